From an optimization exercise on the open Yosys and OpenROAD flow, aimed at small area, a short achievable clock period and few clock cycles per item; shortcuts taken in it are not production practice. In this exercise RTL edits were held to simulation tests only and were not proved equivalent to the original. Runs are listed by start time; runs that overlapped did not see each other's results, and the first one shown may already differ from the original design. Not every run is shown, and edits may drop behaviour that the tests do not exercise.

`design/flow/run.sh`:
```
#!/bin/bash
# synth_recipe.tcl (not shown) runs the flow's synth.tcl, then flattens the netlist and writes it again
# the make line also repeats each setting of config.mk as NAME=value (left out here)
make -C /OpenROAD-flow-scripts/flow DESIGN_CONFIG=/design/flow/config.mk WORK_HOME=/design/flow/orfs CLKGATE_MAP_FILE= SYNTH_SCRIPT=/design/flow/synth_recipe.tcl finish
```
`design/flow/config.mk`:
```
export PLATFORM = sky130hd
export DESIGN_NAME = aesEncryptCore
export DESIGN_NICKNAME = aesEncryptCore
export VERILOG_FILES = /design/flow/design.v
export SDC_FILE = /design/flow/constraint.sdc
export NUM_CORES = 4
export LEC_CHECK = 0
export CAP_MARGIN = 20
export CELL_PAD_IN_SITES_DETAIL_PLACEMENT = 2
export CELL_PAD_IN_SITES_GLOBAL_PLACEMENT = 3
export CORE_MARGIN = 2
export CORE_UTILIZATION = 28
export PLACE_DENSITY = 0.38
export SLEW_MARGIN = 20
```
`design/flow/constraint.sdc`:
```
create_clock -name core_clock -period 20.0 [get_ports {clk}]
set_input_delay 4.0000 -clock core_clock [delete_from_list [all_inputs] [get_ports {clk}]]
set_output_delay 4.0000 -clock core_clock [all_outputs]
set_load 0.01 [all_outputs]
```
`design/flow/design.v`:
```
package aesPkg;
  typedef logic [32-1:0] aesWord;
  typedef union packed {
    logic [128-1:0] flat;
    aesWord [0:3]               cols;
  } aesBlock;
  typedef logic [4-1:0] roundIdx;
  function automatic logic [7:0] xtime(input logic [7:0] b);
    xtime = {b[6:0], 1'b0} ^ (b[7] ? 8'h1B : 8'h00);
  endfunction
endpackage
`timescale 1ns/10ps
module sBox (
  input  logic [7:0] in,
  output logic [7:0] out
);
  logic U0, U1, U2, U3, U4, U5, U6, U7;
  logic S0, S1, S2, S3, S4, S5, S6, S7;
  logic L0, L1, L2, L3, L4, L5, L6, L7, L8, L9, L10, L11, L12, L13, L14, L15, L16, L17, L18, L19, L20, L21, L22, L23, L24, L25, L26, L27, L28, L29, M1, M2, M3, M4, M5, M6, M7, M8, M9, M10, M11, M12, M13, M14, M15, M16, M17, M18, M19, M20, M21, M22, M23, M24, M25, M26, M27, M28, M29, M30, M31, M32, M33, M34, M35, M36, M37, M38, M39, M40, M41, M42, M43, M44, M45, M46, M47, M48, M49, M50, M51, M52, M53, M54, M55, M56, M57, M58, M59, M60, M61, M62, M63, T1, T2, T3, T4, T5, T6, T7, T8, T9, T10, T11, T12, T13, T14, T15, T16, T17, T18, T19, T20, T21, T22, T23, T24, T25, T26, T27;
  assign {U0, U1, U2, U3, U4, U5, U6, U7} = in;
  assign T1 = U0 ^ U3;
  assign T2 = U0 ^ U5;
  assign T3 = U0 ^ U6;
  assign T4 = U3 ^ U5;
  assign T5 = U4 ^ U6;
  assign T6 = T1 ^ T5;
  assign T7 = U1 ^ U2;
  assign T8 = U7 ^ T6;
  assign T9 = U7 ^ T7;
  assign T10 = T6 ^ T7;
  assign T11 = U1 ^ U5;
  assign T12 = U2 ^ U5;
  assign T13 = T3 ^ T4;
  assign T14 = T6 ^ T11;
  assign T15 = T5 ^ T11;
  assign T16 = T5 ^ T12;
  assign T17 = T9 ^ T16;
  assign T18 = U3 ^ U7;
  assign T19 = T7 ^ T18;
  assign T20 = T1 ^ T19;
  assign T21 = U6 ^ U7;
  assign T22 = T7 ^ T21;
  assign T23 = T2 ^ T22;
  assign T24 = T2 ^ T10;
  assign T25 = T20 ^ T17;
  assign T26 = T3 ^ T16;
  assign T27 = T1 ^ T12;
  assign M1 = T13 & T6;
  assign M2 = T23 & T8;
  assign M3 = T14 ^ M1;
  assign M4 = T19 & U7;
  assign M5 = M4 ^ M1;
  assign M6 = T3 & T16;
  assign M7 = T22 & T9;
  assign M8 = T26 ^ M6;
  assign M9 = T20 & T17;
  assign M10 = M9 ^ M6;
  assign M11 = T1 & T15;
  assign M12 = T4 & T27;
  assign M13 = M12 ^ M11;
  assign M14 = T2 & T10;
  assign M15 = M14 ^ M11;
  assign M16 = M3 ^ M2;
  assign M17 = M5 ^ T24;
  assign M18 = M8 ^ M7;
  assign M19 = M10 ^ M15;
  assign M20 = M16 ^ M13;
  assign M21 = M17 ^ M15;
  assign M22 = M18 ^ M13;
  assign M23 = M19 ^ T25;
  assign M24 = M22 ^ M23;
  assign M25 = M22 & M20;
  assign M26 = M21 ^ M25;
  assign M27 = M20 ^ M21;
  assign M28 = M23 ^ M25;
  assign M29 = M28 & M27;
  assign M30 = M26 & M24;
  assign M31 = M20 & M23;
  assign M32 = M27 & M31;
  assign M33 = M27 ^ M25;
  assign M34 = M21 & M22;
  assign M35 = M24 & M34;
  assign M36 = M24 ^ M25;
  assign M37 = M21 ^ M29;
  assign M38 = M32 ^ M33;
  assign M39 = M23 ^ M30;
  assign M40 = M35 ^ M36;
  assign M41 = M38 ^ M40;
  assign M42 = M37 ^ M39;
  assign M43 = M37 ^ M38;
  assign M44 = M39 ^ M40;
  assign M45 = M42 ^ M41;
  assign M46 = M44 & T6;
  assign M47 = M40 & T8;
  assign M48 = M39 & U7;
  assign M49 = M43 & T16;
  assign M50 = M38 & T9;
  assign M51 = M37 & T17;
  assign M52 = M42 & T15;
  assign M53 = M45 & T27;
  assign M54 = M41 & T10;
  assign M55 = M44 & T13;
  assign M56 = M40 & T23;
  assign M57 = M39 & T19;
  assign M58 = M43 & T3;
  assign M59 = M38 & T22;
  assign M60 = M37 & T20;
  assign M61 = M42 & T1;
  assign M62 = M45 & T4;
  assign M63 = M41 & T2;
  assign L0 = M61 ^ M62;
  assign L1 = M50 ^ M56;
  assign L2 = M46 ^ M48;
  assign L3 = M47 ^ M55;
  assign L4 = M54 ^ M58;
  assign L5 = M49 ^ M61;
  assign L6 = M62 ^ L5;
  assign L7 = M46 ^ L3;
  assign L8 = M51 ^ M59;
  assign L9 = M52 ^ M53;
  assign L10 = M53 ^ L4;
  assign L11 = M60 ^ L2;
  assign L12 = M48 ^ M51;
  assign L13 = M50 ^ L0;
  assign L14 = M52 ^ M61;
  assign L15 = M55 ^ L1;
  assign L16 = M56 ^ L0;
  assign L17 = M57 ^ L1;
  assign L18 = M58 ^ L8;
  assign L19 = M63 ^ L4;
  assign L20 = L0 ^ L1;
  assign L21 = L1 ^ L7;
  assign L22 = L3 ^ L12;
  assign L23 = L18 ^ L2;
  assign L24 = L15 ^ L9;
  assign L25 = L6 ^ L10;
  assign L26 = L7 ^ L9;
  assign L27 = L8 ^ L10;
  assign L28 = L11 ^ L14;
  assign L29 = L11 ^ L17;
  assign S0 = L6 ^ L24;
  assign S1 = ~(L16 ^ L26);
  assign S2 = ~(L19 ^ L28);
  assign S3 = L6 ^ L21;
  assign S4 = L20 ^ L22;
  assign S5 = L25 ^ L29;
  assign S6 = ~(L13 ^ L27);
  assign S7 = ~(L6 ^ L23);
  assign out = {S0, S1, S2, S3, S4, S5, S6, S7};
endmodule
`timescale 1ns/10ps
module keyExpand (
  input  logic            clk,
  input  logic            start,
  input  logic [7:0]      rcon,
  input  aesPkg::aesBlock key,
  output aesPkg::aesBlock roundKey,
  output aesPkg::aesBlock keyOut
);
  aesPkg::aesBlock keyQ;
  aesPkg::aesBlock keyNext;
  aesPkg::aesWord  rotWord;
  aesPkg::aesWord  subWord;
  aesPkg::aesWord  prefix [4];
  assign rotWord = {keyQ.cols[3][23:0], keyQ.cols[3][31:24]};
  for (genvar i = 0; i < 4; i++) begin : gSubWord
    sBox i_sBox (
      .in  (rotWord[8*i +: 8]),
      .out (subWord[8*i +: 8])
    );
  end
  always_comb begin
    prefix[0] = keyQ.cols[0] ^ {rcon, 24'h000000};
    for (int c = 1; c < 4; c++) begin
      prefix[c] = prefix[c-1] ^ keyQ.cols[c];
    end
    for (int c = 0; c < 4; c++) begin
      keyNext.cols[c] = prefix[c] ^ subWord;
    end
  end
  assign roundKey = keyNext;
  assign keyOut   = keyQ;
  always_ff @(posedge clk) begin
    if (start) begin
      keyQ <= key;
    end else begin
      keyQ <= keyNext;
    end
  end
endmodule
`timescale 1ns/10ps
module roundDatapath (
  input  logic            clk,
  input  logic            start,
  input  logic            lastRound,
  input  aesPkg::aesBlock data,
  input  aesPkg::aesBlock key,
  input  aesPkg::aesBlock roundKey,
  output aesPkg::aesBlock dataOut
);
  aesPkg::aesBlock state;
  aesPkg::aesBlock subbed;
  aesPkg::aesBlock shifted;
  aesPkg::aesBlock mixed;
  aesPkg::aesBlock roundOut;
  function automatic aesPkg::aesWord mixColumn(input aesPkg::aesWord col, input logic skip);
    logic [7:0] a [4];
    logic [7:0] all;
    for (int i = 0; i < 4; i++) begin
      a[i] = col[8*(3-i) +: 8];
    end
    all = a[0] ^ a[1] ^ a[2] ^ a[3];
    for (int i = 0; i < 4; i++) begin
      mixColumn[8*(3-i) +: 8] = a[i] ^
        ((aesPkg::xtime(a[i] ^ a[(i+1)%4]) ^ all) & {8{!skip}});
    end
  endfunction
  for (genvar i = 0; i < 16; i++) begin : gSubBytes
    sBox i_sBox (
      .in  (state.flat[8*i +: 8]),
      .out (subbed.flat[8*i +: 8])
    );
  end
  always_comb begin
    for (int c = 0; c < 4; c++) begin
      for (int r = 0; r < 4; r++) begin
        shifted.cols[c][8*(3-r) +: 8] = subbed.cols[(c+r)%4][8*(3-r) +: 8];
      end
    end
  end
  always_comb begin
    for (int c = 0; c < 4; c++) begin
      mixed.cols[c] = mixColumn(shifted.cols[c], lastRound);
    end
  end
  assign roundOut.flat = mixed.flat ^ roundKey.flat;
  always_ff @(posedge clk) begin
    if (start) begin
      state.flat <= data.flat ^ key.flat;
    end else begin
      state <= roundOut;
    end
  end
  assign dataOut = state;
endmodule
`timescale 1ns/10ps
module roundControl (
  input  logic       clk,
  input  logic       arstN,
  input  logic       validIn,
  output logic       start,
  output logic [7:0] rcon,
  output logic       lastRound,
  output logic       busy,
  output logic       validOut
);
  assign start = validIn && !busy;
  assign lastRound = (rcon == 8'h36);
  always_ff @(posedge clk or negedge arstN) begin
    if (!arstN) begin
      busy     <= 1'b0;
      validOut <= 1'b0;
    end else begin
      validOut <= busy && lastRound;
      busy     <= start || (busy && !lastRound);
    end
  end
  always_ff @(posedge clk) begin
    if (start) begin
      rcon <= 8'h01;
    end else begin
      rcon <= aesPkg::xtime(rcon);
    end
  end
endmodule
`timescale 1ns/10ps
module aesEncryptCore (
  input  logic    clk,
  input  logic    arstN,
  input  logic    validIn,
  input  aesPkg::aesBlock key,
  input  aesPkg::aesBlock data,
  output aesPkg::aesBlock dataOut,
  output aesPkg::aesBlock keyOut,
  output logic    validOut,
  output logic    busy
);
  logic            start;
  logic [7:0]      rcon;
  logic            lastRound;
  aesPkg::aesBlock roundKey;
  roundControl i_roundControl (
    .clk       (clk),
    .arstN     (arstN),
    .validIn   (validIn),
    .start     (start),
    .rcon      (rcon),
    .lastRound (lastRound),
    .busy      (busy),
    .validOut  (validOut)
  );
  keyExpand i_keyExpand (
    .clk      (clk),
    .start    (start),
    .rcon     (rcon),
    .key      (key),
    .roundKey (roundKey),
    .keyOut   (keyOut)
  );
  roundDatapath i_roundDatapath (
    .clk       (clk),
    .start     (start),
    .lastRound (lastRound),
    .data      (data),
    .key       (key),
    .roundKey  (roundKey),
    .dataOut   (dataOut)
  );
endmodule
```
==> metrics.log, run 1 <==
[metrics] status: finished clean
[metrics] critical path's slowest cell: dfxtp_1
[metrics] critical path class: flop to flop
[metrics] most common cell in the synthesized netlist: xnor2_1
[metrics] Die X: 451 um
[metrics] parity-gate share of the synthesized area counting xor and xnor cells: 0.443
[metrics] Max transition margin: 0.220
[metrics] global-route wire length before repair: 448000 um
[metrics] slew of the pin with the lowest slew margin: 1.16 ns
[metrics] Hold Crit Class: flop to flop
[metrics] Die Area: 0.204 mm2
[metrics] final critical delay including setup and external delays: 8.65 ns
[metrics] Max Cap Violations: 0
[metrics] remaining global-route overflow: 0
[metrics] list of most frequent post-synthesis cells: xnor2_1, nor2_1, nand2_1, xor2_1, a21oi_1
[metrics] Post-route DRC: 0
[metrics] Vias/cell: 5.55
[metrics] final clock period utilization by the worst path: 0.433
[metrics] largest cells by area after synthesis: xnor2_1, xnor3_1, xor2_1
[metrics] Die Span Y: 451 um
[metrics] register area share after synthesis: 0.0953
[metrics] largest net degree at the start of global routing: between 100 and 150
[metrics] number of global-route vias before repair: 57979
[metrics] fin nets: 7618
[metrics] Num CTS Buffers: 44
[metrics] Async S/R FF share, synth: 0.00752
[metrics] area growth from synthesis to layout: 16.9%
[metrics] start of the worst register-to-register path: i_keyExpand.keyQ[23]
[metrics] # rows: 164
[metrics] endpoint arrival time on the critical path: 9.18 ns
[metrics] total routing usage reported by global routing: 0.300
[metrics] antenna violations before repair: 7
[metrics] # fillers: 22683
[metrics] CP max stage delay: 0.99 ns
[metrics] maximum clock insertion buffer count: 3
[metrics] number of buffers and inverters on the critical path: 0
[metrics] upper clock frequency limit: 116 MHz
[metrics] total of warnings raised by yosys: 8
[metrics] type of origin of the critical path: flop
[metrics] post-route setup TNS: 0 ns
[metrics] complex-gate fraction of the synthesized area: 0.212
[metrics] post-CTS setup repair buffer count: 0
[metrics] Clk Latency, worst-skew pair: around 0.68 ns
[metrics] worst hold path cell count: 1
[metrics] top-area cell type share of the netlist area: 0.171
[metrics] H-tree Lvls: 2
[metrics] cells on worst reg2reg path: 17
[metrics] Top FF cell, synth: dfxtp_1
[metrics] summed instance area of the synthesized netlist: 0.0560 mm2
[metrics] number of iterations in the first detailed-routing pass: 7
[metrics] largest fanout of any net on the critical path: 15
[metrics] remaining antenna violation count after routing: 0
[metrics] gate family responsible for the most delay along the worst path: XOR/XNOR gates
[metrics] Port Buffer Count: 516
[metrics] Yosys cell types: 117
[metrics] crit path launch: i_keyExpand.keyQ[23]
[metrics] total vias in the final route: 55523
[metrics] register bit total from synthesis: roughly 270
[metrics] initial cell density of the core: 0.281
[metrics] setup slack on the worst flop-to-flop path: 11.35 ns
[metrics] Root Buffer Master: clkbuf_16
[metrics] area taken by multi-input logic gates: 0.0484 mm2
[metrics] final setup vio count: 0
[metrics] post-layout utilization of the core: 0.328
[metrics] setup repair after global routing missed its margin: no
[metrics] ratio of cells with drive above 1 in the final layout: 0.0805
[metrics] combinational family with the most area after synthesis: XOR/XNOR gates
[metrics] required time of the critical path: just over 20 ns
[metrics] fin. max-slew vios: 0
[metrics] hold-fix buffers at CTS: 0
[metrics] Worst Skew: 0.0538 ns
[metrics] adder-cell area share of the yosys netlist: 0.0136
[metrics] cells resized by post-CTS repair: 0
[metrics] top cell type by total area after synthesis: xnor2_1
[metrics] number of failing hold endpoints at the final stage: 0
[metrics] Clock transition at path regs: ~0.07 ns
[metrics] type of destination of the critical path: flop
[metrics] wire length reported by the detailed router: 316000 um
[metrics] synthesized netlist cell count: 7046
[metrics] initial DRC count: 3484
[metrics] TritonCTS clock tree: done
[metrics] Critical Path Stages: 17
[metrics] clock sinks: 266
[metrics] CP Cell Sequence: xnor3_1, xor2_1, xor2_1, ha_1, xnor3_1, xnor3_1, nor2_1, nand4_1, o21ai_0, nor4_2, xnor2_1, xnor3_1, xor2_1, xor2_2, xor2_1, xnor2_1, o21ai_0
[metrics] simple-gate area share of the yosys netlist: 0.168
[metrics] placer congestion estimate: 0.940
[metrics] number of enable-type register cells in the synthesized netlist: 0
[metrics] number of nets in the synthesized netlist: 7345
[metrics] Avg WL per Cell: 31.6 um
[metrics] io pins: 517
[metrics] register area: 0.00534 mm2
[metrics] multiplexer area fraction after synthesis: 0.0241
[metrics] core area: ~0.20 mm2
[metrics] dpl hpwl: 258000 um
[metrics] destination of the critical timing path: i_roundDatapath.state[57]
[metrics] R2R Path End: i_roundDatapath.state[57]
[metrics] mean area per synthesized cell: 7.95 um2
==> how the worst min path moves through the flow <==
stage | start | end | slack, ns
2_1_floorplan | i_roundControl.rcon[1] | i_roundControl.rcon[2] | 0.46
3_3_place_gp | i_roundControl.rcon[1] | i_roundControl.rcon[2] | 0.50
3_5_place_dp | i_roundControl.rcon[1] | i_roundControl.rcon[2] | 0.50
4_1_cts | i_roundControl.rcon[6] | i_roundControl.rcon[7] | 0.51
5_1_grt | i_roundControl.rcon[6] | i_roundControl.rcon[7] | 0.53
6_report | i_roundControl.rcon[6] | i_roundControl.rcon[7] | 0.51
==> registers in the layout, indices dropped and copies added (netlist names) <==
register                 count
i_keyExpand.keyQ           128
i_roundDatapath.state      128
i_roundControl.rcon          8
i_roundControl.busy          1
i_roundControl.validOut      1
==> worst register-to-register path, cell delays in order, from the launching register on <==
cell and delay, ns:
dfxtp_1 0.99, xnor3_1 0.58, xor2_1 0.61, xor2_1 0.46
ha_1 0.33, xnor3_1 0.47, xnor3_1 0.70, nor2_1 0.22
nand4_1 0.15, o21ai_0 0.11, nor4_2 0.55, xnor2_1 0.24
xnor3_1 0.83, xor2_1 0.81, xor2_2 0.66, xor2_1 0.18
xnor2_1 0.50, o21ai_0 0.15
==> logic make-up after synthesis <==
family	count (synthesis)
XOR/XNOR	2169
AND/OR/NAND/NOR	2061
AO/OA/AOI/OAI	1808
buffers and inverters	548
flip-flops	266
multiplexers	128
adder cells (fa/ha/maj)	66
==> layout make-up <==
type	count	area share
well taps	2656	0.0508
diodes	3	0.000115
repair buffers	716	0.102
clock buffers	58	0.0187
inverters	59	0.00338
flip-flops and latches	266	0.0815
multi-input cells	6232	0.740
clock inverters	21	0.00359
==> placed cells by master (no fill, tap or decap), drive strengths merged, types with 58 or more instances in the layout <==
cell type / Yosys / layout
xnor2: 1182 / 1182
nand3: 193 / 193
mux2i: 99 / 99
nor2: 673 / 673
xor2: 656 / 656
o211ai: 82 / 82
buf: 254 / 200
nor3: 155 / 155
or3: 63 / 63
dfxtp: 264 / 264
a21oi: 469 / 469
xnor3: 276 / 276
nand2: 654 / 654
clkbuf: 235 / 58
clkdlybuf4s50: 0 / 516
o21ai: 449 / 449
a31oi: 90 / 90
o22ai: 101 / 101
inv: 59 / 61
a211oi: 100 / 100
==> per-stage QoR <==
step / instance area [um2] / cells / hold slack, ns / worst slack (ns)
2_1_floorplan: 56000 / 7046 / 0.464 / 13.74
3_3_place_gp: 63900 / 9925 / 0.500 / 11.08
3_5_place_dp: 64000 / 9929 / 0.504 / 11.41
4_1_cts: 65400 / 10008 / 0.508 / 11.41
5_1_grt: 65400 / 10010 / 0.528 / 10.99
6_report: 65400 / 10011 / 0.509 / 11.35
==> metal layers <==
layer	part of all wire	GRT usage	routed length, um
met5	0	0	0
met1	0.43	0.377	136000
met3	0.028	0.0230	8870
met2	0.48	0.513	152000
met4	0.060	0.154	18900
Testbench counts, summed over its fixed seeds: cycles 5,640, blocks 512.
Power of run 1 is not shown: default switching activity piles up to over one toggle a cycle in this logic, so the estimate is an artifact.
==> run 2, diff against run 1 <==
==> design/flow/design.v (replaced) <==
package aesPkg;
  typedef logic [32-1:0] aesWord;
  typedef union packed {
    logic [128-1:0] flat;
    aesWord [0:3]               cols;
  } aesBlock;
  typedef logic [4-1:0] roundIdx;
  function automatic logic [7:0] xtime(input logic [7:0] b);
    xtime = {b[6:0], 1'b0} ^ (b[7] ? 8'h1B : 8'h00);
  endfunction
endpackage
`timescale 1ns/10ps
module gXor (input logic a, input logic b, output logic y);
  assign y = a ^ b;
endmodule
module gXnor (input logic a, input logic b, output logic y);
  assign y = ~(a ^ b);
endmodule
module gNand (input logic a, input logic b, output logic y);
  assign y = ~(a & b);
endmodule
module gNor (input logic a, input logic b, output logic y);
  assign y = ~(a | b);
endmodule
module sBox (
  input  logic [7:0] in,
  output logic [7:0] out
);
  logic U0, U1, U2, U3, U4, U5, U6, U7;
  logic S0, S1, S2, S3, S4, S5, S6, S7;
  logic L0, L1, L2, L3, L4, L5, L6, L7, L8, L9, L10, L11;
  logic L12, L13, L14, L15, L16, L17, L18, L19, L20, L21, L22, L23;
  logic L24, L25, L26, L27, L28, L29, M1, M2, M3, M4, M5, M6;
  logic M7, M8, M9, M10, M11, M12, M13, M14, M15, M16, M17, M18;
  logic M19, M20, M21, M22, M23, M24, M25, M26, M27, M28, M29, M30;
  logic M31, M32, M33, M34, M35, M36, M37, M38, M39, M40, M41, M42;
  logic M43, M44, M45, M46, M47, M48, M49, M50, M51, M52, M53, M54;
  logic M55, M56, M57, M58, M59, M60, M61, M62, M63, T1, T2, T3;
  logic T4, T5, T6, T7, T8, T9, T10, T11, T12, T13, T14, T15;
  logic T16, T17, T18, T19, T20, T21, T22, T23, T24, T25, T26, T27;
  assign {U0, U1, U2, U3, U4, U5, U6, U7} = in;
  gXor gT1 (.a(U0), .b(U3), .y(T1));
  gXor gT2 (.a(U0), .b(U5), .y(T2));
  gXor gT3 (.a(U0), .b(U6), .y(T3));
  gXor gT4 (.a(U3), .b(U5), .y(T4));
  gXor gT5 (.a(U4), .b(U6), .y(T5));
  gXor gT6 (.a(T1), .b(T5), .y(T6));
  gXor gT7 (.a(U1), .b(U2), .y(T7));
  gXor gT8 (.a(U7), .b(T6), .y(T8));
  gXor gT9 (.a(U7), .b(T7), .y(T9));
  gXor gT10 (.a(T6), .b(T7), .y(T10));
  gXor gT11 (.a(U1), .b(U5), .y(T11));
  gXor gT12 (.a(U2), .b(U5), .y(T12));
  gXor gT13 (.a(T3), .b(T4), .y(T13));
  gXor gT14 (.a(T6), .b(T11), .y(T14));
  gXor gT15 (.a(T5), .b(T11), .y(T15));
  gXor gT16 (.a(T5), .b(T12), .y(T16));
  gXor gT17 (.a(T9), .b(T16), .y(T17));
  gXor gT18 (.a(U3), .b(U7), .y(T18));
  gXor gT19 (.a(T7), .b(T18), .y(T19));
  gXor gT20 (.a(T1), .b(T19), .y(T20));
  gXor gT21 (.a(U6), .b(U7), .y(T21));
  gXor gT22 (.a(T7), .b(T21), .y(T22));
  gXor gT23 (.a(T2), .b(T22), .y(T23));
  gXor gT24 (.a(T2), .b(T10), .y(T24));
  gXor gT25 (.a(T20), .b(T17), .y(T25));
  gXor gT26 (.a(T3), .b(T16), .y(T26));
  gXor gT27 (.a(T1), .b(T12), .y(T27));
  gNand gM1 (.a(T13), .b(T6), .y(M1));
  gNand gM2 (.a(T23), .b(T8), .y(M2));
  gXnor gM3 (.a(T14), .b(M1), .y(M3));
  gNand gM4 (.a(T19), .b(U7), .y(M4));
  gXor gM5 (.a(M4), .b(M1), .y(M5));
  gNand gM6 (.a(T3), .b(T16), .y(M6));
  gNand gM7 (.a(T22), .b(T9), .y(M7));
  gXnor gM8 (.a(T26), .b(M6), .y(M8));
  gNand gM9 (.a(T20), .b(T17), .y(M9));
  gXor gM10 (.a(M9), .b(M6), .y(M10));
  gNand gM11 (.a(T1), .b(T15), .y(M11));
  gNand gM12 (.a(T4), .b(T27), .y(M12));
  gXor gM13 (.a(M12), .b(M11), .y(M13));
  gNand gM14 (.a(T2), .b(T10), .y(M14));
  gXor gM15 (.a(M14), .b(M11), .y(M15));
  gXnor gM16 (.a(M3), .b(M2), .y(M16));
  gXor gM17 (.a(M5), .b(T24), .y(M17));
  gXnor gM18 (.a(M8), .b(M7), .y(M18));
  gXor gM19 (.a(M10), .b(M15), .y(M19));
  gXor gM20 (.a(M16), .b(M13), .y(M20));
  gXor gM21 (.a(M17), .b(M15), .y(M21));
  gXor gM22 (.a(M18), .b(M13), .y(M22));
  gXor gM23 (.a(M19), .b(T25), .y(M23));
  gXnor gM24 (.a(M22), .b(M23), .y(M24));
  gNand gM25 (.a(M22), .b(M20), .y(M25));
  gXor gM26 (.a(M21), .b(M25), .y(M26));
  gXnor gM27 (.a(M20), .b(M21), .y(M27));
  gXor gM28 (.a(M23), .b(M25), .y(M28));
  gNor gM29 (.a(M28), .b(M27), .y(M29));
  gNor gM30 (.a(M26), .b(M24), .y(M30));
  gNand gM31 (.a(M20), .b(M23), .y(M31));
  gNor gM32 (.a(M27), .b(M31), .y(M32));
  gXor gM33 (.a(M27), .b(M25), .y(M33));
  gNand gM34 (.a(M21), .b(M22), .y(M34));
  gNor gM35 (.a(M24), .b(M34), .y(M35));
  gXor gM36 (.a(M24), .b(M25), .y(M36));
  gXor gM37 (.a(M21), .b(M29), .y(M37));
  gXor gM38 (.a(M32), .b(M33), .y(M38));
  gXor gM39 (.a(M23), .b(M30), .y(M39));
  gXor gM40 (.a(M35), .b(M36), .y(M40));
  gXor gM41 (.a(M38), .b(M40), .y(M41));
  gXor gM42 (.a(M37), .b(M39), .y(M42));
  gXor gM43 (.a(M37), .b(M38), .y(M43));
  gXor gM44 (.a(M39), .b(M40), .y(M44));
  gXor gM45 (.a(M42), .b(M41), .y(M45));
  gNand gM46 (.a(M44), .b(T6), .y(M46));
  gNand gM47 (.a(M40), .b(T8), .y(M47));
  gNand gM48 (.a(M39), .b(U7), .y(M48));
  gNand gM49 (.a(M43), .b(T16), .y(M49));
  gNand gM50 (.a(M38), .b(T9), .y(M50));
  gNand gM51 (.a(M37), .b(T17), .y(M51));
  gNand gM52 (.a(M42), .b(T15), .y(M52));
  gNand gM53 (.a(M45), .b(T27), .y(M53));
  gNand gM54 (.a(M41), .b(T10), .y(M54));
  gNand gM55 (.a(M44), .b(T13), .y(M55));
  gNand gM56 (.a(M40), .b(T23), .y(M56));
  gNand gM57 (.a(M39), .b(T19), .y(M57));
  gNand gM58 (.a(M43), .b(T3), .y(M58));
  gNand gM59 (.a(M38), .b(T22), .y(M59));
  gNand gM60 (.a(M37), .b(T20), .y(M60));
  gNand gM61 (.a(M42), .b(T1), .y(M61));
  gNand gM62 (.a(M45), .b(T4), .y(M62));
  gNand gM63 (.a(M41), .b(T2), .y(M63));
  gXor gL0 (.a(M61), .b(M62), .y(L0));
  gXor gL1 (.a(M50), .b(M56), .y(L1));
  gXor gL2 (.a(M46), .b(M48), .y(L2));
  gXor gL3 (.a(M47), .b(M55), .y(L3));
  gXor gL4 (.a(M54), .b(M58), .y(L4));
  gXor gL5 (.a(M49), .b(M61), .y(L5));
  gXnor gL6 (.a(M62), .b(L5), .y(L6));
  gXnor gL7 (.a(M46), .b(L3), .y(L7));
  gXor gL8 (.a(M51), .b(M59), .y(L8));
  gXor gL9 (.a(M52), .b(M53), .y(L9));
  gXnor gL10 (.a(M53), .b(L4), .y(L10));
  gXnor gL11 (.a(M60), .b(L2), .y(L11));
  gXor gL12 (.a(M48), .b(M51), .y(L12));
  gXnor gL13 (.a(M50), .b(L0), .y(L13));
  gXor gL14 (.a(M52), .b(M61), .y(L14));
  gXnor gL15 (.a(M55), .b(L1), .y(L15));
  gXnor gL16 (.a(M56), .b(L0), .y(L16));
  gXnor gL17 (.a(M57), .b(L1), .y(L17));
  gXnor gL18 (.a(M58), .b(L8), .y(L18));
  gXnor gL19 (.a(M63), .b(L4), .y(L19));
  gXor gL20 (.a(L0), .b(L1), .y(L20));
  gXor gL21 (.a(L1), .b(L7), .y(L21));
  gXor gL22 (.a(L3), .b(L12), .y(L22));
  gXor gL23 (.a(L18), .b(L2), .y(L23));
  gXor gL24 (.a(L15), .b(L9), .y(L24));
  gXor gL25 (.a(L6), .b(L10), .y(L25));
  gXor gL26 (.a(L7), .b(L9), .y(L26));
  gXor gL27 (.a(L8), .b(L10), .y(L27));
  gXor gL28 (.a(L11), .b(L14), .y(L28));
  gXor gL29 (.a(L11), .b(L17), .y(L29));
  gXor gS0 (.a(L6), .b(L24), .y(S0));
  gXnor gS1 (.a(L16), .b(L26), .y(S1));
  gXnor gS2 (.a(L19), .b(L28), .y(S2));
  gXor gS3 (.a(L6), .b(L21), .y(S3));
  gXor gS4 (.a(L20), .b(L22), .y(S4));
  gXor gS5 (.a(L25), .b(L29), .y(S5));
  gXnor gS6 (.a(L13), .b(L27), .y(S6));
  gXnor gS7 (.a(L6), .b(L23), .y(S7));
  assign out = {S0, S1, S2, S3, S4, S5, S6, S7};
endmodule
`timescale 1ns/10ps
module keyExpand (
  input  aesPkg::aesBlock keyQ,
  input  logic [7:0]      rcon,
  output aesPkg::aesBlock keyNext
);
  aesPkg::aesWord rotWord;
  aesPkg::aesWord subWord;
  aesPkg::aesWord prefix [4];
  assign rotWord = {keyQ.cols[3][23:0], keyQ.cols[3][31:24]};
  for (genvar i = 0; i < 4; i++) begin : gSubWord
    sBox i_sBox (
      .in  (rotWord[8*i +: 8]),
      .out (subWord[8*i +: 8])
    );
  end
  always_comb begin
    prefix[0] = keyQ.cols[0] ^ {rcon, 24'h000000};
    for (int c = 1; c < 4; c++) begin
      prefix[c] = prefix[c-1] ^ keyQ.cols[c];
    end
    for (int c = 0; c < 4; c++) begin
      keyNext.cols[c] = prefix[c] ^ subWord;
    end
  end
endmodule
`timescale 1ns/10ps
module roundDatapath (
  input  aesPkg::aesBlock state,
  input  logic            lastRound,
  output aesPkg::aesBlock roundOut
);
  aesPkg::aesBlock subbed;
  aesPkg::aesBlock shifted;
  for (genvar i = 0; i < 16; i++) begin : gSubBytes
    sBox i_sBox (
      .in  (state.flat[8*i +: 8]),
      .out (subbed.flat[8*i +: 8])
    );
  end
  always_comb begin
    for (int c = 0; c < 4; c++) begin
      for (int r = 0; r < 4; r++) begin
        shifted.cols[c][8*(3-r) +: 8] = subbed.cols[(c+r)%4][8*(3-r) +: 8];
      end
    end
  end
  for (genvar c = 0; c < 4; c++) begin : gMix
    mixColumn i_mixColumn (
      .col  (shifted.cols[c]),
      .skip (lastRound),
      .out  (roundOut.cols[c])
    );
  end
endmodule
module mixColumn (
  input  aesPkg::aesWord col,
  input  logic           skip,
  output aesPkg::aesWord out
);
  logic [7:0] a [4];
  logic [7:0] d [4];
  logic [7:0] all;
  always_comb begin
    for (int i = 0; i < 4; i++) begin
      a[i] = col[8*(3-i) +: 8];
    end
    for (int i = 0; i < 4; i++) begin
      d[i] = a[i] ^ a[(i+1)%4];
    end
    all = d[0] ^ d[2];
    for (int i = 0; i < 4; i++) begin
      out[8*(3-i) +: 8] = a[i] ^ ((aesPkg::xtime(d[i]) ^ all) & {8{!skip}});
    end
  end
endmodule
`timescale 1ns/10ps
module roundControl (
  input  logic       validIn,
  input  logic       busy,
  input  logic [7:0] rcon,
  output logic       lastRound,
  output logic       busyNext,
  output logic       validNext
);
  assign lastRound = (rcon == 8'h36);
  assign busyNext  = (validIn && !busy) || (busy && !lastRound);
  assign validNext = busy && lastRound;
endmodule
`timescale 1ns/10ps
module aesEncryptCore (
  input  logic    clk,
  input  logic    arstN,
  input  logic    validIn,
  input  aesPkg::aesBlock key,
  input  aesPkg::aesBlock data,
  output aesPkg::aesBlock dataOut,
  output aesPkg::aesBlock keyOut,
  output logic    validOut,
  output logic    busy
);
  aesPkg::aesBlock state;
  aesPkg::aesBlock keyQ;
  logic [7:0]      rcon;
  logic            lastRound;
  logic            busyNext;
  logic            validNext;
  aesPkg::aesBlock roundOut;
  aesPkg::aesBlock keyNext;
  aesPkg::aesBlock keyD;
  aesPkg::aesBlock stateD;
  roundControl i_roundControl (
    .validIn   (validIn),
    .busy      (busy),
    .rcon      (rcon),
    .lastRound (lastRound),
    .busyNext  (busyNext),
    .validNext (validNext)
  );
  keyExpand i_keyExpand (
    .keyQ    (keyQ),
    .rcon    (rcon),
    .keyNext (keyNext)
  );
  roundDatapath i_roundDatapath (
    .state     (state),
    .lastRound (lastRound),
    .roundOut  (roundOut)
  );
  assign keyD        = busy ? keyNext : key;
  assign stateD.flat = (busy ? roundOut.flat : data.flat) ^ keyD.flat;
  always_ff @(posedge clk or negedge arstN) begin
    if (!arstN) begin
      busy     <= 1'b0;
      validOut <= 1'b0;
    end else begin
      busy     <= busyNext;
      validOut <= validNext;
    end
  end
  always_ff @(posedge clk) begin
    rcon  <= busy ? aesPkg::xtime(rcon) : 8'(8'h01);
    keyQ  <= keyD;
    state <= stateD;
  end
  assign dataOut = state;
  assign keyOut  = keyQ;
endmodule
--- a/design/flow/config.mk
+++ b/design/flow/config.mk
@@ -13,2 +13,3 @@
 export PLACE_DENSITY = 0.38
 export SLEW_MARGIN = 20
+export SYNTH_HIERARCHICAL = 1
==> metrics.log, run 2 <==
[metrics] status: finished clean
[metrics] io pins: ~520
[metrics] Clock transition at path regs: 0.06 ns
[metrics] Min Hold Slack: 0.555 ns
[metrics] most common cell in the synthesized netlist: xor2_1
[metrics] setup repair after global routing missed its margin: no
[metrics] remaining global-route overflow: 0
[metrics] Yosys cell types: 26
[metrics] number of buffers and inverters on the critical path: 0
[metrics] Die X: 373 um
[metrics] Worst Hold Launch: rcon[5]
[metrics] wire length reported by the detailed router: 171000 um
[metrics] initial cell density of the core: 0.282
[metrics] register area share after synthesis: 0.140
[metrics] initial DRC count: 1043
[metrics] post-CTS setup repair buffer count: 0
[metrics] Post-route DRC: 0
[metrics] Root Buffer Master: clkbuf_16
[metrics] number of enable-type register cells in the synthesized netlist: 0
[metrics] R2R Path End: state[76]
[metrics] CP Cell Sequence: xor2_1, xor2_1, xor2_1, nand2_1, xor2_1, xor2_1, xor2_1, xnor2_1, xor2_1, xor2_1, xor2_1, xor2_1, nand2_1, xnor2_1, xor2_1, xor2_1, xnor2_1, xnor2_1, nor2_1, xor2_1, xnor2_1, mux2i_1
[metrics] fin nets: 5018
[metrics] cells resized by post-CTS repair: 0
[metrics] top-area cell type share of the netlist area: 0.409
[metrics] area after detailed placement: 0.0443 mm2
[metrics] total vias in the final route: between 20000 and 30000
[metrics] start of the worst register-to-register path: state[95]
[metrics] most repeated library cell on the critical path: xor2_1
[metrics] list of most frequent post-synthesis cells: xor2_1, xnor2_1, nand2_1, dfxtp_1, nor2_1
[metrics] largest net degree at the start of global routing: 129
[metrics] crit path launch: state[95]
[metrics] Num CTS Buffers: 43
[metrics] area growth from synthesis to layout: 20.0%
[metrics] Max Cap Violations: 0
[metrics] setup slack on the worst flop-to-flop path: 11.96 ns
[metrics] Clk Latency, worst-skew pair: around 0.63 ns
[metrics] Async S/R FF share, synth: 0.00752
[metrics] final critical delay including setup and external delays: 8.04 ns
[metrics] type of origin of the critical path: flop
[metrics] Vias/cell: ~4.4
[metrics] CP max stage delay: 0.69 ns
[metrics] met1 global-route usage: 0.321
[metrics] layer with the highest usage: met2
[metrics] placer congestion estimate: a little under 0.9
[metrics] most frequent cells in the layout: xor2_1, xnor2_1, nand2_1, clkdlybuf4s50_1, dfxtp_1
[metrics] # rows: about 140
[metrics] required time of the critical path: 20.44 ns
[metrics] critical path's slowest cell: mux2i_1
[metrics] gate family responsible for the most delay along the worst path: XOR/XNOR gates
[metrics] met3 usage: 0.0301
[metrics] Worst Skew: roughly 0.032 ns
[metrics] ratio of cells with drive above 1 in the final layout: 0.0564
[metrics] H-tree Lvls: 2
[metrics] Die Span Y: 373 um
[metrics] top cell type by total area after synthesis: xor2_1
[metrics] upper clock frequency limit: between 100 and 150 MHz
[metrics] antenna violations before repair: 9
[metrics] clock sinks: between 200 and 300
[metrics] largest cells by area after synthesis: xor2_1, xnor2_1, dfxtp_1
[metrics] global-route wire length before repair: 242000 um
[metrics] cells on worst reg2reg path: 22
[metrics] number of iterations in the first detailed-routing pass: 5
[metrics] final setup vio count: 0
[metrics] summed instance area of the synthesized netlist: 0.0381 mm2
[metrics] number of nets in the synthesized netlist: 4625
[metrics] TritonCTS clock tree: done
[metrics] endpoint arrival time on the critical path: 8.48 ns
[metrics] fin. max-slew vios: 0
[metrics] register bit total from synthesis: 266
[metrics] commonest non-fill, non-tap cell in the layout: xor2_1
[metrics] number of global-route vias before repair: ~32000
[metrics] Die Area: 0.139 mm2
[metrics] dpl hpwl: 150000 um
[metrics] core area: 0.135 mm2
[metrics] type of destination of the critical path: flop
[metrics] Top FF cell, synth: dfxtp_1
[metrics] worst hold path cell count: 1
[metrics] remaining antenna violation count after routing: 0
[metrics] final clock period utilization by the worst path: 0.402
[metrics] total routing usage reported by global routing: 0.240
[metrics] number of failing hold endpoints at the final stage: 0
[metrics] Port Buffer Count: around 520
[metrics] synthesized netlist cell count: 4366
[metrics] Hold Crit Class: flop to flop
[metrics] slew of the pin with the lowest slew margin: 1.14 ns
[metrics] hold-fix buffers at CTS: 0
[metrics] registers with the most flip-flops: keyQ x128, state x128, rcon x8
[metrics] post-route setup TNS: 0 ns
[metrics] global-route met2 utilization: 0.422
[metrics] Avg WL per Cell: 26.0 um
[metrics] maximum clock insertion buffer count: 3
[metrics] final cell area excluding filler cells: 0.0458 mm2
[metrics] largest fanout of any net on the critical path: 5
[metrics] # fillers: 15257
[metrics] critical path class: flop to flop
[metrics] Max transition margin: 0.234
[metrics] mean area per synthesized cell: 8.73 um2
[metrics] terminating pin of the worst hold path: rcon[6]
[metrics] total of warnings raised by yosys: 13
run 2: worst max path at each step:
stage	cells after the start	slack [ns]	endpoint
after global routing	22	11.39	state[76]
after CTS	20	11.96	state[38]
final	22	11.96	state[76]
after global placement	20	12.05	state[38]
after floorplan	24	14.28	state[122]
after detailed placement	22	12.01	state[76]
run 2: cell families after synthesis:
logic type / synth area share
AO/OA/AOI/OAI: 0.000755
AND/OR/NAND/NOR: 0.0825
multiplexers: 0.0836
XOR/XNOR: 0.653
flip-flops: 0.140
buffers and inverters: 0.0404
run 2: area by class of cell:
cell class                 instances  area [um2]  area share
multi-input combinational       3897       31300       0.684
inverter                           1        3.75   0.0000820
sequential                       266        5340       0.117
clock buffer                      63        1260      0.0276
tap                             1781        2230      0.0487
timing repair buffer             550        5450       0.119
antenna                            2        5.00    0.000109
clock inverter                    14         193     0.00421
run 2: stage by stage:
step / worst slack, ns / utilization / instances
floorplan: 14.28 / - / 4366
global placement: 12.05 / 0.327 / 6494
detailed placement: 12.01 / 0.327 / 6494
CTS: 11.96 / 0.338 / 6571
global route: 11.39 / 0.338 / 6572
finish: 11.96 / 0.338 / 6574
run 2: metal layers:
metal,routed length [um],share of wire,up-vias
li1,-,-,14037
met1,81400,0.48,14351
met2,83100,0.49,384
met3,5040,0.029,72
met4,1600,0.0094,2
met5,20,0.00012,-
run 2: per-module statistics from Yosys (local to each module, per instance), a selection:
module          area [um2]  cells inside  times used  flip-flops and latches
roundControl          50.0             7           1                       0
gXor                  8.76             1        1480                       0
aesEncryptCore       11100           819           1                     266
gNor                  3.75             1          80                       0
sBox                  60.1             8          20                       0
gNand                 3.75             1         600                       0
gXnor                 8.76             1         400                       0
mixColumn             1220           155           4                       0
keyExpand             1870           200           1                       0
Testbench counts for the RTL of run 2, summed over its fixed seeds: cycles 5,640, blocks 512.
Power of run 2 is left out for the same reason.
==> run 3, diff against run 2 <==
==> design/flow/config.mk (replaced) <==
export PLATFORM = sky130hd
export DESIGN_NAME = aesEncryptCore
export DESIGN_NICKNAME = aesEncryptCore
export VERILOG_FILES = /design/flow/design.v
export SDC_FILE = /design/flow/constraint.sdc
export NUM_CORES = 4
export LEC_CHECK = 0
export CAP_MARGIN = 20
export CELL_PAD_IN_SITES_DETAIL_PLACEMENT = 0
export CELL_PAD_IN_SITES_GLOBAL_PLACEMENT = 0
export CORE_MARGIN = 2
export CORE_UTILIZATION = 50
export PLACE_DENSITY = 0.65
export SLEW_MARGIN = 20
export SYNTH_HIERARCHICAL = 1
==> metrics.log, run 3 <==
[metrics] placer congestion estimate: 0.990
[metrics] final critical delay including setup and external delays: 7.68 ns
[metrics] simple-gate area share of the yosys netlist: 0.0825
[metrics] # rows: between 100 and 150
[metrics] Clk Latency, worst-skew pair: between 0.5 and 0.6 ns
[metrics] number of failing hold endpoints at the final stage: 0
[metrics] slew of the pin with the lowest slew margin: 1.12 ns
[metrics] Avg WL per Cell: 21.6 um
[metrics] combinational family with the most area after synthesis: XOR/XNOR gates
[metrics] remaining global-route overflow: 0
[metrics] synthesized netlist cell count: 4366
[metrics] final cell area excluding filler cells: 0.0443 mm2
[metrics] area growth from synthesis to layout: 16.2%
[metrics] list of most frequent post-synthesis cells: xor2_1, xnor2_1, nand2_1, dfxtp_1, nor2_1
[metrics] multiplexer area fraction after synthesis: 0.0836
[metrics] cells on worst reg2reg path: 23
[metrics] total vias in the final route: 28475
[metrics] commonest non-fill, non-tap cell in the layout: xor2_1
[metrics] mean area per synthesized cell: 8.73 um2
[metrics] Max Cap Violations: 0
[metrics] antenna violations before repair: 0
[metrics] Hold Crit Class: flop to flop
[metrics] required time of the critical path: slightly above 20 ns
[metrics] summed instance area of the synthesized netlist: 0.0381 mm2
[metrics] Die Span Y: 280 um
[metrics] number of nets in the synthesized netlist: between 4000 and 5000
[metrics] critical path class: flop to flop
[metrics] TritonCTS clock tree: done
[metrics] Worst Skew: 0.0121 ns
[metrics] register bit total from synthesis: 266
[metrics] Clock transition at path regs: roughly 0.060 ns
[metrics] most common cell in the synthesized netlist: xor2_1
[metrics] cells resized by post-CTS repair: 0
[metrics] upper clock frequency limit: 130 MHz
[metrics] final clock period utilization by the worst path: 0.384
[metrics] register area share after synthesis: 0.140
[metrics] Worst Setup Slack post-DPL: 12.33 ns
[metrics] Top FF cell, synth: dfxtp_1
[metrics] Num CTS Buffers: 35
[metrics] largest fanout of any net on the critical path: 5
[metrics] total of warnings raised by yosys: 13
[metrics] setup slack on the worst flop-to-flop path: 12.32 ns
[metrics] number of iterations in the first detailed-routing pass: 6
[metrics] ratio of cells with drive above 1 in the final layout: 0.0506
[metrics] type of origin of the critical path: flop
[metrics] R2R Path End: state[71]
[metrics] hold-fix buffers at CTS: 0
[metrics] remaining antenna violation count after routing: 0
[metrics] total routing usage reported by global routing: 0.307
[metrics] type of destination of the critical path: flop
[metrics] Post-route DRC: 0
[metrics] Port Buffer Count: 516
[metrics] final setup vio count: 0
[metrics] global-route wire length before repair: roughly 180000 um
[metrics] adder-cell area share of the yosys netlist: 0
[metrics] endpoint arrival time on the critical path: 8.09 ns
[metrics] io pins: 517
[metrics] initial cell density of the core: 0.504
[metrics] number of global-route vias before repair: 28745
[metrics] Async S/R FF share, synth: 0.00752
[metrics] Die Area: 0.0785 mm2
[metrics] top-area cell type share of the netlist area: 0.409
[metrics] maximum clock insertion buffer count: 3
[metrics] H-tree Lvls: 2
[metrics] setup repair after global routing missed its margin: no
[metrics] top cell type by total area after synthesis: xor2_1
[metrics] largest net degree at the start of global routing: 68
[metrics] worst hold path cell count: 1
[metrics] Vias/cell: 4.96
[metrics] terminating pin of the worst hold path: rcon[6]
[metrics] clock sinks: 266
[metrics] initial DRC count: 1611
[metrics] registers with the most flip-flops: keyQ x128, state x128, rcon x8
[metrics] number of enable-type register cells in the synthesized netlist: 0
[metrics] post-CTS setup repair buffer count: 0
[metrics] Worst Hold Launch: rcon[5]
[metrics] Root Buffer Master: clkbuf_16
[metrics] parity-gate share of the synthesized area counting xor and xnor cells: 0.653
[metrics] complex-gate fraction of the synthesized area: 0.000755
[metrics] largest cells by area after synthesis: xor2_1, xnor2_1, dfxtp_1
[metrics] Worst Slack Setup Final: 12.32 ns
[metrics] most frequent cells in the layout: xor2_1, xnor2_1, nand2_1, clkdlybuf4s50_1, dfxtp_1
[metrics] fin nets: 4994
[metrics] dpl hpwl: 106000 um
[metrics] start of the worst register-to-register path: state[55]
[metrics] Die X: 280 um
[metrics] wire length reported by the detailed router: around 120000 um
[metrics] Max transition margin: 0.232
[metrics] Yosys cell types: 26
[metrics] fin. max-slew vios: 0
[metrics] area after detailed placement: 0.0431 mm2
[metrics] status: finished clean
[metrics] post-route setup TNS: 0 ns
[metrics] core area: 0.0757 mm2
[run 3: cell counts after synthesis]
No cell type changed its count.
[run 3: per-stage QoR]
stage | instances | hold slack [ns] | utilization
6_report | 5738 | 0.544 | 0.585
5_1_grt | 5737 | 0.563 | 0.585
4_1_cts | 5737 | 0.551 | 0.585
3_5_place_dp | 5676 | 0.546 | 0.570
3_3_place_gp | 5676 | 0.536 | 0.570
2_1_floorplan | 4366 | 0.511 | -
[run 3: worst max-delay path by stage]
stage / from / to / slack (ns)
final: state[55] / state[71] / 12.32
after global routing: state[55] / state[71] / 11.67
after CTS: state[55] / state[71] / 12.28
after detailed placement: state[55] / state[71] / 12.33
after global placement: state[55] / state[71] / 12.29
after floorplan: state[124] / state[122] / 14.28
[run 3: critical path, stage by stage (launching register included)]
cell     delay [ns]
dfxtp_1        0.62
xor2_1         0.46
xor2_1         0.51
xor2_1         0.34
nand2_1        0.11
xor2_1         0.25
xor2_1         0.20
xor2_1         0.37
xnor2_1        0.22
xor2_1         0.20
xor2_1         0.35
xor2_1         0.34
xor2_1         0.21
nand2_1        0.13
xor2_1         0.28
xor2_1         0.22
xor2_1         0.67
xnor2_2        0.30
xnor2_2        0.39
xnor2_1        0.12
nor2_1         0.13
xor2_1         0.61
xnor2_1        0.13
mux2i_1        0.37
[run 3: kinds of logic (layout without fill, tap and decap cells)]
family	Yosys count	count (layout)
other cells	0	1
compound gates	5	5
flops	266	266
buf+inv	203	596
xor+xnor	2811	2811
mux	256	256
simple gates	825	825
[run 3: area by class of cell]
cell class | count | area [um2]
fill | 6954 | 31400
multi-input combinational | 3897 | 31300
sequential | 266 | 5340
timing repair buffer | 534 | 5300
tap | 978 | 1220
clock buffer | 48 | 1020
clock inverter | 13 | 140
inverter | 1 | 3.75
antenna | 1 | 2.50
[run 3: Yosys stat by module, one instance, submodules excluded, a selection]
module          times used  flip-flops and latches  cells
sBox                    20                       0      8
gNand                  600                       0      1
gXor                  1480                       0      1
gNor                    80                       0      1
roundControl             1                       0      7
gXnor                  400                       0      1
mixColumn                4                       0    155
aesEncryptCore           1                     266    819
keyExpand                1                       0    200
[run 3: per-layer routing]
layer  global-route usage  up-vias  wire length [um]
li1                     -    14033                 -
met1                0.404    13578             55600
met2                0.527      717             59000
met3               0.0355      147              5510
met4               0.0872        0              3720
met5                    0        -                 0
Power of run 3 is left out for the same reason.
==> run 4, diff against run 3 <==
--- a/design/flow/design.v
+++ b/design/flow/design.v
@@ -199,9 +199,9 @@
 module roundDatapath (
   input  aesPkg::aesBlock state,
-  input  logic            lastRound,
-  output aesPkg::aesBlock roundOut
+  input  logic            mixEn,
+  output aesPkg::aesBlock shifted,
+  output aesPkg::aesBlock mixTerm
 );
   aesPkg::aesBlock subbed;
-  aesPkg::aesBlock shifted;
   for (genvar i = 0; i < 16; i++) begin : gSubBytes
     sBox i_sBox (
@@ -220,6 +220,6 @@
     mixColumn i_mixColumn (
       .col  (shifted.cols[c]),
-      .skip (lastRound),
-      .out  (roundOut.cols[c])
+      .en   (mixEn),
+      .term (mixTerm.cols[c])
     );
   end
@@ -227,6 +227,6 @@
 module mixColumn (
   input  aesPkg::aesWord col,
-  input  logic           skip,
-  output aesPkg::aesWord out
+  input  logic           en,
+  output aesPkg::aesWord term
 );
   logic [7:0] a [4];
@@ -242,5 +242,5 @@
     all = d[0] ^ d[2];
     for (int i = 0; i < 4; i++) begin
-      out[8*(3-i) +: 8] = a[i] ^ ((aesPkg::xtime(d[i]) ^ all) & {8{!skip}});
+      term[8*(3-i) +: 8] = (aesPkg::xtime(d[i]) ^ all) & {8{en}};
     end
   end
@@ -277,5 +277,7 @@
   logic            busyNext;
   logic            validNext;
-  aesPkg::aesBlock roundOut;
+  aesPkg::aesBlock shifted;
+  aesPkg::aesBlock mixTerm;
+  aesPkg::aesBlock base;
   aesPkg::aesBlock keyNext;
   aesPkg::aesBlock keyD;
@@ -296,9 +298,11 @@
   roundDatapath i_roundDatapath (
     .state     (state),
-    .lastRound (lastRound),
-    .roundOut  (roundOut)
+    .mixEn     (busy && !lastRound),
+    .shifted   (shifted),
+    .mixTerm   (mixTerm)
   );
   assign keyD        = busy ? keyNext : key;
-  assign stateD.flat = (busy ? roundOut.flat : data.flat) ^ keyD.flat;
+  assign base.flat   = (busy ? shifted.flat : data.flat) ^ keyD.flat;
+  assign stateD.flat = base.flat ^ mixTerm.flat;
   always_ff @(posedge clk or negedge arstN) begin
     if (!arstN) begin
--- a/design/flow/config.mk
+++ b/design/flow/config.mk
@@ -12,4 +12,4 @@
 export CORE_UTILIZATION = 50
 export PLACE_DENSITY = 0.65
-export SLEW_MARGIN = 20
+export SLEW_MARGIN = 80
 export SYNTH_HIERARCHICAL = 1
==> metrics.log, run 4 <==
[metrics] status: finished clean
[metrics] Port Buffer Count: 516
[metrics] Clk Latency, worst-skew pair: 0.58 ns
[metrics] fin nets: 5508
[metrics] critical path's slowest cell: dfxtp_2
[metrics] post-CTS setup repair buffer count: 0
[metrics] post-route insts no fill: 6259
[metrics] Worst Hold Launch: rcon[4]
[metrics] register bit total from synthesis: 266
[metrics] Yosys cell types: 23
[metrics] list of most frequent post-synthesis cells: xor2_1, xnor2_1, nand2_1, dfxtp_1, buf_4
[metrics] R2R Path End: state[79]
[metrics] slew of the pin with the lowest slew margin: 0.464 ns
[metrics] wire length reported by the detailed router: 184000 um
[metrics] final setup vio count: 0
[metrics] total routing usage reported by global routing: 0.391
[metrics] type of destination of the critical path: flop
[metrics] global-route wire length before repair: 224000 um
[metrics] Vias/cell: 5.62
[metrics] number of enable-type register cells in the synthesized netlist: 0
[metrics] placer congestion estimate: 1.04
[metrics] upper clock frequency limit: between 100 and 150 MHz
[metrics] area after detailed placement: 0.0592 mm2
[metrics] Die X: 280 um
[metrics] Die Span Y: ~280 um
[metrics] Num CTS Buffers: 37
[metrics] hold-fix buffers at CTS: 0
[metrics] critical path class: flop to flop
[metrics] most common cell in the synthesized netlist: xor2_1
[metrics] cells on worst reg2reg path: 28
[metrics] H-tree Lvls: 2
[metrics] initial DRC count: 3413
[metrics] final cell area excluding filler cells: about 0.068 mm2
[metrics] number of nets in the synthesized netlist: 4610
[metrics] summed instance area of the synthesized netlist: about 0.038 mm2
[metrics] required time of the critical path: 20.49 ns
[metrics] Avg WL per Cell: 29.4 um
[metrics] initial cell density of the core: 0.503
[metrics] synthesized netlist cell count: 4351
[metrics] ratio of cells with drive above 1 in the final layout: 0.489
[metrics] cells resized by post-CTS repair: 0
[metrics] Root Buffer Master: clkbuf_16
[metrics] total vias in the final route: between 30000 and 40000
[metrics] terminating pin of the worst hold path: rcon[5]
[metrics] most frequent cells in the layout: xor2_1, xor2_4, nand2_1, xor2_2, clkdlybuf4s50_1
[metrics] dpl hpwl: 132000 um
[metrics] TritonCTS clock tree: done
[metrics] Post-route DRC: 0
[metrics] final critical delay including setup and external delays: 7.25 ns
[metrics] clock sinks: 266
[metrics] Worst Skew: 0.0216 ns
[metrics] largest fanout of any net on the critical path: 5
[metrics] number of iterations in the first detailed-routing pass: 6
[metrics] most repeated library cell on the critical path: xor2_4
[metrics] io pins: 517
[metrics] post-route setup TNS: 0 ns
[metrics] crit path launch: state[95]
[metrics] top cell type by total area after synthesis: xor2_1
[metrics] Top FF cell, synth: dfxtp_1
[metrics] maximum clock insertion buffer count: 3
[metrics] commonest non-fill, non-tap cell in the layout: xor2_1
[metrics] # rows: 101
[metrics] number of failing hold endpoints at the final stage: 0
[metrics] setup slack on the worst flop-to-flop path: between 10 and 15 ns
[metrics] remaining antenna violation count after routing: 0
[metrics] largest net degree at the start of global routing: 38
[metrics] setup repair after global routing missed its margin: no
[metrics] start of the worst register-to-register path: state[95]
[metrics] remaining global-route overflow: 0
[metrics] total instance count after detailed placement: 6060
[metrics] mean area per synthesized cell: 8.73 um2
[metrics] area growth from synthesis to layout: 78.0%
[metrics] Die Area: between 0.07 and 0.08 mm2
[metrics] antenna violations before repair: 14
[metrics] Clock transition at path regs: 0.07 ns
[metrics] Max Cap Violations: 0
[metrics] CP max stage delay: 0.49 ns
[metrics] number of global-route vias before repair: 34718
[metrics] core area: between 0.07 and 0.08 mm2
[metrics] registers with the most flip-flops: keyQ x128, state x128, rcon x8
[metrics] fin. max-slew vios: 0
[metrics] Max transition margin: 0.689
[metrics] final clock period utilization by the worst path: 0.362
[metrics] register area share after synthesis: 0.140
[metrics] # fillers: about 2900
[metrics] endpoint arrival time on the critical path: 7.74 ns
[metrics] total of warnings raised by yosys: 13
[metrics] Async S/R FF share, synth: 0.00752
[metrics] largest cells by area after synthesis: xor2_1, xnor2_1, dfxtp_1
[metrics] type of origin of the critical path: flop
[metrics] top-area cell type share of the netlist area: 0.431
[metrics] Hold Crit Class: flop to flop
[metrics] worst hold path cell count: 1
run 4: worst max-delay path by stage:
stage | end | slack [ns] | depth (start not counted)
global route | state[79] | 12.51 | 28
detailed placement | state[4] | 13.33 | 27
CTS | state[4] | 13.28 | 27
global placement | state[18] | 12.72 | 22
finish | state[79] | 12.75 | 28
floorplan | state[2] | 14.44 | 23
run 4: routing by layer:
layer / part of all wire / global-route usage / up-vias
li1: - / - / 14212
met2: 0.47 / 0.630 / 2314
met1: 0.33 / 0.487 / 17760
met4: 0.10 / 0.256 / 8
met5: 0.00026 / 0 / -
met3: 0.093 / 0.0646 / 903
run 4: stage by stage:
step            util  hold slack [ns]  worst slack (ns)
2_1_floorplan      -            0.511             14.44
3_3_place_gp   0.568            0.526             12.72
3_5_place_dp   0.783            0.557             13.33
4_1_cts        0.800            0.568             13.28
5_1_grt        0.895            0.602             12.51
6_report       0.895            0.595             12.75
run 4: cell families after synthesis:
logic type | count (synthesis) | share of synthesized area
and+or+nand+nor | 822 | 0.0907
buffers and inverters | 203 | 0.0429
xor gates and xnor gates | 2803 | 0.654
muxes | 256 | 0.0717
AOI/OAI and AO/OA | 1 | 0.000231
DFF | 266 | 0.140
run 4: final cells by class:
type / count / area, um2 / area share
tap: 978 / 1220 / 0.0181
inverter: 1 / 3.75 / 0.0000555
antenna: 6 / 15.0 / 0.000222
clock buffer: 51 / 1100 / 0.0163
clock inverter: 14 / 163 / 0.00241
sequential: 266 / 5740 / 0.0848
timing repair buffer: 1061 / 8160 / 0.121
multi-input combinational: 3882 / 51200 / 0.758
run 4: critical path, delay by kind of cell (launching register included):
kind | cells | cell delay [ns]
xor+xnor | 17 | 4.27
buf+inv | 9 | 1.91
flops | 1 | 0.49
simple gates | 2 | 0.50
run 4: Yosys stat by module, one instance, submodules excluded, excerpt:
module,cell area [um2],copies in the design
gXor,8.76,1480
gNor,3.75,80
mixColumn,992,4
gXnor,8.76,400
keyExpand,1870,1
roundControl,50.0,1
aesEncryptCore,11900,1
sBox,60.1,20
gNand,3.75,600
Testbench counts for the RTL of run 4, summed over its fixed seeds: cycles 5,640, blocks 512.
Power of run 4 is left out for the same reason.
==> run 5, diff against run 4 <==
--- a/design/flow/config.mk
+++ b/design/flow/config.mk
@@ -12,4 +12,4 @@
 export CORE_UTILIZATION = 50
 export PLACE_DENSITY = 0.65
-export SLEW_MARGIN = 80
+export SLEW_MARGIN = 20
 export SYNTH_HIERARCHICAL = 1
==> metrics.log, run 5 <==
[metrics] TritonCTS clock tree: done
[metrics] final cell area excluding filler cells: 0.0442 mm2
[metrics] total routing usage reported by global routing: 0.337
[metrics] area growth from synthesis to layout: 16.3%
[metrics] Num CTS Buffers: 38
[metrics] Die Span Y: 280 um
[metrics] terminating pin of the worst hold path: rcon[6]
[metrics] start of the worst register-to-register path: keyQ[12]
[metrics] cells on worst reg2reg path: 22
[metrics] register area share after synthesis: 0.140
[metrics] largest fanout of any net on the critical path: 5
[metrics] # rows: 101
[metrics] most frequent cells in the layout: xor2_1, xnor2_1, nand2_1, clkdlybuf4s50_1, dfxtp_1
[metrics] Root Buffer Master: clkbuf_16
[metrics] cells resized by post-CTS repair: 0
[metrics] number of nets in the synthesized netlist: 4610
[metrics] setup repair after global routing missed its margin: no
[metrics] summed instance area of the synthesized netlist: 0.0380 mm2
[metrics] number of failing hold endpoints at the final stage: 0
[metrics] required time of the critical path: 20.46 ns
[metrics] type of origin of the critical path: flop
[metrics] antenna violations before repair: 8
[metrics] Worst Hold Launch: rcon[5]
[metrics] maximum clock insertion buffer count: 3
[metrics] initial DRC count: just over 2000
[metrics] Hold Crit Class: flop to flop
[metrics] mean area per synthesized cell: 8.73 um2
[metrics] core area: 0.0756 mm2
[metrics] critical path class: flop to flop
[metrics] post-layout utilization of the core: 0.585
[metrics] Clock transition at path regs: 0.07 ns
[metrics] register area: 0.00534 mm2
[metrics] Min Hold Slack: 0.520 ns
[metrics] upper clock frequency limit: ~140 MHz
[metrics] Die X: approximately 280 um
[metrics] fin. max-slew vios: 0
[metrics] hold-fix buffers at CTS: 0
[metrics] top cell type by total area after synthesis: xor2_1
[metrics] Die Area: 0.0782 mm2
[metrics] post-CTS setup repair buffer count: 0
[metrics] number of global-route vias before repair: 29318
[metrics] synthesized netlist cell count: ~4400
[metrics] top-area cell type share of the netlist area: 0.431
[metrics] placer congestion estimate: 1.04
[metrics] Vias/cell: approximately 5.0
[metrics] dpl hpwl: ~120000 um
[metrics] R2R Path End: state[18]
[metrics] Worst Skew: 0.0302 ns
[metrics] status: finished clean
[metrics] most common cell in the synthesized netlist: xor2_1
[metrics] type of destination of the critical path: flop
[metrics] registers with the most flip-flops: keyQ x128, state x128, rcon x8
[metrics] area after detailed placement: 0.0429 mm2
[metrics] setup slack on the worst flop-to-flop path: 12.65 ns
[metrics] final setup vio count: 0
[metrics] wire length reported by the detailed router: 135000 um
[metrics] Port Buffer Count: 516
[metrics] number of enable-type register cells in the synthesized netlist: 0
[metrics] ratio of cells with drive above 1 in the final layout: 0.0505
[metrics] largest cells by area after synthesis: xor2_1, xnor2_1, dfxtp_1
[metrics] commonest non-fill, non-tap cell in the layout: xor2_1
[metrics] initial cell density of the core: 0.503
[metrics] Yosys cell types: 23
[metrics] # fillers: 7118
[metrics] endpoint arrival time on the critical path: 7.82 ns
[metrics] Avg WL per Cell: 23.6 um
[metrics] number of iterations in the first detailed-routing pass: 5
[metrics] Post-route DRC: 0
[metrics] Max Cap Violations: 0
[metrics] post-route setup TNS: 0 ns
[metrics] remaining antenna violation count after routing: 0
[metrics] list of most frequent post-synthesis cells: xor2_1, xnor2_1, nand2_1, dfxtp_1, buf_4
[metrics] slew of the pin with the lowest slew margin: 1.22 ns
[metrics] register bit total from synthesis: 266
[metrics] H-tree Lvls: 2
[metrics] final clock period utilization by the worst path: 0.368
[metrics] Max transition margin: 0.184
[metrics] global-route wire length before repair: 194000 um
[metrics] worst hold path cell count: 1
[metrics] fin nets: 4983
[metrics] Top FF cell, synth: dfxtp_1
[metrics] Async S/R FF share, synth: 0.00752
[metrics] total of warnings raised by yosys: 13
[metrics] final critical delay including setup and external delays: ~7.4 ns
[metrics] largest net degree at the start of global routing: 140
[metrics] io pins: 517
[metrics] remaining global-route overflow: 0
[metrics] Clk Latency, worst-skew pair: 0.58 ns
[metrics] area taken by multi-input logic gates: 0.0310 mm2
[metrics] clock sinks: 266
[metrics] total vias in the final route: 28888
==> run 5: cell families after synthesis <==
group	synth area share
AO/OA/AOI/OAI	0.000231
XOR/XNOR	0.654
buffers and inverters	0.0429
flip-flops	0.140
multiplexers	0.0717
AND/OR/NAND/NOR	0.0907
==> run 5: critical path, cell delays in order, from the launching register on <==
cell     delay (ns)
dfxtp_1        0.53
xor2_1         0.48
xor2_1         0.53
xor2_1         0.36
nand2_1        0.11
xor2_1         0.27
xor2_1         0.21
xor2_1         0.42
xnor2_1        0.23
xor2_1         0.20
xor2_1         0.36
xor2_1         0.33
xor2_1         0.23
nand2_1        0.13
xnor2_1        0.50
xor2_1         0.21
xor2_1         0.45
xnor2_1        0.21
xnor2_1        0.78
xor2_1         0.26
xor2_1         0.17
mux2i_1        0.10
xnor2_1        0.16
==> run 5: stage by stage <==
step | worst slack, ns | instances
2_1_floorplan | 14.44 | 4351
3_3_place_gp | 12.72 | 5662
3_5_place_dp | 12.77 | 5662
4_1_cts | 12.72 | 5730
5_1_grt | 12.28 | 5731
6_report | 12.65 | 5733
==> run 5: worst max path at each step <==
stage	slack, ns	endpoint	start
floorplan	14.44	state[2]	keyQ[28]
global placement	12.72	state[18]	keyQ[12]
detailed placement	12.77	state[18]	keyQ[12]
CTS	12.72	state[18]	keyQ[12]
global route	12.28	state[18]	keyQ[12]
finish	12.65	state[18]	keyQ[12]
==> run 5: area by class of cell <==
cell class,count,area share
Tap cell,978,0.0277
Clock inverter,19,0.00439
Antenna cell,3,0.000170
Sequential cell,266,0.121
Inverter,1,0.0000849
Clock buffer,49,0.0241
Multi-Input combinational cell,3882,0.702
Timing Repair Buffer,535,0.120
==> run 5: per-layer routing <==
metal,up-vias,track usage,routed length (um),share of wire
met5,-,0,7,0.000052
met2,877,0.562,62400,0.46
li1,14002,-,-,-
met4,2,0.145,6770,0.050
met1,13788,0.429,58200,0.43
met3,219,0.0530,8030,0.059
==> run 5: modules after synthesis, one instance, submodules excluded, excerpt <==
module,cells inside,copies in the design
gXnor,1,400
gNor,1,80
roundControl,7,1
gXor,1,1480
aesEncryptCore,948,1
gNand,1,600
mixColumn,119,4
sBox,8,20
keyExpand,200,1
Power of run 5 is left out for the same reason.
==> run 6, diff against run 5 <==
==> design/flow/flow/run.sh (new file) <==
#!/bin/bash
set -euo pipefail
MARGIN=$(cat flow/margin.txt)
bash standard.sh synth > synth.log 2>&1
bash standard.sh SETUP_SLACK_MARGIN=$MARGIN finish > layout.log 2>&1
==> design/flow/flow/margin.txt (new file) <==
14
==> design/flow/standard.sh (new file) <==
#!/bin/bash
# synth_recipe.tcl (not shown) runs the flow's synth.tcl, then flattens the netlist and writes it again
# the make line also repeats each setting of config.mk as NAME=value (left out here)
make -C /OpenROAD-flow-scripts/flow DESIGN_CONFIG=/design/flow/config.mk WORK_HOME=/design/flow/orfs CLKGATE_MAP_FILE= SYNTH_SCRIPT=/design/flow/synth_recipe.tcl "${@:-finish}"
removed: design/flow/run.sh
==> metrics.log, run 6 <==
[metrics] post-route setup TNS: 0 ns
[metrics] register bit total from synthesis: 266
[metrics] Yosys cell types: 23
[metrics] final setup vio count: 0
[metrics] most common cell in the synthesized netlist: xor2_1
[metrics] core area: 0.0756 mm2
[metrics] Die Area: 0.0782 mm2
[metrics] remaining antenna violation count after routing: 0
[metrics] Avg WL per Cell: 23.8 um
[metrics] Max Cap Violations: 0
[metrics] CP max stage delay: 0.77 ns
[metrics] number of enable-type register cells in the synthesized netlist: 0
[metrics] required time of the critical path: 16.00 ns
[metrics] registers with the most flip-flops: keyQ x128, state x128, rcon x8
[metrics] total of warnings raised by yosys: 13
[metrics] number of failing hold endpoints at the final stage: 0
[metrics] status: finished clean
[metrics] adder-cell area share of the yosys netlist: 0
[metrics] parity-gate share of the synthesized area counting xor and xnor cells: 0.654
[metrics] total vias in the final route: 30955
[metrics] number of global-route vias before repair: 30480
[metrics] Die Span Y: between 200 and 300 um
[metrics] summed instance area of the synthesized netlist: 0.0380 mm2
[metrics] Clock transition at path regs: 0.07 ns
[metrics] wire length reported by the detailed router: 145000 um
[metrics] total routing usage reported by global routing: 0.350
[metrics] fin. max-slew vios: 0
[metrics] area growth from synthesis to layout: 43.2%
[metrics] initial DRC count: 2406
[metrics] Vias/cell: 5.08
[metrics] Post-route DRC: 0
[metrics] placer congestion estimate: 1.04
[metrics] post-route insts no fill: 6099
[metrics] critical path's slowest cell: dfxtp_1
[metrics] Max transition margin: 0.299
[metrics] antenna violations before repair: 5
[metrics] largest fanout of any net on the critical path: 4
[metrics] H-tree Lvls: 2
[metrics] clock sinks: 266
[metrics] multiplexer area fraction after synthesis: 0.0717
[metrics] upper clock frequency limit: around 170 MHz
[metrics] type of destination of the critical path: output pin
[metrics] TritonCTS clock tree: done
[metrics] CP Cell Sequence: clkdlybuf4s50_1
[metrics] mean area per synthesized cell: 8.73 um2
[metrics] top cell type by total area after synthesis: xor2_1
[metrics] ratio of cells with drive above 1 in the final layout: 0.292
[metrics] final clock period utilization by the worst path: 0.302
[metrics] io pins: between 500 and 600
[metrics] setup repair after global routing missed its margin: yes
[metrics] Num CTS Buffers: 38
[metrics] most frequent cells in the layout: xor2_1, xnor2_1, nand2_1, clkdlybuf4s50_1, xor2_2
[metrics] largest net degree at the start of global routing: 140
[metrics] global-route wire length before repair: 200000 um
[metrics] Root Buffer Master: clkbuf_16
[metrics] # rows: between 100 and 150
[metrics] top-area cell type share of the netlist area: 0.431
[metrics] number of buffers and inverters on the critical path: 1
[metrics] remaining global-route overflow: 0
[metrics] Port Buffer Count: 516
[metrics] complex-gate fraction of the synthesized area: 0.000231
[metrics] combinational family with the most area after synthesis: XOR/XNOR gates
[metrics] Async S/R FF share, synth: 0.00752
[metrics] Worst Skew: between 0.03 and 0.04 ns
[metrics] Worst Slack Setup Final: 13.96 ns
[metrics] Top FF cell, synth: dfxtp_1
[metrics] simple-gate area share of the yosys netlist: 0.0907
[metrics] number of iterations in the first detailed-routing pass: 6
[metrics] register area share after synthesis: 0.140
[metrics] Min Hold Slack: slightly above 0.5 ns
[metrics] dpl hpwl: 116000 um
[metrics] largest cells by area after synthesis: xor2_1, xnor2_1, dfxtp_1
[metrics] Worst Setup Slack post-DPL: 12.77 ns
[metrics] list of most frequent post-synthesis cells: xor2_1, xnor2_1, nand2_1, dfxtp_1, buf_4
[metrics] slew of the pin with the lowest slew margin: 1.05 ns
[metrics] Hold Crit Class: flop to flop
[metrics] commonest non-fill, non-tap cell in the layout: xor2_1
[metrics] number of nets in the synthesized netlist: roughly 4600
[metrics] total instance count after detailed placement: 5662
[metrics] synthesized netlist cell count: 4351
[metrics] Die X: 280 um
[metrics] critical path class: flop to output pin
[metrics] gate family responsible for the most delay along the worst path: flip-flops
[metrics] Clk Latency, worst-skew pair: between 0.5 and 0.6 ns
[metrics] maximum clock insertion buffer count: 3
[metrics] endpoint arrival time on the critical path: just over 2 ns
[metrics] initial cell density of the core: 0.503
[metrics] fin nets: 5348
[metrics] type of origin of the critical path: flop
[metrics] final critical delay including setup and external delays: around 6.0 ns
-- run 6: cell counts after synthesis --
No cell type changed its count.
-- run 6: path summary, 6_finish.rpt --
kind / from / end / slack, ns / cells past startpoint
worst max-delay path: keyQ[100] / keyOut[100] / 13.96 / 1
worst min-delay path: rcon[1] / rcon[2] / 0.52 / 1
worst min register to register: rcon[1] / rcon[2] / 0.52 / 1
max in group asynchronous: arstN / busy / 16.27 / 1
min in group asynchronous: arstN / validOut / 3.59 / 1
worst max register to register: state[79] / state[12] / 14.16 / 22
-- run 6: final cells by class --
| class | instances | area (um2) |
|---|---|---|
| multi-input cells | 3882 | 38100 |
| fillers | 5804 | 21200 |
| repair buffers | 900 | 8300 |
| flip-flops and latches | 266 | 5520 |
| well taps | 978 | 1220 |
| clock buffers | 49 | 1070 |
| clock inverters | 19 | 194 |
| diodes | 4 | 10.0 |
| inverters | 1 | 3.75 |
-- run 6: per-module statistics from Yosys, one instance, submodules excluded, a selection --
module,cells,cell area (um2)
sBox,8,60.1
gXnor,1,8.76
keyExpand,200,1870
gNand,1,3.75
mixColumn,119,992
gNor,1,3.75
-- run 6: cells by family after synthesis --
family                    Yosys count
buffers and inverters             203
DFF                               266
xor gates and xnor gates         2803
muxes                             256
and+or+nand+nor                   822
AOI/OAI and AO/OA                   1
-- run 6: per-stage QoR --
stage               utilization  instance area, um2
floorplan                     -               38000
global placement          0.568               42900
detailed placement        0.568               42900
CTS                       0.641               48500
global route              0.720               54400
finish                    0.720               54400
-- run 6: layer usage --
metal / part of all wire / vias up / GRT usage
li1: - / 14261 / -
met1: 0.40 / 15236 / 0.438
met2: 0.47 / 1155 / 0.572
met3: 0.070 / 303 / 0.0626
met4: 0.063 / 0 / 0.185
met5: 0 / - / 0
-- run 6: timing repair --
| item | CTS | global route |
|---|---|---|
| hold buffers | 0 | 0 |
| pin swaps | 89 | 173 |
| gates resized for setup | 463 | 559 |
| setup endpoints to repair | 219 | 174 |
| setup buffers | 105 | 260 |
Power of run 6 is left out for the same reason.
==> run 7, diff against run 6 <==
--- a/design/flow/design.v
+++ b/design/flow/design.v
@@ -232,15 +232,34 @@
   logic [7:0] a [4];
   logic [7:0] d [4];
+  logic [7:0] x [4];
+  logic [7:0] termN [4];
   logic [7:0] all;
-  always_comb begin
-    for (int i = 0; i < 4; i++) begin
-      a[i] = col[8*(3-i) +: 8];
-    end
-    for (int i = 0; i < 4; i++) begin
-      d[i] = a[i] ^ a[(i+1)%4];
+  logic       enN;
+  assign enN = !en;
+  for (genvar i = 0; i < 4; i++) begin : gByte
+    assign a[i] = col[8*(3-i) +: 8];
+  end
+  for (genvar i = 0; i < 4; i++) begin : gPair
+    for (genvar k = 0; k < 8; k++) begin : gBit
+      gXor i_d (.a(a[i][k]), .b(a[(i+1)%4][k]), .y(d[i][k]));
     end
-    all = d[0] ^ d[2];
-    for (int i = 0; i < 4; i++) begin
-      term[8*(3-i) +: 8] = (aesPkg::xtime(d[i]) ^ all) & {8{en}};
+  end
+  for (genvar k = 0; k < 8; k++) begin : gAll
+    gXor i_all (.a(d[0][k]), .b(d[2][k]), .y(all[k]));
+  end
+  for (genvar i = 0; i < 4; i++) begin : gXtime
+    assign x[i][0] = d[i][7];
+    assign x[i][2] = d[i][1];
+    assign x[i][5] = d[i][4];
+    assign x[i][6] = d[i][5];
+    assign x[i][7] = d[i][6];
+    gXor i_x1 (.a(d[i][0]), .b(d[i][7]), .y(x[i][1]));
+    gXor i_x3 (.a(d[i][2]), .b(d[i][7]), .y(x[i][3]));
+    gXor i_x4 (.a(d[i][3]), .b(d[i][7]), .y(x[i][4]));
+  end
+  for (genvar i = 0; i < 4; i++) begin : gTerm
+    for (genvar k = 0; k < 8; k++) begin : gBit
+      gXnor i_t (.a(x[i][k]), .b(all[k]), .y(termN[i][k]));
+      gNor  i_e (.a(termN[i][k]), .b(enN), .y(term[8*(3-i) + k]));
     end
   end
==> design/flow/run.sh (new file) <==
#!/bin/bash
# synth_recipe.tcl (not shown) runs the flow's synth.tcl, then flattens the netlist and writes it again
# the make line also repeats each setting of config.mk as NAME=value (left out here)
make -C /OpenROAD-flow-scripts/flow DESIGN_CONFIG=/design/flow/config.mk WORK_HOME=/design/flow/orfs CLKGATE_MAP_FILE= SYNTH_SCRIPT=/design/flow/synth_recipe.tcl finish
--- a/design/flow/config.mk
+++ b/design/flow/config.mk
@@ -10,6 +10,6 @@
 export CELL_PAD_IN_SITES_GLOBAL_PLACEMENT = 0
 export CORE_MARGIN = 2
-export CORE_UTILIZATION = 50
-export PLACE_DENSITY = 0.65
+export CORE_UTILIZATION = 65
+export PLACE_DENSITY = 0.8
 export SLEW_MARGIN = 20
 export SYNTH_HIERARCHICAL = 1
removed: design/flow/flow/run.sh
removed: design/flow/flow/margin.txt
removed: design/flow/standard.sh
==> metrics.log, run 7 <==
[metrics] most common cell in the synthesized netlist: xor2_1
[metrics] type of origin of the critical path: flop
[metrics] endpoint arrival time on the critical path: slightly below 8 ns
[metrics] worst hold path cell count: 1
[metrics] Worst Hold Launch: rcon[1]
[metrics] top cell type by total area after synthesis: xor2_1
[metrics] placer congestion estimate: 1.06
[metrics] routed length on met3: about 11000 um
[metrics] Die X: between 200 and 250 um
[metrics] Clk Latency, worst-skew pair: around 0.57 ns
[metrics] TritonCTS clock tree: done
[metrics] Vias/cell: 5.44
[metrics] core area: 0.0574 mm2
[metrics] antenna violations before repair: 3
[metrics] largest fanout of any net on the critical path: 5
[metrics] dpl hpwl: 105000 um
[metrics] initial cell density of the core: 0.653
[metrics] Top FF cell, synth: dfxtp_1
[metrics] total of warnings raised by yosys: 17
[metrics] Port Buffer Count: approximately 520
[metrics] synthesized netlist cell count: 4343
[metrics] final setup vio count: 0
[metrics] Avg WL per Cell: 23.0 um
[metrics] global-route wire length before repair: 185000 um
[metrics] Hold Crit Class: flop to flop
[metrics] Worst Skew: 0.0200 ns
[metrics] Async S/R FF share, synth: 0.00752
[metrics] total routing usage reported by global routing: 0.412
[metrics] cells resized by post-CTS repair: 0
[metrics] top-area cell type share of the netlist area: 0.476
[metrics] status: finished clean
[metrics] fin. max-slew vios: 0
[metrics] hold-fix buffers at CTS: 0
[metrics] clock sinks: 266
[metrics] number of global-route vias before repair: 29705
[metrics] total vias in the final route: 30053
[metrics] Clock transition at path regs: 0.06 ns
[metrics] mean area per synthesized cell: 8.63 um2
[metrics] final clock period utilization by the worst path: 0.373
[metrics] gate family responsible for the most delay along the worst path: XOR/XNOR gates
[metrics] post-CTS setup repair buffer count: 0
[metrics] fin nets: 4987
[metrics] number of nets in the synthesized netlist: 4602
[metrics] summed instance area of the synthesized netlist: between 0.03 and 0.04 mm2
[metrics] largest cells by area after synthesis: xor2_1, xnor2_1, dfxtp_1
[metrics] start of the worst register-to-register path: keyQ[28]
[metrics] remaining global-route overflow: 0
[metrics] wire length reported by the detailed router: roughly 130000 um
[metrics] setup slack on the worst flop-to-flop path: 12.53 ns
[metrics] highest metal layer with signal wires: met5
[metrics] Max transition margin: 0.162
[metrics] Die Area: 0.0596 mm2
[metrics] Critical Path Stages: 22
[metrics] CP max stage delay: 0.65 ns
[metrics] slew of the pin with the lowest slew margin: 1.25 ns
[metrics] critical path's slowest cell: xnor2_1
[metrics] terminating pin of the worst hold path: rcon[2]
[metrics] initial DRC count: 2308
[metrics] CP Cell Sequence: xor2_1, xor2_1, xor2_1, nand2_1, xor2_1, xor2_1, xor2_1, xnor2_1, xor2_1, xor2_1, xor2_1, xor2_1, nand2_1, xor2_1, xor2_1, xor2_1, xnor2_1, xnor2_1, xor2_1, xor2_1, mux2i_1, xnor2_1
[metrics] number of buffers and inverters on the critical path: 0
[metrics] area growth from synthesis to layout: 16.0%
[metrics] most frequent cells in the layout: xor2_1, xnor2_1, nand2_1, clkdlybuf4s50_1, dfxtp_1
[metrics] Die Span Y: approximately 240 um
[metrics] Max Cap Violations: 0
[metrics] largest net degree at the start of global routing: 144
[metrics] Yosys cell types: 22
[metrics] Root Buffer Master: clkbuf_16
[metrics] met2 wire length: 55400 um
[metrics] critical path class: flop to flop
[metrics] post-route setup TNS: 0 ns
[metrics] Worst Slack Setup Final: 12.53 ns
[metrics] register bit total from synthesis: around 270
[metrics] setup repair after global routing missed its margin: no
[metrics] ratio of cells with drive above 1 in the final layout: 0.0482
[metrics] most repeated library cell on the critical path: xor2_1
[metrics] H-tree Lvls: 2
[metrics] Num CTS Buffers: 35
[metrics] sum of routed wire segments on met1: 52300 um
[metrics] number of enable-type register cells in the synthesized netlist: 0
[metrics] final critical delay including setup and external delays: between 7 and 8 ns
[metrics] cells on worst reg2reg path: 22
[metrics] io pins: ~520
[metrics] maximum clock insertion buffer count: 3
[metrics] number of failing hold endpoints at the final stage: 0
[metrics] remaining antenna violation count after routing: 0
[metrics] required time of the critical path: 20.43 ns
[metrics] Post-route DRC: 0
[metrics] # rows: 88
[metrics] register area share after synthesis: 0.142
[metrics] list of most frequent post-synthesis cells: xor2_1, xnor2_1, nand2_1, dfxtp_1, nor2_1
[metrics] upper clock frequency limit: 134 MHz
[metrics] R2R Path End: state[3]
[metrics] type of destination of the critical path: flop
[metrics] commonest non-fill, non-tap cell in the layout: xor2_1
[metrics] Worst Setup Slack post-DPL: about 13 ns
[metrics] number of iterations in the first detailed-routing pass: 5
[metrics] registers with the most flip-flops: keyQ x128, state x128, rcon x8
-- run 7: Yosys stat by module, one instance, submodules excluded, a selection --
| module | cells inside | cell area (um2) | times used | flip-flops and latches |
|---|---|---|---|---|
| gNand | 1 | 3.75 | 600 | 0 |
| sBox | 8 | 60.1 | 20 | 0 |
| gNor | 1 | 3.75 | 208 | 0 |
| keyExpand | 200 | 1870 | 1 | 0 |
| gXnor | 1 | 8.76 | 528 | 0 |
| roundControl | 7 | 50.0 | 1 | 0 |
| mixColumn | 1 | 3.75 | 4 | 0 |
| gXor | 1 | 8.76 | 1688 | 0 |
| aesEncryptCore | 948 | 11900 | 1 | 266 |
-- run 7: worst max path at each step --
| stage | from | end | slack, ns |
|---|---|---|---|
| after floorplan | state[44] | state[103] | 14.43 |
| after CTS | keyQ[28] | state[3] | 12.68 |
| after global placement | keyQ[28] | state[3] | 12.63 |
| final | keyQ[28] | state[3] | 12.53 |
| after detailed placement | keyQ[28] | state[3] | 12.73 |
| after global routing | keyQ[28] | state[3] | 12.19 |
-- run 7: cells by family (layout without fill, tap and decap cells) --
logic type,Yosys count,after routing,synth area share
xor+xnor,2803,2803,0.658
other cells,0,2,0
flops,266,266,0.142
compound gates,1,1,0.000234
mux,256,256,0.0727
buf+inv,195,606,0.0427
simple gates,822,822,0.0835
-- run 7: worst register-to-register path, delay by kind of cell, from the launching register on --
kind	cells	cell delay [ns]
xor+xnor	19	6.47
flops	1	0.53
mux	1	0.11
simple gates	2	0.23
-- run 7: metrics by stage --
stage | cell area, um2 | hold WS (ns) | cells | util
3_3_place_gp | 42200 | 0.530 | 5456 | 0.735
3_5_place_dp | 42200 | 0.538 | 5456 | 0.735
5_1_grt | 43500 | 0.566 | 5520 | 0.758
6_report | 43500 | 0.541 | 5521 | 0.758
2_1_floorplan | 37500 | 0.511 | 4343 | -
4_1_cts | 43500 | 0.546 | 5519 | 0.758
-- run 7: cell type report --
type / instances / area [um2]
Clock inverter: 16 / 260
Inverter: 5 / 18.8
Sequential cell: 266 / 5340
Antenna cell: 2 / 5.00
Fill cell: 4469 / 13900
Tap cell: 765 / 957
Clock buffer: 47 / 1020
Multi-Input combinational cell: 3882 / 30500
Timing Repair Buffer: 538 / 5340
-- run 7: per-layer routing --
metal,vias up,global-route usage
met1,14323,0.533
met3,339,0.0664
met4,2,0.249
met5,-,0
li1,14012,-
met2,1377,0.643
Testbench counts for the RTL of run 7, summed over its fixed seeds: cycles 5,640, blocks 512.
Power of run 7 is left out for the same reason.
==> run 8, diff against run 7 <==
==> design/flow/flow/run.sh (new file) <==
#!/bin/bash
# The standard layout, except that the port buffers are the smallest
# plain buffer (buf_1) instead of the delay buffer buffer_ports picks by
# default. Every port still gets its own buffer; the SDC, the clock period
# and every other step are the standard ones.
set -euo pipefail
bash standard.sh synth > synth.log 2>&1
bash standard.sh "BUFFER_PORTS_ARGS=-buffer_cell sky130_fd_sc_hd__buf_1" finish > layout.log 2>&1
==> design/flow/standard.sh (new file) <==
#!/bin/bash
# synth_recipe.tcl (not shown) runs the flow's synth.tcl, then flattens the netlist and writes it again
# the make line also repeats each setting of config.mk as NAME=value (left out here)
make -C /OpenROAD-flow-scripts/flow DESIGN_CONFIG=/design/flow/config.mk WORK_HOME=/design/flow/orfs CLKGATE_MAP_FILE= SYNTH_SCRIPT=/design/flow/synth_recipe.tcl "${@:-finish}"
--- a/design/flow/config.mk
+++ b/design/flow/config.mk
@@ -10,6 +10,6 @@
 export CELL_PAD_IN_SITES_GLOBAL_PLACEMENT = 0
 export CORE_MARGIN = 2
-export CORE_UTILIZATION = 65
-export PLACE_DENSITY = 0.8
+export CORE_UTILIZATION = 50
+export PLACE_DENSITY = 0.65
 export SLEW_MARGIN = 20
 export SYNTH_HIERARCHICAL = 1
removed: design/flow/run.sh
==> metrics.log, run 8 <==
[metrics] top cell type by total area after synthesis: xor2_1
[metrics] type of origin of the critical path: flop
[metrics] # fillers: 7197
[metrics] most common cell in the synthesized netlist: xor2_1
[metrics] Async S/R FF share, synth: 0.00752
[metrics] post-layout utilization of the core: 0.543
[metrics] final setup vio count: 0
[metrics] placer congestion estimate: 1.06
[metrics] summed instance area of the synthesized netlist: approximately 0.037 mm2
[metrics] initial DRC count: 2170
[metrics] # rows: 100
[metrics] critical path class: flop to flop
[metrics] largest net degree at the start of global routing: 128
[metrics] Top FF cell, synth: dfxtp_1
[metrics] global-route wire length before repair: between 150000 and 200000 um
[metrics] Worst Setup Slack post-DPL: ~13 ns
[metrics] type of destination of the critical path: flop
[metrics] parity-gate share of the synthesized area counting xor and xnor cells: 0.658
[metrics] initial cell density of the core: 0.504
[metrics] area taken by multi-input logic gates: 0.0305 mm2
[metrics] number of nets in the synthesized netlist: approximately 4600
[metrics] setup repair after global routing missed its margin: no
[metrics] Die Area: 0.0771 mm2
[metrics] synthesized netlist cell count: 4343
[metrics] list of most frequent post-synthesis cells: xor2_1, xnor2_1, nand2_1, dfxtp_1, nor2_1
[metrics] endpoint arrival time on the critical path: 7.99 ns
[metrics] Die Span Y: around 280 um
[metrics] largest cells by area after synthesis: xor2_1, xnor2_1, dfxtp_1
[metrics] cells resized by post-CTS repair: 0
[metrics] mean area per synthesized cell: 8.63 um2
[metrics] register bit total from synthesis: between 200 and 300
[metrics] Post-route DRC: 0
[metrics] slew of the pin with the lowest slew margin: about 1.2 ns
[metrics] Worst Slack Setup Final: ~12 ns
[metrics] Yosys cell types: 22
[metrics] top-area cell type share of the netlist area: 0.476
[metrics] fin nets: 4976
[metrics] antenna violations before repair: 2
[metrics] register area share after synthesis: 0.142
[metrics] multiplexer area fraction after synthesis: 0.0727
[metrics] register area: 0.00534 mm2
[metrics] Max transition margin: 0.192
[metrics] dpl hpwl: 113000 um
[metrics] Port Buffer Count: 516
[metrics] area growth from synthesis to layout: 7.76%
[metrics] core area: roughly 0.074 mm2
[metrics] total vias in the final route: between 20000 and 30000
[metrics] Clock transition at path regs: 0.06 ns
[metrics] fin. max-slew vios: 0
[metrics] largest fanout of any net on the critical path: 5
[metrics] number of failing hold endpoints at the final stage: 0
[metrics] Max Cap Violations: 0
[metrics] Avg WL per Cell: 23.1 um
[metrics] number of iterations in the first detailed-routing pass: 5
[metrics] registers with the most flip-flops: keyQ x128, state x128, rcon x8
[metrics] Worst Skew: 0.0286 ns
[metrics] complex-gate fraction of the synthesized area: 0.000234
[metrics] final critical delay including setup and external delays: approximately 7.6 ns
[metrics] final cell area excluding filler cells: 0.0404 mm2
[metrics] remaining antenna violation count after routing: 0
[metrics] H-tree Lvls: 2
[metrics] total routing usage reported by global routing: 0.330
[metrics] maximum clock insertion buffer count: 3
[metrics] remaining global-route overflow: 0
[metrics] final clock period utilization by the worst path: 0.378
[metrics] setup slack on the worst flop-to-flop path: 12.45 ns
[metrics] status: finished clean
[metrics] area after detailed placement: 0.0391 mm2
[metrics] commonest non-fill, non-tap cell in the layout: xor2_1
[metrics] number of global-route vias before repair: 28876
[metrics] io pins: 517
[metrics] Clk Latency, worst-skew pair: approximately 0.57 ns
[metrics] most frequent cells in the layout: xor2_1, xnor2_1, nand2_1, buf_1, dfxtp_1
[metrics] Hold Crit Class: flop to flop
[metrics] Die X: 278 um
[metrics] post-route setup TNS: 0 ns
[metrics] combinational family with the most area after synthesis: XOR/XNOR gates
[metrics] post-CTS setup repair buffer count: 0
[metrics] ratio of cells with drive above 1 in the final layout: 0.0453
[metrics] simple-gate area share of the yosys netlist: 0.0835
[metrics] clock sinks: 266
[metrics] hold-fix buffers at CTS: 0
[metrics] Num CTS Buffers: 35
[metrics] number of enable-type register cells in the synthesized netlist: 0
[metrics] Vias/cell: 5.08
[metrics] upper clock frequency limit: ~130 MHz
[metrics] total of warnings raised by yosys: 17
[metrics] wire length reported by the detailed router: 132000 um
[metrics] Root Buffer Master: clkbuf_16
[metrics] adder-cell area share of the yosys netlist: 0
[metrics] required time of the critical path: 20.44 ns
[metrics] TritonCTS clock tree: done
==> run 8: path summary, 6_finish.rpt <==
check / endpoint / from / cells past startpoint
setup / recovery: state[86] / keyQ[15] / 21
hold / removal: rcon[5] / rcon[4] / 1
setup reg to reg: state[86] / keyQ[15] / 21
hold reg to reg: rcon[5] / rcon[4] / 1
max in group asynchronous: busy / arstN / 1
min in group asynchronous: validOut / arstN / 1
==> run 8: per-stage QoR <==
stage          instances  hold WS [ns]
2_1_floorplan       4343         0.511
3_3_place_gp        5649         0.521
3_5_place_dp        5649         0.526
4_1_cts             5712         0.539
5_1_grt             5712         0.556
6_report            5714         0.540
==> run 8: kinds of logic (layout without fill, tap and decap cells) <==
logic type | after synthesis | in the layout
muxes | 256 | 256
AOI/OAI and AO/OA | 1 | 1
and+or+nand+nor | 822 | 822
other | 0 | 2
xor gates and xnor gates | 2803 | 2803
DFF | 266 | 266
buffers and inverters | 195 | 595
==> run 8: cell type report <==
cell class	instances	share of cell area
clock buffers	48	0.0247
clock inverters	15	0.00545
repair buffers	527	0.0503
diodes	2	0.000124
inverters	5	0.000465
multi-input cells	3882	0.757
well taps	969	0.0300
flip-flops and latches	266	0.132
==> run 8: per-module statistics from Yosys, one instance, submodules excluded, a selection <==
module	cells	area, um2	flip-flops and latches	times used
mixColumn	1	3.75	0	4
gNand	1	3.75	0	600
gXor	1	8.76	0	1688
gNor	1	3.75	0	208
sBox	8	60.1	0	20
gXnor	1	8.76	0	528
aesEncryptCore	948	11900	266	1
==> run 8: worst max-delay path: stages, from the launching register on <==
cell,delay [ns]
dfxtp_1,0.54
xor2_1,0.46
xor2_1,0.51
xor2_1,0.36
nand2_1,0.11
xor2_1,0.26
xor2_1,0.20
xor2_1,0.41
xnor2_1,0.23
xor2_1,0.20
xor2_1,0.34
xor2_1,0.30
xor2_1,0.21
nand2_1,0.12
xor2_1,0.41
xnor2_1,0.16
xnor2_1,0.53
xnor2_1,0.23
xnor2_1,0.80
xor2_1,0.54
mux2i_1,0.29
xnor2_1,0.19
==> run 8: metal layers <==
layer  part of all wire  global-route usage  vias up
met3              0.070              0.0489      197
met2               0.45               0.540      995
met1               0.43               0.431    13866
li1                   -                   -    13995
met5                  0                   0        -
met4              0.047               0.142        0
Power of run 8 is left out for the same reason.
==> run 9, diff against run 8 <==
--- a/design/flow/design.v
+++ b/design/flow/design.v
@@ -171,12 +171,9 @@
 endmodule
 `timescale 1ns/10ps
-module keyExpand (
+module keySubWord (
   input  aesPkg::aesBlock keyQ,
-  input  logic [7:0]      rcon,
-  output aesPkg::aesBlock keyNext
+  output aesPkg::aesWord  subWord
 );
   aesPkg::aesWord rotWord;
-  aesPkg::aesWord subWord;
-  aesPkg::aesWord prefix [4];
   assign rotWord = {keyQ.cols[3][23:0], keyQ.cols[3][31:24]};
   for (genvar i = 0; i < 4; i++) begin : gSubWord
@@ -186,9 +183,17 @@
     );
   end
+endmodule
+module keyExpand (
+  input  aesPkg::aesBlock keyQ,
+  input  aesPkg::aesWord  subWord,
+  input  logic [7:0]      rcon,
+  output aesPkg::aesBlock keyNext
+);
+  aesPkg::aesWord prefix [4];
   always_comb begin
     prefix[0] = keyQ.cols[0] ^ {rcon, 24'h000000};
-    for (int c = 1; c < 4; c++) begin
-      prefix[c] = prefix[c-1] ^ keyQ.cols[c];
-    end
+    prefix[1] = prefix[0] ^ keyQ.cols[1];
+    prefix[2] = prefix[0] ^ (keyQ.cols[1] ^ keyQ.cols[2]);
+    prefix[3] = prefix[1] ^ (keyQ.cols[2] ^ keyQ.cols[3]);
     for (int c = 0; c < 4; c++) begin
       keyNext.cols[c] = prefix[c] ^ subWord;
@@ -197,11 +202,8 @@
 endmodule
 `timescale 1ns/10ps
-module roundDatapath (
+module subBytes (
   input  aesPkg::aesBlock state,
-  input  logic            mixEn,
-  output aesPkg::aesBlock shifted,
-  output aesPkg::aesBlock mixTerm
+  output aesPkg::aesBlock subbed
 );
-  aesPkg::aesBlock subbed;
   for (genvar i = 0; i < 16; i++) begin : gSubBytes
     sBox i_sBox (
@@ -210,4 +212,11 @@
     );
   end
+endmodule
+module roundDatapath (
+  input  aesPkg::aesBlock subbed,
+  input  logic            mixEn,
+  output aesPkg::aesBlock shifted,
+  output aesPkg::aesBlock mixTerm
+);
   always_comb begin
     for (int c = 0; c < 4; c++) begin
@@ -268,13 +277,17 @@
 module roundControl (
   input  logic       validIn,
-  input  logic       busy,
-  input  logic [7:0] rcon,
-  output logic       lastRound,
-  output logic       busyNext,
-  output logic       validNext
-);
-  assign lastRound = (rcon == 8'h36);
-  assign busyNext  = (validIn && !busy) || (busy && !lastRound);
-  assign validNext = busy && lastRound;
+  input  logic       actB,
+  input  logic [7:0] rconB,
+  output logic       load,
+  output logic       mixEn,
+  output logic       actANext,
+  output logic       finANext
+);
+  logic lastB;
+  assign lastB = (rconB == 8'h36);
+  assign load  = !actB;
+  assign mixEn = actB && !lastB;
+  assign actANext = load ? validIn : !lastB;
+  assign finANext = actB && lastB;
 endmodule
 `timescale 1ns/10ps
@@ -290,53 +303,78 @@
   output logic    busy
 );
-  aesPkg::aesBlock state;
-  aesPkg::aesBlock keyQ;
-  logic [7:0]      rcon;
-  logic            lastRound;
-  logic            busyNext;
-  logic            validNext;
+  aesPkg::aesBlock stateA;
+  aesPkg::aesBlock keyA;
+  logic [7:0]      rconA;
+  logic            actA;
+  aesPkg::aesBlock subbedB;
+  aesPkg::aesBlock keyB;
+  aesPkg::aesWord  subWordB;
+  logic [7:0]      rconB;
+  logic            actB;
+  logic            load;
+  logic            mixEn;
+  logic            actANext;
+  logic            finANext;
+  aesPkg::aesBlock subbed;
+  aesPkg::aesWord  subWord;
   aesPkg::aesBlock shifted;
   aesPkg::aesBlock mixTerm;
-  aesPkg::aesBlock base;
   aesPkg::aesBlock keyNext;
   aesPkg::aesBlock keyD;
   aesPkg::aesBlock stateD;
   roundControl i_roundControl (
-    .validIn   (validIn),
-    .busy      (busy),
-    .rcon      (rcon),
-    .lastRound (lastRound),
-    .busyNext  (busyNext),
-    .validNext (validNext)
+    .validIn  (validIn),
+    .actB     (actB),
+    .rconB    (rconB),
+    .load     (load),
+    .mixEn    (mixEn),
+    .actANext (actANext),
+    .finANext (finANext)
+  );
+  subBytes i_subBytes (
+    .state  (stateA),
+    .subbed (subbed)
+  );
+  keySubWord i_keySubWord (
+    .keyQ    (keyA),
+    .subWord (subWord)
   );
   keyExpand i_keyExpand (
-    .keyQ    (keyQ),
-    .rcon    (rcon),
+    .keyQ    (keyB),
+    .subWord (subWordB),
+    .rcon    (rconB),
     .keyNext (keyNext)
   );
   roundDatapath i_roundDatapath (
-    .state     (state),
-    .mixEn     (busy && !lastRound),
-    .shifted   (shifted),
-    .mixTerm   (mixTerm)
+    .subbed  (subbedB),
+    .mixEn   (mixEn),
+    .shifted (shifted),
+    .mixTerm (mixTerm)
   );
-  assign keyD        = busy ? keyNext : key;
-  assign base.flat   = (busy ? shifted.flat : data.flat) ^ keyD.flat;
-  assign stateD.flat = base.flat ^ mixTerm.flat;
+  assign keyD        = load ? key : keyNext;
+  assign stateD.flat = load ? (data.flat ^ key.flat)
+                            : (shifted.flat ^ mixTerm.flat ^ keyNext.flat);
   always_ff @(posedge clk or negedge arstN) begin
     if (!arstN) begin
-      busy     <= 1'b0;
+      actA     <= 1'b0;
+      actB     <= 1'b0;
       validOut <= 1'b0;
     end else begin
-      busy     <= busyNext;
-      validOut <= validNext;
+      actA     <= actANext;
+      actB     <= actA;
+      validOut <= finANext;
     end
   end
   always_ff @(posedge clk) begin
-    rcon  <= busy ? aesPkg::xtime(rcon) : 8'(8'h01);
-    keyQ  <= keyD;
-    state <= stateD;
-  end
-  assign dataOut = state;
-  assign keyOut  = keyQ;
+    rconA    <= load ? 8'(8'h01) : aesPkg::xtime(rconB);
+    keyA     <= keyD;
+    stateA   <= stateD;
+    rconB    <= rconA;
+    keyB     <= keyA;
+    subWordB <= subWord;
+    subbedB  <= subbed;
+  end
+  assign busy    = actB;
+  assign dataOut = stateA;
+  assign keyOut  = keyA;
 endmodule
==> design/flow/run.sh (new file) <==
#!/bin/bash
# synth_recipe.tcl (not shown) runs the flow's synth.tcl, then flattens the netlist and writes it again
# the make line also repeats each setting of config.mk as NAME=value (left out here)
make -C /OpenROAD-flow-scripts/flow DESIGN_CONFIG=/design/flow/config.mk WORK_HOME=/design/flow/orfs CLKGATE_MAP_FILE= SYNTH_SCRIPT=/design/flow/synth_recipe.tcl finish
--- a/design/flow/config.mk
+++ b/design/flow/config.mk
@@ -10,6 +10,6 @@
 export CELL_PAD_IN_SITES_GLOBAL_PLACEMENT = 0
 export CORE_MARGIN = 2
-export CORE_UTILIZATION = 50
-export PLACE_DENSITY = 0.65
+export CORE_UTILIZATION = 65
+export PLACE_DENSITY = 0.8
 export SLEW_MARGIN = 20
 export SYNTH_HIERARCHICAL = 1
removed: design/flow/flow/run.sh
removed: design/flow/standard.sh
==> metrics.log, run 9 <==
[metrics] clock sinks: 563
[metrics] Vias/cell: 5.18
[metrics] largest net degree at the start of global routing: 63
[metrics] list of most frequent post-synthesis cells: xor2_1, xnor2_1, nand2_1, dfxtp_1, buf_4
[metrics] combinational family with the most area after synthesis: XOR/XNOR gates
[metrics] number of nets in the synthesized netlist: 4850
[metrics] Post-route DRC: 0
[metrics] ratio of cells with drive above 1 in the final layout: 0.0599
[metrics] simple-gate area share of the yosys netlist: 0.0687
[metrics] initial cell density of the core: 0.660
[metrics] antenna violations before repair: 2
[metrics] adder-cell area share of the yosys netlist: 0
[metrics] core area: 0.0688 mm2
[metrics] commonest non-fill, non-tap cell in the layout: xor2_1
[metrics] Max Cap Violations: 0
[metrics] gate family responsible for the most delay along the worst path: buffers and inverters
[metrics] final clock period utilization by the worst path: 0.297
[metrics] wire length reported by the detailed router: 131000 um
[metrics] type of origin of the critical path: flop
[metrics] number of global-route vias before repair: 30899
[metrics] hold-fix buffers at CTS: 0
[metrics] Num CTS Buffers: 60
[metrics] post-CTS setup repair buffer count: 0
[metrics] number of enable-type register cells in the synthesized netlist: 0
[metrics] multiplexer area fraction after synthesis: 0.0702
[metrics] register area: ~0.011 mm2
[metrics] critical path's slowest cell: clkdlybuf4s50_1
[metrics] type of destination of the critical path: output pin
[metrics] Max transition margin: 0.266
[metrics] top cell type by total area after synthesis: xor2_1
[metrics] register bit total from synthesis: about 560
[metrics] total of warnings raised by yosys: 17
[metrics] Port Buffer Count: 516
[metrics] Die Span Y: 268 um
[metrics] mean area per synthesized cell: ~9.9 um2
[metrics] Yosys cell types: 24
[metrics] Root Buffer Master: clkbuf_16
[metrics] Clk Latency, worst-skew pair: 0.65 ns
[metrics] final critical delay including setup and external delays: 5.94 ns
[metrics] Async S/R FF share, synth: 0.00533
[metrics] register area share after synthesis: 0.249
[metrics] H-tree Lvls: 2
[metrics] top-area cell type share of the netlist area: 0.338
[metrics] fin. max-slew vios: 0
[metrics] maximum clock insertion buffer count: 3
[metrics] status: finished clean
[metrics] final setup vio count: 0
[metrics] # rows: 96
[metrics] placer congestion estimate: 1.02
[metrics] CP max stage delay: 0.74 ns
[metrics] endpoint arrival time on the critical path: 1.94 ns
[metrics] Clock transition at path regs: 0.06 ns
[metrics] parity-gate share of the synthesized area counting xor and xnor cells: 0.558
[metrics] most common cell in the synthesized netlist: xor2_1
[metrics] largest cells by area after synthesis: xor2_1, dfxtp_1, xnor2_1
[metrics] TritonCTS clock tree: done
[metrics] setup repair after global routing missed its margin: no
[metrics] number of iterations in the first detailed-routing pass: 6
[metrics] required time of the critical path: 16.00 ns
[metrics] total routing usage reported by global routing: 0.356
[metrics] dpl hpwl: 108000 um
[metrics] global-route wire length before repair: ~190000 um
[metrics] critical path class: flop to output pin
[metrics] Die Area: 0.0720 mm2
[metrics] post-route setup TNS: 0 ns
[metrics] cells resized by post-CTS repair: 0
[metrics] # fillers: 5166
[metrics] Min Hold Slack: 0.326 ns
[metrics] area taken by multi-input logic gates: 0.0317 mm2
[metrics] synthesized netlist cell count: approximately 4600
[metrics] Avg WL per Cell: 22.4 um
[metrics] Hold Crit Class: flop to flop
[metrics] io pins: 517
[metrics] slew of the pin with the lowest slew margin: between 1 and 1.5 ns
[metrics] remaining global-route overflow: 0
[metrics] area growth from synthesis to layout: 13.5%
[metrics] area after detailed placement: 0.0494 mm2
[metrics] summed instance area of the synthesized netlist: 0.0454 mm2
[metrics] initial DRC count: 2041
[metrics] final cell area excluding filler cells: 0.0516 mm2
[metrics] fin nets: 5121
[metrics] number of buffers and inverters on the critical path: 1
[metrics] largest fanout of any net on the critical path: 7
[metrics] remaining antenna violation count after routing: 0
[metrics] most frequent cells in the layout: xor2_1, xnor2_1, nand2_1, dfxtp_1, clkdlybuf4s50_1
[metrics] Die X: 268 um
[metrics] Worst Skew: roughly 0.026 ns
[metrics] upper clock frequency limit: between 150 and 200 MHz
[metrics] CP Cell Sequence: clkdlybuf4s50_1
[metrics] number of failing hold endpoints at the final stage: 0
[metrics] total vias in the final route: 30283
[metrics] complex-gate fraction of the synthesized area: 0.000248
[metrics] Top FF cell, synth: dfxtp_1
==> run 9: cell type report <==
| type | count | area share |
|---|---|---|
| multi-input cells | 3705 | 0.614 |
| diodes | 1 | 0.0000485 |
| well taps | 931 | 0.0226 |
| clock buffers | 77 | 0.0321 |
| clock inverters | 35 | 0.00988 |
| inverters | 5 | 0.000510 |
| repair buffers | 527 | 0.102 |
| flip-flops and latches | 563 | 0.219 |
==> run 9: modules after synthesis (local to each module, per instance), a selection <==
| module | cell area (um2) | cells inside | flip-flops and latches |
|---|---|---|---|
| gXnor | 8.76 | 1 | 0 |
| aesEncryptCore | 18800 | 1116 | 563 |
| keyExpand | 1900 | 152 | 0 |
| sBox | 60.1 | 8 | 0 |
| roundDatapath | 961 | 128 | 0 |
| gNor | 3.75 | 1 | 0 |
| mixColumn | 3.75 | 1 | 0 |
| gXor | 8.76 | 1 | 0 |
| gNand | 3.75 | 1 | 0 |
==> run 9: final timing paths <==
kind / start / to / slack (ns) / cells past startpoint
worst max-delay path: stateA[40] / dataOut[40] / 14.06 / 1
worst min-delay path: rconA[4] / rconB[4] / 0.33 / 0
worst max register to register: stateA[55] / subbedB[50] / 14.60 / 16
worst min register to register: rconA[4] / rconB[4] / 0.33 / 0
max in group asynchronous: arstN / actB / 16.29 / 1
min in group asynchronous: arstN / validOut / 3.55 / 1
==> run 9: metrics by stage <==
step / std cells / util / setup slack, ns
floorplan: 4591 / - / 15.51
global placement: 5731 / 0.718 / 14.53
detailed placement: 5731 / 0.718 / 14.53
CTS: 5843 / 0.749 / 14.05
global route: 5844 / 0.749 / 14.02
finish: 5844 / 0.749 / 14.06
==> run 9: layer usage <==
layer	global-route usage	vias up	part of all wire
li1	-	14541	-
met1	0.450	14439	0.42
met2	0.597	1056	0.47
met3	0.0637	245	0.068
met4	0.153	2	0.048
met5	0	-	0.000092
==> run 9: cells by family (layout without fill, tap and decap cells) <==
family	after synthesis	after routing
AO/OA/AOI/OAI	2	2
AND/OR/NAND/NOR	820	820
other	0	1
buffers and inverters	323	644
flip-flops	563	563
XOR/XNOR	2627	2627
multiplexers	256	256
Testbench counts for the RTL of run 9, summed over its fixed seeds: cycles 5,640, blocks 512.
Power of run 9 is left out for the same reason.
==> run 10, diff against run 9 <==
--- a/design/flow/design.v
+++ b/design/flow/design.v
@@ -23,4 +23,10 @@
   assign y = ~(a | b);
 endmodule
+module gMux (input logic s, input logic a, input logic b, output logic y);
+  assign y = s ? b : a;
+endmodule
+module gMuxN (input logic s, input logic a, input logic b, output logic y);
+  assign y = ~(s ? b : a);
+endmodule
 module sBox (
   input  logic [7:0] in,
@@ -190,13 +196,11 @@
   output aesPkg::aesBlock keyNext
 );
-  aesPkg::aesWord prefix [4];
-  always_comb begin
-    prefix[0] = keyQ.cols[0] ^ {rcon, 24'h000000};
-    prefix[1] = prefix[0] ^ keyQ.cols[1];
-    prefix[2] = prefix[0] ^ (keyQ.cols[1] ^ keyQ.cols[2]);
-    prefix[3] = prefix[1] ^ (keyQ.cols[2] ^ keyQ.cols[3]);
-    for (int c = 0; c < 4; c++) begin
-      keyNext.cols[c] = prefix[c] ^ subWord;
-    end
+  aesPkg::aesWord subRcon;
+  assign subRcon = subWord ^ {rcon, 24'h000000};
+  for (genvar k = 0; k < 32; k++) begin : gBit
+    gXor i_c0 (.a(keyQ.cols[0][k]), .b(subRcon[k]),         .y(keyNext.cols[0][k]));
+    gXor i_c1 (.a(keyQ.cols[1][k]), .b(keyNext.cols[0][k]), .y(keyNext.cols[1][k]));
+    gXor i_c2 (.a(keyQ.cols[2][k]), .b(keyNext.cols[1][k]), .y(keyNext.cols[2][k]));
+    gXor i_c3 (.a(keyQ.cols[3][k]), .b(keyNext.cols[2][k]), .y(keyNext.cols[3][k]));
   end
 endmodule
@@ -352,7 +356,12 @@
     .mixTerm (mixTerm)
   );
-  assign keyD        = load ? key : keyNext;
-  assign stateD.flat = load ? (data.flat ^ key.flat)
-                            : (shifted.flat ^ mixTerm.flat ^ keyNext.flat);
+  for (genvar k = 0; k < 128; k++) begin : gLoad
+    logic mixed;
+    logic pickedN;
+    gMux  i_key   (.s(load), .a(keyNext.flat[k]), .b(key.flat[k]), .y(keyD.flat[k]));
+    gXor  i_mix   (.a(shifted.flat[k]), .b(mixTerm.flat[k]), .y(mixed));
+    gMuxN i_pick  (.s(load), .a(mixed), .b(data.flat[k]), .y(pickedN));
+    gXnor i_ark   (.a(pickedN), .b(keyD.flat[k]), .y(stateD.flat[k]));
+  end
   always_ff @(posedge clk or negedge arstN) begin
     if (!arstN) begin
==> design/flow/flow/run.sh (new file) <==
#!/bin/bash
# The standard layout, except that the port buffers are the smallest
# plain buffer (buf_1) instead of the delay buffer buffer_ports picks by
# default. Every port still gets its own buffer; the SDC, the clock period
# and every other step are the standard ones.
set -euo pipefail
bash standard.sh synth > synth.log 2>&1
bash standard.sh "BUFFER_PORTS_ARGS=-buffer_cell sky130_fd_sc_hd__buf_1" finish > layout.log 2>&1
==> design/flow/standard.sh (new file) <==
#!/bin/bash
# synth_recipe.tcl (not shown) runs the flow's synth.tcl, then flattens the netlist and writes it again
# the make line also repeats each setting of config.mk as NAME=value (left out here)
make -C /OpenROAD-flow-scripts/flow DESIGN_CONFIG=/design/flow/config.mk WORK_HOME=/design/flow/orfs CLKGATE_MAP_FILE= SYNTH_SCRIPT=/design/flow/synth_recipe.tcl "${@:-finish}"
removed: design/flow/run.sh
==> metrics.log, run 10 <==
[metrics] status: finished clean
[metrics] Worst Hold Launch: rconA[0]
[metrics] total of warnings raised by yosys: 17
[metrics] io pins: 517
[metrics] remaining antenna violation count after routing: 0
[metrics] critical path's slowest cell: dfxtp_1
[metrics] Die Area: 0.0677 mm2
[metrics] largest net degree at the start of global routing: 76
[metrics] Max Cap Violations: 0
[metrics] setup slack on the worst flop-to-flop path: 14.67 ns
[metrics] cells resized by post-CTS repair: 0
[metrics] post-route setup TNS: 0 ns
[metrics] placer congestion estimate: 1.01
[metrics] CP Cell Sequence: buf_1
[metrics] slew of the pin with the lowest slew margin: approximately 1.1 ns
[metrics] required time of the critical path: ~16 ns
[metrics] terminating pin of the worst hold path: rconB[0]
[metrics] number of nets in the synthesized netlist: 4804
[metrics] number of global-route vias before repair: slightly below 30000
[metrics] R2R Path End: subbedB[114]
[metrics] hold-fix buffers at CTS: 0
[metrics] Clock transition at path regs: approximately 0.070 ns
[metrics] mean area per synthesized cell: 9.39 um2
[metrics] antenna violations before repair: 14
[metrics] Max transition margin: 0.264
[metrics] most common cell in the synthesized netlist: xor2_1
[metrics] top cell type by total area after synthesis: xor2_1
[metrics] Async S/R FF share, synth: 0.00533
[metrics] type of origin of the critical path: flop
[metrics] final clock period utilization by the worst path: 0.284
[metrics] worst hold path cell count: 0
[metrics] Num CTS Buffers: 61
[metrics] list of most frequent post-synthesis cells: xor2_1, xnor2_1, nand2_1, dfxtp_1, buf_4
[metrics] Die Span Y: 260 um
[metrics] Port Buffer Count: 516
[metrics] total routing usage reported by global routing: 0.335
[metrics] fin. max-slew vios: 0
[metrics] endpoint arrival time on the critical path: 1.68 ns
[metrics] final critical delay including setup and external delays: ~5.7 ns
[metrics] register bit total from synthesis: 563
[metrics] # rows: 93
[metrics] summed instance area of the synthesized netlist: 0.0427 mm2
[metrics] register area share after synthesis: 0.265
[metrics] setup repair after global routing missed its margin: no
[metrics] upper clock frequency limit: between 150 and 200 MHz
[metrics] number of iterations in the first detailed-routing pass: 5
[metrics] Post-route DRC: 0
[metrics] Yosys cell types: 17
[metrics] top-area cell type share of the netlist area: 0.401
[metrics] number of buffers and inverters on the critical path: 1
[metrics] final setup vio count: 0
[metrics] Top FF cell, synth: dfxtp_1
[metrics] dpl hpwl: 96600 um
[metrics] initial DRC count: around 2000
[metrics] clock sinks: 563
[metrics] critical path class: flop to output pin
[metrics] total vias in the final route: 29541
[metrics] initial cell density of the core: 0.660
[metrics] fin nets: 5100
[metrics] Root Buffer Master: clkbuf_16
[metrics] maximum clock insertion buffer count: 3
[metrics] H-tree Lvls: 2
[metrics] post-CTS setup repair buffer count: 0
[metrics] Worst Skew: 0.0255 ns
[metrics] Clk Latency, worst-skew pair: 0.63 ns
[metrics] commonest non-fill, non-tap cell in the layout: xor2_1
[metrics] most frequent cells in the layout: xor2_1, xnor2_1, nand2_1, dfxtp_1, buf_1
[metrics] remaining global-route overflow: 0
[metrics] start of the worst register-to-register path: stateA[119]
[metrics] CP max stage delay: 0.70 ns
[metrics] core area: approximately 0.065 mm2
[metrics] cells on worst reg2reg path: 16
[metrics] number of failing hold endpoints at the final stage: 0
[metrics] Vias/cell: roughly 5.1
[metrics] largest cells by area after synthesis: xor2_1, dfxtp_1, xnor2_1
[metrics] gate family responsible for the most delay along the worst path: flip-flops
[metrics] number of enable-type register cells in the synthesized netlist: 0
[metrics] largest fanout of any net on the critical path: 7
[metrics] wire length reported by the detailed router: about 120000 um
[metrics] ratio of cells with drive above 1 in the final layout: 0.0503
[metrics] area growth from synthesis to layout: 6.96%
[metrics] global-route wire length before repair: 173000 um
[metrics] synthesized netlist cell count: around 4500
[metrics] Hold Crit Class: flop to flop
[metrics] TritonCTS clock tree: done
[metrics] Die X: 260 um
[metrics] Avg WL per Cell: 20.4 um
[metrics] type of destination of the critical path: output pin
==> run 10: changes by cell type in the layout (fill, tap and decap cells not counted), sizes merged, moves of 4 or more <==
cell and delta:
clkdlybuf4s50 -516, inv +7, xor3 -24, xor2 +176
clkbuf -4, xnor3 -128, bufinv -8, diode +6
clkinvlp +4, xnor2 -40, buf +510
==> run 10: modules after synthesis, one instance, submodules excluded, a selection <==
module / cell area, um2 / cells inside
aesEncryptCore: 11400 / 574
gMux: 15.0 / 1
gNand: 3.75 / 1
gNor: 3.75 / 1
mixColumn: 3.75 / 1
roundDatapath: 961 / 128
sBox: 60.1 / 8
==> run 10: worst register-to-register path: stages (launching register included) <==
cell and delay (ns):
dfxtp_1 0.45, xor2_1 0.53, xor2_1 0.50, xor2_1 0.33, nand2_1 0.11, xor2_1 0.26
xor2_1 0.23, xor2_1 0.38, xnor2_1 0.23, xor2_1 0.21, xor2_1 0.41, xor2_1 0.33
xor2_1 0.22, nand2_1 0.14, xnor2_1 0.48, xor2_1 0.22, xor2_1 0.20
==> run 10: cells by family (layout without fill, tap and decap cells) <==
| kind of cell | after synthesis | in the layout | synth area share |
|---|---|---|---|
| xor gates and xnor gates | 2611 | 2611 | 0.536 |
| AOI/OAI and AO/OA | 2 | 2 | 0.000264 |
| buffers and inverters | 293 | 640 | 0.0511 |
| DFF | 563 | 563 | 0.265 |
| other | 0 | 7 | 0 |
| and+or+nand+nor | 820 | 820 | 0.0731 |
| muxes | 256 | 256 | 0.0751 |
==> run 10: metal layers <==
layer  vias to the layer above  global-route usage  routed length [um]
met5                         -                   0                  77
met4                        10               0.153                5760
met3                       214              0.0597                7260
met2                       892               0.556               54400
met1                     14049               0.424               49700
li1                      14376                   -                   -
==> run 10: worst max-delay path by stage <==
stage / start / endpoint / slack, ns / depth (start not counted)
global route: stateA[104] / dataOut[104] / 14.32 / 1
global placement: data[77] / stateA[77] / 14.43 / 3
floorplan: actB / stateA[0] / 9.58 / 7
finish: stateA[104] / dataOut[104] / 14.32 / 1
detailed placement: data[77] / stateA[77] / 14.46 / 3
CTS: stateA[104] / dataOut[104] / 14.33 / 1
==> run 10: area by class of cell <==
| class | count | area [um2] |
|---|---|---|
| multi-input combinational | 3689 | 29200 |
| tap | 855 | 1070 |
| clock inverter | 41 | 402 |
| fill | 5178 | 19100 |
| antenna | 7 | 17.5 |
| sequential | 563 | 11300 |
| inverter | 5 | 26.3 |
| timing repair buffer | 521 | 1970 |
| clock buffer | 73 | 1660 |
==> run 10: stage by stage <==
stage	std cells	util	hold slack [ns]	cell area [um2]	setup slack (ns)
after detailed placement	5633	0.673	0.314	43600	14.46
after floorplan	4545	-	0.310	42700	9.58
final	5754	0.705	0.321	45600	14.32
after global placement	5633	0.673	0.310	43600	14.43
after CTS	5747	0.705	0.322	45600	14.33
after global routing	5752	0.705	0.331	45600	14.32
Testbench counts for the RTL of run 10, summed over its fixed seeds: cycles 5,640, blocks 512.
Power of run 10 is left out for the same reason.
==> run 11, diff against run 10 <==
--- a/design/flow/design.v
+++ b/design/flow/design.v
@@ -23,9 +23,6 @@
   assign y = ~(a | b);
 endmodule
-module gMux (input logic s, input logic a, input logic b, output logic y);
-  assign y = s ? b : a;
-endmodule
-module gMuxN (input logic s, input logic a, input logic b, output logic y);
-  assign y = ~(s ? b : a);
+module gAo (input logic a1, input logic a2, input logic b1, input logic b2, output logic y);
+  assign y = (a1 & a2) | (b1 & b2);
 endmodule
 module sBox (
@@ -358,9 +355,9 @@
   for (genvar k = 0; k < 128; k++) begin : gLoad
     logic mixed;
-    logic pickedN;
-    gMux  i_key   (.s(load), .a(keyNext.flat[k]), .b(key.flat[k]), .y(keyD.flat[k]));
-    gXor  i_mix   (.a(shifted.flat[k]), .b(mixTerm.flat[k]), .y(mixed));
-    gMuxN i_pick  (.s(load), .a(mixed), .b(data.flat[k]), .y(pickedN));
-    gXnor i_ark   (.a(pickedN), .b(keyD.flat[k]), .y(stateD.flat[k]));
+    logic picked;
+    gAo   i_key  (.a1(load), .a2(key.flat[k]), .b1(actB), .b2(keyNext.flat[k]), .y(keyD.flat[k]));
+    gXor  i_mix  (.a(shifted.flat[k]), .b(mixTerm.flat[k]), .y(mixed));
+    gAo   i_pick (.a1(load), .a2(data.flat[k]), .b1(actB), .b2(mixed), .y(picked));
+    gXor  i_ark  (.a(picked), .b(keyD.flat[k]), .y(stateD.flat[k]));
   end
   always_ff @(posedge clk or negedge arstN) begin
==> metrics.log, run 11 <==
[metrics] # fillers: 5157
[metrics] final critical delay including setup and external delays: about 5.8 ns
[metrics] number of enable-type register cells in the synthesized netlist: 0
[metrics] complex-gate fraction of the synthesized area: 0.0540
[metrics] type of origin of the critical path: flop
[metrics] cells resized by post-CTS repair: 0
[metrics] Avg WL per Cell: 21.4 um
[metrics] parity-gate share of the synthesized area counting xor and xnor cells: 0.548
[metrics] CP max stage delay: 0.88 ns
[metrics] hold-fix buffers at CTS: 0
[metrics] Die Area: 0.0662 mm2
[metrics] H-tree Lvls: 2
[metrics] R2R Path End: subbedB[114]
[metrics] area growth from synthesis to layout: 7.11%
[metrics] Post-route DRC: 0
[metrics] ratio of cells with drive above 1 in the final layout: 0.0227
[metrics] number of iterations in the first detailed-routing pass: 6
[metrics] cells on worst reg2reg path: 16
[metrics] top-area cell type share of the netlist area: 0.437
[metrics] Vias/cell: about 5.3
[metrics] final setup vio count: 0
[metrics] largest net degree at the start of global routing: 95
[metrics] final clock period utilization by the worst path: 0.290
[metrics] Async S/R FF share, synth: 0.00533
[metrics] setup repair after global routing missed its margin: no
[metrics] required time of the critical path: 16.00 ns
[metrics] Num CTS Buffers: slightly below 60
[metrics] remaining global-route overflow: 0
[metrics] initial cell density of the core: 0.659
[metrics] endpoint arrival time on the critical path: 1.80 ns
[metrics] setup slack on the worst flop-to-flop path: roughly 15 ns
[metrics] TritonCTS clock tree: done
[metrics] status: finished clean
[metrics] Clock transition at path regs: approximately 0.06 ns
[metrics] start of the worst register-to-register path: stateA[116]
[metrics] core area: roughly 0.063 mm2
[metrics] Top FF cell, synth: dfxtp_1
[metrics] Root Buffer Master: clkbuf_16
[metrics] remaining antenna violation count after routing: 0
[metrics] total vias in the final route: 30242
[metrics] commonest non-fill, non-tap cell in the layout: xor2_1
[metrics] io pins: ~520
[metrics] terminating pin of the worst hold path: rconB[1]
[metrics] fin. max-slew vios: 0
[metrics] gate family responsible for the most delay along the worst path: flip-flops
[metrics] Worst Skew: about 0.024 ns
[metrics] largest fanout of any net on the critical path: 57
[metrics] CP Cell Sequence: buf_1
[metrics] clock sinks: between 500 and 600
[metrics] number of failing hold endpoints at the final stage: 0
[metrics] # rows: 92
[metrics] multiplexer area fraction after synthesis: 0
[metrics] Max transition margin: 0.325
[metrics] combinational family with the most area after synthesis: XOR/XNOR gates
[metrics] Yosys cell types: 16
[metrics] Hold Crit Class: flop to flop
[metrics] upper clock frequency limit: 173 MHz
[metrics] post-route insts no fill: 5742
[metrics] area taken by multi-input logic gates: 0.0282 mm2
[metrics] global-route wire length before repair: ~180000 um
[metrics] placer congestion estimate: 1.00
[metrics] total instance count after detailed placement: 5628
[metrics] type of destination of the critical path: output pin
[metrics] post-CTS setup repair buffer count: 0
[metrics] critical path class: flop to output pin
[metrics] largest cells by area after synthesis: xor2_1, dfxtp_1, xnor2_1
[metrics] mean area per synthesized cell: between 9 and 10 um2
[metrics] most common cell in the synthesized netlist: xor2_1
[metrics] Max Cap Violations: 0
[metrics] wire length reported by the detailed router: 123000 um
[metrics] top cell type by total area after synthesis: xor2_1
[metrics] register area: 0.0113 mm2
[metrics] worst hold path cell count: 0
[metrics] initial DRC count: 2433
[metrics] Die X: 257 um
[metrics] register bit total from synthesis: around 560
[metrics] antenna violations before repair: 11
[metrics] simple-gate area share of the yosys netlist: 0.0748
[metrics] most frequent cells in the layout: xor2_1, nand2_1, dfxtp_1, xnor2_1, buf_1
[metrics] list of most frequent post-synthesis cells: xor2_1, nand2_1, dfxtp_1, xnor2_1, buf_4
[metrics] Clk Latency, worst-skew pair: ~0.64 ns
[metrics] fin nets: 5101
[metrics] number of nets in the synthesized netlist: 4804
[metrics] total routing usage reported by global routing: 0.359
[metrics] number of buffers and inverters on the critical path: 1
[metrics] Die Span Y: around 260 um
[metrics] synthesized netlist cell count: 4545
[metrics] register area share after synthesis: 0.271
[metrics] maximum clock insertion buffer count: 3
[metrics] dpl hpwl: 101000 um
[metrics] adder-cell area share of the yosys netlist: 0
[metrics] Worst Hold Launch: rconA[1]
[metrics] Port Buffer Count: about 520
[metrics] summed instance area of the synthesized netlist: 0.0417 mm2
[metrics] number of global-route vias before repair: around 30000
[metrics] total of warnings raised by yosys: 16
[metrics] post-route setup TNS: 0 ns
[metrics] critical path's slowest cell: dfrtp_4
[metrics] slew of the pin with the lowest slew margin: 1.01 ns
[run 11: cell families (layout without fill, tap and decap cells)]
kind of cell           Yosys count  count (layout)
flip-flops                     563             563
buffers and inverters          293             636
XOR/XNOR                      2611            2611
AND/OR/NAND/NOR                820             820
AO/OA/AOI/OAI                  258             258
other                            0               8
[run 11: per-module statistics from Yosys (local to each module, per instance), excerpt]
module	cells inside	copies in the design
mixColumn	1	4
keyExpand	8	1
gNand	1	600
aesEncryptCore	574	1
sBox	8	20
roundDatapath	128	1
roundControl	7	1
gXor	1	2072
gXnor	1	528
gNor	1	208
gAo	1	256
[run 11: worst max path at each step]
stage / end / cells after the start / start / slack [ns]
4_1_cts: busy / 1 / actB / 14.23
3_3_place_gp: subbedB[66] / 16 / stateA[71] / 14.84
3_5_place_dp: subbedB[66] / 16 / stateA[71] / 14.74
2_1_floorplan: stateA[0] / 7 / actB / 7.56
6_report: busy / 1 / actB / 14.20
5_1_grt: subbedB[66] / 16 / stateA[71] / 14.17
[run 11: metal layers]
metal	share of wire	GRT usage	vias to the layer above
met4	0.050	0.163	6
met2	0.44	0.571	1136
met5	0.00034	0	-
li1	-	-	14600
met3	0.078	0.0723	219
met1	0.43	0.470	14281
[run 11: final cells by class]
cell class                 count  area share
tap                          846      0.0237
clock buffer                  81      0.0383
antenna                        8    0.000448
timing repair buffer         525      0.0449
sequential                   563       0.253
multi-input combinational   3689       0.632
clock inverter                25     0.00728
inverter                       5    0.000588
[run 11: metrics by stage]
| stage | utilization | worst slack, ns | instance area (um2) | hold WS, ns |
|---|---|---|---|---|
| after floorplan | - | 7.56 | 41700 | 0.310 |
| after global placement | 0.673 | 14.84 | 42600 | 0.311 |
| after detailed placement | 0.673 | 14.74 | 42600 | 0.312 |
| after CTS | 0.705 | 14.23 | 44700 | 0.326 |
| after global routing | 0.706 | 14.17 | 44700 | 0.334 |
| final | 0.706 | 14.20 | 44700 | 0.324 |
Testbench counts for the RTL of run 11, summed over its fixed seeds: cycles 5,640, blocks 512.
Power of run 11 is left out for the same reason.
==> run 12, diff against run 11 <==
--- a/design/flow/config.mk
+++ b/design/flow/config.mk
@@ -11,4 +11,6 @@
 export CORE_MARGIN = 2
 export CORE_UTILIZATION = 65
+export CTS_CLUSTER_DIAMETER = 100
+export CTS_CLUSTER_SIZE = 30
 export PLACE_DENSITY = 0.8
 export SLEW_MARGIN = 20
==> metrics.log, run 12 <==
[metrics] register bit total from synthesis: 563
[metrics] number of buffers and inverters on the critical path: 1
[metrics] critical path class: flop to output pin
[metrics] slew of the pin with the lowest slew margin: approximately 1.1 ns
[metrics] Vias/cell: 5.26
[metrics] initial DRC count: 2260
[metrics] synthesized netlist cell count: ~4500
[metrics] area growth from synthesis to layout: 4.42%
[metrics] Critical Path Stages: 1
[metrics] setup slack on the worst flop-to-flop path: roughly 15 ns
[metrics] area after detailed placement: 0.0426 mm2
[metrics] final cell area excluding filler cells: 0.0436 mm2
[metrics] top cell type by total area after synthesis: xor2_1
[metrics] # rows: 92
[metrics] cells on worst reg2reg path: 16
[metrics] register area share after synthesis: 0.271
[metrics] Die Span Y: around 260 um
[metrics] number of iterations in the first detailed-routing pass: 5
[metrics] endpoint arrival time on the critical path: 1.79 ns
[metrics] Port Buffer Count: 516
[metrics] Root Buffer Master: clkbuf_16
[metrics] CP max stage delay: a little under 0.9 ns
[metrics] Worst Hold Launch: rconA[0]
[metrics] ratio of cells with drive above 1 in the final layout: 0.0116
[metrics] remaining global-route overflow: 0
[metrics] post-route setup TNS: 0 ns
[metrics] number of global-route vias before repair: roughly 30000
[metrics] io pins: 517
[metrics] fin. max-slew vios: 0
[metrics] commonest non-fill, non-tap cell in the layout: xor2_1
[metrics] terminating pin of the worst hold path: rconB[0]
[metrics] clock sinks: about 560
[metrics] list of most frequent post-synthesis cells: xor2_1, nand2_1, dfxtp_1, xnor2_1, buf_4
[metrics] total instance count after detailed placement: 5628
[metrics] largest fanout of any net on the critical path: 57
[metrics] Max transition margin: 0.270
[metrics] placer congestion estimate: around 1.0
[metrics] hold-fix buffers at CTS: 0
[metrics] summed instance area of the synthesized netlist: 0.0417 mm2
[metrics] start of the worst register-to-register path: stateA[71]
[metrics] Async S/R FF share, synth: 0.00533
[metrics] Hold Crit Class: flop to flop
[metrics] wire length reported by the detailed router: 121000 um
[metrics] Clk Latency, worst-skew pair: approximately 0.63 ns
[metrics] upper clock frequency limit: between 150 and 200 MHz
[metrics] global-route wire length before repair: 178000 um
[metrics] antenna violations before repair: 12
[metrics] Clock transition at path regs: 0.12 ns
[metrics] CP Cell Sequence: buf_1
[metrics] critical path's slowest cell: dfrtp_4
[metrics] Max Cap Violations: 0
[metrics] Die Area: 0.0662 mm2
[metrics] final clock period utilization by the worst path: 0.289
[metrics] status: finished clean
[metrics] R2R Path End: subbedB[66]
[metrics] Min Hold Slack: 0.322 ns
[metrics] Worst Skew: 0.0259 ns
[metrics] total vias in the final route: roughly 30000
[metrics] Post-route DRC: 0
[metrics] remaining antenna violation count after routing: 0
[metrics] number of enable-type register cells in the synthesized netlist: 0
[metrics] dpl hpwl: 101000 um
[metrics] number of failing hold endpoints at the final stage: 0
[metrics] type of destination of the critical path: output pin
[metrics] mean area per synthesized cell: a little over 9 um2
[metrics] crit path launch: actB
[metrics] Top FF cell, synth: dfxtp_1
[metrics] total routing usage reported by global routing: 0.353
[metrics] H-tree Lvls: 1
[metrics] most frequent cells in the layout: xor2_1, nand2_1, dfxtp_1, xnor2_1, buf_1
[metrics] most common cell in the synthesized netlist: xor2_1
[metrics] Avg WL per Cell: around 21 um
[metrics] Die X: 257 um
[metrics] fin nets: 5070
[metrics] core area: around 0.063 mm2
[metrics] total of warnings raised by yosys: 16
[metrics] post-CTS setup repair buffer count: 0
[metrics] cells resized by post-CTS repair: 0
[metrics] largest cells by area after synthesis: xor2_1, dfxtp_1, xnor2_1
[metrics] setup repair after global routing missed its margin: no
[metrics] initial cell density of the core: 0.659
[metrics] area taken by multi-input logic gates: 0.0282 mm2
[metrics] TritonCTS clock tree: done
[metrics] maximum clock insertion buffer count: 3
[metrics] post-route insts no fill: 5681
[metrics] largest net degree at the start of global routing: 95
[metrics] gate family responsible for the most delay along the worst path: flip-flops
[metrics] Num CTS Buffers: 27
[metrics] number of nets in the synthesized netlist: 4804
[metrics] # fillers: around 5300
[metrics] register area: 0.0113 mm2
[metrics] final critical delay including setup and external delays: between 5 and 6 ns
[metrics] type of origin of the critical path: flop
[metrics] worst hold path cell count: 0
[metrics] final setup vio count: 0
[metrics] Yosys cell types: 16
[metrics] top-area cell type share of the netlist area: 0.437
[metrics] required time of the critical path: 16.00 ns
[run 12: cell families (layout without fill, tap and decap cells)]
group / after synthesis / after routing / share of synthesized area
other: 0 / 5 / 0
AO/OA/AOI/OAI: 258 / 258 / 0.0540
AND/OR/NAND/NOR: 820 / 820 / 0.0748
buffers and inverters: 293 / 578 / 0.0523
XOR/XNOR: 2611 / 2611 / 0.548
flip-flops: 563 / 563 / 0.271
[run 12: final cells by class]
type / count / share of cell area
Clock inverter: 17 / 0.00523
Multi-Input combinational cell: 3689 / 0.648
Sequential cell: 563 / 0.259
Antenna cell: 5 / 0.000287
Inverter: 5 / 0.000603
Clock buffer: 31 / 0.0159
Timing Repair Buffer: 525 / 0.0460
Tap cell: 846 / 0.0243
[run 12: modules after synthesis (local to each module, per instance), excerpt]
module	flops+latches	area (um2)	copies in the design	cells inside
aesEncryptCore	563	11400	1	574
gAo	0	8.76	256	1
gNand	0	3.75	600	1
gNor	0	3.75	208	1
gXnor	0	8.76	528	1
gXor	0	8.76	2072	1
keyExpand	0	70.1	1	8
mixColumn	0	3.75	4	1
roundControl	0	58.8	1	7
roundDatapath	0	961	1	128
sBox	0	60.1	20	8
[run 12: per-layer routing]
metal / share of wire / up-vias / wire (um) / GRT usage
met5: 0.00045 / - / 55 / 0
met2: 0.45 / 1071 / 54200 / 0.566
met1: 0.43 / 14059 / 52000 / 0.467
li1: - / 14518 / - / -
met4: 0.047 / 8 / 5740 / 0.143
met3: 0.076 / 199 / 9180 / 0.0670
[run 12: worst max-delay path by stage]
stage | slack, ns | end
4_1_cts | 14.23 | busy
5_1_grt | 14.17 | busy
2_1_floorplan | 7.56 | stateA[0]
6_report | 14.21 | busy
3_3_place_gp | 14.84 | subbedB[66]
3_5_place_dp | 14.74 | subbedB[66]
[run 12: through the flow]
stage                      util  worst slack [ns]
after floorplan               -              7.56
after global placement    0.673             14.84
after detailed placement  0.673             14.74
after CTS                 0.688             14.23
after global routing      0.688             14.17
final                     0.688             14.21
[run 12: worst reg2reg max path: stages (launching register included)]
cell     delay (ns)
dfxtp_1        0.76
xor2_1         0.52
xor2_1         0.50
xor2_1         0.31
nand2_1        0.10
xor2_1         0.26
xor2_1         0.21
xor2_1         0.40
xnor2_1        0.23
xor2_1         0.21
xor2_1         0.37
xor2_1         0.32
xor2_1         0.22
nand2_1        0.12
xnor2_1        0.42
xor2_1         0.21
xor2_1         0.14
Power of run 12 is left out for the same reason.
==> run 13, diff against run 12 <==
--- a/design/flow/design.v
+++ b/design/flow/design.v
@@ -313,4 +313,6 @@
   logic [7:0]      rconB;
   logic            actB;
+  logic            loadB;
+  logic            stepB;
   logic            load;
   logic            mixEn;
@@ -356,9 +358,17 @@
     logic mixed;
     logic picked;
-    gAo   i_key  (.a1(load), .a2(key.flat[k]), .b1(actB), .b2(keyNext.flat[k]), .y(keyD.flat[k]));
+    gAo   i_key  (.a1(loadB), .a2(key.flat[k]), .b1(stepB), .b2(keyNext.flat[k]), .y(keyD.flat[k]));
     gXor  i_mix  (.a(shifted.flat[k]), .b(mixTerm.flat[k]), .y(mixed));
-    gAo   i_pick (.a1(load), .a2(data.flat[k]), .b1(actB), .b2(mixed), .y(picked));
+    gAo   i_pick (.a1(loadB), .a2(data.flat[k]), .b1(stepB), .b2(mixed), .y(picked));
     gXor  i_ark  (.a(picked), .b(keyD.flat[k]), .y(stateD.flat[k]));
   end
+  assign stepB = !loadB;
+  always_ff @(posedge clk or negedge arstN) begin
+    if (!arstN) begin
+      loadB <= 1'b1;
+    end else begin
+      loadB <= !actA;
+    end
+  end
   always_ff @(posedge clk or negedge arstN) begin
     if (!arstN) begin
--- a/design/flow/config.mk
+++ b/design/flow/config.mk
@@ -11,6 +11,4 @@
 export CORE_MARGIN = 2
 export CORE_UTILIZATION = 65
-export CTS_CLUSTER_DIAMETER = 100
-export CTS_CLUSTER_SIZE = 30
 export PLACE_DENSITY = 0.8
 export SLEW_MARGIN = 20
==> metrics.log, run 13 <==
[metrics] list of most frequent post-synthesis cells: xor2_1, nand2_1, dfxtp_1, xnor2_1, buf_4
[metrics] hold-fix buffers at CTS: 0
[metrics] slew of the pin with the lowest slew margin: 1.08 ns
[metrics] Vias/cell: about 5.3
[metrics] fin nets: a little over 5000
[metrics] upper clock frequency limit: 172 MHz
[metrics] Max Cap Violations: 0
[metrics] largest cells by area after synthesis: xor2_1, dfxtp_1, xnor2_1
[metrics] top cell type by total area after synthesis: xor2_1
[metrics] placer congestion estimate: 0.998
[metrics] type of origin of the critical path: flop
[metrics] # rows: between 90 and 100
[metrics] Top FF cell, synth: dfxtp_1
[metrics] most frequent cells in the layout: xor2_1, nand2_1, dfxtp_1, xnor2_1, buf_1
[metrics] register area share after synthesis: 0.271
[metrics] mean area per synthesized cell: 9.18 um2
[metrics] final critical delay including setup and external delays: 5.83 ns
[metrics] Clock transition at path regs: approximately 0.06 ns
[metrics] top-area cell type share of the netlist area: 0.436
[metrics] setup repair after global routing missed its margin: no
[metrics] CP Cell Sequence: buf_1
[metrics] Async S/R FF share, synth: 0.00709
[metrics] critical path's slowest cell: dfxtp_1
[metrics] critical path class: flop to output pin
[metrics] register bit total from synthesis: 564
[metrics] total vias in the final route: 30708
[metrics] global-route wire length before repair: 184000 um
[metrics] type of destination of the critical path: output pin
[metrics] Max transition margin: 0.276
[metrics] R2R Path End: subWordB[9]
[metrics] Avg WL per Cell: 21.8 um
[metrics] Worst Hold Launch: rconA[0]
[metrics] maximum clock insertion buffer count: 3
[metrics] TritonCTS clock tree: done
[metrics] Worst Skew: ~0.024 ns
[metrics] initial DRC count: 2651
[metrics] core area: 0.0633 mm2
[metrics] remaining global-route overflow: 0
[metrics] Die Area: 0.0663 mm2
[metrics] gate family responsible for the most delay along the worst path: flip-flops
[metrics] Root Buffer Master: clkbuf_16
[metrics] Port Buffer Count: 516
[metrics] clock sinks: 564
[metrics] Yosys cell types: 17
[metrics] Clk Latency, worst-skew pair: between 0.6 and 0.7 ns
[metrics] final clock period utilization by the worst path: 0.291
[metrics] initial cell density of the core: 0.659
[metrics] required time of the critical path: 16.00 ns
[metrics] cells on worst reg2reg path: 16
[metrics] number of global-route vias before repair: between 30000 and 40000
[metrics] final setup vio count: 0
[metrics] area growth from synthesis to layout: 7.33%
[metrics] dpl hpwl: 102000 um
[metrics] io pins: slightly above 500
[metrics] Die Span Y: 257 um
[metrics] number of iterations in the first detailed-routing pass: 7
[metrics] wire length reported by the detailed router: 125000 um
[metrics] # fillers: 5160
[metrics] commonest non-fill, non-tap cell in the layout: xor2_1
[metrics] Die X: 257 um
[metrics] cells resized by post-CTS repair: 0
[metrics] total routing usage reported by global routing: 0.365
[metrics] number of buffers and inverters on the critical path: 1
[metrics] largest fanout of any net on the critical path: 7
[metrics] H-tree Lvls: 2
[metrics] total of warnings raised by yosys: 16
[metrics] number of failing hold endpoints at the final stage: 0
[metrics] Num CTS Buffers: 60
[metrics] number of nets in the synthesized netlist: about 4800
[metrics] most common cell in the synthesized netlist: xor2_1
[metrics] antenna violations before repair: 10
[metrics] synthesized netlist cell count: 4548
[metrics] area taken by multi-input logic gates: 0.0282 mm2
[metrics] Post-route DRC: 0
[metrics] register area: 0.0113 mm2
[metrics] setup slack on the worst flop-to-flop path: ~15 ns
[metrics] CP max stage delay: 0.87 ns
[metrics] terminating pin of the worst hold path: rconB[0]
[metrics] start of the worst register-to-register path: keyA[7]
[metrics] worst hold path cell count: 0
[metrics] post-CTS setup repair buffer count: 0
[metrics] status: finished clean
[metrics] post-route setup TNS: 0 ns
[metrics] summed instance area of the synthesized netlist: ~0.042 mm2
[metrics] endpoint arrival time on the critical path: 1.83 ns
[metrics] ratio of cells with drive above 1 in the final layout: 0.0241
[metrics] largest net degree at the start of global routing: 115
[metrics] Hold Crit Class: flop to flop
[metrics] remaining antenna violation count after routing: 0
[metrics] fin. max-slew vios: 0
[metrics] number of enable-type register cells in the synthesized netlist: 0
run 13: cell type report:
type                    count  area share
inverters                   7    0.000754
multi-input cells        3689       0.630
clock inverters            38      0.0113
flip-flops and latches    564       0.253
clock buffers              74      0.0367
well taps                 846      0.0236
diodes                      3    0.000168
repair buffers            523      0.0444
run 13: per-layer routing:
metal	GRT usage	vias to the layer above	share of wire
met5	0	-	0.000080
met3	0.0710	230	0.078
li1	-	14628	-
met2	0.592	1175	0.45
met1	0.469	14673	0.42
met4	0.169	2	0.051
run 13: per-module statistics from Yosys (local to each module, per instance), excerpt:
| module | cell area (um2) | copies in the design | cells |
|---|---|---|---|
| aesEncryptCore | 11400 | 1 | 577 |
| keyExpand | 70.1 | 1 | 8 |
| sBox | 60.1 | 20 | 8 |
| gXor | 8.76 | 2072 | 1 |
| gXnor | 8.76 | 528 | 1 |
| gAo | 8.76 | 256 | 1 |
| gNand | 3.75 | 600 | 1 |
| mixColumn | 3.75 | 4 | 1 |
run 13: stage by stage:
step | instances | setup WS [ns] | hold slack, ns | instance area, um2 | util
global route | 5743 | 14.17 | 0.333 | 44800 | 0.708
global placement | 5629 | 14.90 | 0.310 | 42600 | 0.674
detailed placement | 5629 | 14.90 | 0.314 | 42600 | 0.674
finish | 5744 | 14.17 | 0.329 | 44800 | 0.708
CTS | 5741 | 14.20 | 0.328 | 44800 | 0.708
floorplan | 4548 | 12.26 | 0.310 | 41700 | -
run 13: cells by family after synthesis:
kind of cell,count (synthesis),synth area share
AO/OA/AOI/OAI,258,0.0540
flip-flops,564,0.271
XOR/XNOR,2611,0.548
buffers and inverters,295,0.0524
AND/OR/NAND/NOR,820,0.0747
run 13: worst max-delay path by stage:
stage	endpoint	slack [ns]	cells after the start	startpoint
after floorplan	stateA[0]	12.26	3	loadB
after global placement	dataOut[104]	14.90	1	stateA[104]
after detailed placement	subWordB[9]	14.90	16	keyA[7]
after CTS	dataOut[104]	14.20	1	stateA[104]
after global routing	dataOut[104]	14.17	1	stateA[104]
final	dataOut[104]	14.17	1	stateA[104]
Testbench counts for the RTL of run 13, summed over its fixed seeds: cycles 5,640, blocks 512.
Power of run 13 is left out for the same reason.
==> run 14, diff against run 13 <==
==> design/flow/flow/run.sh (replaced) <==
#!/bin/bash
set -euo pipefail
MARGIN=$(cat flow/margin.txt)
bash standard.sh synth > synth.log 2>&1
bash standard.sh "BUFFER_PORTS_ARGS=-buffer_cell sky130_fd_sc_hd__buf_1" \
  "SETUP_SLACK_MARGIN=$MARGIN" finish > layout.log 2>&1
==> design/flow/flow/margin.txt (new file) <==
14.7
--- a/design/flow/config.mk
+++ b/design/flow/config.mk
@@ -11,4 +11,6 @@
 export CORE_MARGIN = 2
 export CORE_UTILIZATION = 65
+export CTS_CLUSTER_DIAMETER = 80
+export CTS_CLUSTER_SIZE = 25
 export PLACE_DENSITY = 0.8
 export SLEW_MARGIN = 20
==> metrics.log, run 14 <==
[metrics] status: finished clean
[metrics] list of most frequent post-synthesis cells: xor2_1, nand2_1, dfxtp_1, xnor2_1, buf_4
[metrics] core area: 0.0633 mm2
[metrics] crit path launch: stateA[108]
[metrics] wire length reported by the detailed router: 118000 um
[metrics] total routing usage reported by global routing: 0.344
[metrics] type of origin of the critical path: flop
[metrics] cells on worst reg2reg path: 16
[metrics] setup repair after global routing missed its margin: yes
[metrics] critical path class: flop to output pin
[metrics] final critical delay including setup and external delays: 5.30 ns
[metrics] number of nets in the synthesized netlist: approximately 4800
[metrics] Die Area: 0.0663 mm2
[metrics] top-area cell type share of the netlist area: 0.436
[metrics] largest net degree at the start of global routing: 92
[metrics] ratio of cells with drive above 1 in the final layout: 0.0427
[metrics] Hold Crit Class: flop to flop
[metrics] largest cells by area after synthesis: xor2_1, dfxtp_1, xnor2_1
[metrics] # rows: ~90
[metrics] required time of the critical path: 16.00 ns
[metrics] commonest non-fill, non-tap cell in the layout: xor2_1
[metrics] mean area per synthesized cell: 9.18 um2
[metrics] most frequent cells in the layout: xor2_1, nand2_1, xnor2_1, buf_1, dfxtp_1
[metrics] top cell type by total area after synthesis: xor2_1
[metrics] largest fanout of any net on the critical path: 4
[metrics] post-layout utilization of the core: 0.702
[metrics] Clk Latency, worst-skew pair: 0.60 ns
[metrics] maximum clock insertion buffer count: 3
[metrics] number of global-route vias before repair: between 20000 and 30000
[metrics] Avg WL per Cell: 20.7 um
[metrics] CP Cell Sequence: buf_2
[metrics] Max Cap Violations: 0
[metrics] final setup vio count: 0
[metrics] remaining global-route overflow: 0
[metrics] number of iterations in the first detailed-routing pass: 5
[metrics] critical path's slowest cell: dfxtp_1
[metrics] upper clock frequency limit: ~190 MHz
[metrics] # fillers: between 5000 and 6000
[metrics] slew of the pin with the lowest slew margin: 1.09 ns
[metrics] synthesized netlist cell count: 4548
[metrics] Post-route DRC: 0
[metrics] register area: 0.0114 mm2
[metrics] number of buffers and inverters on the critical path: 1
[metrics] global-route wire length before repair: 175000 um
[metrics] area taken by multi-input logic gates: 0.0286 mm2
[metrics] post-CTS setup repair buffer count: 0
[metrics] Max transition margin: 0.274
[metrics] TritonCTS clock tree: done
[metrics] Critical Path Stages: 1
[metrics] register bit total from synthesis: 564
[metrics] Async S/R FF share, synth: 0.00709
[metrics] antenna violations before repair: 10
[metrics] Yosys cell types: 17
[metrics] worst hold path cell count: 0
[metrics] number of failing hold endpoints at the final stage: 0
[metrics] post-route setup TNS: 0 ns
[metrics] Min Hold Slack: around 0.33 ns
[metrics] type of destination of the critical path: output pin
[metrics] Die Span Y: around 260 um
[metrics] Port Buffer Count: 516
[metrics] most common cell in the synthesized netlist: xor2_1
[metrics] number of enable-type register cells in the synthesized netlist: 0
[metrics] register area share after synthesis: 0.271
[metrics] Worst Skew: ~0.031 ns
[metrics] Clock transition at path regs: 0.09 ns
[metrics] start of the worst register-to-register path: keyA[28]
[metrics] fin. max-slew vios: 0
[metrics] fin nets: 5082
[metrics] io pins: 517
[metrics] initial cell density of the core: 0.659
[metrics] Worst Hold Launch: rconA[7]
[metrics] summed instance area of the synthesized netlist: ~0.042 mm2
[metrics] Top FF cell, synth: dfxtp_1
[metrics] CP max stage delay: about 0.48 ns
[metrics] placer congestion estimate: 1.00
[metrics] clock sinks: 564
[metrics] Num CTS Buffers: 37
[metrics] Root Buffer Master: clkbuf_16
[metrics] dpl hpwl: slightly below 100000 um
[metrics] H-tree Lvls: 2
[metrics] area growth from synthesis to layout: 6.47%
[metrics] initial DRC count: roughly 2300
[metrics] gate family responsible for the most delay along the worst path: flip-flops
[metrics] Vias/cell: 5.31
[metrics] total of warnings raised by yosys: 16
[metrics] endpoint arrival time on the critical path: 1.30 ns
[metrics] total vias in the final route: 30280
[metrics] remaining antenna violation count after routing: 0
[metrics] final clock period utilization by the worst path: 0.265
[metrics] Die X: 257 um
-- run 14: cell count changes in the layout (fill, tap and decap cells not counted), moves of 19 or more --
cell       before   now
buf_1         516   494
buf_2           0    19
clkbuf_16      60    39
dfxtp_1       560   493
dfxtp_2         0    63
xor2_1       2080  2051
xor2_2          0    29
-- run 14: path summary, 6_finish.rpt --
kind                                end  slack [ns]
max                        dataOut[108]       14.70
min                            rconB[7]        0.33
max reg2reg                 subWordB[3]       14.99
min reg2reg                    rconB[7]        0.33
max in group asynchronous         loadB       16.55
min in group asynchronous      validOut        3.21
-- run 14: cells by family (layout without fill, tap and decap cells) --
group	count (synthesis)	count (layout)	synth area share
compound gates	258	258	0.0540
xor+xnor	2611	2611	0.548
buf+inv	295	594	0.0524
flops	564	564	0.271
other cells	0	7	0
simple gates	820	820	0.0747
-- run 14: metal layers --
layer	part of all wire	up-vias	global-route usage	wire [um]
met1	0.42	14552	0.445	49900
met3	0.069	183	0.0549	8140
met4	0.039	6	0.129	4580
li1	-	14526	-	-
met5	0.00027	-	0	32
met2	0.47	1013	0.575	55400
-- run 14: final cells by class --
cell class / count / share of cell area
timing repair buffer: 524 / 0.0456
inverter: 7 / 0.000760
clock buffer: 42 / 0.0224
sequential: 564 / 0.257
tap: 846 / 0.0238
antenna: 7 / 0.000394
multi-input combinational: 3689 / 0.643
clock inverter: 21 / 0.00704
-- run 14: modules after synthesis (local to each module, per instance), a selection --
module,cells,copies in the design
aesEncryptCore,577,1
gAo,1,256
gNand,1,600
gNor,1,208
gXnor,1,528
mixColumn,1,4
roundControl,7,1
sBox,8,20
-- run 14: through the flow --
step / std cells / setup WS [ns] / area [um2]
after CTS: 5693 / 14.59 / 44100
after detailed placement: 5630 / 14.75 / 42600
after global routing: 5698 / 14.67 / 44400
final: 5700 / 14.70 / 44400
after global placement: 5630 / 14.86 / 42600
after floorplan: 4548 / 14.42 / 41700
-- run 14: what timing repair did --
item | 4_1_cts | 5_1_grt
gates resized for setup | 76 | 63
setup endpoints to repair | 68 | 101
hold buffers | 0 | 0
Power of run 14 is left out for the same reason.
==> run 15, diff against run 14 <==
==> design/flow/flow/margin.txt (replaced) <==
15.0
==> metrics.log, run 15 <==
[metrics] status: finished clean
[metrics] # fillers: 4027
[metrics] multiplexer area fraction after synthesis: 0
[metrics] Num CTS Buffers: 37
[metrics] initial cell density of the core: 0.659
[metrics] maximum clock insertion buffer count: 3
[metrics] hold-fix buffers at CTS: 0
[metrics] Worst Hold Launch: rconA[5]
[metrics] global-route wire length before repair: 190000 um
[metrics] core area: 0.0633 mm2
[metrics] register area share after synthesis: 0.271
[metrics] largest fanout of any net on the critical path: 2
[metrics] number of enable-type register cells in the synthesized netlist: 0
[metrics] final critical delay including setup and external delays: a little over 5 ns
[metrics] Root Buffer Master: clkbuf_16
[metrics] commonest non-fill, non-tap cell in the layout: xor2_1
[metrics] Vias/cell: 5.53
[metrics] type of destination of the critical path: output pin
[metrics] required time of the critical path: approximately 16 ns
[metrics] gate family responsible for the most delay along the worst path: flip-flops
[metrics] Die Area: between 0.06 and 0.07 mm2
[metrics] Async S/R FF share, synth: 0.00709
[metrics] Hold Crit Class: flop to flop
[metrics] type of origin of the critical path: flop
[metrics] combinational family with the most area after synthesis: XOR/XNOR gates
[metrics] Port Buffer Count: 516
[metrics] number of iterations in the first detailed-routing pass: 6
[metrics] total of warnings raised by yosys: 16
[metrics] CP Cell Sequence: buf_6
[metrics] largest net degree at the start of global routing: 92
[metrics] number of nets in the synthesized netlist: 4807
[metrics] number of global-route vias before repair: 31988
[metrics] parity-gate share of the synthesized area counting xor and xnor cells: 0.548
[metrics] total routing usage reported by global routing: 0.373
[metrics] list of most frequent post-synthesis cells: xor2_1, nand2_1, dfxtp_1, xnor2_1, buf_4
[metrics] io pins: 517
[metrics] critical path class: flop to output pin
[metrics] crit path launch: keyA[104]
[metrics] Worst Skew: 0.0304 ns
[metrics] upper clock frequency limit: 195 MHz
[metrics] placer congestion estimate: 1.00
[metrics] complex-gate fraction of the synthesized area: 0.0540
[metrics] Top FF cell, synth: dfxtp_1
[metrics] simple-gate area share of the yosys netlist: 0.0747
[metrics] Max Cap Violations: 0
[metrics] critical path's slowest cell: dfxtp_2
[metrics] slew of the pin with the lowest slew margin: 1.07 ns
[metrics] clock sinks: 564
[metrics] Critical Path Stages: 1
[metrics] Post-route DRC: 0
[metrics] number of failing hold endpoints at the final stage: 0
[metrics] summed instance area of the synthesized netlist: 0.0417 mm2
[metrics] TritonCTS clock tree: done
[metrics] Die X: 257 um
[metrics] ratio of cells with drive above 1 in the final layout: 0.191
[metrics] antenna violations before repair: 11
[metrics] final clock period utilization by the worst path: 0.257
[metrics] adder-cell area share of the yosys netlist: 0
[metrics] remaining global-route overflow: 0
[metrics] wire length reported by the detailed router: 135000 um
[metrics] most common cell in the synthesized netlist: xor2_1
[metrics] endpoint arrival time on the critical path: 1.14 ns
[metrics] cells on worst reg2reg path: 17
[metrics] area taken by multi-input logic gates: 0.0298 mm2
[metrics] remaining antenna violation count after routing: 0
[metrics] worst hold path cell count: 0
[metrics] register area: 0.0119 mm2
[metrics] Min Hold Slack: 0.334 ns
[metrics] final setup vio count: 0
[metrics] Yosys cell types: 17
[metrics] top cell type by total area after synthesis: xor2_1
[metrics] number of buffers and inverters on the critical path: 1
[metrics] total vias in the final route: roughly 33000
[metrics] post-route setup TNS: 0 ns
[metrics] area growth from synthesis to layout: 18.9%
[metrics] Clock transition at path regs: 0.10 ns
[metrics] synthesized netlist cell count: roughly 4500
[metrics] setup repair after global routing missed its margin: yes
[metrics] mean area per synthesized cell: 9.18 um2
[metrics] Avg WL per Cell: 22.9 um
[metrics] register bit total from synthesis: 564
[metrics] start of the worst register-to-register path: stateA[1]
[metrics] CP max stage delay: 0.41 ns
[metrics] most frequent cells in the layout: xor2_1, nand2_1, xnor2_1, dfxtp_1, buf_1
[metrics] initial DRC count: 2881
[metrics] Max transition margin: 0.286
[metrics] dpl hpwl: 96800 um
[metrics] Die Span Y: 257 um
[metrics] largest cells by area after synthesis: xor2_1, dfxtp_1, xnor2_1
[metrics] top-area cell type share of the netlist area: 0.436
[metrics] Clk Latency, worst-skew pair: around 0.61 ns
[metrics] fin nets: 5285
[metrics] # rows: between 90 and 100
[metrics] H-tree Lvls: 2
[metrics] fin. max-slew vios: 0
## run 15: what timing repair did
| action | 4_1_cts | 5_1_grt |
|---|---|---|
| setup buffers | 172 | 31 |
| pin swaps | 0 | 8 |
| setup endpoints to repair | 282 | 417 |
| resized for setup | 947 | 200 |
## run 15: per-stage QoR
stage	instances	util	cell area, um2	setup WS, ns
after floorplan	4548	-	41700	14.42
after global placement	5630	0.674	42600	14.86
after detailed placement	5630	0.674	42600	14.75
after CTS	5865	0.756	47900	14.86
after global routing	5903	0.783	49600	14.66
final	5906	0.784	49600	14.86
## run 15: Yosys stat by module (local to each module, per instance), excerpt
module          flops+latches  cell area [um2]  cells
gNand                       0             3.75      1
gXnor                       0             8.76      1
gNor                        0             3.75      1
roundControl                0             58.8      7
sBox                        0             60.1      8
gAo                         0             8.76      1
aesEncryptCore            564            11400    577
gXor                        0             8.76      1
roundDatapath               0              961    128
keyExpand                   0             70.1      8
## run 15: kinds of logic after synthesis
| group | count (synthesis) |
|---|---|
| simple gates | 820 |
| flops | 564 |
| xor+xnor | 2611 |
| buf+inv | 295 |
| compound gates | 258 |
## run 15: worst paths after layout
path                       slack, ns          end
hold reg to reg                 0.33     rconB[5]
setup reg to reg               14.89   subbedB[7]
min in group asynchronous       3.20     validOut
setup / recovery               14.86  keyOut[104]
hold / removal                  0.33     rconB[5]
max in group asynchronous      16.56        loadB
## run 15: final cells by class
| class | instances | share of cell area |
|---|---|---|
| multi-input combinational | 3689 | 0.601 |
| sequential | 564 | 0.241 |
| timing repair buffer | 727 | 0.110 |
| tap | 846 | 0.0213 |
| clock buffer | 42 | 0.0201 |
| clock inverter | 21 | 0.00631 |
| inverter | 7 | 0.000681 |
| antenna | 10 | 0.000504 |
## run 15: per-layer routing
| metal | vias to the layer above | track usage | wire, um | part of all wire |
|---|---|---|---|---|
| met2 | 1597 | 0.619 | 63100 | 0.47 |
| met1 | 15805 | 0.452 | 51400 | 0.38 |
| li1 | 14826 | - | - | - |
| met5 | - | 0 | 38 | 0.00028 |
| met4 | 6 | 0.206 | 9280 | 0.069 |
| met3 | 432 | 0.0764 | 11300 | 0.084 |
Power of run 15 is left out for the same reason.
==> run 16, diff against run 15 <==
==> design/flow/flow/margin.txt (replaced) <==
14.7
--- a/design/flow/config.mk
+++ b/design/flow/config.mk
@@ -10,8 +10,8 @@
 export CELL_PAD_IN_SITES_GLOBAL_PLACEMENT = 0
 export CORE_MARGIN = 2
-export CORE_UTILIZATION = 65
+export CORE_UTILIZATION = 75
 export CTS_CLUSTER_DIAMETER = 80
 export CTS_CLUSTER_SIZE = 25
-export PLACE_DENSITY = 0.8
+export PLACE_DENSITY = 0.88
 export SLEW_MARGIN = 20
 export SYNTH_HIERARCHICAL = 1
==> metrics.log, run 16 <==
[metrics] register area share after synthesis: 0.271
[metrics] number of buffers and inverters on the critical path: 1
[metrics] fin. max-slew vios: 0
[metrics] Worst Slack Setup Final: 14.69 ns
[metrics] Max Cap Violations: 0
[metrics] post-route setup TNS: 0 ns
[metrics] Die Span Y: 240 um
[metrics] io pins: roughly 520
[metrics] number of enable-type register cells in the synthesized netlist: 0
[metrics] Hold Crit Class: flop to flop
[metrics] # rows: 86
[metrics] post-route insts no fill: 5589
[metrics] register bit total from synthesis: 564
[metrics] post-CTS setup repair buffer count: 0
[metrics] placer congestion estimate: 1.07
[metrics] top cell type by total area after synthesis: xor2_1
[metrics] core area: 0.0551 mm2
[metrics] multiplexer area fraction after synthesis: 0
[metrics] type of destination of the critical path: output pin
[metrics] number of global-route vias before repair: 30010
[metrics] most common cell in the synthesized netlist: xor2_1
[metrics] final setup vio count: 0
[metrics] Die X: 240 um
[metrics] Die Area: roughly 0.058 mm2
[metrics] maximum clock insertion buffer count: 3
[metrics] largest fanout of any net on the critical path: 3
[metrics] critical path class: flop to output pin
[metrics] commonest non-fill, non-tap cell in the layout: xor2_1
[metrics] adder-cell area share of the yosys netlist: 0
[metrics] top-area cell type share of the netlist area: 0.436
[metrics] Post-route DRC: 0
[metrics] endpoint arrival time on the critical path: 1.31 ns
[metrics] final clock period utilization by the worst path: 0.266
[metrics] remaining global-route overflow: 0
[metrics] Top FF cell, synth: dfxtp_1
[metrics] Num CTS Buffers: 34
[metrics] gate family responsible for the most delay along the worst path: flip-flops
[metrics] Max transition margin: 0.334
[metrics] combinational family with the most area after synthesis: XOR/XNOR gates
[metrics] number of iterations in the first detailed-routing pass: 5
[metrics] number of nets in the synthesized netlist: 4807
[metrics] Yosys cell types: 17
[metrics] clock sinks: approximately 560
[metrics] Clk Latency, worst-skew pair: 0.59 ns
[metrics] required time of the critical path: 16.00 ns
[metrics] Port Buffer Count: 516
[metrics] total instance count after detailed placement: 5529
[metrics] CP max stage delay: 0.50 ns
[metrics] synthesized netlist cell count: 4548
[metrics] H-tree Lvls: 2
[metrics] Avg WL per Cell: 21.2 um
[metrics] status: finished clean
[metrics] total vias in the final route: ~31000
[metrics] critical path's slowest cell: dfxtp_1
[metrics] upper clock frequency limit: 188 MHz
[metrics] final critical delay including setup and external delays: 5.31 ns
[metrics] Clock transition at path regs: ~0.090 ns
[metrics] final cell area excluding filler cells: 0.0441 mm2
[metrics] wire length reported by the detailed router: 118000 um
[metrics] initial cell density of the core: 0.758
[metrics] TritonCTS clock tree: done
[metrics] initial DRC count: 2298
[metrics] complex-gate fraction of the synthesized area: 0.0540
[metrics] type of origin of the critical path: flop
[metrics] parity-gate share of the synthesized area counting xor and xnor cells: 0.548
[metrics] mean area per synthesized cell: approximately 9 um2
[metrics] area growth from synthesis to layout: 5.61%
[metrics] total of warnings raised by yosys: 16
[metrics] ratio of cells with drive above 1 in the final layout: 0.0380
[metrics] slew of the pin with the lowest slew margin: 0.996 ns
[metrics] largest net degree at the start of global routing: 109
[metrics] area after detailed placement: 0.0425 mm2
[metrics] summed instance area of the synthesized netlist: 0.0417 mm2
[metrics] list of most frequent post-synthesis cells: xor2_1, nand2_1, dfxtp_1, xnor2_1, buf_4
[metrics] Worst Setup Slack post-DPL: 14.91 ns
[metrics] number of failing hold endpoints at the final stage: 0
[metrics] setup repair after global routing missed its margin: yes
[metrics] Root Buffer Master: clkbuf_16
[metrics] antenna violations before repair: 14
[metrics] global-route wire length before repair: 172000 um
[metrics] Worst Skew: 0.0243 ns
[metrics] remaining antenna violation count after routing: 0
[metrics] largest cells by area after synthesis: xor2_1, dfxtp_1, xnor2_1
[metrics] most frequent cells in the layout: xor2_1, nand2_1, xnor2_1, dfxtp_1, buf_1
[metrics] Vias/cell: 5.51
[metrics] total routing usage reported by global routing: 0.394
[metrics] Async S/R FF share, synth: 0.00709
[metrics] CP Cell Sequence: buf_2
[metrics] simple-gate area share of the yosys netlist: 0.0747
[metrics] # fillers: about 3800
[metrics] dpl hpwl: 95300 um
[metrics] fin nets: between 5000 and 6000
[run 16: cells by family after synthesis]
family	after synthesis
XOR/XNOR	2611
AND/OR/NAND/NOR	820
flip-flops	564
buffers and inverters	295
AO/OA/AOI/OAI	258
[run 16: per-module statistics from Yosys (local to each module, per instance), a selection]
| module | cells inside | copies in the design | flip-flops and latches |
|---|---|---|---|
| aesEncryptCore | 577 | 1 | 564 |
| roundDatapath | 128 | 1 | 0 |
| keyExpand | 8 | 1 | 0 |
| sBox | 8 | 20 | 0 |
| roundControl | 7 | 1 | 0 |
| gXnor | 1 | 528 | 0 |
| gXor | 1 | 2072 | 0 |
| mixColumn | 1 | 4 | 0 |
| gNor | 1 | 208 | 0 |
| gNand | 1 | 600 | 0 |
[run 16: worst paths after layout]
kind / end / slack (ns) / cells past startpoint / from
setup / recovery: dataOut[21] / 14.69 / 1 / stateA[21]
hold / removal: rconB[6] / 0.33 / 0 / rconA[6]
setup reg to reg: subbedB[67] / 14.95 / 16 / stateA[68]
hold reg to reg: rconB[6] / 0.33 / 0 / rconA[6]
max in group asynchronous: loadB / 16.54 / 1 / arstN
min in group asynchronous: validOut / 3.22 / 1 / arstN
[run 16: layout make-up]
class | instances | area [um2] | area share
Antenna cell | 3 | 7.51 | 0.000170
Clock buffer | 39 | 921 | 0.0209
Clock inverter | 18 | 224 | 0.00508
Inverter | 7 | 33.8 | 0.000766
Multi-Input combinational cell | 3689 | 28600 | 0.648
Sequential cell | 564 | 11400 | 0.258
Tap cell | 748 | 936 | 0.0212
Timing Repair Buffer | 521 | 2000 | 0.0453
[run 16: routing by layer]
metal	global-route usage	wire length [um]
met1	0.483	47000
met2	0.647	53900
met3	0.0881	10000
met4	0.206	7180
met5	0	126
[run 16: metrics by stage]
stage | hold WS [ns] | utilization
detailed placement | 0.313 | 0.772
global route | 0.337 | 0.800
floorplan | 0.310 | -
CTS | 0.330 | 0.793
finish | 0.332 | 0.800
global placement | 0.310 | 0.772
[run 16: worst reg2reg max path, cell delays in order (launching register included)]
cell and delay (ns):
dfxtp_1 0.45, xor2_1 0.44, xor2_1 0.49, xor2_1 0.31, nand2_1 0.10, xor2_1 0.24, xor2_1 0.20, xor2_1 0.42
xnor2_1 0.25, xor2_1 0.21, xor2_1 0.36, xor2_1 0.32, xor2_1 0.23, nand2_1 0.15, xor2_1 0.40, xor2_1 0.22
xor2_1 0.19
[run 16: timing repair]
item                                    CTS  global route
pin swaps                                 0             0
endpoints found under the setup margin   47           105
hold buffers                              0             0
gates cloned                              0             0
gates resized for setup                  51            69
Power of run 16 is left out for the same reason.
==> run 17, diff against run 16 <==
--- a/design/flow/config.mk
+++ b/design/flow/config.mk
@@ -10,8 +10,9 @@
 export CELL_PAD_IN_SITES_GLOBAL_PLACEMENT = 0
 export CORE_MARGIN = 2
-export CORE_UTILIZATION = 75
+export CORE_UTILIZATION = 65
 export CTS_CLUSTER_DIAMETER = 80
 export CTS_CLUSTER_SIZE = 25
-export PLACE_DENSITY = 0.88
+export GPL_TIMING_DRIVEN = 1
+export PLACE_DENSITY = 0.8
 export SLEW_MARGIN = 20
 export SYNTH_HIERARCHICAL = 1
==> metrics.log, run 17 <==
[metrics] gate family responsible for the most delay along the worst path: flip-flops
[metrics] antenna violations before repair: 10
[metrics] worst hold path cell count: 0
[metrics] endpoint arrival time on the critical path: 1.30 ns
[metrics] number of global-route vias before repair: slightly below 30000
[metrics] Clk Latency, worst-skew pair: 0.60 ns
[metrics] Max Cap Violations: 0
[metrics] Worst Skew: 0.0310 ns
[metrics] post-route setup TNS: 0 ns
[metrics] Root Buffer Master: clkbuf_16
[metrics] initial cell density of the core: 0.659
[metrics] start of the worst register-to-register path: keyA[28]
[metrics] core area: 0.0633 mm2
[metrics] largest cells by area after synthesis: xor2_1, dfxtp_1, xnor2_1
[metrics] placer congestion estimate: ~1
[metrics] Hold Crit Class: flop to flop
[metrics] total routing usage reported by global routing: 0.344
[metrics] clock sinks: 564
[metrics] total of warnings raised by yosys: 16
[metrics] Avg WL per Cell: slightly above 20 um
[metrics] cells resized by post-CTS repair: 76
[metrics] maximum clock insertion buffer count: 3
[metrics] most common cell in the synthesized netlist: xor2_1
[metrics] # fillers: 5143
[metrics] register bit total from synthesis: between 500 and 600
[metrics] status: finished clean
[metrics] Die Area: 0.0663 mm2
[metrics] ratio of cells with drive above 1 in the final layout: 0.0427
[metrics] Die Span Y: about 260 um
[metrics] TritonCTS clock tree: done
[metrics] R2R Path End: subWordB[3]
[metrics] register area share after synthesis: 0.271
[metrics] Async S/R FF share, synth: 0.00709
[metrics] remaining antenna violation count after routing: 0
[metrics] terminating pin of the worst hold path: rconB[7]
[metrics] number of nets in the synthesized netlist: 4807
[metrics] Yosys cell types: 17
[metrics] area growth from synthesis to layout: 6.47%
[metrics] required time of the critical path: 16.00 ns
[metrics] post-layout utilization of the core: 0.702
[metrics] Vias/cell: 5.31
[metrics] final clock period utilization by the worst path: 0.265
[metrics] CP Cell Sequence: buf_2
[metrics] critical path class: flop to output pin
[metrics] number of buffers and inverters on the critical path: 1
[metrics] final setup vio count: 0
[metrics] post-CTS setup repair buffer count: 0
[metrics] wire length reported by the detailed router: approximately 120000 um
[metrics] largest fanout of any net on the critical path: 4
[metrics] H-tree Lvls: 2
[metrics] Min Hold Slack: between 0.3 and 0.4 ns
[metrics] Post-route DRC: 0
[metrics] most frequent cells in the layout: xor2_1, nand2_1, xnor2_1, buf_1, dfxtp_1
[metrics] area taken by multi-input logic gates: around 0.029 mm2
[metrics] # rows: 92
[metrics] slew of the pin with the lowest slew margin: between 1 and 1.5 ns
[metrics] dpl hpwl: between 90000 and 100000 um
[metrics] cells on worst reg2reg path: 16
[metrics] type of destination of the critical path: output pin
[metrics] summed instance area of the synthesized netlist: between 0.04 and 0.05 mm2
[metrics] io pins: 517
[metrics] remaining global-route overflow: 0
[metrics] setup slack on the worst flop-to-flop path: 14.99 ns
[metrics] Die X: 257 um
[metrics] Port Buffer Count: 516
[metrics] number of failing hold endpoints at the final stage: 0
[metrics] Max transition margin: 0.274
[metrics] top cell type by total area after synthesis: xor2_1
[metrics] setup repair after global routing missed its margin: yes
[metrics] list of most frequent post-synthesis cells: xor2_1, nand2_1, dfxtp_1, xnor2_1, buf_4
[metrics] commonest non-fill, non-tap cell in the layout: xor2_1
[metrics] initial DRC count: 2338
[metrics] top-area cell type share of the netlist area: 0.436
[metrics] critical path's slowest cell: dfxtp_1
[metrics] fin. max-slew vios: 0
[metrics] hold-fix buffers at CTS: 0
[metrics] number of iterations in the first detailed-routing pass: 5
[metrics] upper clock frequency limit: roughly 190 MHz
[metrics] Top FF cell, synth: dfxtp_1
[metrics] final critical delay including setup and external delays: 5.30 ns
[metrics] total vias in the final route: 30280
[metrics] largest net degree at the start of global routing: slightly above 90
[metrics] type of origin of the critical path: flop
[metrics] fin nets: 5082
[metrics] Clock transition at path regs: 0.09 ns
[metrics] number of enable-type register cells in the synthesized netlist: 0
[metrics] register area: 0.0114 mm2
[metrics] Num CTS Buffers: 37
[metrics] synthesized netlist cell count: 4548
[metrics] CP max stage delay: ~0.48 ns
[metrics] mean area per synthesized cell: 9.18 um2
[metrics] Worst Hold Launch: rconA[7]
[metrics] global-route wire length before repair: 175000 um
==> run 17: cell counts after synthesis <==
Identical to the previous run, type by type.
==> run 17: worst max-delay path by stage <==
stage,slack (ns),depth (start not counted),to,start
after detailed placement,14.75,16,subWordB[18],keyA[15]
after global routing,14.67,1,keyOut[12],keyA[12]
after CTS,14.59,1,dataOut[8],stateA[8]
final,14.70,1,dataOut[108],stateA[108]
after floorplan,14.42,3,stateA[0],loadB
after global placement,14.86,16,subWordB[18],keyA[15]
==> run 17: Yosys stat by module (local to each module, per instance), excerpt <==
module | cell area, um2 | flip-flops and latches
aesEncryptCore | 11400 | 564
gAo | 8.76 | 0
gNand | 3.75 | 0
gXor | 8.76 | 0
keyExpand | 70.1 | 0
mixColumn | 3.75 | 0
sBox | 60.1 | 0
==> run 17: cell type report <==
cell class / count / area share
diodes: 7 / 0.000394
clock buffers: 42 / 0.0224
clock inverters: 21 / 0.00704
inverters: 7 / 0.000760
multi-input cells: 3689 / 0.643
flip-flops and latches: 564 / 0.257
well taps: 846 / 0.0238
repair buffers: 524 / 0.0456
==> run 17: routing by layer <==
| layer | track usage | part of all wire | vias to the layer above |
|---|---|---|---|
| li1 | - | - | 14526 |
| met2 | 0.575 | 0.47 | 1013 |
| met1 | 0.445 | 0.42 | 14552 |
| met5 | 0 | 0.00027 | - |
| met4 | 0.129 | 0.039 | 6 |
| met3 | 0.0549 | 0.069 | 183 |
==> run 17: logic make-up after synthesis <==
| family | synth area share |
|---|---|
| flip-flops | 0.271 |
| buffers and inverters | 0.0524 |
| AND/OR/NAND/NOR | 0.0747 |
| AO/OA/AOI/OAI | 0.0540 |
| XOR/XNOR | 0.548 |
==> run 17: metrics by stage <==
stage | setup WS [ns] | std cells | instance area (um2)
final | 14.70 | 5700 | 44400
after global routing | 14.67 | 5698 | 44400
after CTS | 14.59 | 5693 | 44100
after detailed placement | 14.75 | 5630 | 42600
after global placement | 14.86 | 5630 | 42600
after floorplan | 14.42 | 4548 | 41700
Power of run 17 is left out for the same reason.
==> run 18, diff against run 17 <==
--- a/design/flow/design.v
+++ b/design/flow/design.v
@@ -26,4 +26,8 @@
   assign y = (a1 & a2) | (b1 & b2);
 endmodule
+module gAoi3 (input logic a1, input logic a2, input logic b1, input logic b2,
+              input logic c1, input logic c2, output logic y);
+  assign y = ~((a1 & a2) | (b1 & b2) | (c1 & c2));
+endmodule
 module sBox (
   input  logic [7:0] in,
@@ -216,7 +220,6 @@
 module roundDatapath (
   input  aesPkg::aesBlock subbed,
-  input  logic            mixEn,
   output aesPkg::aesBlock shifted,
-  output aesPkg::aesBlock mixTerm
+  output aesPkg::aesBlock mixed
 );
   always_comb begin
@@ -229,7 +232,6 @@
   for (genvar c = 0; c < 4; c++) begin : gMix
     mixColumn i_mixColumn (
-      .col  (shifted.cols[c]),
-      .en   (mixEn),
-      .term (mixTerm.cols[c])
+      .col (shifted.cols[c]),
+      .out (mixed.cols[c])
     );
   end
@@ -237,14 +239,10 @@
 module mixColumn (
   input  aesPkg::aesWord col,
-  input  logic           en,
-  output aesPkg::aesWord term
+  output aesPkg::aesWord out
 );
   logic [7:0] a [4];
   logic [7:0] d [4];
   logic [7:0] x [4];
-  logic [7:0] termN [4];
-  logic [7:0] all;
-  logic       enN;
-  assign enN = !en;
+  logic [7:0] s [4];
   for (genvar i = 0; i < 4; i++) begin : gByte
     assign a[i] = col[8*(3-i) +: 8];
@@ -255,7 +253,4 @@
     end
   end
-  for (genvar k = 0; k < 8; k++) begin : gAll
-    gXor i_all (.a(d[0][k]), .b(d[2][k]), .y(all[k]));
-  end
   for (genvar i = 0; i < 4; i++) begin : gXtime
     assign x[i][0] = d[i][7];
@@ -268,8 +263,8 @@
     gXor i_x4 (.a(d[i][3]), .b(d[i][7]), .y(x[i][4]));
   end
-  for (genvar i = 0; i < 4; i++) begin : gTerm
+  for (genvar i = 0; i < 4; i++) begin : gOut
     for (genvar k = 0; k < 8; k++) begin : gBit
-      gXnor i_t (.a(x[i][k]), .b(all[k]), .y(termN[i][k]));
-      gNor  i_e (.a(termN[i][k]), .b(enN), .y(term[8*(3-i) + k]));
+      gXor i_s (.a(d[(i+1)%4][k]), .b(a[(i+3)%4][k]), .y(s[i][k]));
+      gXor i_o (.a(x[i][k]), .b(s[i][k]), .y(out[8*(3-i) + k]));
     end
   end
@@ -282,4 +277,5 @@
   output logic       load,
   output logic       mixEn,
+  output logic       lastEn,
   output logic       actANext,
   output logic       finANext
@@ -288,5 +284,6 @@
   assign lastB = (rconB == 8'h36);
   assign load  = !actB;
-  assign mixEn = actB && !lastB;
+  assign mixEn  = actB && !lastB;
+  assign lastEn = actB && lastB;
   assign actANext = load ? validIn : !lastB;
   assign finANext = actB && lastB;
@@ -317,4 +314,5 @@
   logic            load;
   logic            mixEn;
+  logic            lastEn;
   logic            actANext;
   logic            finANext;
@@ -322,5 +320,5 @@
   aesPkg::aesWord  subWord;
   aesPkg::aesBlock shifted;
-  aesPkg::aesBlock mixTerm;
+  aesPkg::aesBlock mixed;
   aesPkg::aesBlock keyNext;
   aesPkg::aesBlock keyD;
@@ -332,4 +330,5 @@
     .load     (load),
     .mixEn    (mixEn),
+    .lastEn   (lastEn),
     .actANext (actANext),
     .finANext (finANext)
@@ -351,15 +350,13 @@
   roundDatapath i_roundDatapath (
     .subbed  (subbedB),
-    .mixEn   (mixEn),
     .shifted (shifted),
-    .mixTerm (mixTerm)
+    .mixed   (mixed)
   );
   for (genvar k = 0; k < 128; k++) begin : gLoad
-    logic mixed;
-    logic picked;
+    logic pickedN;
     gAo   i_key  (.a1(loadB), .a2(key.flat[k]), .b1(stepB), .b2(keyNext.flat[k]), .y(keyD.flat[k]));
-    gXor  i_mix  (.a(shifted.flat[k]), .b(mixTerm.flat[k]), .y(mixed));
-    gAo   i_pick (.a1(loadB), .a2(data.flat[k]), .b1(stepB), .b2(mixed), .y(picked));
-    gXor  i_ark  (.a(picked), .b(keyD.flat[k]), .y(stateD.flat[k]));
+    gAoi3 i_pick (.a1(loadB), .a2(data.flat[k]), .b1(mixEn), .b2(mixed.flat[k]),
+                  .c1(lastEn), .c2(shifted.flat[k]), .y(pickedN));
+    gXnor i_ark  (.a(pickedN), .b(keyD.flat[k]), .y(stateD.flat[k]));
   end
   assign stepB = !loadB;
--- a/design/flow/config.mk
+++ b/design/flow/config.mk
@@ -13,5 +13,4 @@
 export CTS_CLUSTER_DIAMETER = 80
 export CTS_CLUSTER_SIZE = 25
-export GPL_TIMING_DRIVEN = 1
 export PLACE_DENSITY = 0.8
 export SLEW_MARGIN = 20
==> metrics.log, run 18 <==
[metrics] status: finished clean
[metrics] summed instance area of the synthesized netlist: roughly 0.041 mm2
[metrics] Port Buffer Count: 516
[metrics] Max transition margin: 0.151
[metrics] io pins: approximately 520
[metrics] required time of the critical path: 16.00 ns
[metrics] clock sinks: 564
[metrics] register area share after synthesis: 0.275
[metrics] fin. max-slew vios: 0
[metrics] number of iterations in the first detailed-routing pass: 8
[metrics] post-route setup TNS: 0 ns
[metrics] type of destination of the critical path: output pin
[metrics] TritonCTS clock tree: done
[metrics] area growth from synthesis to layout: 6.52%
[metrics] maximum clock insertion buffer count: 3
[metrics] number of enable-type register cells in the synthesized netlist: 0
[metrics] remaining antenna violation count after routing: 0
[metrics] initial DRC count: approximately 3200
[metrics] endpoint arrival time on the critical path: 1.31 ns
[metrics] area taken by multi-input logic gates: 0.0281 mm2
[metrics] # rows: 92
[metrics] ratio of cells with drive above 1 in the final layout: 0.0493
[metrics] total instance count after detailed placement: between 5000 and 6000
[metrics] setup repair after global routing missed its margin: yes
[metrics] fin nets: 4922
[metrics] worst hold path cell count: 0
[metrics] cells on worst reg2reg path: 16
[metrics] Worst Skew: between 0.04 and 0.05 ns
[metrics] mean area per synthesized cell: 9.38 um2
[metrics] CP max stage delay: 0.43 ns
[metrics] gate family responsible for the most delay along the worst path: flip-flops
[metrics] largest fanout of any net on the critical path: 3
[metrics] antenna violations before repair: 12
[metrics] dpl hpwl: 104000 um
[metrics] # fillers: roughly 5200
[metrics] remaining global-route overflow: 0
[metrics] Min Hold Slack: 0.329 ns
[metrics] Worst Hold Launch: rconA[7]
[metrics] critical path's slowest cell: dfxtp_1
[metrics] setup slack on the worst flop-to-flop path: 15.04 ns
[metrics] Avg WL per Cell: 22.8 um
[metrics] placer congestion estimate: 1.03
[metrics] upper clock frequency limit: 188 MHz
[metrics] top-area cell type share of the netlist area: 0.436
[metrics] commonest non-fill, non-tap cell in the layout: xor2_1
[metrics] slew of the pin with the lowest slew margin: between 1 and 1.5 ns
[metrics] Die X: 256 um
[metrics] final clock period utilization by the worst path: 0.266
[metrics] final critical delay including setup and external delays: 5.31 ns
[metrics] type of origin of the critical path: flop
[metrics] synthesized netlist cell count: 4385
[metrics] Die Span Y: around 260 um
[metrics] critical path class: flop to output pin
[metrics] top cell type by total area after synthesis: xor2_1
[metrics] number of failing hold endpoints at the final stage: 0
[metrics] initial cell density of the core: 0.654
[metrics] number of nets in the synthesized netlist: 4644
[metrics] Post-route DRC: 0
[metrics] post-route insts no fill: 5536
[metrics] wire length reported by the detailed router: 126000 um
[metrics] total routing usage reported by global routing: 0.373
[metrics] register bit total from synthesis: between 500 and 600
[metrics] largest cells by area after synthesis: xor2_1, dfxtp_1, xnor2_1
[metrics] H-tree Lvls: 2
[metrics] Root Buffer Master: clkbuf_16
[metrics] CP Cell Sequence: buf_1
[metrics] total vias in the final route: 30215
[metrics] Clock transition at path regs: 0.10 ns
[metrics] Num CTS Buffers: 35
[metrics] largest net degree at the start of global routing: 81
[metrics] R2R Path End: subbedB[82]
[metrics] number of buffers and inverters on the critical path: 1
[metrics] start of the worst register-to-register path: stateA[81]
[metrics] final setup vio count: 0
[metrics] total of warnings raised by yosys: 13
[metrics] Hold Crit Class: flop to flop
[metrics] Async S/R FF share, synth: 0.00709
[metrics] Top FF cell, synth: dfxtp_1
[metrics] number of global-route vias before repair: 30136
[metrics] Max Cap Violations: 0
[metrics] core area: 0.0629 mm2
[metrics] Clk Latency, worst-skew pair: 0.61 ns
[metrics] terminating pin of the worst hold path: rconB[7]
[metrics] most common cell in the synthesized netlist: xor2_1
[metrics] global-route wire length before repair: 186000 um
[metrics] register area: 0.0114 mm2
[metrics] list of most frequent post-synthesis cells: xor2_1, nand2_1, dfxtp_1, xnor2_1, buf_4
[metrics] Yosys cell types: 18
[metrics] most frequent cells in the layout: xor2_1, nand2_1, xnor2_1, dfxtp_1, buf_1
[metrics] Die Area: 0.0653 mm2
[metrics] hold-fix buffers at CTS: 0
[metrics] Vias/cell: 5.46
run 18: cell type report:
type | count | share of cell area
diodes | 8 | 0.000457
clock buffers | 37 | 0.0202
multi-input cells | 3529 | 0.641
flip-flops and latches | 564 | 0.261
inverters | 3 | 0.000314
well taps | 846 | 0.0242
clock inverters | 19 | 0.00588
repair buffers | 530 | 0.0474
run 18: layer usage:
| layer | part of all wire | GRT usage |
|---|---|---|
| met5 | 0.00035 | 0 |
| met4 | 0.060 | 0.197 |
| met3 | 0.081 | 0.0707 |
| met2 | 0.46 | 0.610 |
| met1 | 0.40 | 0.468 |
run 18: repair_timing:
action                                 4_1_cts  5_1_grt
setup endpoints to repair                   78      118
resized for setup                           96       74
endpoints found under the hold margin        0        0
setup buffers                                0        0
cloned                                       0        0
run 18: Yosys stat by module, one instance, submodules excluded, a selection:
module	cells	cell area [um2]	flip-flops and latches	times used
gAo	1	8.76	0	128
gAoi3	1	10.0	0	128
gXor	1	8.76	0	2040
sBox	8	60.1	0	20
gNor	1	3.75	0	80
gNand	1	3.75	0	600
aesEncryptCore	577	11400	564	1
gXnor	1	8.76	0	528
keyExpand	8	70.1	0	1
roundDatapath	128	961	0	1
run 18: logic make-up (layout without fill, tap and decap cells):
family	count (synthesis)	after routing	share of synthesized area
xor+xnor	2579	2579	0.549
buf+inv	292	589	0.0530
other cells	0	8	0
simple gates	692	692	0.0642
compound gates	258	258	0.0587
flops	564	564	0.275
run 18: metrics by stage:
stage | cell area [um2] | setup slack (ns) | utilization
global route | 43800 | 14.66 | 0.697
finish | 43800 | 14.69 | 0.697
floorplan | 41100 | 15.44 | -
global placement | 42000 | 14.04 | 0.669
detailed placement | 42100 | 14.44 | 0.669
CTS | 43300 | 14.62 | 0.690
run 18: worst max-delay path by stage:
| stage | from | end | cells past startpoint |
|---|---|---|---|
| 6_report | stateA[110] | dataOut[110] | 1 |
| 5_1_grt | stateA[76] | dataOut[76] | 1 |
| 4_1_cts | stateA[72] | dataOut[72] | 1 |
| 3_5_place_dp | data[33] | stateA[33] | 3 |
| 3_3_place_gp | data[104] | stateA[104] | 3 |
| 2_1_floorplan | data[0] | stateA[0] | 2 |
Testbench counts for the RTL of run 18, summed over its fixed seeds: cycles 5,640, blocks 512.
Power of run 18 is left out for the same reason.
==> run 19, diff against run 18 <==
==> design/flow/flow/margin.txt (replaced) <==
14.85
==> metrics.log, run 19 <==
[metrics] status: finished clean
[metrics] commonest non-fill, non-tap cell in the layout: xor2_1
[metrics] Post-route DRC: 0
[metrics] largest net degree at the start of global routing: 81
[metrics] summed instance area of the synthesized netlist: between 0.04 and 0.05 mm2
[metrics] gate family responsible for the most delay along the worst path: flip-flops
[metrics] number of enable-type register cells in the synthesized netlist: 0
[metrics] register area share after synthesis: 0.275
[metrics] core area: 0.0629 mm2
[metrics] Avg WL per Cell: around 23 um
[metrics] CP max stage delay: ~0.4 ns
[metrics] initial DRC count: 3646
[metrics] final setup vio count: 0
[metrics] CP Cell Sequence: buf_1
[metrics] Clock transition at path regs: 0.10 ns
[metrics] placer congestion estimate: 1.03
[metrics] list of most frequent post-synthesis cells: xor2_1, nand2_1, dfxtp_1, xnor2_1, buf_4
[metrics] total of warnings raised by yosys: 13
[metrics] global-route wire length before repair: 189000 um
[metrics] maximum clock insertion buffer count: 3
[metrics] critical path class: flop to output pin
[metrics] antenna violations before repair: 11
[metrics] Yosys cell types: 18
[metrics] largest fanout of any net on the critical path: 2
[metrics] total routing usage reported by global routing: 0.380
[metrics] Vias/cell: between 5 and 6
[metrics] final critical delay including setup and external delays: 5.15 ns
[metrics] number of global-route vias before repair: 30641
[metrics] Port Buffer Count: 516
[metrics] critical path's slowest cell: dfxtp_1
[metrics] TritonCTS clock tree: done
[metrics] type of origin of the critical path: flop
[metrics] Max Cap Violations: 0
[metrics] Top FF cell, synth: dfxtp_1
[metrics] Num CTS Buffers: 35
[metrics] post-layout utilization of the core: 0.727
[metrics] number of buffers and inverters on the critical path: 1
[metrics] register bit total from synthesis: between 500 and 600
[metrics] io pins: 517
[metrics] Worst Skew: 0.0489 ns
[metrics] fin nets: 5019
[metrics] most frequent cells in the layout: xor2_1, nand2_1, xnor2_1, dfxtp_1, buf_1
[metrics] slew of the pin with the lowest slew margin: about 1.3 ns
[metrics] final clock period utilization by the worst path: 0.258
[metrics] largest cells by area after synthesis: xor2_1, dfxtp_1, xnor2_1
[metrics] Max transition margin: 0.136
[metrics] total vias in the final route: 30997
[metrics] synthesized netlist cell count: 4385
[metrics] # rows: slightly above 90
[metrics] Die X: 256 um
[metrics] hold-fix buffers at CTS: 0
[metrics] top cell type by total area after synthesis: xor2_1
[metrics] mean area per synthesized cell: 9.38 um2
[metrics] remaining antenna violation count after routing: 0
[metrics] ratio of cells with drive above 1 in the final layout: 0.128
[metrics] area growth from synthesis to layout: 11.1%
[metrics] top-area cell type share of the netlist area: 0.436
[metrics] area taken by multi-input logic gates: 0.0283 mm2
[metrics] register area: ~0.012 mm2
[metrics] Die Area: 0.0653 mm2
[metrics] most common cell in the synthesized netlist: xor2_1
[metrics] fin. max-slew vios: 0
[metrics] # fillers: slightly below 5000
[metrics] setup repair after global routing missed its margin: yes
[metrics] initial cell density of the core: 0.654
[metrics] type of destination of the critical path: output pin
[metrics] Die Span Y: ~260 um
[metrics] post-route setup TNS: 0 ns
[metrics] clock sinks: 564
[metrics] required time of the critical path: 16.00 ns
[metrics] Root Buffer Master: clkbuf_16
[metrics] number of failing hold endpoints at the final stage: 0
[metrics] number of nets in the synthesized netlist: 4644
[metrics] number of iterations in the first detailed-routing pass: 10
[metrics] endpoint arrival time on the critical path: 1.15 ns
[metrics] H-tree Lvls: 2
[metrics] Async S/R FF share, synth: 0.00709
[metrics] wire length reported by the detailed router: approximately 130000 um
[metrics] upper clock frequency limit: 194 MHz
[metrics] Clk Latency, worst-skew pair: just over 0.6 ns
[metrics] dpl hpwl: ~100000 um
[metrics] remaining global-route overflow: 0
[metrics] Hold Crit Class: flop to flop
## run 19: cell counts after synthesis
Identical to the previous run, type by type.
## run 19: cell families (layout without fill, tap and decap cells)
kind of cell    after synthesis  in the layout  synth area share
compound gates              258            258            0.0587
xor+xnor                   2579           2579             0.549
buf+inv                     292            686            0.0530
flops                       564            564             0.275
other cells                   0              9                 0
simple gates                692            692            0.0642
## run 19: cell type report
type | instances | area share
Antenna cell | 9 | 0.000493
Clock buffer | 37 | 0.0193
Clock inverter | 19 | 0.00564
Inverter | 3 | 0.000301
Multi-Input combinational cell | 3529 | 0.620
Sequential cell | 564 | 0.259
Tap cell | 846 | 0.0232
Timing Repair Buffer | 627 | 0.0718
## run 19: metal layers
metal	vias up	global-route usage	share of wire
met1	14901	0.474	0.40
li1	14476	-	-
met4	6	0.212	0.065
met5	-	0	0.00034
met2	1329	0.619	0.46
met3	285	0.0695	0.082
## run 19: per-module statistics from Yosys, one instance, submodules excluded, excerpt
| module | copies in the design | cells | area [um2] |
|---|---|---|---|
| aesEncryptCore | 1 | 577 | 11400 |
| gXnor | 528 | 1 | 8.76 |
| sBox | 20 | 8 | 60.1 |
| gXor | 2040 | 1 | 8.76 |
| keyExpand | 1 | 8 | 70.1 |
| gNor | 80 | 1 | 3.75 |
| gNand | 600 | 1 | 3.75 |
| gAo | 128 | 1 | 8.76 |
| roundDatapath | 1 | 128 | 961 |
| gAoi3 | 128 | 1 | 10.0 |
| roundControl | 1 | 8 | 66.3 |
## run 19: stage by stage
stage / std cells / hold slack [ns] / cell area, um2 / setup WS, ns
after floorplan: 4385 / 0.310 / 41100 / 15.44
after global placement: 5466 / 0.310 / 42000 / 14.04
after detailed placement: 5471 / 0.312 / 42100 / 14.44
after CTS: 5595 / 0.325 / 44600 / 14.75
after global routing: 5631 / 0.338 / 45700 / 14.79
final: 5634 / 0.335 / 45700 / 14.85
## run 19: timing repair
item	in CTS	in global routing
setup buffers	68	29
pin swaps	0	0
gates resized for setup	466	168
setup endpoints to repair	183	214
## run 19: final timing paths
check,cells past startpoint,slack [ns],end,startpoint
min,0,0.33,rconB[7],rconA[7]
min in group asynchronous,1,3.21,validOut,arstN
max,1,14.85,dataOut[83],stateA[83]
max reg2reg,17,15.11,subbedB[51],stateA[49]
min reg2reg,0,0.33,rconB[7],rconA[7]
max in group asynchronous,1,16.54,loadB,arstN
Power of run 19 is left out for the same reason.
==> run 20, diff against run 19 <==
==> design/flow/flow/margin.txt (replaced) <==
14.76
==> metrics.log, run 20 <==
[metrics] Clock transition at path regs: 0.10 ns
[metrics] top-area cell type share of the netlist area: 0.436
[metrics] most frequent cells in the layout: xor2_1, nand2_1, xnor2_1, buf_1, dfxtp_1
[metrics] Die Span Y: 256 um
[metrics] CP Cell Sequence: buf_2
[metrics] register area share after synthesis: 0.275
[metrics] total vias in the final route: around 30000
[metrics] total of warnings raised by yosys: 13
[metrics] io pins: 517
[metrics] status: finished clean
[metrics] number of iterations in the first detailed-routing pass: 9
[metrics] upper clock frequency limit: between 150 and 200 MHz
[metrics] total routing usage reported by global routing: 0.374
[metrics] antenna violations before repair: 12
[metrics] Async S/R FF share, synth: 0.00709
[metrics] Die Area: 0.0653 mm2
[metrics] final critical delay including setup and external delays: approximately 5.2 ns
[metrics] number of global-route vias before repair: 30198
[metrics] cells on worst reg2reg path: 16
[metrics] mean area per synthesized cell: 9.38 um2
[metrics] synthesized netlist cell count: 4385
[metrics] summed instance area of the synthesized netlist: 0.0411 mm2
[metrics] Critical Path Stages: 1
[metrics] H-tree Lvls: 2
[metrics] setup repair after global routing missed its margin: yes
[metrics] number of buffers and inverters on the critical path: 1
[metrics] register bit total from synthesis: ~560
[metrics] required time of the critical path: 16.00 ns
[metrics] number of nets in the synthesized netlist: 4644
[metrics] setup slack on the worst flop-to-flop path: 15.10 ns
[metrics] TritonCTS clock tree: done
[metrics] # rows: 92
[metrics] Worst Setup Slack post-DPL: 14.44 ns
[metrics] Max Cap Violations: 0
[metrics] final clock period utilization by the worst path: 0.262
[metrics] largest net degree at the start of global routing: 81
[metrics] largest cells by area after synthesis: xor2_1, dfxtp_1, xnor2_1
[metrics] CP max stage delay: 0.43 ns
[metrics] fin nets: roughly 5000
[metrics] Min Hold Slack: 0.328 ns
[metrics] most common cell in the synthesized netlist: xor2_1
[metrics] area growth from synthesis to layout: 7.19%
[metrics] dpl hpwl: about 100000 um
[metrics] global-route wire length before repair: 186000 um
[metrics] Max transition margin: 0.135
[metrics] Avg WL per Cell: 22.9 um
[metrics] area after detailed placement: roughly 0.042 mm2
[metrics] initial cell density of the core: 0.654
[metrics] fin. max-slew vios: 0
[metrics] final setup vio count: 0
[metrics] Die X: 256 um
[metrics] remaining antenna violation count after routing: 0
[metrics] final cell area excluding filler cells: between 0.04 and 0.05 mm2
[metrics] top cell type by total area after synthesis: xor2_1
[metrics] Vias/cell: 5.49
[metrics] Worst Skew: roughly 0.051 ns
[metrics] type of destination of the critical path: output pin
[metrics] number of failing hold endpoints at the final stage: 0
[metrics] remaining global-route overflow: 0
[metrics] slew of the pin with the lowest slew margin: 1.30 ns
[metrics] maximum clock insertion buffer count: 3
[metrics] commonest non-fill, non-tap cell in the layout: xor2_1
[metrics] Post-route DRC: 0
[metrics] placer congestion estimate: 1.03
[metrics] largest fanout of any net on the critical path: 3
[metrics] endpoint arrival time on the critical path: about 1.3 ns
[metrics] number of enable-type register cells in the synthesized netlist: 0
[metrics] type of origin of the critical path: flop
[metrics] Hold Crit Class: flop to flop
[metrics] critical path class: flop to output pin
[metrics] Clk Latency, worst-skew pair: 0.61 ns
[metrics] core area: 0.0629 mm2
[metrics] gate family responsible for the most delay along the worst path: flip-flops
[metrics] Top FF cell, synth: dfxtp_1
[metrics] ratio of cells with drive above 1 in the final layout: 0.0673
[metrics] worst hold path cell count: 0
[metrics] Port Buffer Count: 516
[metrics] list of most frequent post-synthesis cells: xor2_1, nand2_1, dfxtp_1, xnor2_1, buf_4
[metrics] Worst Slack Setup Final: 14.75 ns
[metrics] wire length reported by the detailed router: ~130000 um
[metrics] initial DRC count: 3333
[metrics] Root Buffer Master: clkbuf_16
[metrics] Num CTS Buffers: 35
[metrics] Yosys cell types: 18
[metrics] critical path's slowest cell: dfxtp_2
[metrics] post-route setup TNS: 0 ns
[metrics] clock sinks: 564
run 20: cell count changes in the layout (fill, tap and decap cells not counted), sizes merged:
cell    delta
buf       -58
clkbuf    -27
diode      -1
run 20: through the flow:
| stage | instances | utilization |
|---|---|---|
| detailed placement | 5471 | 0.669 |
| global placement | 5466 | 0.669 |
| global route | 5546 | 0.701 |
| floorplan | 4385 | - |
| finish | 5548 | 0.702 |
| CTS | 5533 | 0.693 |
run 20: per-layer routing:
layer,track usage,up-vias,share of wire
met3,0.0730,253,0.077
met4,0.196,8,0.060
met2,0.612,1224,0.46
met1,0.467,14641,0.40
met5,0,-,0.00038
li1,-,14313,-
run 20: repair_timing:
| item | in CTS | in global routing |
|---|---|---|
| hold buffers | 0 | 0 |
| setup buffers | 6 | 6 |
| endpoints found under the setup margin | 120 | 145 |
| gates resized for setup | 185 | 88 |
run 20: cells by family after synthesis:
family / count (synthesis) / share of synthesized area
xor gates and xnor gates: 2579 / 0.549
and+or+nand+nor: 692 / 0.0642
DFF: 564 / 0.275
buffers and inverters: 292 / 0.0530
AOI/OAI and AO/OA: 258 / 0.0587
run 20: layout make-up:
| type | instances | area [um2] |
|---|---|---|
| Sequential cell | 564 | 11600 |
| Antenna cell | 8 | 20.0 |
| Fill cell | 5175 | 18800 |
| Clock buffer | 37 | 883 |
| Timing Repair Buffer | 542 | 2200 |
| Tap cell | 846 | 1060 |
| Multi-Input combinational cell | 3529 | 28100 |
| Inverter | 3 | 13.8 |
| Clock inverter | 19 | 258 |
run 20: worst paths after layout:
kind | startpoint | end
worst max-delay path | stateA[45] | dataOut[45]
worst min-delay path | rconA[7] | rconB[7]
worst max register to register | stateA[52] | subbedB[51]
worst min register to register | rconA[7] | rconB[7]
max in group asynchronous | arstN | loadB
min in group asynchronous | arstN | actB
run 20: per-module statistics from Yosys (local to each module, per instance), excerpt:
module          copies in the design  area [um2]
aesEncryptCore                     1       11400
roundDatapath                      1         961
keyExpand                          1        70.1
roundControl                       1        66.3
sBox                              20        60.1
gAoi3                            128        10.0
gAo                              128        8.76
gXnor                            528        8.76
gXor                            2040        8.76
gNand                            600        3.75
gNor                              80        3.75
Power of run 20 is left out for the same reason.
==> run 21, diff against run 20 <==
==> design/flow/flow/margin.txt (replaced) <==
14.7
--- a/design/flow/config.mk
+++ b/design/flow/config.mk
@@ -11,6 +11,6 @@
 export CORE_MARGIN = 2
 export CORE_UTILIZATION = 65
-export CTS_CLUSTER_DIAMETER = 80
-export CTS_CLUSTER_SIZE = 25
+export CTS_CLUSTER_DIAMETER = 60
+export CTS_CLUSTER_SIZE = 20
 export PLACE_DENSITY = 0.8
 export SLEW_MARGIN = 20
==> metrics.log, run 21 <==
[metrics] total routing usage reported by global routing: 0.374
[metrics] initial cell density of the core: 0.654
[metrics] summed instance area of the synthesized netlist: just over 0.04 mm2
[metrics] crit path launch: stateA[107]
[metrics] global-route wire length before repair: 186000 um
[metrics] io pins: a little over 500
[metrics] CP Cell Sequence: buf_1
[metrics] largest fanout of any net on the critical path: 2
[metrics] total vias in the final route: 30547
[metrics] list of most frequent post-synthesis cells: xor2_1, nand2_1, dfxtp_1, xnor2_1, buf_4
[metrics] wire length reported by the detailed router: 127000 um
[metrics] final critical delay including setup and external delays: 5.31 ns
[metrics] endpoint arrival time on the critical path: 1.31 ns
[metrics] Worst Skew: approximately 0.036 ns
[metrics] core area: 0.0629 mm2
[metrics] antenna violations before repair: 10
[metrics] number of iterations in the first detailed-routing pass: 10
[metrics] Die Span Y: 256 um
[metrics] Die X: 256 um
[metrics] H-tree Lvls: 2
[metrics] status: finished clean
[metrics] Post-route DRC: 0
[metrics] area taken by multi-input logic gates: around 0.028 mm2
[metrics] number of enable-type register cells in the synthesized netlist: 0
[metrics] Async S/R FF share, synth: 0.00709
[metrics] synthesized netlist cell count: 4385
[metrics] gate family responsible for the most delay along the worst path: flip-flops
[metrics] mean area per synthesized cell: 9.38 um2
[metrics] hold-fix buffers at CTS: 0
[metrics] Hold Crit Class: flop to flop
[metrics] number of nets in the synthesized netlist: 4644
[metrics] final clock period utilization by the worst path: 0.265
[metrics] dpl hpwl: 104000 um
[metrics] number of global-route vias before repair: 30299
[metrics] Worst Slack Setup Final: roughly 15 ns
[metrics] # fillers: 5180
[metrics] maximum clock insertion buffer count: 3
[metrics] most frequent cells in the layout: xor2_1, nand2_1, xnor2_1, buf_1, dfxtp_1
[metrics] Worst Hold Launch: rconA[7]
[metrics] Clock transition at path regs: 0.08 ns
[metrics] register area: 0.0115 mm2
[metrics] largest cells by area after synthesis: xor2_1, dfxtp_1, xnor2_1
[metrics] post-route setup TNS: 0 ns
[metrics] fin. max-slew vios: 0
[metrics] Root Buffer Master: clkbuf_16
[metrics] placer congestion estimate: 1.03
[metrics] commonest non-fill, non-tap cell in the layout: xor2_1
[metrics] Yosys cell types: 18
[metrics] Avg WL per Cell: 22.8 um
[metrics] area growth from synthesis to layout: 7.68%
[metrics] top-area cell type share of the netlist area: 0.436
[metrics] total of warnings raised by yosys: 13
[metrics] initial DRC count: 3326
[metrics] Max transition margin: 0.128
[metrics] CP max stage delay: about 0.4 ns
[metrics] top cell type by total area after synthesis: xor2_1
[metrics] critical path's slowest cell: dfxtp_1
[metrics] register area share after synthesis: 0.275
[metrics] type of origin of the critical path: flop
[metrics] # rows: 92
[metrics] type of destination of the critical path: output pin
[metrics] number of buffers and inverters on the critical path: 1
[metrics] clock sinks: 564
[metrics] start of the worst register-to-register path: keyA[19]
[metrics] upper clock frequency limit: 188 MHz
[metrics] register bit total from synthesis: 564
[metrics] Top FF cell, synth: dfxtp_1
[metrics] Num CTS Buffers: 46
[metrics] largest net degree at the start of global routing: 81
[metrics] Clk Latency, worst-skew pair: 0.62 ns
[metrics] setup repair after global routing missed its margin: yes
[metrics] required time of the critical path: 16.00 ns
[metrics] critical path class: flop to output pin
[metrics] ratio of cells with drive above 1 in the final layout: 0.0586
[metrics] remaining antenna violation count after routing: 0
[metrics] remaining global-route overflow: 0
[metrics] Worst Setup Slack post-DPL: around 14 ns
[metrics] Vias/cell: 5.49
[metrics] Die Area: 0.0653 mm2
[metrics] Max Cap Violations: 0
[metrics] final setup vio count: 0
[metrics] number of failing hold endpoints at the final stage: 0
[metrics] TritonCTS clock tree: done
[metrics] slew of the pin with the lowest slew margin: 1.31 ns
[metrics] Port Buffer Count: 516
[metrics] fin nets: approximately 5000
[metrics] most common cell in the synthesized netlist: xor2_1
-- run 21: cell types whose count changed in the layout (fill, tap and decap cells not counted), sizes merged --
cell    previous run  this run
buf              538       528
diode              8         7
inv               13        19
clkinv             8        11
clkbuf            41        56
bufinv             0         1
-- run 21: final cells by class --
type	instances	area share
diodes	7	0.000395
repair buffers	533	0.0475
clock buffers	51	0.0271
well taps	846	0.0239
multi-input cells	3529	0.633
flip-flops and latches	564	0.259
inverters	3	0.000311
clock inverters	29	0.00830
-- run 21: worst paths after layout --
check                                    end  slack (ns)  cells past startpoint
worst max-delay path            dataOut[107]       14.69                      1
worst min-delay path                rconB[7]        0.33                      0
worst max register to register  subWordB[26]       15.03                     16
worst min register to register      rconB[7]        0.33                      0
max in group asynchronous              loadB       16.55                      1
min in group asynchronous           validOut        3.20                      1
-- run 21: per-layer routing --
metal	up-vias	part of all wire	GRT usage
li1	14330	-	-
met1	14632	0.41	0.473
met2	1296	0.46	0.612
met3	281	0.075	0.0630
met4	8	0.060	0.199
met5	-	0.00039	0
-- run 21: through the flow --
step                 util  instances  instance area [um2]  hold WS, ns
finish              0.705       5562                44300        0.332
global route        0.705       5560                44300        0.335
CTS                 0.697       5551                43800        0.329
detailed placement  0.669       5471                42100        0.312
global placement    0.669       5466                42000        0.310
floorplan               -       4385                41100        0.310
-- run 21: kinds of logic after synthesis --
family | count (synthesis) | share of synthesized area
buf+inv | 292 | 0.0530
flops | 564 | 0.275
xor+xnor | 2579 | 0.549
compound gates | 258 | 0.0587
simple gates | 692 | 0.0642
-- run 21: repair_timing --
item | CTS | global route
endpoints found under the setup margin | 89 | 130
setup buffers | 0 | 3
gates resized for setup | 112 | 85
-- run 21: Yosys stat by module, one instance, submodules excluded, excerpt --
| module | area, um2 | times used | cells |
|---|---|---|---|
| gAoi3 | 10.0 | 128 | 1 |
| gXnor | 8.76 | 528 | 1 |
| roundControl | 66.3 | 1 | 8 |
| gAo | 8.76 | 128 | 1 |
| sBox | 60.1 | 20 | 8 |
| gNand | 3.75 | 600 | 1 |
| roundDatapath | 961 | 1 | 128 |
| gXor | 8.76 | 2040 | 1 |
| aesEncryptCore | 11400 | 1 | 577 |
| keyExpand | 70.1 | 1 | 8 |
| gNor | 3.75 | 80 | 1 |
Power of run 21 is left out for the same reason.
==> run 22, diff against run 21 <==
==> design/flow/flow/margin.txt (replaced) <==
14.8
--- a/design/flow/config.mk
+++ b/design/flow/config.mk
@@ -11,6 +11,6 @@
 export CORE_MARGIN = 2
 export CORE_UTILIZATION = 65
-export CTS_CLUSTER_DIAMETER = 60
-export CTS_CLUSTER_SIZE = 20
+export CTS_CLUSTER_DIAMETER = 80
+export CTS_CLUSTER_SIZE = 25
 export PLACE_DENSITY = 0.8
 export SLEW_MARGIN = 20
==> metrics.log, run 22 <==
[metrics] status: finished clean
[metrics] Async S/R FF share, synth: 0.00709
[metrics] remaining antenna violation count after routing: 0
[metrics] CP max stage delay: ~0.44 ns
[metrics] Port Buffer Count: between 500 and 600
[metrics] commonest non-fill, non-tap cell in the layout: xor2_1
[metrics] Max Cap Violations: 0
[metrics] largest net degree at the start of global routing: ~80
[metrics] Worst Setup Slack post-DPL: 14.44 ns
[metrics] placer congestion estimate: 1.03
[metrics] post-layout utilization of the core: 0.708
[metrics] wire length reported by the detailed router: 128000 um
[metrics] largest fanout of any net on the critical path: 3
[metrics] list of most frequent post-synthesis cells: xor2_1, nand2_1, dfxtp_1, xnor2_1, buf_4
[metrics] endpoint arrival time on the critical path: 1.23 ns
[metrics] top cell type by total area after synthesis: xor2_1
[metrics] mean area per synthesized cell: 9.38 um2
[metrics] TritonCTS clock tree: done
[metrics] register area share after synthesis: 0.275
[metrics] summed instance area of the synthesized netlist: between 0.04 and 0.05 mm2
[metrics] register bit total from synthesis: about 560
[metrics] area taken by multi-input logic gates: ~0.028 mm2
[metrics] post-route setup TNS: 0 ns
[metrics] number of nets in the synthesized netlist: 4644
[metrics] H-tree Lvls: 2
[metrics] Num CTS Buffers: 35
[metrics] Clock transition at path regs: ~0.10 ns
[metrics] Vias/cell: around 5.5
[metrics] Root Buffer Master: clkbuf_16
[metrics] final clock period utilization by the worst path: 0.262
[metrics] Min Hold Slack: 0.326 ns
[metrics] ratio of cells with drive above 1 in the final layout: 0.0874
[metrics] total routing usage reported by global routing: 0.375
[metrics] io pins: 517
[metrics] maximum clock insertion buffer count: 3
[metrics] type of destination of the critical path: output pin
[metrics] # rows: 92
[metrics] Hold Crit Class: flop to flop
[metrics] critical path class: flop to output pin
[metrics] global-route wire length before repair: 187000 um
[metrics] Avg WL per Cell: roughly 23 um
[metrics] upper clock frequency limit: around 190 MHz
[metrics] fin nets: 4955
[metrics] Worst Slack Setup Final: 14.77 ns
[metrics] total of warnings raised by yosys: 13
[metrics] top-area cell type share of the netlist area: 0.436
[metrics] initial DRC count: 3608
[metrics] slew of the pin with the lowest slew margin: 1.29 ns
[metrics] Die Span Y: 256 um
[metrics] dpl hpwl: 104000 um
[metrics] area growth from synthesis to layout: 8.24%
[metrics] critical path's slowest cell: dfxtp_1
[metrics] number of enable-type register cells in the synthesized netlist: 0
[metrics] clock sinks: between 500 and 600
[metrics] # fillers: between 5000 and 6000
[metrics] number of iterations in the first detailed-routing pass: 11
[metrics] final setup vio count: 0
[metrics] largest cells by area after synthesis: xor2_1, dfxtp_1, xnor2_1
[metrics] required time of the critical path: about 16 ns
[metrics] antenna violations before repair: 13
[metrics] most frequent cells in the layout: xor2_1, nand2_1, xnor2_1, buf_1, dfxtp_1
[metrics] gate family responsible for the most delay along the worst path: flip-flops
[metrics] number of global-route vias before repair: ~30000
[metrics] most common cell in the synthesized netlist: xor2_1
[metrics] Worst Skew: 0.0515 ns
[metrics] Max transition margin: 0.143
[metrics] remaining global-route overflow: 0
[metrics] Post-route DRC: 0
[metrics] total vias in the final route: 30576
[metrics] type of origin of the critical path: flop
[metrics] core area: 0.0629 mm2
[metrics] Yosys cell types: 18
[metrics] synthesized netlist cell count: 4385
[metrics] Top FF cell, synth: dfxtp_1
[metrics] fin. max-slew vios: 0
[metrics] Clk Latency, worst-skew pair: 0.61 ns
[metrics] number of failing hold endpoints at the final stage: 0
[metrics] CP Cell Sequence: buf_4
[metrics] final critical delay including setup and external delays: 5.23 ns
[metrics] register area: 0.0117 mm2
[metrics] Die X: approximately 260 um
[metrics] Die Area: 0.0653 mm2
[metrics] initial cell density of the core: 0.654
[metrics] number of buffers and inverters on the critical path: 1
[metrics] setup repair after global routing missed its margin: yes
run 22: cell types whose count changed in the layout (fill, tap and decap cells not counted), moves of 12 or more:
cell / delta
buf_1: -59
dfxtp_1: -56
dfxtp_4: +52
buf_4: +39
buf_2: +36
xor2_1: -13
xor2_2: +13
clkbuf_16: -12
clkbuf_2: +12
run 22: cell families after synthesis:
group,count (synthesis),share of synthesized area
buffers and inverters,292,0.0530
AO/OA/AOI/OAI,258,0.0587
flip-flops,564,0.275
AND/OR/NAND/NOR,692,0.0642
XOR/XNOR,2579,0.549
run 22: path summary, 6_finish.rpt:
path,start,endpoint,slack [ns],cells after the start
max in group asynchronous,arstN,loadB,16.54,1
max,stateA[110],dataOut[110],14.77,1
min reg2reg,rconA[7],rconB[7],0.33,0
max reg2reg,stateA[81],subbedB[82],15.12,16
min,rconA[7],rconB[7],0.33,0
min in group asynchronous,arstN,validOut,3.21,1
run 22: area by class of cell:
cell class              count  area share
clock buffers              37      0.0198
diodes                     10    0.000562
repair buffers            563      0.0550
clock inverters            19     0.00579
flip-flops and latches    564       0.262
multi-input cells        3529       0.632
inverters                   3    0.000309
well taps                 846      0.0238
run 22: per-stage QoR:
step,instance area (um2),instances
floorplan,41100,4385
global placement,42000,5466
detailed placement,42100,5471
CTS,43800,5543
global route,44500,5567
finish,44500,5571
run 22: Yosys stat by module (local to each module, per instance), a selection:
module | cell area [um2] | flip-flops and latches
aesEncryptCore | 11400 | 564
gXor | 8.76 | 0
gNor | 3.75 | 0
gAoi3 | 10.0 | 0
gXnor | 8.76 | 0
gNand | 3.75 | 0
sBox | 60.1 | 0
roundDatapath | 961 | 0
gAo | 8.76 | 0
run 22: routing by layer:
metal / wire length (um) / GRT usage / vias to the layer above / part of all wire
met5: 71 / 0 / - / 0.00056
met4: 7720 / 0.193 / 10 / 0.060
met3: 10300 / 0.0684 / 278 / 0.081
met2: 58500 / 0.616 / 1311 / 0.46
met1: 51100 / 0.472 / 14633 / 0.40
li1: - / - / 14344 / -
run 22: worst register-to-register path: stages (launching register included):
cell,delay [ns]
dfxtp_4,0.42
xor2_1,0.43
xor2_1,0.51
xor2_1,0.31
nand2_1,0.10
xor2_1,0.16
xor2_1,0.20
xor2_1,0.40
xnor2_1,0.24
xor2_1,0.21
xor2_1,0.37
xor2_1,0.29
xor2_1,0.21
nand2_1,0.12
xnor2_1,0.46
xor2_1,0.23
xor2_1,0.16
run 22: repair_timing:
action / 4_1_cts / 5_1_grt
endpoints found under the hold margin: 0 / 0
setup endpoints to repair: 150 / 159
hold buffers: 0 / 0
setup buffers: 16 / 17
gates resized for setup: 284 / 106
Power of run 22 is left out for the same reason.
==> run 23, diff against run 22 <==
==> design/flow/flow/margin.txt (replaced) <==
14.76
--- a/design/flow/config.mk
+++ b/design/flow/config.mk
@@ -10,8 +10,8 @@
 export CELL_PAD_IN_SITES_GLOBAL_PLACEMENT = 0
 export CORE_MARGIN = 2
-export CORE_UTILIZATION = 65
+export CORE_UTILIZATION = 70
 export CTS_CLUSTER_DIAMETER = 80
 export CTS_CLUSTER_SIZE = 25
-export PLACE_DENSITY = 0.8
+export PLACE_DENSITY = 0.85
 export SLEW_MARGIN = 20
 export SYNTH_HIERARCHICAL = 1
==> metrics.log, run 23 <==
[metrics] status: finished clean
[metrics] Die X: 246 um
[metrics] worst hold path cell count: 0
[metrics] highest metal layer with signal wires: met4
[metrics] number of nets in the synthesized netlist: 4644
[metrics] Min Hold Slack: 0.327 ns
[metrics] commonest non-fill, non-tap cell in the layout: xor2_1
[metrics] remaining antenna violation count after routing: 0
[metrics] list of most frequent post-synthesis cells: xor2_1, nand2_1, dfxtp_1, xnor2_1, buf_4
[metrics] required time of the critical path: ~16 ns
[metrics] Post-route DRC: 0
[metrics] number of failing hold endpoints at the final stage: 0
[metrics] number of global-route vias before repair: 30027
[metrics] register area share after synthesis: 0.275
[metrics] critical path class: flop to output pin
[metrics] final setup vio count: 0
[metrics] mean area per synthesized cell: 9.38 um2
[metrics] total vias in the final route: slightly above 30000
[metrics] placer congestion estimate: ~1.0
[metrics] CP Cell Sequence: buf_2
[metrics] endpoint arrival time on the critical path: between 1 and 1.5 ns
[metrics] Clock transition at path regs: ~0.10 ns
[metrics] Critical Path Stages: 1
[metrics] # rows: 88
[metrics] fin. max-slew vios: 0
[metrics] area growth from synthesis to layout: 6.87%
[metrics] total routing usage reported by global routing: 0.400
[metrics] dpl hpwl: 103000 um
[metrics] antenna violations before repair: 11
[metrics] global-route wire length before repair: roughly 180000 um
[metrics] Root Buffer Master: clkbuf_16
[metrics] number of enable-type register cells in the synthesized netlist: 0
[metrics] synthesized netlist cell count: 4385
[metrics] Yosys cell types: 18
[metrics] TritonCTS clock tree: done
[metrics] ratio of cells with drive above 1 in the final layout: 0.0640
[metrics] fin nets: just under 5000
[metrics] Avg WL per Cell: between 20 and 25 um
[metrics] H-tree Lvls: 2
[metrics] CP max stage delay: approximately 0.42 ns
[metrics] number of iterations in the first detailed-routing pass: 12
[metrics] # fillers: 4390
[metrics] register area: about 0.012 mm2
[metrics] Die Span Y: roughly 250 um
[metrics] final clock period utilization by the worst path: 0.263
[metrics] area taken by multi-input logic gates: 0.0281 mm2
[metrics] Worst Skew: 0.0405 ns
[metrics] type of origin of the critical path: flop
[metrics] critical path's slowest cell: dfxtp_2
[metrics] upper clock frequency limit: 190 MHz
[metrics] cells on worst reg2reg path: 16
[metrics] slew of the pin with the lowest slew margin: about 1.2 ns
[metrics] most frequent cells in the layout: xor2_1, nand2_1, xnor2_1, buf_1, dfxtp_1
[metrics] Die Area: 0.0607 mm2
[metrics] final critical delay including setup and external delays: 5.25 ns
[metrics] gate family responsible for the most delay along the worst path: flip-flops
[metrics] largest fanout of any net on the critical path: 5
[metrics] Max transition margin: 0.218
[metrics] Max Cap Violations: 0
[metrics] number of buffers and inverters on the critical path: 1
[metrics] type of destination of the critical path: output pin
[metrics] Async S/R FF share, synth: 0.00709
[metrics] largest cells by area after synthesis: xor2_1, dfxtp_1, xnor2_1
[metrics] remaining global-route overflow: 0
[metrics] maximum clock insertion buffer count: 3
[metrics] Vias/cell: 5.63
[metrics] Clk Latency, worst-skew pair: 0.59 ns
[metrics] initial cell density of the core: 0.710
[metrics] summed instance area of the synthesized netlist: around 0.04 mm2
[metrics] met2 wire length: 57500 um
[metrics] Port Buffer Count: 516
[metrics] top-area cell type share of the netlist area: 0.436
[metrics] top cell type by total area after synthesis: xor2_1
[metrics] post-route setup TNS: 0 ns
[metrics] Hold Crit Class: flop to flop
[metrics] largest net degree at the start of global routing: 76
[metrics] setup repair after global routing missed its margin: yes
[metrics] most common cell in the synthesized netlist: xor2_1
[metrics] Top FF cell, synth: dfxtp_1
[metrics] sum of routed wire segments on met1: 50000 um
[metrics] initial DRC count: 3401
[metrics] routed length on met3: 10800 um
[metrics] core area: 0.0579 mm2
[metrics] hold-fix buffers at CTS: 0
[metrics] Num CTS Buffers: 35
[metrics] io pins: about 520
[metrics] register bit total from synthesis: 564
[metrics] clock sinks: 564
[metrics] total of warnings raised by yosys: 13
[metrics] wire length reported by the detailed router: 126000 um
-- run 23: cell counts after synthesis --
No cell type changed its count.
-- run 23: worst paths after layout --
check / start / endpoint / slack, ns
worst max-delay path: keyA[12] / keyOut[12] / 14.75
max in group asynchronous: arstN / loadB / 16.51
worst max register to register: stateA[92] / subbedB[91] / 15.05
worst min register to register: keyA[109] / keyB[109] / 0.33
worst min-delay path: keyA[109] / keyB[109] / 0.33
min in group asynchronous: arstN / validOut / 3.23
-- run 23: layer usage --
| metal | global-route usage | up-vias |
|---|---|---|
| li1 | - | 14321 |
| met5 | 0 | - |
| met4 | 0.216 | 0 |
| met1 | 0.502 | 14626 |
| met2 | 0.652 | 1511 |
| met3 | 0.0720 | 330 |
-- run 23: kinds of logic (layout without fill, tap and decap cells) --
logic type,after synthesis,count (layout),share of synthesized area
AND/OR/NAND/NOR,692,692,0.0642
buffers and inverters,292,598,0.0530
AO/OA/AOI/OAI,258,258,0.0587
other,0,13,0
XOR/XNOR,2579,2579,0.549
flip-flops,564,564,0.275
-- run 23: Yosys stat by module, one instance, submodules excluded, a selection --
module	flip-flops and latches	cells inside
gNand	0	1
gNor	0	1
keyExpand	0	8
gXnor	0	1
roundDatapath	0	128
aesEncryptCore	564	577
sBox	0	8
gXor	0	1
roundControl	0	8
gAo	0	1
gAoi3	0	1
-- run 23: final cells by class --
type,count,area share
sequential,564,0.262
clock inverter,19,0.00606
inverter,3,0.000313
antenna,13,0.000740
timing repair buffer,537,0.0490
clock buffer,39,0.0215
tap,765,0.0218
multi-input combinational,3529,0.639
-- run 23: what timing repair did --
action,in CTS,in global routing
endpoints found under the setup margin,107,146
setup buffers,2,7
gates resized for setup,163,82
-- run 23: stage by stage --
step | utilization | area, um2 | worst slack [ns] | std cells
floorplan | - | 41100 | 15.44 | 4385
global placement | 0.724 | 41900 | 14.45 | 5386
detailed placement | 0.725 | 42000 | 14.56 | 5389
CTS | 0.750 | 43400 | 14.68 | 5449
global route | 0.759 | 43900 | 14.72 | 5463
finish | 0.759 | 44000 | 14.75 | 5469
Power of run 23 is left out for the same reason.

[separate check: timing with driven ports]
The flow's constraints put no driver on any port. The routed layouts listed below were extracted and timed again, unchanged, in two steps.
Step 1: set_driving_cell puts a clkbuf_16 on clk and a buf_2 on each other input, an assumption about the parent block.
Step 2 adds t to the input delays and takes it off the output delays; t is the mean of the earliest and latest rising clock arrival at the registers after step 1. Input paths then give back, and output paths get back, about the clock's delay inside the block.
Slacks: no drivers / after step 1 / after step 2; pairs: no drivers / after step 1.
| run | t (ns) | setup slack, ns | hold slack, ns | clock arrival spread, ns | worst slew at a driven data input, ns |
|---|---|---|---|---|---|
| run 1 | 0.736 | 11.349 / 11.349 / 11.349 | 0.509 / 0.509 / 0.509 | 0.054 / 0.054 | 0.26 |
| run 2 | 0.698 | 11.964 / 11.964 / 11.964 | 0.555 / 0.555 / 0.555 | 0.039 / 0.039 | 0.11 |
| run 3 | 0.616 | 12.321 / 12.321 / 12.321 | 0.544 / 0.544 / 0.544 | 0.012 / 0.012 | 0.07 |
| run 4 | 0.635 | 12.752 / 12.752 / 12.752 | 0.595 / 0.595 / 0.595 | 0.022 / 0.022 | 0.07 |
| run 5 | 0.629 | 12.647 / 12.647 / 12.647 | 0.520 / 0.520 / 0.520 | 0.030 / 0.030 | 0.08 |
| run 6 | 0.636 | 13.957 / 13.893 / 14.160 | 0.520 / 0.520 / 0.520 | 0.033 / 0.032 | 0.08 |
| run 7 | 0.623 | 12.533 / 12.533 / 12.533 | 0.541 / 0.541 / 0.541 | 0.020 / 0.020 | 0.12 |
| run 8 | 0.625 | 12.446 / 12.446 / 12.446 | 0.540 / 0.540 / 0.540 | 0.029 / 0.029 | 0.08 |
| run 9 | 0.705 | 14.056 / 13.988 / 14.461 | 0.326 / 0.326 / 0.326 | 0.028 / 0.028 | 0.13 |
| run 10 | 0.692 | 14.322 / 14.253 / 14.545 | 0.321 / 0.321 / 0.321 | 0.027 / 0.027 | 0.11 |
| run 11 | 0.693 | 14.203 / 14.140 / 14.642 | 0.324 / 0.324 / 0.324 | 0.026 / 0.027 | 0.10 |
| run 12 | 0.680 | 14.214 / 14.150 / 14.615 | 0.322 / 0.322 / 0.322 | 0.026 / 0.027 | 0.10 |
| run 13 | 0.700 | 14.175 / 14.110 / 14.783 | 0.329 / 0.329 / 0.329 | 0.029 / 0.029 | 0.10 |
| run 14 | 0.655 | 14.698 / 14.628 / 14.972 | 0.332 / 0.332 / 0.332 | 0.032 / 0.031 | 0.12 |
| run 15 | 0.661 | 14.864 / 14.795 / 14.836 | 0.334 / 0.334 / 0.334 | 0.031 / 0.031 | 0.12 |
| run 16 | 0.645 | 14.685 / 14.622 / 14.913 | 0.332 / 0.332 / 0.332 | 0.025 / 0.025 | 0.12 |
| run 17 | 0.655 | 14.698 / 14.628 / 14.972 | 0.332 / 0.332 / 0.332 | 0.032 / 0.031 | 0.12 |
| run 18 | 0.651 | 14.685 / 14.616 / 14.303 | 0.329 / 0.329 / 0.329 | 0.050 / 0.050 | 0.11 |
| run 19 | 0.653 | 14.849 / 14.778 / 14.248 | 0.335 / 0.335 / 0.335 | 0.050 / 0.050 | 0.12 |
| run 20 | 0.653 | 14.754 / 14.686 / 14.301 | 0.328 / 0.328 / 0.328 | 0.052 / 0.052 | 0.11 |
| run 21 | 0.669 | 14.693 / 14.625 / 14.356 | 0.332 / 0.332 / 0.332 | 0.041 / 0.041 | 0.09 |
| run 22 | 0.651 | 14.766 / 14.697 / 14.299 | 0.326 / 0.326 / 0.326 | 0.052 / 0.052 | 0.12 |
| run 23 | 0.637 | 14.748 / 14.684 / 14.491 | 0.327 / 0.327 / 0.327 | 0.041 / 0.041 | 0.13 |
After both steps setup and hold are still met in every run listed. The setup slack of run 19, which loses most, moves by -0.071 ns with the drivers and by -0.601 ns with both steps.
